From an optimization exercise on the open Yosys and OpenROAD flow, aimed at small area and a short achievable clock period; shortcuts taken in it are not production practice.
Function was checked by simulation only, so behaviour that the tests miss may differ from the original.
Order is by start time. A run may have started before the one above it ended, and the first run may already hold edits.
Not every run is shown, and edits may drop behaviour that the tests do not exercise.
No activity file was given, so power comes from the tool's default toggle rates.

`design/flow/run.sh`:
```
#!/bin/bash
# synth_recipe.tcl (not shown) runs the flow's synth.tcl, then flattens the netlist and writes it again
# the make line also repeats each setting of config.mk as NAME=value (left out here)
make -C /OpenROAD-flow-scripts/flow DESIGN_CONFIG=/design/flow/config.mk WORK_HOME=/design/flow/orfs CLKGATE_MAP_FILE= SYNTH_SCRIPT=/design/flow/synth_recipe.tcl finish
```
`design/flow/config.mk`:
```
export PLATFORM = sky130hd
export DESIGN_NAME = mips_id_top
export DESIGN_NICKNAME = mips_id_top
export VERILOG_FILES = /design/flow/design.v
export SDC_FILE = /design/flow/constraint.sdc
export NUM_CORES = 4
export LEC_CHECK = 0
export CAP_MARGIN = 20
export CORE_MARGIN = 2
export CORE_UTILIZATION = 30
export SETUP_SLACK_MARGIN = 0.4
export SLEW_MARGIN = 20
```
`design/flow/design.v`:
```
package mips_id_pkg;
    typedef logic [31:0] word_t;       
    typedef logic [4:0]  reg_addr_t;
    typedef logic [15:0] imm16_t;
    typedef logic [25:0] jaddr_t;      
    typedef logic [2:0]  credit_t;
    typedef enum logic [1:0] {
        DO_ZERO,
        DO_LINK,
        DO_LUI,
        DO_CMP
    } do_sel_t;
    typedef enum logic [2:0] {
        CMP_EQ,
        CMP_NE,
        CMP_LEZ,
        CMP_GTZ,
        CMP_LTZ,
        CMP_GEZ,
        CMP_LT
    } cmp_op_t;
    typedef enum logic [1:0] {
        NPC_BRANCH,
        NPC_JUMP,
        NPC_REG
    } npc_sel_t;
endpackage
`timescale 1ns/1ps
import mips_id_pkg::*;
module id_control (
    input  mips_id_pkg::word_t    inst,
    output mips_id_pkg::cmp_op_t  cmp_op,
    output logic     cmp_imm,
    output logic     cmp_signed,
    output logic     ext_signed,
    output mips_id_pkg::do_sel_t  do_sel,
    output mips_id_pkg::npc_sel_t npc_sel,
    output logic     is_branch
);
    logic [5:0] opcode;
    logic [5:0] funct;
    assign opcode = inst[31:26];
    assign funct  = inst[5:0];
    always_comb begin
        cmp_op     = CMP_EQ;
        cmp_imm    = 1'b0;
        cmp_signed = 1'b1;
        ext_signed = 1'b1;
        do_sel     = DO_ZERO;
        npc_sel    = NPC_BRANCH;
        is_branch  = 1'b0;
        case (opcode)
            6'h00: begin
                case (funct)
                    6'h08: npc_sel = NPC_REG;
                    6'h09: begin
                        npc_sel = NPC_REG;
                        do_sel  = DO_LINK;
                    end
                    6'h2a: begin
                        cmp_op = CMP_LT;
                        do_sel = DO_CMP;
                    end
                    6'h2b: begin
                        cmp_op     = CMP_LT;
                        cmp_signed = 1'b0;
                        do_sel     = DO_CMP;
                    end
                    default: ;
                endcase
            end
            6'h01: begin
                is_branch = 1'b1;
                cmp_op    = inst[16] ? CMP_GEZ : CMP_LTZ;
            end
            6'h02: npc_sel = NPC_JUMP;
            6'h03: begin
                npc_sel = NPC_JUMP;
                do_sel  = DO_LINK;
            end
            6'h04: is_branch = 1'b1;
            6'h05: begin
                is_branch = 1'b1;
                cmp_op    = CMP_NE;
            end
            6'h06: begin
                is_branch = 1'b1;
                cmp_op    = CMP_LEZ;
            end
            6'h07: begin
                is_branch = 1'b1;
                cmp_op    = CMP_GTZ;
            end
            6'h0a: begin
                cmp_op  = CMP_LT;
                cmp_imm = 1'b1;
                do_sel  = DO_CMP;
            end
            6'h0b: begin
                cmp_op     = CMP_LT;
                cmp_imm    = 1'b1;
                cmp_signed = 1'b0;          
                do_sel     = DO_CMP;
            end
            6'h0c, 6'h0d, 6'h0e: ext_signed = 1'b0;
            6'h0f: do_sel = DO_LUI;
            default: ;
        endcase
    end
endmodule
`timescale 1ns/1ps
import mips_id_pkg::*;
module register_file (
    input  logic      clk,
    input  logic      arst_n,
    input  mips_id_pkg::reg_addr_t rs_addr,
    input  mips_id_pkg::reg_addr_t rt_addr,
    input  logic      wb_en,
    input  mips_id_pkg::reg_addr_t wb_addr,
    input  mips_id_pkg::word_t     wb_data,
    output mips_id_pkg::word_t     rs_val,
    output mips_id_pkg::word_t     rt_val
);
    mips_id_pkg::word_t regs [1:31];
    logic  wr_en;
    assign wr_en = wb_en && (wb_addr != 5'd0);
    always_ff @(posedge clk or negedge arst_n) begin
        if (!arst_n) begin
            for (int i = 1; i < 32; i++) begin
                regs[i] <= '0;
            end
        end else if (wr_en) begin
            regs[wb_addr] <= wb_data;
        end
    end
    always_comb begin
        if (rs_addr == 5'd0)
            rs_val = '0;
        else if (wr_en && (wb_addr == rs_addr))
            rs_val = wb_data;
        else
            rs_val = regs[rs_addr];
        if (rt_addr == 5'd0)
            rt_val = '0;
        else if (wr_en && (wb_addr == rt_addr))
            rt_val = wb_data;
        else
            rt_val = regs[rt_addr];
    end
endmodule
`timescale 1ns/1ps
import mips_id_pkg::*;
module branch_unit (
    input  mips_id_pkg::word_t    rs_val,
    input  mips_id_pkg::word_t    rt_val,
    input  mips_id_pkg::word_t    imm_ext,
    input  mips_id_pkg::word_t    pc4,
    input  mips_id_pkg::jaddr_t   jaddr,
    input  mips_id_pkg::cmp_op_t  cmp_op,
    input  logic     cmp_imm,
    input  logic     cmp_signed,
    input  mips_id_pkg::npc_sel_t npc_sel,
    input  logic     is_branch,
    output logic     cmp_true,
    output logic     jump,
    output mips_id_pkg::word_t    target
);
    mips_id_pkg::word_t cmp_b;
    logic  rs_zero;
    logic  rs_neg;
    logic  lt_signed;
    logic  lt_unsigned;
    assign cmp_b       = cmp_imm ? imm_ext : rt_val;
    assign rs_zero     = (rs_val == '0);
    assign rs_neg      = rs_val[31];
    assign lt_signed   = $signed(rs_val) < $signed(cmp_b);
    assign lt_unsigned = rs_val < cmp_b;
    always_comb begin
        case (cmp_op)
            CMP_EQ:  cmp_true = (rs_val == cmp_b);
            CMP_NE:  cmp_true = (rs_val != cmp_b);
            CMP_LEZ: cmp_true = rs_neg | rs_zero;
            CMP_GTZ: cmp_true = !rs_neg && !rs_zero;
            CMP_LTZ: cmp_true = rs_neg;
            CMP_GEZ: cmp_true = !rs_neg;
            CMP_LT:  cmp_true = cmp_signed ? lt_signed : lt_unsigned;
            default: cmp_true = 1'b0;
        endcase
    end
    assign jump = is_branch ? cmp_true : (npc_sel != NPC_BRANCH);
    always_comb begin
        case (npc_sel)
            NPC_JUMP: target = {pc4[31:28], jaddr, 2'b00};
            NPC_REG:  target = rs_val;
            default:  target = pc4 + {imm_ext[29:0], 2'b00};    
        endcase
    end
endmodule
`timescale 1ns/1ps
import mips_id_pkg::*;
module operand_unit (
    input  mips_id_pkg::imm16_t  imm,
    input  logic    ext_signed,
    input  mips_id_pkg::word_t   pc4,
    input  logic    cmp_true,
    input  mips_id_pkg::do_sel_t do_sel,
    output mips_id_pkg::word_t   imm_ext,
    output mips_id_pkg::word_t   do_val
);
    mips_id_pkg::word_t link_addr;
    mips_id_pkg::word_t lui_val;
    mips_id_pkg::word_t cmp_word;
    assign imm_ext = ext_signed ? {{16{imm[15]}}, imm} : {16'h0000, imm};
    assign link_addr = pc4 + 32'd4;
    assign lui_val   = {imm, 16'h0000};
    assign cmp_word  = {31'd0, cmp_true};    
    always_comb begin
        case (do_sel)
            DO_LINK: do_val = link_addr;
            DO_LUI:  do_val = lui_val;
            DO_CMP:  do_val = cmp_word;
            default: do_val = '0;
        endcase
    end
endmodule
`timescale 1ns/1ps
import mips_id_pkg::*;
module id_stage (
    input  logic  clk,
    input  logic  arst_n,
    input  logic  in_valid,
    input  mips_id_pkg::word_t in_inst,
    input  mips_id_pkg::word_t rs_val,
    input  mips_id_pkg::word_t rt_val,
    input  mips_id_pkg::word_t imm_ext,
    input  mips_id_pkg::word_t do_val,
    input  logic  jump,
    input  mips_id_pkg::word_t target,
    input  logic  credit_return,
    output logic  in_ready,
    output logic  out_valid,
    output mips_id_pkg::word_t out_inst,
    output mips_id_pkg::word_t out_rs_val,
    output mips_id_pkg::word_t out_rt_val,
    output mips_id_pkg::word_t out_imm,
    output mips_id_pkg::word_t out_do,
    output logic  out_jump,
    output mips_id_pkg::word_t out_target
);
    mips_id_pkg::credit_t credits;
    logic    accept;
    logic    credit_inc;
    assign in_ready   = (credits != '0);
    assign accept     = in_valid && in_ready;
    assign credit_inc = credit_return && (credits != mips_id_pkg::credit_t'(4));
    always_ff @(posedge clk or negedge arst_n) begin
        if (!arst_n) begin
            credits <= mips_id_pkg::credit_t'(4);
        end else begin
            case ({accept, credit_inc})
                2'b10:   credits <= credits - 3'd1;
                2'b01:   credits <= credits + 3'd1;
                default: credits <= credits;    
            endcase
        end
    end
    always_ff @(posedge clk or negedge arst_n) begin
        if (!arst_n) begin
            out_valid <= 1'b0;
        end else begin
            out_valid <= accept;
        end
    end
    always_ff @(posedge clk) begin
        if (accept) begin
            out_inst   <= in_inst;
            out_rs_val <= rs_val;
            out_rt_val <= rt_val;
            out_imm    <= imm_ext;
            out_do     <= do_val;
            out_jump   <= jump;
            out_target <= target;
        end
    end
endmodule
`timescale 1ns/1ps
import mips_id_pkg::*;
module mips_id_top (
    input  logic      clk,
    input  logic      arst_n,
    input  logic      in_valid,
    input  mips_id_pkg::word_t     in_inst,
    input  mips_id_pkg::word_t     in_pc4,
    input  logic      wb_en,
    input  mips_id_pkg::reg_addr_t wb_addr,
    input  mips_id_pkg::word_t     wb_data,
    input  logic      credit_return,
    output logic      in_ready,
    output logic      out_valid,
    output mips_id_pkg::word_t     out_inst,
    output mips_id_pkg::word_t     out_rs_val,
    output mips_id_pkg::word_t     out_rt_val,
    output mips_id_pkg::word_t     out_imm,
    output mips_id_pkg::word_t     out_do,
    output logic      out_jump,
    output mips_id_pkg::word_t     out_target
);
    mips_id_pkg::cmp_op_t  cmp_op;
    logic     cmp_imm;
    logic     cmp_signed;
    logic     ext_signed;
    mips_id_pkg::do_sel_t  do_sel;
    mips_id_pkg::npc_sel_t npc_sel;
    logic     is_branch;
    mips_id_pkg::word_t    rs_val;
    mips_id_pkg::word_t    rt_val;
    mips_id_pkg::word_t    imm_ext;
    mips_id_pkg::word_t    do_val;
    logic     cmp_true;
    logic     jump;
    mips_id_pkg::word_t    target;
    id_control id_control_i (
        .inst(in_inst), .cmp_op(cmp_op), .cmp_imm(cmp_imm), .cmp_signed(cmp_signed),
        .ext_signed(ext_signed), .do_sel(do_sel), .npc_sel(npc_sel), .is_branch(is_branch)
    );
    register_file register_file_i (
        .clk(clk), .arst_n(arst_n),
        .rs_addr(in_inst[25:21]), .rt_addr(in_inst[20:16]),
        .wb_en(wb_en), .wb_addr(wb_addr), .wb_data(wb_data),
        .rs_val(rs_val), .rt_val(rt_val)
    );
    branch_unit branch_unit_i (
        .rs_val(rs_val), .rt_val(rt_val), .imm_ext(imm_ext), .pc4(in_pc4),
        .jaddr(in_inst[25:0]), .cmp_op(cmp_op), .cmp_imm(cmp_imm),
        .cmp_signed(cmp_signed), .npc_sel(npc_sel), .is_branch(is_branch),
        .cmp_true(cmp_true), .jump(jump), .target(target)
    );
    operand_unit operand_unit_i (
        .imm(in_inst[15:0]), .ext_signed(ext_signed), .pc4(in_pc4),
        .cmp_true(cmp_true), .do_sel(do_sel), .imm_ext(imm_ext), .do_val(do_val)
    );
    id_stage id_stage_i (
        .clk(clk), .arst_n(arst_n), .in_valid(in_valid), .in_inst(in_inst),
        .rs_val(rs_val), .rt_val(rt_val), .imm_ext(imm_ext), .do_val(do_val),
        .jump(jump), .target(target), .credit_return(credit_return), .in_ready(in_ready),
        .out_valid(out_valid), .out_inst(out_inst), .out_rs_val(out_rs_val),
        .out_rt_val(out_rt_val), .out_imm(out_imm), .out_do(out_do),
        .out_jump(out_jump), .out_target(out_target)
    );
endmodule
```
`design/flow/constraint.sdc`:
```
create_clock -name core_clock -period 5.5 [get_ports {clk}]
set_input_delay 1.1000 -clock core_clock [delete_from_list [all_inputs] [get_ports {clk}]]
set_output_delay 1.1000 -clock core_clock [all_outputs]
set_load 0.01 [all_outputs]
```
==> summary.txt, run 1 <==
- Simple-gate share of the synthesized area: between 8 and 9%
- Synth Register Bits: ~1200
- Startpoint Class: input port
- Vias in the first global route: ~55000
- Sink Count: about 1200
- Adder-cell share of the synthesized area: 1.466%
- Top-count cell post-synth: mux2_2
- FF-to-FF setup slack: between 0.8 and 0.9 ns
- Dpl cell area: just over 70000 um2
- Ranking of synthesized cells by area: dfrtp_1 42%, mux2_2 19%, edfxtp_1 8.2%
- Post-synth EDFFs: between 150 and 200
- RSZ-0062 raised after global routing: false
- Xor/xnor share of the synthesized area: 1.024%
- Largest net degree at the start of global routing: roughly 120
- Clock slew seen by the registers of the worst setup and hold paths: about 0.06 ns
- Pins Over Slew Limit: 0
- Cts bufs inserted: roughly 140
- Cells after DPL: 8332
- DR vias: around 57000
- Syn-to-layout area delta: 33.15%
- DP Wirelength: about 250 mm
- Layout fillers: 18440
- Share of the synthesized area in the top cell type: between 40% and 50%
- Netlist cell types: between 80 and 90
- Share of cells above drive strength 1: 40.00%
- Yosys warning count: 6
- TritonCTS clock tree: built
- Asr flop ratio synth: 86.01%
- FMAX: approximately 190 MHz
- Rel. slew slack: between 20% and 30%
- Fin crit period: 5.155 ns
- H-tree levels: 4
- Max Cap Violations: 0
- Residual DRC: 0
- CTS max path bufs: 3
- Detailed Route Iter0 Violations: 9760
- Main flop type after synthesis: dfrtp_1
- Vias per inst: 6.555
- Syn Area/Cell: between 10 and 15 um2
- Critical R2R Launch: register_file_i.regs[7][25]$_DFFE_PN0P_
- Row Count: 162
- First-pass GRT wire length: 485.5 mm
- Post-synthesis compound-gate area fraction: between 10% and 20%
- Slowest stage delay, CP: 0.92 ns
- Min-delay worst type: input port to async pin
- Die Width: roughly 450 um
- Clk_skew: approximately 0.034 ns
- Worst-path maximum fanout: 12
- Min Hold Slack: roughly 0.38 ns
- PD cells: about 350 nW/um2
- Final core utilization: approximately 40%
- Gp weighted congestion: between 1 and 1.5
- CP Cell Sequence: buf_2 > buf_12 > buf_12 > buf_4 > nor3_4 > buf_4 > and3_1 > a2111oi_1 > nand4_1 > nor4_2 > buf_4 > o21ai_1 > ha_1 > nand4_1 > nor2_4 > and3_4 > nand4_1 > mux2_2 > o21ai_2 > o32ai_1 > a21oi_1 > nand2_1
- VDD IR-drop max: about 380 uV
- Post-CTS Hold Buffers: 0
- Fin cells: between 8000 and 9000
- Mapped Area: just under 60000 um2
- Tot GR Track Use: between 30% and 40%
- Initial Util: a little under a third
- Total power: 27.88 mW
- Die footprint: around 200000 um2
- Status: finished clean
- Core area: ~200000 um2
- Detail Route Antenna Nets: 0
- GR Overflow Total: 0
- Synth top cells by count: 1000 x mux2_2, 995 x dfrtp_1, 561 x a22oi_1
- Slowest library cell on the worst path: nor3_4
- CTS root buf: clkbuf_16
- Register area share after synthesis: between 50% and 60%
- Total Neg Setup Slack: 0 ns
- Slew @ Worst Pin: around 1.2 ns
- Crit end category: flop
- Fin area: about 79000 um2
- Initial antenna violation count: 38
- Setup Slack @ Placement: -1.375 ns
- Final hold vios: 0
- # nets final: approximately 6000
- Clock latency (worst-skew pair): roughly 0.85 ns
- Post-synth net total: between 5000 and 6000
- Cell taking the most area after synthesis: dfrtp_1
- Worst R2R End: id_stage_i.out_do[0]$_DFFE_PP_
- Reg2Reg Depth: 18
- Leak Pwr: ~34 nW
- Mux contribution to synthesized area: roughly a fifth
- Crit Path Category: input port to flop
- Tcrit/Tclk final: 93.73%
- Largest family of logic cells by synthesized area: multiplexers
- Family with the most delay on the worst path: simple AND/OR/NAND/NOR gates
- I/O Buffers: 300
- Top Ports: between 300 and 400
- DRT Pass-1 Iters: 10
- WP data required: a little over 6 ns
- Mapped Cells: approximately 5000
- Post-Route WL: 364.5 mm
- Routed len/inst: ~42 um
- Worst setup margin: between 0.3 and 0.4 ns
- Setup violators final: 0
- Die Ht: about 450 um
- CP arrival: ~5.8 ns
- Buf/Inv on CP: 6
-- worst register-to-register path: stages (launching register included) --
cell	delay (ns)
dfrtp_1	0.62
and3_1	0.29
a2111oi_1	0.64
nand3_1	0.14
nor4_1	0.52
o21ai_0	0.19
buf_4	0.18
ha_1	0.31
a21o_1	0.18
a21oi_2	0.13
nor2b_1	0.05
o21ai_1	0.14
nand2b_1	0.10
a21oi_2	0.13
nor2b_1	0.06
o21ai_2	0.24
nand3_2	0.12
mux2i_1	0.14
a32o_1	0.26
-- layer usage --
layer | vias to the layer above | track usage [%] | wire (um)
li1 | 21260 | - | -
met1 | 28740 | 43.50 | 135000
met2 | 5017 | 50.83 | 149900
met3 | 1675 | 13.65 | 46750
met4 | 24 | 25.92 | 32440
met5 | - | 0.6593 | 331
-- layout by cell type, fill, tap and decap left out, types with 12 or more instances in the layout --
master           Yosys  layout
a2111oi_0           38      31
a221oi_2             0      12
clkbuf_16            0     143
clkbuf_1           367      25
xnor2_1             27      27
nor2_1             160      87
a31oi_1             13      13
clkdlybuf4s50_1      0     284
a221oi_1           162     149
bufinv_16            0      15
a21o_1              17      17
edfxtp_1           162     162
diode_2              0      25
nor2_4               0      73
buf_12               0     155
nor4_2               2      14
dfrtp_1            995     995
a21oi_1            128     123
nor2b_1             18      14
a22o_1              93      93
nand2b_1            20      16
nand4_1            159     159
clkinv_2             0      20
nand3_1            116     110
a32oi_1             14      14
xor2_1              42      41
clkbuf_8             0      20
a22oi_1            561     560
nand2_1            137     129
and3_1             138     136
nor3_1              34      20
mux2i_1             16      16
mux2_2            1000    1000
inv_1               20      19
buf_6                9      21
a222oi_1            34      34
ha_1                66      65
nor4_1              50      28
buf_4               37     778
o21ai_0            136     129
-- report_power, final --
group | leakage [nW] | internal [mW] | switching, mW
combinational | 17.0 | 2.76 | 2.83
sequential | 14.3 | 10.5 | 1.88
clock | 2.35 | 5.77 | 4.14
total | 33.7 | 19.0 | 8.86
-- worst max-delay path by stage --
stage,from,to,cells after the start
global placement,in_inst[17],id_stage_i.out_do[0]$_DFFE_PP_,27
CTS,in_inst[24],id_stage_i.out_do[0]$_DFFE_PP_,23
floorplan,in_inst[18],id_stage_i.out_do[0]$_DFFE_PP_,21
finish,in_inst[23],id_stage_i.out_jump$_DFFE_PP_,22
global route,in_inst[25],id_stage_i.out_do[0]$_DFFE_PP_,22
detailed placement,in_inst[17],id_stage_i.out_do[0]$_DFFE_PP_,27
-- cells by family (layout without fill, tap and decap cells) --
kind of cell	Yosys count	count (layout)
adder cells (fa/ha/maj)	68	68
buffers and inverters	515	1533
XOR/XNOR	69	69
multiplexers	1017	1017
flip-flops	1158	1158
AO/OA/AOI/OAI	1259	1259
other	0	25
AND/OR/NAND/NOR	901	901
-- state kept, by name, summed over array words and instances (netlist names) --
register and flops:
id_stage_i.out_do 32, id_stage_i.out_rt_val 32, id_stage_i.out_jump 1, id_stage_i.out_imm 1
id_stage_i.out_valid 1, id_stage_i.credits 3, id_stage_i.out_target 32, register_file_i.regs 992
id_stage_i.out_inst 32, id_stage_i.out_rs_val 32
-- area by class of cell --
class / instances / area, um2 / share of cell area, %
tap: 2624 / 3283 / 4.176
inverter: 20 / 82.58 / 0.1050
sequential: 1158 / 29790 / 37.89
timing repair buffer: 1258 / 12290 / 15.64
multi-input combinational: 3314 / 28290 / 35.98
antenna: 25 / 62.56 / 0.07958
clock buffer: 187 / 3923 / 4.989
clock inverter: 68 / 894.6 / 1.138
-- timing repair --
item	4_1_cts	5_1_grt
setup buffers	33	5
resized for setup	90	68
pin swaps	23	23
setup endpoints to repair	2	2
gates cloned	3	1
==> run 2: changes to the inputs <==
==> design/flow/design.v (replaced) <==
package mips_id_pkg;
    typedef logic [31:0] word_t;       
    typedef logic [4:0]  reg_addr_t;
    typedef logic [15:0] imm16_t;
    typedef logic [25:0] jaddr_t;      
    typedef logic [2:0]  credit_t;
endpackage
`timescale 1ns/1ps
module id_control (
    input  logic [31:0] inst,
    output logic        zext,        
    output logic        is_jabs,     
    output logic        is_jreg,     
    output logic        is_link,     
    output logic        is_lui,
    output logic        is_slt,      
    output logic        cmp_imm,     
    output logic        cmp_signed,  
    output logic        is_uncond,   
    output logic        is_regimm,
    output logic        is_beq,
    output logic        is_bne,
    output logic        is_blez,
    output logic        is_bgtz
);
    logic [5:0] op;
    logic [5:0] fn;
    logic       special;
    assign op      = inst[31:26];
    assign fn      = inst[5:0];
    assign special = (op == 6'h00);
    assign zext       = (op == 6'h0c) || (op == 6'h0d) || (op == 6'h0e);
    assign is_jabs    = (op == 6'h02) || (op == 6'h03);
    assign is_jreg    = special && ((fn == 6'h08) || (fn == 6'h09));
    assign is_link    = (op == 6'h03) || (special && (fn == 6'h09));
    assign is_lui     = (op == 6'h0f);
    assign is_slt     = (special && ((fn == 6'h2a) || (fn == 6'h2b)))
                     || (op == 6'h0a) || (op == 6'h0b);
    assign cmp_imm    = !special;
    assign cmp_signed = special ? (fn == 6'h2a) : (op == 6'h0a);
    assign is_uncond  = is_jabs || is_jreg;
    assign is_regimm  = (op == 6'h01);
    assign is_beq     = (op == 6'h04);
    assign is_bne     = (op == 6'h05);
    assign is_blez    = (op == 6'h06);
    assign is_bgtz    = (op == 6'h07);
endmodule
`timescale 1ns/1ps
module register_file (
    input  logic        clk,
    input  logic        arst_n,
    input  logic [4:0]  rs_addr,
    input  logic [4:0]  rt_addr,
    input  logic        wb_en,
    input  logic [4:0]  wb_addr,
    input  logic [31:0] wb_data,
    output logic [31:0] rs_val,
    output logic [31:0] rt_val
);
    logic [31:1]       valid;
    logic [31:0]       regs [1:31];
    logic [31:1]       we;
    logic [31:1]       rs_sel;
    logic [31:1]       rt_sel;
    logic              wr_en;
    logic [31:0]       rs_raw;
    logic [31:0]       rt_raw;
    assign wr_en = wb_en && (wb_addr != 5'd0);
    for (genvar i = 1; i < 32; i++) begin : g_reg
        assign we[i]     = wb_en && (wb_addr == 5'(i));
        assign rs_sel[i] = valid[i] && (rs_addr == 5'(i));
        assign rt_sel[i] = valid[i] && (rt_addr == 5'(i));
        always_ff @(posedge clk or negedge arst_n) begin
            if (!arst_n) valid[i] <= 1'b0;
            else if (we[i]) valid[i] <= 1'b1;
        end
        always_ff @(posedge clk) begin
            if (we[i]) regs[i] <= wb_data;
        end
    end
    always_comb begin
        rs_raw = '0;
        rt_raw = '0;
        for (int i = 1; i < 32; i++) begin
            rs_raw = rs_raw | ({32{rs_sel[i]}} & regs[i]);
            rt_raw = rt_raw | ({32{rt_sel[i]}} & regs[i]);
        end
    end
    assign rs_val = (wr_en && (wb_addr == rs_addr)) ? wb_data : rs_raw;
    assign rt_val = (wr_en && (wb_addr == rt_addr)) ? wb_data : rt_raw;
endmodule
`timescale 1ns/1ps
module branch_unit (
    input  logic [31:0] rs_val,
    input  logic [31:0] rt_val,
    input  logic [15:0] imm,
    input  logic        rt0,         
    input  logic        cmp_imm,
    input  logic        cmp_signed,
    input  logic        is_uncond,
    input  logic        is_regimm,
    input  logic        is_beq,
    input  logic        is_bne,
    input  logic        is_blez,
    input  logic        is_bgtz,
    output logic        lt,
    output logic        jump
);
    logic [31:0] cmp_b;
    logic        eq;
    logic        rs_zero;
    logic        rs_neg;
    assign cmp_b   = cmp_imm ? {{16{imm[15]}}, imm} : rt_val;
    assign lt      = {rs_val[31] ^ cmp_signed, rs_val[30:0]} < {cmp_b[31] ^ cmp_signed, cmp_b[30:0]};
    assign eq      = (rs_val == rt_val);
    assign rs_zero = (rs_val == 32'd0);
    assign rs_neg  = rs_val[31];
    assign jump = is_uncond
               || (is_regimm && (rt0 ? !rs_neg : rs_neg))
               || (is_beq && eq)
               || (is_bne && !eq)
               || (is_blez && (rs_neg || rs_zero))
               || (is_bgtz && !rs_neg && !rs_zero);
endmodule
`timescale 1ns/1ps
module operand_unit (
    input  logic [31:0] inst,
    input  logic [31:0] pc4,
    input  logic        zext,
    input  logic        is_jabs,
    input  logic        is_link,
    input  logic        is_lui,
    output logic [31:0] target_pre,   
    output logic [31:0] do_pre        
);
    logic [31:0] imm_ext;
    logic [31:0] link_addr;
    assign imm_ext   = {{16{inst[15] & !zext}}, inst[15:0]};
    assign link_addr = pc4 + 32'd4;    
    assign target_pre = is_jabs ? {pc4[31:28], inst[25:0], 2'b00}
                                : pc4 + {imm_ext[29:0], 2'b00};
    assign do_pre = is_link ? link_addr
                  : is_lui  ? {inst[15:0], 16'h0000}
                  : 32'd0;
endmodule
`timescale 1ns/1ps
module id_stage (
    input  logic        clk,
    input  logic        arst_n,
    input  logic        in_valid,
    input  logic        credit_return,
    input  logic [31:0] in_inst,
    input  logic [31:0] rs_val,
    input  logic [31:0] rt_val,
    input  logic [31:0] target_pre,
    input  logic [31:0] do_pre,
    output logic        in_ready,
    output logic        out_valid,
    output logic [31:0] inst_q,
    output logic [31:0] rs_q,
    output logic [31:0] rt_q,
    output logic [31:0] target_q,
    output logic [31:0] do_q
);
    logic [2:0] credits;
    logic       accept;
    logic       credit_inc;
    assign in_ready   = (credits != 3'd0);
    assign accept     = in_valid && in_ready;
    assign credit_inc = credit_return && (credits != 3'(4));
    always_ff @(posedge clk or negedge arst_n) begin
        if (!arst_n) begin
            credits <= 3'(4);
        end else begin
            case ({accept, credit_inc})
                2'b10:   credits <= credits - 3'd1;
                2'b01:   credits <= credits + 3'd1;
                default: credits <= credits;    
            endcase
        end
    end
    always_ff @(posedge clk or negedge arst_n) begin
        if (!arst_n) out_valid <= 1'b0;
        else         out_valid <= accept;
    end
    always_ff @(posedge clk) begin
        inst_q   <= in_inst;
        rs_q     <= rs_val;
        rt_q     <= rt_val;
        target_q <= target_pre;
        do_q     <= do_pre;
    end
endmodule
`timescale 1ns/1ps
module mips_id_top (
    input  logic        clk,
    input  logic        arst_n,
    input  logic        in_valid,
    input  logic [31:0] in_inst,
    input  logic [31:0] in_pc4,
    input  logic        wb_en,
    input  logic [4:0]  wb_addr,
    input  logic [31:0] wb_data,
    input  logic        credit_return,
    output logic        in_ready,
    output logic        out_valid,
    output logic [31:0] out_inst,
    output logic [31:0] out_rs_val,
    output logic [31:0] out_rt_val,
    output logic [31:0] out_imm,
    output logic [31:0] out_do,
    output logic        out_jump,
    output logic [31:0] out_target
);
    logic [31:0] rs_val, rt_val;
    logic [31:0] target_pre, do_pre;
    logic [31:0] inst_q, rs_q, rt_q, target_q, do_q;
    logic        i_zext, i_jabs, i_link, i_lui;
    logic        q_zext, q_jreg, q_slt, q_cmp_imm, q_cmp_signed, q_uncond;
    logic        q_regimm, q_beq, q_bne, q_blez, q_bgtz;
    logic        lt;
    register_file register_file_i (
        .clk(clk), .arst_n(arst_n),
        .rs_addr(in_inst[25:21]), .rt_addr(in_inst[20:16]),
        .wb_en(wb_en), .wb_addr(wb_addr), .wb_data(wb_data),
        .rs_val(rs_val), .rt_val(rt_val)
    );
    id_control in_ctl_i (
        .inst(in_inst), .zext(i_zext), .is_jabs(i_jabs), .is_jreg(), .is_link(i_link),
        .is_lui(i_lui), .is_slt(), .cmp_imm(), .cmp_signed(), .is_uncond(), .is_regimm(),
        .is_beq(), .is_bne(), .is_blez(), .is_bgtz()
    );
    operand_unit operand_unit_i (
        .inst(in_inst), .pc4(in_pc4), .zext(i_zext), .is_jabs(i_jabs), .is_link(i_link),
        .is_lui(i_lui), .target_pre(target_pre), .do_pre(do_pre)
    );
    id_stage id_stage_i (
        .clk(clk), .arst_n(arst_n), .in_valid(in_valid), .credit_return(credit_return),
        .in_inst(in_inst), .rs_val(rs_val), .rt_val(rt_val), .target_pre(target_pre),
        .do_pre(do_pre), .in_ready(in_ready), .out_valid(out_valid), .inst_q(inst_q),
        .rs_q(rs_q), .rt_q(rt_q), .target_q(target_q), .do_q(do_q)
    );
    id_control out_ctl_i (
        .inst(inst_q), .zext(q_zext), .is_jabs(), .is_jreg(q_jreg), .is_link(),
        .is_lui(), .is_slt(q_slt), .cmp_imm(q_cmp_imm), .cmp_signed(q_cmp_signed),
        .is_uncond(q_uncond), .is_regimm(q_regimm), .is_beq(q_beq), .is_bne(q_bne),
        .is_blez(q_blez), .is_bgtz(q_bgtz)
    );
    branch_unit branch_unit_i (
        .rs_val(rs_q), .rt_val(rt_q), .imm(inst_q[15:0]), .rt0(inst_q[16]),
        .cmp_imm(q_cmp_imm), .cmp_signed(q_cmp_signed), .is_uncond(q_uncond),
        .is_regimm(q_regimm), .is_beq(q_beq), .is_bne(q_bne), .is_blez(q_blez),
        .is_bgtz(q_bgtz), .lt(lt), .jump(out_jump)
    );
    assign out_inst   = inst_q;
    assign out_rs_val = rs_q;
    assign out_rt_val = rt_q;
    assign out_imm    = {{16{inst_q[15] & !q_zext}}, inst_q[15:0]};
    assign out_target = q_jreg ? rs_q : target_q;
    assign out_do     = {do_q[31:1], do_q[0] | (q_slt & lt)};
endmodule
==> run 2 against run 1 <==
Effect of this change:
- synthesized cell count fell by 25%
- worst hold slack better by 0.099 ns
- wire length down 28%
- maximum frequency increased by 2.9%
- clock power shrank 7.2%
- clock skew grew 0.010 ns
- highest routed layer unchanged
==> summary.txt, run 2 <==
- Status: finished clean
- Vias per inst: between 6 and 7
- Top-count cell post-synth: edfxtp_1
- Startpoint Class: flop
- Simple-gate share of the synthesized area: 7.572%
- Family with the most delay on the worst path: compound AO/OA/AOI/OAI gates
- Slowest library cell on the worst path: or3_4
- Routed len/inst: just over 40 um
- FMAX: ~200 MHz
- # nets final: between 4000 and 5000
- Mapped Area: just over 50000 um2
- PD cells: between 300 and 400 nW/um2
- RSZ-0062 raised after global routing: true
- Most frequent cells in the layout: 992 x edfxtp_1, 364 x a22oi_1, 290 x clkdlybuf4s50_1
- Row Count: 151
- Total Neg Setup Slack: 0 ns
- Ranking of synthesized cells by area: edfxtp_1 58%, dfxtp_1 6.3%, a22oi_1 5.3%
- Main flop type after synthesis: edfxtp_1
- Largest family of logic cells by synthesized area: compound AO/OA/AOI/OAI gates
- Min-delay worst type: flop to flop
- Adder-cell share of the synthesized area: under 10%
- Clock latency (worst-skew pair): approximately 0.78 ns
- Top Ports: roughly 300
- Crit Path Category: flop to output port
- DR vias: between 40000 and 50000
- Layout fillers: about 16000
- Total power: between 20 and 25 mW
- First-pass GRT wire length: approximately 350 mm
- Core area: around 170000 um2
- Leak Pwr: approximately 21 nW
- DRT Pass-1 Iters: 10
- Slowest stage delay, CP: about 0.4 ns
- Worst-path maximum fanout: 16
- Register area share after synthesis: between 60% and 70%
- Final hold vios: 0
- Clock slew seen by the registers of the worst setup and hold paths: 0.06 ns
- Synth top cells by count: 992 x edfxtp_1, 364 x a22oi_1, 267 x a221oi_1, 267 x a22o_1, 211 x clkbuf_1
- Yosys warning count: 3
- Post-Route WL: about 260 mm
- H-tree levels: 4
- Fin cells: 6386
- Syn-to-layout area delta: 22.09%
- VDD IR-drop max: approximately 270 uV
- Setup Slack @ Placement: 0.5881 ns
- Dpl cell area: between 50000 and 60000 um2
- Worst setup margin: ~0.49 ns
- TritonCTS clock tree: built
- I/O Buffers: 300
- GR Overflow Total: 0
- Residual DRC: 0
- Synth Register Bits: 1187
- Buf/Inv on CP: 4
- Vias in the first global route: about 40000
- Detailed Route Iter0 Violations: 10730
- Largest net degree at the start of global routing: 56
- Largest register FFs: 992
- Share of the synthesized area in the top cell type: about three fifths
- Max Cap Violations: 0
- Fin area: ~62000 um2
- Pins Over Slew Limit: 0
- Cts bufs inserted: approximately 130
- Crit end category: output port
- CP Cell Sequence: or3_4 > nor4_4 > buf_4 > buf_4 > bufbuf_16 > a21oi_1 > ha_1 > nand4_1 > nor2_2 > a221oi_2 > o211ai_1 > a211o_1 > o31ai_4 > buf_2
- Min Hold Slack: between 0.4 and 0.5 ns
- Largest Register: register_file_i.regs
- Detail Route Antenna Nets: 0
- Initial antenna violation count: 20
- Cells after DPL: approximately 6100
- Final core utilization: a little under two fifths
- Crit path top cell by count: buf_4
- Slew @ Worst Pin: 1.356 ns
- Xor/xnor share of the synthesized area: under 10%
- Post-synth net total: around 3900
- Die Width: between 400 and 500 um
- Post-synthesis compound-gate area fraction: about 18%
- CP arrival: about 3.9 ns
- Setup violators final: 0
- Netlist cell types: between 60 and 70
- CTS root buf: clkbuf_16
- Mapped Cells: 3720
- Mux contribution to synthesized area: between 1 and 1.5%
- Die Ht: approximately 420 um
- Tcrit/Tclk final: approximately nine tenths
- Rel. slew slack: 9.622%
- Sink Count: 1187
- Initial Util: a little under a third
- Most common cell after layout, fill and taps aside: edfxtp_1
- WP data required: roughly 4.4 ns
- Fin crit period: 5.012 ns
- DP Wirelength: 157.4 mm
- Post-synth EDFFs: 992
- Syn Area/Cell: approximately 14 um2
- Share of cells above drive strength 1: ~15%
- CTS max path bufs: 3
- Die footprint: between 150000 and 200000 um2
- Clk_skew: around 0.044 ns
- Gp weighted congestion: 0.9812
- Tot GR Track Use: 29.05%
- Cell taking the most area after synthesis: edfxtp_1
- Asr flop ratio synth: under 10%
[run 2: cell count changes after synthesis, sizes merged, moves of 105 or more]
cell	previous run	this run
mux2	1001	33
a22oi	561	364
clkbuf	367	211
dfxtp	0	160
a22o	93	267
a221oi	162	267
dfrtp	995	34
edfxtp	162	992
[run 2: worst register-to-register path, stage by stage (launching register included)]
cell	delay, ns
dfrtp_1	0.36
and3_2	1.10
buf_4	0.35
buf_4	0.19
a221oi_1	0.09
nand4_1	0.15
nor3_1	0.07
a21oi_1	0.41
[run 2: worst paths after layout]
check                                                 startpoint  slack, ns  depth (start not counted)                                    end
setup / recovery                   id_stage_i.inst_q[30]$_DFF_P_       0.49                         14                              out_do[0]
hold / removal              register_file_i.valid[1]$_DFFE_PN0P_       0.48                          1   register_file_i.valid[1]$_DFFE_PN0P_
setup reg to reg           register_file_i.valid[17]$_DFFE_PN0P_       2.61                          7            id_stage_i.rs_q[19]$_DFF_P_
hold reg to reg             register_file_i.valid[1]$_DFFE_PN0P_       0.48                          1   register_file_i.valid[1]$_DFFE_PN0P_
max in group asynchronous                                 arst_n       4.39                          1  register_file_i.valid[18]$_DFFE_PN0P_
min in group asynchronous                                 arst_n       0.49                          1      id_stage_i.credits[0]$_DFFE_PN0P_
[run 2: final cells by class]
type / instances / area, um2 / area share [%]
sequential: 1187 / 33870 / 54.23
tap: 2218 / 2775 / 4.443
clock buffer: 158 / 3473 / 5.561
clock inverter: 81 / 960.9 / 1.539
antenna: 12 / 30.03 / 0.04808
timing repair buffer: 552 / 5306 / 8.496
multi-input combinational: 2158 / 15960 / 25.56
inverter: 20 / 75.07 / 0.1202
[run 2: layer usage]
layer | GRT usage, % | part of all wire, % | vias up
li1 | - | - | 16010
met1 | 34.31 | 32 | 21150
met2 | 42.24 | 41 | 5168
met3 | 13.55 | 18 | 1405
met4 | 18.96 | 8.3 | 16
met5 | 0 | 0.054 | -
[run 2: cells by family after synthesis]
group | Yosys count
fa+ha+maj | 64
flops | 1187
compound gates | 1205
simple gates | 741
buf+inv | 375
xor+xnor | 99
mux | 49
[run 2: power by group]
group / switching [mW] / internal, mW
Combinational: 1.33 / 0.946
Clock: 3.82 / 5.38
Sequential: 0.487 / 10.1
Total: 5.64 / 16.4
[run 2: timing repair]
action                     4_1_cts  5_1_grt
cloned                           1        0
setup endpoints to repair       26        1
hold buffers                     0        0
pin swaps                       10        8
gates resized for setup         15        5
setup buffers                    5        4
==> run 3: changes to the inputs <==
--- a/design/flow/design.v
+++ b/design/flow/design.v
@@ -46,6 +46,53 @@
     assign is_bgtz    = (op == 6'h07);
 endmodule
 `timescale 1ns/1ps
+module rf_aoi222 (
+    input  logic a1, a2, b1, b2, c1, c2,
+    output logic y
+);
+    assign y = !((a1 & a2) | (b1 & b2) | (c1 & c2));
+endmodule
+module rf_aoi22 (
+    input  logic a1, a2, b1, b2,
+    output logic y
+);
+    assign y = !((a1 & a2) | (b1 & b2));
+endmodule
+module rf_nand4 (
+    input  logic a, b, c, d,
+    output logic y
+);
+    assign y = !(a & b & c & d);
+endmodule
+module rf_nand3 (
+    input  logic a, b, c,
+    output logic y
+);
+    assign y = !(a & b & c);
+endmodule
+module rf_or3 (
+    input  logic a, b, c,
+    output logic y
+);
+    assign y = a | b | c;
+endmodule
+module rf_read_bit (
+    input  logic [31:0] sel,
+    input  logic [31:0] d,
+    output logic        y
+);
+    logic [10:0] n;
+    logic [2:0]  p;
+    for (genvar k = 0; k < 10; k++) begin : g_aoi
+        rf_aoi222 u (.a1(sel[3*k]), .a2(d[3*k]), .b1(sel[3*k+1]), .b2(d[3*k+1]),
+                     .c1(sel[3*k+2]), .c2(d[3*k+2]), .y(n[k]));
+    end
+    rf_aoi22 u_last (.a1(sel[30]), .a2(d[30]), .b1(sel[31]), .b2(d[31]), .y(n[10]));
+    rf_nand4 u_p0 (.a(n[0]), .b(n[1]), .c(n[2]), .d(n[3]), .y(p[0]));
+    rf_nand4 u_p1 (.a(n[4]), .b(n[5]), .c(n[6]), .d(n[7]), .y(p[1]));
+    rf_nand3 u_p2 (.a(n[8]), .b(n[9]), .c(n[10]), .y(p[2]));
+    rf_or3   u_y  (.a(p[0]), .b(p[1]), .c(p[2]), .y(y));
+endmodule
 module register_file (
     input  logic        clk,
     input  logic        arst_n,
@@ -60,16 +107,16 @@
     logic [31:1]       valid;
     logic [31:0]       regs [1:31];
     logic [31:1]       we;
-    logic [31:1]       rs_sel;
-    logic [31:1]       rt_sel;
+    logic [31:0]       rs_sel;
+    logic [31:0]       rt_sel;
     logic              wr_en;
-    logic [31:0]       rs_raw;
-    logic [31:0]       rt_raw;
     assign wr_en = wb_en && (wb_addr != 5'd0);
+    assign rs_sel[0] = wr_en && (wb_addr == rs_addr);
+    assign rt_sel[0] = wr_en && (wb_addr == rt_addr);
     for (genvar i = 1; i < 32; i++) begin : g_reg
         assign we[i]     = wb_en && (wb_addr == 5'(i));
-        assign rs_sel[i] = valid[i] && (rs_addr == 5'(i));
-        assign rt_sel[i] = valid[i] && (rt_addr == 5'(i));
+        assign rs_sel[i] = valid[i] && !we[i] && (rs_addr == 5'(i));
+        assign rt_sel[i] = valid[i] && !we[i] && (rt_addr == 5'(i));
         always_ff @(posedge clk or negedge arst_n) begin
             if (!arst_n) valid[i] <= 1'b0;
             else if (we[i]) valid[i] <= 1'b1;
@@ -78,18 +125,49 @@
             if (we[i]) regs[i] <= wb_data;
         end
     end
-    always_comb begin
-        rs_raw = '0;
-        rt_raw = '0;
-        for (int i = 1; i < 32; i++) begin
-            rs_raw = rs_raw | ({32{rs_sel[i]}} & regs[i]);
-            rt_raw = rt_raw | ({32{rt_sel[i]}} & regs[i]);
+    for (genvar b = 0; b < 32; b++) begin : g_bit
+        logic [31:0] d;
+        assign d[0] = wb_data[b];
+        for (genvar i = 1; i < 32; i++) begin : g_d
+            assign d[i] = regs[i][b];
         end
+        rf_read_bit u_rs (.sel(rs_sel), .d(d), .y(rs_val[b]));
+        rf_read_bit u_rt (.sel(rt_sel), .d(d), .y(rt_val[b]));
     end
-    assign rs_val = (wr_en && (wb_addr == rs_addr)) ? wb_data : rs_raw;
-    assign rt_val = (wr_en && (wb_addr == rt_addr)) ? wb_data : rt_raw;
 endmodule
 `timescale 1ns/1ps
+module cmp_tree (
+    input  logic [31:0] a,
+    input  logic [31:0] b,
+    output logic        lt,
+    output logic        eq
+);
+    logic [31:0] l0, e0;
+    logic [15:0] l1, e1;
+    logic [7:0]  l2, e2;
+    logic [3:0]  l3, e3;
+    logic [1:0]  l4, e4;
+    assign l0 = ~a & b;
+    assign e0 = ~(a ^ b);
+    for (genvar i = 0; i < 16; i++) begin : g1
+        assign l1[i] = l0[2*i+1] | (e0[2*i+1] & l0[2*i]);
+        assign e1[i] = e0[2*i+1] & e0[2*i];
+    end
+    for (genvar i = 0; i < 8; i++) begin : g2
+        assign l2[i] = l1[2*i+1] | (e1[2*i+1] & l1[2*i]);
+        assign e2[i] = e1[2*i+1] & e1[2*i];
+    end
+    for (genvar i = 0; i < 4; i++) begin : g3
+        assign l3[i] = l2[2*i+1] | (e2[2*i+1] & l2[2*i]);
+        assign e3[i] = e2[2*i+1] & e2[2*i];
+    end
+    for (genvar i = 0; i < 2; i++) begin : g4
+        assign l4[i] = l3[2*i+1] | (e3[2*i+1] & l3[2*i]);
+        assign e4[i] = e3[2*i+1] & e3[2*i];
+    end
+    assign lt = l4[1] | (e4[1] & l4[0]);
+    assign eq = e4[1] & e4[0];
+endmodule
 module branch_unit (
     input  logic [31:0] rs_val,
     input  logic [31:0] rt_val,
@@ -110,10 +188,13 @@
     logic        eq;
     logic        rs_zero;
     logic        rs_neg;
-    assign cmp_b   = cmp_imm ? {{16{imm[15]}}, imm} : rt_val;
-    assign lt      = {rs_val[31] ^ cmp_signed, rs_val[30:0]} < {cmp_b[31] ^ cmp_signed, cmp_b[30:0]};
-    assign eq      = (rs_val == rt_val);
-    assign rs_zero = (rs_val == 32'd0);
+    assign cmp_b = cmp_imm ? {{16{imm[15]}}, imm} : rt_val;
+    cmp_tree lt_i (
+        .a({rs_val[31] ^ cmp_signed, rs_val[30:0]}), .b({cmp_b[31] ^ cmp_signed, cmp_b[30:0]}),
+        .lt(lt), .eq()
+    );
+    assign eq = (rs_val == rt_val);
+    assign rs_zero = ~|rs_val;
     assign rs_neg  = rs_val[31];
     assign jump = is_uncond
                || (is_regimm && (rt0 ? !rs_neg : rs_neg))
@@ -134,12 +215,13 @@
     output logic [31:0] do_pre        
 );
     logic [31:0] imm_ext;
-    logic [31:0] link_addr;
-    assign imm_ext   = {{16{inst[15] & !zext}}, inst[15:0]};
-    assign link_addr = pc4 + 32'd4;    
-    assign target_pre = is_jabs ? {pc4[31:28], inst[25:0], 2'b00}
-                                : pc4 + {imm_ext[29:0], 2'b00};
-    assign do_pre = is_link ? link_addr
+    logic [29:0] offset;
+    logic [31:0] sum;
+    assign imm_ext = {{16{inst[15] & !zext}}, inst[15:0]};
+    assign offset  = is_link ? 30'd1 : imm_ext[29:0];
+    assign sum     = pc4 + {offset, 2'b00};
+    assign target_pre = is_jabs ? {pc4[31:28], inst[25:0], 2'b00} : sum;
+    assign do_pre = is_link ? sum
                   : is_lui  ? {inst[15:0], 16'h0000}
                   : 32'd0;
 endmodule
@@ -152,15 +234,19 @@
     input  logic [31:0] in_inst,
     input  logic [31:0] rs_val,
     input  logic [31:0] rt_val,
-    input  logic [31:0] target_pre,
-    input  logic [31:0] do_pre,
+    input  logic [31:0] target,
+    input  logic [31:0] do_val,
+    input  logic        jump,
+    input  logic        imm_hi,
     output logic        in_ready,
     output logic        out_valid,
     output logic [31:0] inst_q,
     output logic [31:0] rs_q,
     output logic [31:0] rt_q,
     output logic [31:0] target_q,
-    output logic [31:0] do_q
+    output logic [31:0] do_q,
+    output logic        jump_q,
+    output logic        imm_hi_q
 );
     logic [2:0] credits;
     logic       accept;
@@ -187,8 +273,10 @@
         inst_q   <= in_inst;
         rs_q     <= rs_val;
         rt_q     <= rt_val;
-        target_q <= target_pre;
-        do_q     <= do_pre;
+        target_q <= target;
+        do_q     <= do_val;
+        jump_q   <= jump;
+        imm_hi_q <= imm_hi;
     end
 endmodule
 `timescale 1ns/1ps
@@ -214,11 +302,11 @@
 );
     logic [31:0] rs_val, rt_val;
     logic [31:0] target_pre, do_pre;
-    logic [31:0] inst_q, rs_q, rt_q, target_q, do_q;
-    logic        i_zext, i_jabs, i_link, i_lui;
-    logic        q_zext, q_jreg, q_slt, q_cmp_imm, q_cmp_signed, q_uncond;
-    logic        q_regimm, q_beq, q_bne, q_blez, q_bgtz;
-    logic        lt;
+    logic [31:0] inst_q;
+    logic        zext, jabs, jreg, link, lui, slt, cmp_imm, cmp_signed, uncond;
+    logic        regimm, beq, bne, blez, bgtz;
+    logic        imm_hi_q;
+    logic        lt, jump;
     register_file register_file_i (
         .clk(clk), .arst_n(arst_n),
         .rs_addr(in_inst[25:21]), .rt_addr(in_inst[20:16]),
@@ -226,36 +314,30 @@
         .rs_val(rs_val), .rt_val(rt_val)
     );
     id_control in_ctl_i (
-        .inst(in_inst), .zext(i_zext), .is_jabs(i_jabs), .is_jreg(), .is_link(i_link),
-        .is_lui(i_lui), .is_slt(), .cmp_imm(), .cmp_signed(), .is_uncond(), .is_regimm(),
-        .is_beq(), .is_bne(), .is_blez(), .is_bgtz()
+        .inst(in_inst), .zext(zext), .is_jabs(jabs), .is_jreg(jreg), .is_link(link),
+        .is_lui(lui), .is_slt(slt), .cmp_imm(cmp_imm), .cmp_signed(cmp_signed),
+        .is_uncond(uncond), .is_regimm(regimm), .is_beq(beq), .is_bne(bne),
+        .is_blez(blez), .is_bgtz(bgtz)
     );
     operand_unit operand_unit_i (
-        .inst(in_inst), .pc4(in_pc4), .zext(i_zext), .is_jabs(i_jabs), .is_link(i_link),
-        .is_lui(i_lui), .target_pre(target_pre), .do_pre(do_pre)
+        .inst(in_inst), .pc4(in_pc4), .zext(zext), .is_jabs(jabs), .is_link(link),
+        .is_lui(lui), .target_pre(target_pre), .do_pre(do_pre)
+    );
+    branch_unit branch_unit_i (
+        .rs_val(rs_val), .rt_val(rt_val), .imm(in_inst[15:0]), .rt0(in_inst[16]),
+        .cmp_imm(cmp_imm), .cmp_signed(cmp_signed), .is_uncond(uncond),
+        .is_regimm(regimm), .is_beq(beq), .is_bne(bne), .is_blez(blez),
+        .is_bgtz(bgtz), .lt(lt), .jump(jump)
     );
     id_stage id_stage_i (
         .clk(clk), .arst_n(arst_n), .in_valid(in_valid), .credit_return(credit_return),
-        .in_inst(in_inst), .rs_val(rs_val), .rt_val(rt_val), .target_pre(target_pre),
-        .do_pre(do_pre), .in_ready(in_ready), .out_valid(out_valid), .inst_q(inst_q),
-        .rs_q(rs_q), .rt_q(rt_q), .target_q(target_q), .do_q(do_q)
-    );
-    id_control out_ctl_i (
-        .inst(inst_q), .zext(q_zext), .is_jabs(), .is_jreg(q_jreg), .is_link(),
-        .is_lui(), .is_slt(q_slt), .cmp_imm(q_cmp_imm), .cmp_signed(q_cmp_signed),
-        .is_uncond(q_uncond), .is_regimm(q_regimm), .is_beq(q_beq), .is_bne(q_bne),
-        .is_blez(q_blez), .is_bgtz(q_bgtz)
+        .in_inst(in_inst), .rs_val(rs_val), .rt_val(rt_val),
+        .target(jreg ? rs_val : target_pre),
+        .do_val({do_pre[31:1], do_pre[0] | (slt & lt)}), .jump(jump),
+        .in_ready(in_ready), .out_valid(out_valid), .inst_q(inst_q),
+        .rs_q(out_rs_val), .rt_q(out_rt_val), .target_q(out_target), .do_q(out_do),
+        .jump_q(out_jump), .imm_hi(in_inst[15] & !zext), .imm_hi_q(imm_hi_q)
     );
-    branch_unit branch_unit_i (
-        .rs_val(rs_q), .rt_val(rt_q), .imm(inst_q[15:0]), .rt0(inst_q[16]),
-        .cmp_imm(q_cmp_imm), .cmp_signed(q_cmp_signed), .is_uncond(q_uncond),
-        .is_regimm(q_regimm), .is_beq(q_beq), .is_bne(q_bne), .is_blez(q_blez),
-        .is_bgtz(q_bgtz), .lt(lt), .jump(out_jump)
-    );
-    assign out_inst   = inst_q;
-    assign out_rs_val = rs_q;
-    assign out_rt_val = rt_q;
-    assign out_imm    = {{16{inst_q[15] & !q_zext}}, inst_q[15:0]};
-    assign out_target = q_jreg ? rs_q : target_q;
-    assign out_do     = {do_q[31:1], do_q[0] | (q_slt & lt)};
+    assign out_inst = inst_q;
+    assign out_imm  = {{16{imm_hi_q}}, inst_q[15:0]};
 endmodule
--- a/design/flow/config.mk
+++ b/design/flow/config.mk
@@ -7,6 +7,7 @@
 export LEC_CHECK = 0
 export CAP_MARGIN = 20
 export CORE_MARGIN = 2
-export CORE_UTILIZATION = 30
+export CORE_UTILIZATION = 35
 export SETUP_SLACK_MARGIN = 0.4
 export SLEW_MARGIN = 20
+export SYNTH_HIERARCHICAL = 1
==> run 3 against run 2 <==
Effect of this change:
- still clean
- utilization up 11 points
- register-to-register slack lost 1.5 ns
- synthesized area fell by 4.1%
- maximum frequency shrank 3.2%
- first-iteration DRC count shrank 18%
- clock power shrank 2.8%
- setup slack worse by 0.17 ns
- synthesized cell count is 17% lower
- critical path depth increased by 4
- worst hold slack worse by 0.020 ns
- highest routed layer unchanged
==> summary.txt, run 3 <==
- Vias in the first global route: 38360
- Detail Route Antenna Nets: 0
- FF-to-FF setup slack: roughly 1.1 ns
- Initial Util: 35.19%
- First-pass GRT wire length: 287.1 mm
- Setup crit start: in_inst[17]
- Yosys warning count: 9
- Max Cap Violations: 0
- Leak Pwr: 23.61 nW
- Die footprint: 143100 um2
- Comb pwr share: approximately 15%
- Most frequent cells in the layout: 992 x edfxtp_1, 776 x buf_4, 640 x a222oi_1
- # nets final: 4454
- Mapped Area: between 40000 and 50000 um2
- Worst R2R End: id_stage_i.do_q[0]$_DFF_P_
- Tot GR Track Use: about 28%
- CTS root buf: clkbuf_16
- DP Wirelength: ~160 mm
- Core area: roughly 140000 um2
- CP arrival: 5.85 ns
- Sink Count: between 1000 and 1500
- Post-synth net total: between 3000 and 4000
- Routed len/inst: about 33 um
- Crit Path Category: input port to flop
- Syn Area/Cell: 15.98 um2
- Syn-to-layout area delta: 36.26%
- Share of cells above drive strength 1: a little under a third
- Post-Route WL: between 200 and 250 mm
- Status: finished clean
- Most common cell after layout, fill and taps aside: edfxtp_1
- Vias per inst: 6.404
- Reg power frac: a little under half
- Post-CTS Hold Buffers: 0
- Clock slew seen by the registers of the worst setup and hold paths: approximately 0.060 ns
- Multi-input logic area: between 15000 and 20000 um2
- Largest Register: register_file_i.regs
- Critical R2R Launch: register_file_i.valid[5]$_DFFE_PN0P_
- Fin area: ~67000 um2
- Reg2Reg Depth: 16
- Largest register FFs: about 1000
- Layout fillers: about 12000
- DRT Pass-1 Iters: 13
- Largest net degree at the start of global routing: 36
- Dpl cell area: about 62000 um2
- Sw frac: between 20% and 30%
- Detailed Route Iter0 Violations: 8796
- PD cells: about 340 nW/um2
- Slew @ Worst Pin: between 1 and 1.5 ns
- Crit end category: flop
- Top Ports: approximately 300
- Clock share of power: between 30% and 40%
- Reg area: about 34000 um2
- Mapped Cells: 3070
- Row Count: ~140
- Residual DRC: 0
- Gp weighted congestion: 1.016
- Final hold vios: 0
- Fin crit period: approximately 5.2 ns
- Clock latency (worst-skew pair): ~0.79 ns
- Pins Over Slew Limit: 0
- Cts bufs inserted: ~130
- CTS max path bufs: 3
- Final core utilization: a little under half
- Initial antenna violation count: 19
- Switch Pwr: approximately 5.8 mW
- GR Overflow Total: 0
- WP data required: roughly 6.2 ns
- Int Power: around 17 mW
- I/O Buffers: 300
- Clk_skew: ~0.027 ns
- Setup violators final: 0
- DR vias: around 40000
- Tcrit/Tclk final: 94.14%
- TritonCTS clock tree: built
- Startpoint Class: input port
- Hold Path Sink: register_file_i.valid[23]$_DFFE_PN0P_
- Die Width: 378.3 um
- RSZ-0062 raised after global routing: true
- Hold Crit Start: register_file_i.valid[23]$_DFFE_PN0P_
- Rel. slew slack: between 10% and 20%
- H-tree levels: 4
- FMAX: approximately 190 MHz
- Worst-path maximum fanout: 16
- Die Ht: 378.3 um
- VDD IR-drop max: 345.4 uV
- Min-delay worst type: flop to flop
- Hold path depth: 1
-- run 3: changes by cell type in the layout (fill, tap and decap cells not counted), sizes merged, moves of 46 or more --
cell / before / now
buf: 261 / 866
and3: 72 / 4
nor2: 157 / 66
nand3: 135 / 76
or3: 3 / 69
a222oi: 65 / 640
a221oi: 267 / 3
inv: 26 / 72
a22oi: 364 / 64
a22o: 267 / 10
a21oi: 127 / 42
-- run 3: worst max path at each step --
stage / slack [ns] / end
floorplan: 0.40 / id_stage_i.do_q[0]$_DFF_P_
global placement: -0.91 / id_stage_i.do_q[0]$_DFF_P_
detailed placement: -0.87 / id_stage_i.do_q[0]$_DFF_P_
CTS: 0.40 / id_stage_i.do_q[0]$_DFF_P_
global route: 0.35 / id_stage_i.do_q[0]$_DFF_P_
finish: 0.32 / id_stage_i.do_q[0]$_DFF_P_
-- run 3: stage by stage --
stage	cells	hold slack [ns]	setup TNS, ns	total power [mW]	worst slack [ns]
global placement	6009	0.4464	-2.697	13.66	-0.9141
floorplan	3070	0.4324	0	11.56	0.4013
CTS	6255	0.4614	0	22.57	0.4004
finish	6272	0.4618	0	22.56	0.3224
detailed placement	6009	0.4452	-2.612	13.67	-0.8708
global route	6267	0.4663	0	23.13	0.3478
-- run 3: layer usage --
metal	share of wire, %	vias to the layer above	track usage (%)
met3	12	533	7.221
met1	36	19980	34.80
li1	-	16430	-
met4	6.4	20	15.86
met5	0.058	-	0
met2	46	3202	45.70
-- run 3: critical path: stages --
cell	delay [ns]
clkdlybuf4s50_1	0.50
buf_6	0.15
nand2b_4	0.14
or2_4	0.22
nor3_4	0.07
buf_4	0.23
buf_4	0.22
a222oi_1	0.48
nand4_1	0.43
or3_4	0.53
mux2_2	0.27
ha_1	0.30
nand2_1	0.10
nor4_2	0.06
a221o_1	0.33
a211o_1	0.33
a21o_1	0.21
a21o_1	0.15
-- run 3: cell type report --
| type | instances | share of cell area [%] |
|---|---|---|
| sequential | 1189 | 50.74 |
| multi-input combinational | 1735 | 23.37 |
| timing repair buffer | 1162 | 15.45 |
| clock buffer | 171 | 5.360 |
| tap | 1876 | 3.512 |
| clock inverter | 69 | 1.185 |
| inverter | 64 | 0.3595 |
| antenna | 6 | 0.02247 |
-- run 3: repair_timing --
action,4_1_cts,5_1_grt
pin swaps,35,29
cloned,0,2
gates resized for setup,60,42
setup endpoints to repair,2,6
setup buffers,6,9
-- run 3: power by group through the flow --
stage	combinational [mW]	clock, mW	sequential, mW
after floorplan	1.11	0	10.5
after global placement	3.26	0	10.4
after detailed placement	3.27	0	10.4
after CTS	3.31	9.04	10.2
after global routing	3.51	9.37	10.2
final	3.39	8.94	10.2
==> run 4: changes to the inputs <==
--- a/design/flow/design.v
+++ b/design/flow/design.v
@@ -36,7 +36,7 @@
     assign is_lui     = (op == 6'h0f);
     assign is_slt     = (special && ((fn == 6'h2a) || (fn == 6'h2b)))
                      || (op == 6'h0a) || (op == 6'h0b);
-    assign cmp_imm    = !special;
+    assign cmp_imm    = (op == 6'h0a) || (op == 6'h0b);
     assign cmp_signed = special ? (fn == 6'h2a) : (op == 6'h0a);
     assign is_uncond  = is_jabs || is_jreg;
     assign is_regimm  = (op == 6'h01);
@@ -52,12 +52,6 @@
 );
     assign y = !((a1 & a2) | (b1 & b2) | (c1 & c2));
 endmodule
-module rf_aoi22 (
-    input  logic a1, a2, b1, b2,
-    output logic y
-);
-    assign y = !((a1 & a2) | (b1 & b2));
-endmodule
 module rf_nand4 (
     input  logic a, b, c, d,
     output logic y
@@ -70,28 +64,40 @@
 );
     assign y = !(a & b & c);
 endmodule
-module rf_or3 (
+module rf_nor3 (
     input  logic a, b, c,
     output logic y
 );
-    assign y = a | b | c;
+    assign y = !(a | b | c);
+endmodule
+module rf_mux2i (
+    input  logic s, a0, a1,
+    output logic y
+);
+    assign y = !(s ? a1 : a0);
+endmodule
+module rf_nand2 (
+    input  logic a, b,
+    output logic y
+);
+    assign y = !(a & b);
 endmodule
 module rf_read_bit (
-    input  logic [31:0] sel,
-    input  logic [31:0] d,
-    output logic        y
+    input  logic [31:1] sel,
+    input  logic [31:1] d,
+    output logic        y_n
 );
     logic [10:0] n;
     logic [2:0]  p;
     for (genvar k = 0; k < 10; k++) begin : g_aoi
-        rf_aoi222 u (.a1(sel[3*k]), .a2(d[3*k]), .b1(sel[3*k+1]), .b2(d[3*k+1]),
-                     .c1(sel[3*k+2]), .c2(d[3*k+2]), .y(n[k]));
+        rf_aoi222 u (.a1(sel[3*k+1]), .a2(d[3*k+1]), .b1(sel[3*k+2]), .b2(d[3*k+2]),
+                     .c1(sel[3*k+3]), .c2(d[3*k+3]), .y(n[k]));
     end
-    rf_aoi22 u_last (.a1(sel[30]), .a2(d[30]), .b1(sel[31]), .b2(d[31]), .y(n[10]));
+    rf_nand2 u_last (.a(sel[31]), .b(d[31]), .y(n[10]));
     rf_nand4 u_p0 (.a(n[0]), .b(n[1]), .c(n[2]), .d(n[3]), .y(p[0]));
     rf_nand4 u_p1 (.a(n[4]), .b(n[5]), .c(n[6]), .d(n[7]), .y(p[1]));
     rf_nand3 u_p2 (.a(n[8]), .b(n[9]), .c(n[10]), .y(p[2]));
-    rf_or3   u_y  (.a(p[0]), .b(p[1]), .c(p[2]), .y(y));
+    rf_nor3  u_y  (.a(p[0]), .b(p[1]), .c(p[2]), .y(y_n));
 endmodule
 module register_file (
     input  logic        clk,
@@ -107,16 +113,19 @@
     logic [31:1]       valid;
     logic [31:0]       regs [1:31];
     logic [31:1]       we;
-    logic [31:0]       rs_sel;
-    logic [31:0]       rt_sel;
+    logic [31:1]       rs_sel;
+    logic [31:1]       rt_sel;
     logic              wr_en;
-    assign wr_en = wb_en && (wb_addr != 5'd0);
-    assign rs_sel[0] = wr_en && (wb_addr == rs_addr);
-    assign rt_sel[0] = wr_en && (wb_addr == rt_addr);
+    logic              rs_hit;
+    logic              rt_hit;
+    logic [31:0]       wb_data_n;
+    assign wr_en  = wb_en && (wb_addr != 5'd0);
+    assign rs_hit = wr_en && (wb_addr == rs_addr);
+    assign rt_hit = wr_en && (wb_addr == rt_addr);
     for (genvar i = 1; i < 32; i++) begin : g_reg
         assign we[i]     = wb_en && (wb_addr == 5'(i));
-        assign rs_sel[i] = valid[i] && !we[i] && (rs_addr == 5'(i));
-        assign rt_sel[i] = valid[i] && !we[i] && (rt_addr == 5'(i));
+        assign rs_sel[i] = valid[i] && (rs_addr == 5'(i));
+        assign rt_sel[i] = valid[i] && (rt_addr == 5'(i));
         always_ff @(posedge clk or negedge arst_n) begin
             if (!arst_n) valid[i] <= 1'b0;
             else if (we[i]) valid[i] <= 1'b1;
@@ -125,58 +134,105 @@
             if (we[i]) regs[i] <= wb_data;
         end
     end
+    assign wb_data_n = ~wb_data;
     for (genvar b = 0; b < 32; b++) begin : g_bit
-        logic [31:0] d;
-        assign d[0] = wb_data[b];
+        logic [31:1] d;
+        logic        rs_n, rt_n;
         for (genvar i = 1; i < 32; i++) begin : g_d
             assign d[i] = regs[i][b];
         end
-        rf_read_bit u_rs (.sel(rs_sel), .d(d), .y(rs_val[b]));
-        rf_read_bit u_rt (.sel(rt_sel), .d(d), .y(rt_val[b]));
+        rf_read_bit u_rs (.sel(rs_sel), .d(d), .y_n(rs_n));
+        rf_read_bit u_rt (.sel(rt_sel), .d(d), .y_n(rt_n));
+        rf_mux2i u_rs_byp (.s(rs_hit), .a0(rs_n), .a1(wb_data_n[b]), .y(rs_val[b]));
+        rf_mux2i u_rt_byp (.s(rt_hit), .a0(rt_n), .a1(wb_data_n[b]), .y(rt_val[b]));
     end
 endmodule
 `timescale 1ns/1ps
-module cmp_tree (
+module cmp_leaf (
+    input  logic a, b,
+    output logic l, g
+);
+    assign l = !a & b;
+    assign g = a & !b;
+endmodule
+module cmp_pn (
+    input  logic lh, gh, ll, gl,
+    output logic ln, gn
+);
+    assign ln = !((lh | ll) & !gh);
+    assign gn = !((gh | gl) & !lh);
+endmodule
+module cmp_np (
+    input  logic lnh, gnh, lnl, gnl,
+    output logic l, g
+);
+    assign l = !((lnh & lnl) | !gnh);
+    assign g = !((gnh & gnl) | !lnh);
+endmodule
+module cmp_front (
     input  logic [31:0] a,
     input  logic [31:0] b,
-    output logic        lt,
-    output logic        eq
+    output logic [7:0]  l2,
+    output logic [7:0]  g2
 );
-    logic [31:0] l0, e0;
-    logic [15:0] l1, e1;
-    logic [7:0]  l2, e2;
-    logic [3:0]  l3, e3;
-    logic [1:0]  l4, e4;
-    assign l0 = ~a & b;
-    assign e0 = ~(a ^ b);
-    for (genvar i = 0; i < 16; i++) begin : g1
-        assign l1[i] = l0[2*i+1] | (e0[2*i+1] & l0[2*i]);
-        assign e1[i] = e0[2*i+1] & e0[2*i];
-    end
-    for (genvar i = 0; i < 8; i++) begin : g2
-        assign l2[i] = l1[2*i+1] | (e1[2*i+1] & l1[2*i]);
-        assign e2[i] = e1[2*i+1] & e1[2*i];
-    end
-    for (genvar i = 0; i < 4; i++) begin : g3
-        assign l3[i] = l2[2*i+1] | (e2[2*i+1] & l2[2*i]);
-        assign e3[i] = e2[2*i+1] & e2[2*i];
-    end
-    for (genvar i = 0; i < 2; i++) begin : g4
-        assign l4[i] = l3[2*i+1] | (e3[2*i+1] & l3[2*i]);
-        assign e4[i] = e3[2*i+1] & e3[2*i];
+    logic [31:0] l0, g0;
+    logic [15:0] ln1, gn1;
+    for (genvar i = 0; i < 32; i++) begin : g_0
+        cmp_leaf u (.a(a[i]), .b(b[i]), .l(l0[i]), .g(g0[i]));
+    end
+    for (genvar i = 0; i < 16; i++) begin : g_1
+        cmp_pn u (.lh(l0[2*i+1]), .gh(g0[2*i+1]), .ll(l0[2*i]), .gl(g0[2*i]),
+                  .ln(ln1[i]), .gn(gn1[i]));
     end
-    assign lt = l4[1] | (e4[1] & l4[0]);
-    assign eq = e4[1] & e4[0];
+    for (genvar i = 0; i < 8; i++) begin : g_2
+        cmp_np u (.lnh(ln1[2*i+1]), .gnh(gn1[2*i+1]), .lnl(ln1[2*i]), .gnl(gn1[2*i]),
+                  .l(l2[i]), .g(g2[i]));
+    end
+endmodule
+module cmp_back (
+    input  logic [7:0] l2,
+    input  logic [7:0] g2,
+    output logic       lt,
+    output logic       gt
+);
+    logic [3:0] ln3, gn3;
+    logic [1:0] l4, g4;
+    logic       ln5, gn5;
+    for (genvar i = 0; i < 4; i++) begin : g_3
+        cmp_pn u (.lh(l2[2*i+1]), .gh(g2[2*i+1]), .ll(l2[2*i]), .gl(g2[2*i]),
+                  .ln(ln3[i]), .gn(gn3[i]));
+    end
+    for (genvar i = 0; i < 2; i++) begin : g_4
+        cmp_np u (.lnh(ln3[2*i+1]), .gnh(gn3[2*i+1]), .lnl(ln3[2*i]), .gnl(gn3[2*i]),
+                  .l(l4[i]), .g(g4[i]));
+    end
+    cmp_pn u_5 (.lh(l4[1]), .gh(g4[1]), .ll(l4[0]), .gl(g4[0]), .ln(ln5), .gn(gn5));
+    assign lt = !ln5;
+    assign gt = !gn5;
 endmodule
 module branch_unit (
     input  logic [31:0] rs_val,
     input  logic [31:0] rt_val,
     input  logic [15:0] imm,
-    input  logic        rt0,         
-    input  logic        cmp_imm,
+    input  logic        cmp_imm,     
     input  logic        cmp_signed,
+    output logic [7:0]  l2,
+    output logic [7:0]  g2
+);
+    logic [31:0] cmp_b;
+    assign cmp_b = cmp_imm ? {{16{imm[15]}}, imm} : rt_val;
+    cmp_front cmp_i (
+        .a({rs_val[31] ^ cmp_signed, rs_val[30:0]}), .b({cmp_b[31] ^ cmp_signed, cmp_b[30:0]}),
+        .l2(l2), .g2(g2)
+    );
+endmodule
+module branch_resolve (
+    input  logic [31:0] rs_val,
+    input  logic [7:0]  l2,
+    input  logic [7:0]  g2,
     input  logic        is_uncond,
-    input  logic        is_regimm,
+    input  logic        is_bltz,
+    input  logic        is_bgez,
     input  logic        is_beq,
     input  logic        is_bne,
     input  logic        is_blez,
@@ -184,20 +240,14 @@
     output logic        lt,
     output logic        jump
 );
-    logic [31:0] cmp_b;
-    logic        eq;
-    logic        rs_zero;
-    logic        rs_neg;
-    assign cmp_b = cmp_imm ? {{16{imm[15]}}, imm} : rt_val;
-    cmp_tree lt_i (
-        .a({rs_val[31] ^ cmp_signed, rs_val[30:0]}), .b({cmp_b[31] ^ cmp_signed, cmp_b[30:0]}),
-        .lt(lt), .eq()
-    );
-    assign eq = (rs_val == rt_val);
+    logic gt, eq, rs_zero, rs_neg;
+    cmp_back cmp_i (.l2(l2), .g2(g2), .lt(lt), .gt(gt));
+    assign eq      = !lt && !gt;
     assign rs_zero = ~|rs_val;
     assign rs_neg  = rs_val[31];
     assign jump = is_uncond
-               || (is_regimm && (rt0 ? !rs_neg : rs_neg))
+               || (is_bltz && rs_neg)
+               || (is_bgez && !rs_neg)
                || (is_beq && eq)
                || (is_bne && !eq)
                || (is_blez && (rs_neg || rs_zero))
@@ -236,8 +286,10 @@
     input  logic [31:0] rt_val,
     input  logic [31:0] target,
     input  logic [31:0] do_val,
-    input  logic        jump,
     input  logic        imm_hi,
+    input  logic [7:0]  cmp_l,
+    input  logic [7:0]  cmp_g,
+    input  logic [7:0]  flags,
     output logic        in_ready,
     output logic        out_valid,
     output logic [31:0] inst_q,
@@ -245,8 +297,10 @@
     output logic [31:0] rt_q,
     output logic [31:0] target_q,
     output logic [31:0] do_q,
-    output logic        jump_q,
-    output logic        imm_hi_q
+    output logic        imm_hi_q,
+    output logic [7:0]  cmp_l_q,
+    output logic [7:0]  cmp_g_q,
+    output logic [7:0]  flags_q
 );
     logic [2:0] credits;
     logic       accept;
@@ -275,8 +329,10 @@
         rt_q     <= rt_val;
         target_q <= target;
         do_q     <= do_val;
-        jump_q   <= jump;
         imm_hi_q <= imm_hi;
+        cmp_l_q  <= cmp_l;
+        cmp_g_q  <= cmp_g;
+        flags_q  <= flags;
     end
 endmodule
 `timescale 1ns/1ps
@@ -302,11 +358,13 @@
 );
     logic [31:0] rs_val, rt_val;
     logic [31:0] target_pre, do_pre;
-    logic [31:0] inst_q;
+    logic [31:0] inst_q, rs_q, do_q;
     logic        zext, jabs, jreg, link, lui, slt, cmp_imm, cmp_signed, uncond;
     logic        regimm, beq, bne, blez, bgtz;
+    logic [7:0]  cmp_l, cmp_g, cmp_l_q, cmp_g_q;
+    logic [7:0]  flags, flags_q;
     logic        imm_hi_q;
-    logic        lt, jump;
+    logic        lt;
     register_file register_file_i (
         .clk(clk), .arst_n(arst_n),
         .rs_addr(in_inst[25:21]), .rt_addr(in_inst[20:16]),
@@ -324,20 +382,27 @@
         .is_lui(lui), .target_pre(target_pre), .do_pre(do_pre)
     );
     branch_unit branch_unit_i (
-        .rs_val(rs_val), .rt_val(rt_val), .imm(in_inst[15:0]), .rt0(in_inst[16]),
-        .cmp_imm(cmp_imm), .cmp_signed(cmp_signed), .is_uncond(uncond),
-        .is_regimm(regimm), .is_beq(beq), .is_bne(bne), .is_blez(blez),
-        .is_bgtz(bgtz), .lt(lt), .jump(jump)
+        .rs_val(rs_val), .rt_val(rt_val), .imm(in_inst[15:0]), .cmp_imm(cmp_imm),
+        .cmp_signed(cmp_signed), .l2(cmp_l), .g2(cmp_g)
     );
+    assign flags = {slt, uncond, regimm && !in_inst[16], regimm && in_inst[16],
+                    beq, bne, blez, bgtz};
     id_stage id_stage_i (
         .clk(clk), .arst_n(arst_n), .in_valid(in_valid), .credit_return(credit_return),
         .in_inst(in_inst), .rs_val(rs_val), .rt_val(rt_val),
-        .target(jreg ? rs_val : target_pre),
-        .do_val({do_pre[31:1], do_pre[0] | (slt & lt)}), .jump(jump),
+        .target(jreg ? rs_val : target_pre), .do_val(do_pre),
+        .imm_hi(in_inst[15] & !zext), .cmp_l(cmp_l), .cmp_g(cmp_g), .flags(flags),
         .in_ready(in_ready), .out_valid(out_valid), .inst_q(inst_q),
-        .rs_q(out_rs_val), .rt_q(out_rt_val), .target_q(out_target), .do_q(out_do),
-        .jump_q(out_jump), .imm_hi(in_inst[15] & !zext), .imm_hi_q(imm_hi_q)
+        .rs_q(rs_q), .rt_q(out_rt_val), .target_q(out_target), .do_q(do_q),
+        .imm_hi_q(imm_hi_q), .cmp_l_q(cmp_l_q), .cmp_g_q(cmp_g_q), .flags_q(flags_q)
+    );
+    branch_resolve branch_resolve_i (
+        .rs_val(rs_q), .l2(cmp_l_q), .g2(cmp_g_q), .is_uncond(flags_q[6]),
+        .is_bltz(flags_q[5]), .is_bgez(flags_q[4]), .is_beq(flags_q[3]), .is_bne(flags_q[2]),
+        .is_blez(flags_q[1]), .is_bgtz(flags_q[0]), .lt(lt), .jump(out_jump)
     );
-    assign out_inst = inst_q;
-    assign out_imm  = {{16{imm_hi_q}}, inst_q[15:0]};
+    assign out_inst   = inst_q;
+    assign out_rs_val = rs_q;
+    assign out_imm    = {{16{imm_hi_q}}, inst_q[15:0]};
+    assign out_do     = {do_q[31:1], do_q[0] | (flags_q[7] & lt)};
 endmodule
--- a/design/flow/config.mk
+++ b/design/flow/config.mk
@@ -8,6 +8,6 @@
 export CAP_MARGIN = 20
 export CORE_MARGIN = 2
 export CORE_UTILIZATION = 35
-export SETUP_SLACK_MARGIN = 0.4
+export SETUP_SLACK_MARGIN = 2.0
 export SLEW_MARGIN = 20
 export SYNTH_HIERARCHICAL = 1
==> run 4 against run 3 <==
Effect of this change:
- highest routed layer unchanged
- global-route usage decreased by 0.41 points
- setup slack improved by 1.3 ns
- clock power about the same
- still clean on timing, DRC and antenna
- synthesized area rose by 1.4%
- critical endpoint is now out_jump
- worst hold slack worse by 0.0057 ns
- wire length is 2.2% higher
- sequential cell count rose by 23
==> summary.txt, run 4 <==
- Leak Pwr: 22.00 nW
- Residual DRC: 0
- Rel. slew slack: between 30% and 40%
- Final hold vios: 0
- Yosys warning count: 9
- Tot GR Track Use: between 20% and 30%
- PD cells: about 350 nW/um2
- Status: finished clean
- Detailed Route Iter0 Violations: about 9900
- Slowest stage delay, CP: 0.35 ns
- Core area: roughly 140000 um2
- Top-count cell post-synth: edfxtp_1
- Detail Route Antenna Nets: 0
- CTS max path bufs: 3
- Main flop type after synthesis: edfxtp_1
- Total power: 22.68 mW
- Buf/Inv on CP: 3
- Most frequent cells in the layout: 992 x edfxtp_1, 640 x a222oi_1, 329 x buf_4
- Reg2Reg Depth: 12
- Cell taking the most area after synthesis: edfxtp_1
- Post-Route WL: about 210 mm
- Met2 Use GR: 42.24%
- Reg area: ~34000 um2
- Layout fillers: 12530
- Share of cells above drive strength 1: between 20% and 30%
- Register area share after synthesis: between 60% and 70%
- Initial antenna violation count: 17
- DP Wirelength: between 100 and 150 mm
- WP depth: 10
- Multi-input logic area: ~16000 um2
- Die footprint: about 150000 um2
- Max Cap Violations: 0
- Met3 Track Usage GR: 10.04%
- Die Ht: 380.9 um
- Setup crit start: id_stage_i.cmp_l_q[6]$_DFF_P_
- Crit path top cell by count: o21bai_4
- TritonCTS clock tree: built
- Startpoint Class: flop
- Min-delay worst type: input port to async pin
- Min Hold Slack: 0.4560 ns
- Most common cell after layout, fill and taps aside: edfxtp_1
- Mapped Cells: 3126
- Critical R2R Launch: register_file_i.valid[18]$_DFFE_PN0P_
- Asr flop ratio synth: under 10%
- Clock slew seen by the registers of the worst setup and hold paths: 0.06 ns
- Largest net degree at the start of global routing: 36
- Family with the most delay on the worst path: compound AO/OA/AOI/OAI gates
- Syn Area/Cell: approximately 16 um2
- Vias in the first global route: 37650
- Crit end category: output port
- Worst R2R End: id_stage_i.cmp_g_q[3]$_DFF_P_
- Pins Over Slew Limit: 0
- Netlist cell types: 78
- GR Overflow Total: 0
- CTS root buf: clkbuf_16
- Initial Util: between 30% and 40%
- Clk_skew: between 0.03 and 0.04 ns
- Routed len/inst: ~36 um
- CP Cell Sequence: o21bai_4 > a21boi_4 > buf_6 > o21bai_4 > inv_2 > nor2_4 > mux2_4 > nor4_4 > mux2i_2 > buf_2
- Ranking of synthesized cells by area: edfxtp_1 60%, a222oi_1 13%, dfxtp_1 7.4%
- Worst-path maximum fanout: 2
- Die Width: about 380 um
- CP endpoint: out_jump
- Mapped Area: approximately 50000 um2
- Slew @ Worst Pin: 0.9552 ns
- Synth Register Bits: 1212
- Row Count: about 140
- Tcrit/Tclk final: between 70% and 80%
- Met1 layer usage reported by global route: around 36%
- Gp weighted congestion: ~0.97
- Setup violators final: 0
- Fin cells: between 5000 and 6000
- Post-synth EDFFs: ~990
- RSZ-0062 raised after global routing: true
- Total Neg Setup Slack: 0 ns
- WP data required: 4.40 ns
- Share of the synthesized area in the top cell type: 59.92%
- Sink Count: 1212
- I/O Buffers: 300
- Top Ports: 301
- Largest Register: register_file_i.regs
- Slowest library cell on the worst path: mux2_4
- DR vias: approximately 40000
- H-tree levels: 4
- Vias per inst: 6.693
- Fin crit period: slightly below 4 ns
- Cells after DPL: about 5600
- First-pass GRT wire length: 287.3 mm
- Largest register FFs: ~1000
- FMAX: ~250 MHz
- Clock latency (worst-skew pair): a little under 0.8 ns
- Most used routing layer in global routing: met2
- Syn-to-layout area delta: 29.45%
- Cts bufs inserted: 131
- CP arrival: 2.82 ns
- Crit Path Category: flop to output port
- FF-to-FF setup slack: between 2 and 2.5 ns
- # nets final: just over 4000
- VDD IR-drop max: 243.5 uV
- DRT Pass-1 Iters: 14
- Synth top cells by count: 992 x edfxtp_1, 640 x a222oi_1, 185 x dfxtp_1
- Post-synth net total: 3264
-- run 4: stage by stage --
stage	worst slack (ns)	util, %	instance area [um2]
global route	1.494	45.55	64330
finish	1.577	45.56	64350
CTS	1.573	44.85	63350
detailed placement	0.1545	41.01	57920
floorplan	1.244	-	50060
global placement	0.09525	41.01	57920
-- run 4: cells by family after synthesis --
logic type	Yosys count	synth area share, %
muxes	134	3.199
and+or+nand+nor	743	9.106
AOI/OAI and AO/OA	835	15.60
adders and majority gates	32	0.8356
xor gates and xnor gates	37	0.6518
buffers and inverters	133	1.480
DFF	1212	69.13
-- run 4: worst min path at each step --
stage	from	to	slack, ns	cells after the start
final	arst_n	id_stage_i.out_valid$_DFF_PN0_	0.46	1
after global routing	register_file_i.valid[30]$_DFFE_PN0P_	register_file_i.valid[30]$_DFFE_PN0P_	0.50	1
after CTS	arst_n	id_stage_i.out_valid$_DFF_PN0_	0.43	1
after detailed placement	register_file_i.valid[29]$_DFFE_PN0P_	register_file_i.valid[29]$_DFFE_PN0P_	0.46	1
after global placement	register_file_i.valid[23]$_DFFE_PN0P_	register_file_i.valid[23]$_DFFE_PN0P_	0.46	1
after floorplan	register_file_i.valid[12]$_DFFE_PN0P_	register_file_i.valid[12]$_DFFE_PN0P_	0.44	1
-- run 4: layout make-up --
type,count,share of cell area (%)
Inverter,64,0.3733
Tap cell,1890,3.675
Multi-Input combinational cell,1784,24.92
Clock buffer,174,5.697
Clock inverter,66,1.052
Antenna cell,8,0.03111
Timing Repair Buffer,729,10.84
Sequential cell,1212,53.41
-- run 4: power by group --
part | total [mW] | internal [mW] | switching, mW
sequential | 10.5 | 10.3 | 0.248
combinational | 3.17 | 1.45 | 1.72
clock | 8.96 | 5.19 | 3.77
-- run 4: per-layer routing --
| layer | routed length [um] | up-vias |
|---|---|---|
| met5 | 97 | - |
| met4 | 11160 | 16 |
| met3 | 33620 | 658 |
| met2 | 93590 | 3704 |
| met1 | 75380 | 19680 |
| li1 | - | 15610 |
-- run 4: worst reg2reg max path, delay by kind of cell (launching register included) --
family	cells	cell delay (ns)
flip-flops	1	0.51
AO/OA/AOI/OAI	4	0.91
buffers and inverters	3	0.48
multiplexers	1	0.12
AND/OR/NAND/NOR	4	1.14
-- run 4: per-module statistics from Yosys (local to each module, per instance), excerpt --
module	area (um2)	cells inside	flip-flops and latches
rf_nor3	10.01	1	0
rf_mux2i	10.01	1	0
cmp_pn	15.01	2	0
rf_nand2	3.754	1	0
cmp_np	15.01	2	0
operand_unit	2365	347	0
branch_resolve	122.6	17	0
rf_nand4	6.256	1	0
cmp_back	7.507	2	0
id_stage	3915	202	189
rf_aoi222	10.01	1	0
mips_id_top	810.8	72	0
cmp_leaf	15.01	2	0
-- run 4: repair_timing --
action | 4_1_cts | 5_1_grt
setup buffers | 44 | 58
endpoints found under the setup margin | 107 | 54
hold buffers | 0 | 0
pin swaps | 106 | 108
cloned | 5 | 2
resized for setup | 278 | 135
==> run 5: changes to the inputs <==
--- a/design/flow/design.v
+++ b/design/flow/design.v
@@ -21,7 +21,11 @@
     output logic        is_beq,
     output logic        is_bne,
     output logic        is_blez,
-    output logic        is_bgtz
+    output logic        is_bgtz,
+    output logic        cmp_rt,      
+    output logic        j_lt,        
+    output logic        j_eq,        
+    output logic        j_gt         
 );
     logic [5:0] op;
     logic [5:0] fn;
@@ -37,13 +41,19 @@
     assign is_slt     = (special && ((fn == 6'h2a) || (fn == 6'h2b)))
                      || (op == 6'h0a) || (op == 6'h0b);
     assign cmp_imm    = (op == 6'h0a) || (op == 6'h0b);
-    assign cmp_signed = special ? (fn == 6'h2a) : (op == 6'h0a);
+    assign cmp_signed = special ? (fn == 6'h2a)
+                                : ((op == 6'h0a) || (op == 6'h01) || (op == 6'h06)
+                                   || (op == 6'h07));
+    assign cmp_rt     = special || (op == 6'h04) || (op == 6'h05);
     assign is_uncond  = is_jabs || is_jreg;
     assign is_regimm  = (op == 6'h01);
     assign is_beq     = (op == 6'h04);
     assign is_bne     = (op == 6'h05);
     assign is_blez    = (op == 6'h06);
     assign is_bgtz    = (op == 6'h07);
+    assign j_lt = is_uncond || is_bne || is_blez || (is_regimm && !inst[16]);
+    assign j_eq = is_uncond || is_beq || is_blez || (is_regimm && inst[16]);
+    assign j_gt = is_uncond || is_bne || is_bgtz || (is_regimm && inst[16]);
 endmodule
 `timescale 1ns/1ps
 module rf_aoi222 (
@@ -149,12 +159,23 @@
 endmodule
 `timescale 1ns/1ps
 module cmp_leaf (
-    input  logic a, b,
+    input  logic a, rt, im, sel,
     output logic l, g
 );
+    logic b;
+    assign b = sel ? im : rt;
     assign l = !a & b;
     assign g = a & !b;
 endmodule
+module cmp_leaf_s (
+    input  logic a, rt, im, sel, s,
+    output logic l, g
+);
+    logic b;
+    assign b = sel ? im : rt;
+    assign l = s ? (a & !b) : (!a & b);
+    assign g = s ? (!a & b) : (a & !b);
+endmodule
 module cmp_pn (
     input  logic lh, gh, ll, gl,
     output logic ln, gn
@@ -171,15 +192,21 @@
 endmodule
 module cmp_front (
     input  logic [31:0] a,
-    input  logic [31:0] b,
-    output logic [7:0]  l2,
-    output logic [7:0]  g2
+    input  logic [31:0] rt,
+    input  logic [31:0] im,
+    input  logic        sel,
+    input  logic        s,
+    output logic [3:0]  ln3,
+    output logic [3:0]  gn3
 );
     logic [31:0] l0, g0;
     logic [15:0] ln1, gn1;
-    for (genvar i = 0; i < 32; i++) begin : g_0
-        cmp_leaf u (.a(a[i]), .b(b[i]), .l(l0[i]), .g(g0[i]));
+    logic [7:0]  l2, g2;
+    for (genvar i = 0; i < 31; i++) begin : g_0
+        cmp_leaf u (.a(a[i]), .rt(rt[i]), .im(im[i]), .sel(sel), .l(l0[i]), .g(g0[i]));
     end
+    cmp_leaf_s u_31 (.a(a[31]), .rt(rt[31]), .im(im[31]), .sel(sel), .s(s),
+                     .l(l0[31]), .g(g0[31]));
     for (genvar i = 0; i < 16; i++) begin : g_1
         cmp_pn u (.lh(l0[2*i+1]), .gh(g0[2*i+1]), .ll(l0[2*i]), .gl(g0[2*i]),
                   .ln(ln1[i]), .gn(gn1[i]));
@@ -188,72 +215,167 @@
         cmp_np u (.lnh(ln1[2*i+1]), .gnh(gn1[2*i+1]), .lnl(ln1[2*i]), .gnl(gn1[2*i]),
                   .l(l2[i]), .g(g2[i]));
     end
-endmodule
-module cmp_back (
-    input  logic [7:0] l2,
-    input  logic [7:0] g2,
-    output logic       lt,
-    output logic       gt
-);
-    logic [3:0] ln3, gn3;
-    logic [1:0] l4, g4;
-    logic       ln5, gn5;
     for (genvar i = 0; i < 4; i++) begin : g_3
         cmp_pn u (.lh(l2[2*i+1]), .gh(g2[2*i+1]), .ll(l2[2*i]), .gl(g2[2*i]),
                   .ln(ln3[i]), .gn(gn3[i]));
     end
+endmodule
+module cmp_back (
+    input  logic [3:0] ln3,
+    input  logic [3:0] gn3,
+    output logic       ln,      
+    output logic       gn       
+);
+    logic [1:0] l4, g4;
     for (genvar i = 0; i < 2; i++) begin : g_4
         cmp_np u (.lnh(ln3[2*i+1]), .gnh(gn3[2*i+1]), .lnl(ln3[2*i]), .gnl(gn3[2*i]),
                   .l(l4[i]), .g(g4[i]));
     end
-    cmp_pn u_5 (.lh(l4[1]), .gh(g4[1]), .ll(l4[0]), .gl(g4[0]), .ln(ln5), .gn(gn5));
-    assign lt = !ln5;
-    assign gt = !gn5;
+    cmp_pn u_5 (.lh(l4[1]), .gh(g4[1]), .ll(l4[0]), .gl(g4[0]), .ln(ln), .gn(gn));
 endmodule
 module branch_unit (
     input  logic [31:0] rs_val,
     input  logic [31:0] rt_val,
     input  logic [15:0] imm,
+    input  logic        cmp_rt,      
     input  logic        cmp_imm,     
     input  logic        cmp_signed,
-    output logic [7:0]  l2,
-    output logic [7:0]  g2
+    output logic [3:0]  ln3,
+    output logic [3:0]  gn3
 );
-    logic [31:0] cmp_b;
-    assign cmp_b = cmp_imm ? {{16{imm[15]}}, imm} : rt_val;
     cmp_front cmp_i (
-        .a({rs_val[31] ^ cmp_signed, rs_val[30:0]}), .b({cmp_b[31] ^ cmp_signed, cmp_b[30:0]}),
-        .l2(l2), .g2(g2)
+        .a(rs_val), .rt(rt_val), .im({{16{imm[15] & cmp_imm}}, imm & {16{cmp_imm}}}),
+        .sel(!cmp_rt), .s(cmp_signed), .ln3(ln3), .gn3(gn3)
     );
 endmodule
+module gx_nand2 (
+    input  logic a, b,
+    output logic y
+);
+    assign y = !(a & b);
+endmodule
+module jump_sel (
+    input  logic ln, gn, j_lt, j_eq, j_gt,
+    output logic jump
+);
+    assign jump = !ln ? j_lt : !gn ? j_gt : j_eq;
+endmodule
 module branch_resolve (
-    input  logic [31:0] rs_val,
-    input  logic [7:0]  l2,
-    input  logic [7:0]  g2,
-    input  logic        is_uncond,
-    input  logic        is_bltz,
-    input  logic        is_bgez,
-    input  logic        is_beq,
-    input  logic        is_bne,
-    input  logic        is_blez,
-    input  logic        is_bgtz,
+    input  logic [3:0]  ln3,
+    input  logic [3:0]  gn3,
+    input  logic        j_lt,
+    input  logic        j_eq,
+    input  logic        j_gt,
     output logic        lt,
     output logic        jump
 );
-    logic gt, eq, rs_zero, rs_neg;
-    cmp_back cmp_i (.l2(l2), .g2(g2), .lt(lt), .gt(gt));
-    assign eq      = !lt && !gt;
-    assign rs_zero = ~|rs_val;
-    assign rs_neg  = rs_val[31];
-    assign jump = is_uncond
-               || (is_bltz && rs_neg)
-               || (is_bgez && !rs_neg)
-               || (is_beq && eq)
-               || (is_bne && !eq)
-               || (is_blez && (rs_neg || rs_zero))
-               || (is_bgtz && !rs_neg && !rs_zero);
+    logic ln, gn;
+    cmp_back cmp_i (.ln3(ln3), .gn3(gn3), .ln(ln), .gn(gn));
+    jump_sel jump_i (.ln(ln), .gn(gn), .j_lt(j_lt), .j_eq(j_eq), .j_gt(j_gt), .jump(jump));
+    assign lt = !ln;
 endmodule
 `timescale 1ns/1ps
+module gx_xor2 (
+    input  logic a, b,
+    output logic y
+);
+    assign y = a ^ b;
+endmodule
+module gx_mux2 (
+    input  logic s, a0, a1,
+    output logic y
+);
+    assign y = s ? a1 : a0;
+endmodule
+module gt_pn (
+    input  logic gh, th, gl, tl,
+    output logic gn, tn
+);
+    assign gn = !(gh | (th & gl));
+    assign tn = !(th & tl);
+endmodule
+module gt_np (
+    input  logic gnh, tnh, gnl, tnl,
+    output logic g, t
+);
+    assign g = !(gnh & (tnh | gnl));
+    assign t = !(tnh | tnl);
+endmodule
+module gx_inv (
+    input  logic a,
+    output logic y
+);
+    assign y = !a;
+endmodule
+module add16 (
+    input  logic [15:0] a,
+    input  logic [15:0] b,
+    output logic [15:0] s,
+    output logic        co
+);
+    logic [15:0] g [0:4];
+    logic [15:0] t [0:4];
+    logic [15:0] p;
+    assign g[0] = a & b;
+    assign t[0] = a | b;
+    for (genvar i = 0; i < 16; i++) begin : g_p
+        gx_xor2 u (.a(a[i]), .b(b[i]), .y(p[i]));
+    end
+    for (genvar k = 1; k <= 4; k++) begin : g_lvl
+        localparam int D = 1 << (k - 1);
+        for (genvar i = 0; i < 16; i++) begin : g_node
+            if (i >= D) begin : g_c
+                if (k % 2 == 1) begin : g_o
+                    gt_pn u (.gh(g[k-1][i]), .th(t[k-1][i]), .gl(g[k-1][i-D]),
+                             .tl(t[k-1][i-D]), .gn(g[k][i]), .tn(t[k][i]));
+                end else begin : g_e
+                    gt_np u (.gnh(g[k-1][i]), .tnh(t[k-1][i]), .gnl(g[k-1][i-D]),
+                             .tnl(t[k-1][i-D]), .g(g[k][i]), .t(t[k][i]));
+                end
+            end else begin : g_pass
+                gx_inv ug (.a(g[k-1][i]), .y(g[k][i]));
+                assign t[k][i] = 1'b0;
+            end
+        end
+    end
+    assign s[0] = p[0];
+    for (genvar i = 1; i < 16; i++) begin : g_s
+        gx_xor2 u (.a(p[i]), .b(g[4][i-1]), .y(s[i]));
+    end
+    assign co = g[4][15];
+endmodule
+module inc_n #(
+    parameter int N = 14
+) (
+    input  logic [N-1:0] x,
+    output logic [N-1:0] y
+);
+    for (genvar j = 0; j < N; j++) begin : g_b
+        logic ones;
+        if (j == 0) begin : g_0
+            assign ones = 1'b1;
+        end else begin : g_j
+            assign ones = &x[j-1:0];
+        end
+        gx_xor2 u (.a(x[j]), .b(ones), .y(y[j]));
+    end
+endmodule
+module dec_n #(
+    parameter int N = 14
+) (
+    input  logic [N-1:0] x,
+    output logic [N-1:0] y
+);
+    for (genvar j = 0; j < N; j++) begin : g_b
+        logic zeros;
+        if (j == 0) begin : g_0
+            assign zeros = 1'b1;
+        end else begin : g_j
+            assign zeros = ~|x[j-1:0];
+        end
+        gx_xor2 u (.a(x[j]), .b(zeros), .y(y[j]));
+    end
+endmodule
 module operand_unit (
     input  logic [31:0] inst,
     input  logic [31:0] pc4,
@@ -264,14 +386,26 @@
     output logic [31:0] target_pre,   
     output logic [31:0] do_pre        
 );
-    logic [31:0] imm_ext;
-    logic [29:0] offset;
+    logic [15:0] lo;
+    logic        co;
+    logic [13:0] hi_inc, hi_dec, hi_c0, hi_c1;
+    logic        ext;         
     logic [31:0] sum;
-    assign imm_ext = {{16{inst[15] & !zext}}, inst[15:0]};
-    assign offset  = is_link ? 30'd1 : imm_ext[29:0];
-    assign sum     = pc4 + {offset, 2'b00};
+    logic [29:0] link_hi;
+    add16 add_i (.a(pc4[17:2]), .b(inst[15:0]), .s(lo), .co(co));
+    inc_n #(.N(14)) hi_inc_i (.x(pc4[31:18]), .y(hi_inc));
+    dec_n #(.N(14)) hi_dec_i (.x(pc4[31:18]), .y(hi_dec));
+    assign ext   = inst[15] & !zext;
+    assign hi_c0 = ext ? hi_dec : pc4[31:18];
+    assign hi_c1 = ext ? pc4[31:18] : hi_inc;
+    assign sum[1:0]  = pc4[1:0];
+    assign sum[17:2] = lo;
+    for (genvar j = 0; j < 14; j++) begin : g_hi
+        gx_mux2 u (.s(co), .a0(hi_c0[j]), .a1(hi_c1[j]), .y(sum[18+j]));
+    end
+    inc_n #(.N(30)) link_i (.x(pc4[31:2]), .y(link_hi));
     assign target_pre = is_jabs ? {pc4[31:28], inst[25:0], 2'b00} : sum;
-    assign do_pre = is_link ? sum
+    assign do_pre = is_link ? {link_hi, pc4[1:0]}
                   : is_lui  ? {inst[15:0], 16'h0000}
                   : 32'd0;
 endmodule
@@ -287,9 +421,9 @@
     input  logic [31:0] target,
     input  logic [31:0] do_val,
     input  logic        imm_hi,
-    input  logic [7:0]  cmp_l,
-    input  logic [7:0]  cmp_g,
-    input  logic [7:0]  flags,
+    input  logic [3:0]  cmp_l,
+    input  logic [3:0]  cmp_g,
+    input  logic [3:0]  flags,
     output logic        in_ready,
     output logic        out_valid,
     output logic [31:0] inst_q,
@@ -298,9 +432,9 @@
     output logic [31:0] target_q,
     output logic [31:0] do_q,
     output logic        imm_hi_q,
-    output logic [7:0]  cmp_l_q,
-    output logic [7:0]  cmp_g_q,
-    output logic [7:0]  flags_q
+    output logic [3:0]  cmp_l_q,
+    output logic [3:0]  cmp_g_q,
+    output logic [3:0]  flags_q
 );
     logic [2:0] credits;
     logic       accept;
@@ -360,9 +494,9 @@
     logic [31:0] target_pre, do_pre;
     logic [31:0] inst_q, rs_q, do_q;
     logic        zext, jabs, jreg, link, lui, slt, cmp_imm, cmp_signed, uncond;
-    logic        regimm, beq, bne, blez, bgtz;
-    logic [7:0]  cmp_l, cmp_g, cmp_l_q, cmp_g_q;
-    logic [7:0]  flags, flags_q;
+    logic        regimm, beq, bne, blez, bgtz, cmp_rt, j_lt, j_eq, j_gt;
+    logic [3:0]  cmp_l, cmp_g, cmp_l_q, cmp_g_q;
+    logic [3:0]  flags, flags_q;
     logic        imm_hi_q;
     logic        lt;
     register_file register_file_i (
@@ -375,18 +509,17 @@
         .inst(in_inst), .zext(zext), .is_jabs(jabs), .is_jreg(jreg), .is_link(link),
         .is_lui(lui), .is_slt(slt), .cmp_imm(cmp_imm), .cmp_signed(cmp_signed),
         .is_uncond(uncond), .is_regimm(regimm), .is_beq(beq), .is_bne(bne),
-        .is_blez(blez), .is_bgtz(bgtz)
+        .is_blez(blez), .is_bgtz(bgtz), .cmp_rt(cmp_rt), .j_lt(j_lt), .j_eq(j_eq), .j_gt(j_gt)
     );
     operand_unit operand_unit_i (
         .inst(in_inst), .pc4(in_pc4), .zext(zext), .is_jabs(jabs), .is_link(link),
         .is_lui(lui), .target_pre(target_pre), .do_pre(do_pre)
     );
     branch_unit branch_unit_i (
-        .rs_val(rs_val), .rt_val(rt_val), .imm(in_inst[15:0]), .cmp_imm(cmp_imm),
-        .cmp_signed(cmp_signed), .l2(cmp_l), .g2(cmp_g)
+        .rs_val(rs_val), .rt_val(rt_val), .imm(in_inst[15:0]), .cmp_rt(cmp_rt),
+        .cmp_imm(cmp_imm), .cmp_signed(cmp_signed), .ln3(cmp_l), .gn3(cmp_g)
     );
-    assign flags = {slt, uncond, regimm && !in_inst[16], regimm && in_inst[16],
-                    beq, bne, blez, bgtz};
+    assign flags = {slt, j_lt, j_eq, j_gt};
     id_stage id_stage_i (
         .clk(clk), .arst_n(arst_n), .in_valid(in_valid), .credit_return(credit_return),
         .in_inst(in_inst), .rs_val(rs_val), .rt_val(rt_val),
@@ -397,12 +530,11 @@
         .imm_hi_q(imm_hi_q), .cmp_l_q(cmp_l_q), .cmp_g_q(cmp_g_q), .flags_q(flags_q)
     );
     branch_resolve branch_resolve_i (
-        .rs_val(rs_q), .l2(cmp_l_q), .g2(cmp_g_q), .is_uncond(flags_q[6]),
-        .is_bltz(flags_q[5]), .is_bgez(flags_q[4]), .is_beq(flags_q[3]), .is_bne(flags_q[2]),
-        .is_blez(flags_q[1]), .is_bgtz(flags_q[0]), .lt(lt), .jump(out_jump)
+        .ln3(cmp_l_q), .gn3(cmp_g_q), .j_lt(flags_q[2]), .j_eq(flags_q[1]), .j_gt(flags_q[0]),
+        .lt(lt), .jump(out_jump)
     );
     assign out_inst   = inst_q;
     assign out_rs_val = rs_q;
     assign out_imm    = {{16{imm_hi_q}}, inst_q[15:0]};
-    assign out_do     = {do_q[31:1], do_q[0] | (flags_q[7] & lt)};
+    assign out_do     = {do_q[31:1], do_q[0] | (flags_q[3] & lt)};
 endmodule
--- a/design/flow/config.mk
+++ b/design/flow/config.mk
@@ -8,6 +8,6 @@
 export CAP_MARGIN = 20
 export CORE_MARGIN = 2
 export CORE_UTILIZATION = 35
-export SETUP_SLACK_MARGIN = 2.0
+export SETUP_SLACK_MARGIN = 2.4
 export SLEW_MARGIN = 20
 export SYNTH_HIERARCHICAL = 1
==> run 5 against run 4 <==
Effect of this change:
- wire length grew 2.0%
- sequential share of layout area fell by 1.4 points
- power decreased by 5.6%
- global-route usage fell by 0.44 points
- via count grew 1.8%
- die area increased by 1.7%
- still clean
- first-iteration DRC count rose by 5.1%
- critical path depth is 3 higher
- clock-buffer cell count decreased by 15
- maximum frequency grew 19%
- highest routed layer unchanged
- utilization rose by 0.19 points
==> summary.txt, run 5 <==
- Residual DRC: 0
- Total Neg Setup Slack: 0 ns
- Detail Route Antenna Nets: 0
- Tot GR Track Use: between 20% and 30%
- GR Overflow Total: 0
- Final hold vios: 0
- Routed len/inst: about 36 um
- Clock latency (worst-skew pair): 0.77 ns
- Die Width: a little under 400 um
- Sink Count: 1200
- Slew @ Worst Pin: around 1.1 ns
- TritonCTS clock tree: built
- Worst-path maximum fanout: 7
- Final core utilization: ~46%
- Post-synth net total: 3319
- Most frequent cells in the layout: 992 x edfxtp_1, 640 x a222oi_1, 262 x buf_4
- # nets final: 4087
- Crit end category: flop
- Dpl cell area: just under 60000 um2
- Initial antenna violation count: 12
- PD cells: about 330 nW/um2
- Cells after DPL: approximately 5600
- DP Wirelength: between 100 and 150 mm
- DRT Pass-1 Iters: 20
- Share of cells above drive strength 1: 27.68%
- First-pass GRT wire length: between 200 and 300 mm
- Min-delay worst type: input port to async pin
- CTS root buf: clkbuf_16
- Row Count: 139
- Die Ht: approximately 380 um
- Rel. slew slack: roughly 25%
- Leak Pwr: 22.72 nW
- WP data required: about 6 ns
- Initial Util: 35.26%
- DR vias: roughly 40000
- CTS max path bufs: 3
- I/O Buffers: 300
- Cts bufs inserted: 121
- Yosys warning count: 14
- Fin crit period: approximately 3.3 ns
- Mapped Cells: 3211
- Fin cells: 5993
- Die footprint: around 150000 um2
- Post-Route WL: about 220 mm
- Top Ports: roughly 300
- Clock slew seen by the registers of the worst setup and hold paths: ~0.06 ns
- Syn-to-layout area delta: 29.77%
- Pins Over Slew Limit: 0
- Clk_skew: around 0.042 ns
- Crit Path Category: input port to flop
- Tcrit/Tclk final: between 60% and 70%
- CP arrival: 3.94 ns
- H-tree levels: 3
- Startpoint Class: input port
- Status: finished clean
- RSZ-0062 raised after global routing: true
- Largest net degree at the start of global routing: 36
- Setup violators final: 0
- Mapped Area: roughly 50000 um2
- Max Cap Violations: 0
- Min Hold Slack: approximately 0.50 ns
- Detailed Route Iter0 Violations: around 10000
- Largest Register: register_file_i.regs
- Syn Area/Cell: around 16 um2
- Gp weighted congestion: roughly 0.94
- Core area: approximately 140000 um2
- Vias per inst: roughly 6.7
- Fin area: roughly 66000 um2
- Vias in the first global route: 37760
- FMAX: 302.9 MHz
- Most common cell after layout, fill and taps aside: edfxtp_1
- Largest register FFs: approximately 990
- VDD IR-drop max: about 270 uV
## run 5: cell types whose count changed in the layout (fill, tap and decap cells not counted), moves of 23 or more
cell / delta
clkdlybuf4s50_1: -23
and2_2: +30
buf_4: -67
nor2b_1: -45
and3_4: +23
and2_1: +28
nor2_1: +27
xor2_1: +84
buf_12: +45
and2b_2: -32
mux2_2: +26
## run 5: final cells by class
class                   count  area (um2)
diodes                      7       17.52
fillers                 12470       77840
repair buffers            707        7831
clock buffers             159        3299
multi-input cells        1882       17030
well taps                1903        2381
clock inverters            68       688.2
flip-flops and latches   1200       34140
inverters                  67       256.5
## run 5: path summary, 6_finish.rpt
check	start	endpoint	slack, ns	cells after the start
setup / recovery	in_inst[18]	id_stage_i.cmp_l_q[3]$_DFF_P_	2.20	13
hold / removal	arst_n	register_file_i.valid[4]$_DFFE_PN0P_	0.50	1
setup reg to reg	register_file_i.valid[4]$_DFFE_PN0P_	id_stage_i.cmp_l_q[3]$_DFF_P_	2.37	11
hold reg to reg	register_file_i.valid[13]$_DFFE_PN0P_	register_file_i.valid[13]$_DFFE_PN0P_	0.50	1
max in group asynchronous	arst_n	register_file_i.valid[5]$_DFFE_PN0P_	4.34	1
min in group core_clock	register_file_i.valid[13]$_DFFE_PN0P_	register_file_i.valid[13]$_DFFE_PN0P_	0.50	1
## run 5: stage by stage
stage	power, mW	setup slack [ns]
after floorplan	11.52	1.034
after global placement	12.86	0.5135
after detailed placement	12.87	0.5010
after CTS	21.28	2.278
after global routing	21.92	2.213
final	21.41	2.198
## run 5: worst max-delay path: stages
cell and delay (ns):
buf_12 0.12, nor3b_2 0.18, and3_4 0.21, buf_12 0.16, a222oi_1 0.42, nand4_1 0.34
nor3_2 0.26, mux2i_2 0.10, mux2_4 0.32, mux2i_4 0.20, o21bai_2 0.20, a21boi_2 0.16
o21bai_1 0.15
## run 5: what timing repair did
action / CTS / global route
hold buffers: 0 / 0
resized for setup: 324 / 152
setup endpoints to repair: 275 / 38
cloned: 18 / 11
pin swaps: 88 / 157
setup buffers: 63 / 53
## run 5: metal layers
metal	up-vias	share of wire (%)	wire length [um]	track usage (%)
li1	15790	-	-	-
met1	19860	35	76550	35.29
met2	3923	42	92220	40.79
met3	795	16	35160	9.556
met4	10	6.5	14150	15.00
met5	-	0.032	69	0
## run 5: power breakdown
group          internal (mW)  total (mW)  switching [mW]
Combinational           1.22        2.68            1.46
Clock                   4.77        8.37            3.60
Sequential              10.2        10.4           0.201
Total                   16.1        21.4            5.26
==> run 6: changes to the inputs <==
==> design/flow/flow/run.sh (new file) <==
#!/bin/bash
# The standard layout (standard.sh, unchanged synthesis and flow steps), except that
# the input and output ports are buffered with the smallest buffer, sky130_fd_sc_hd__buf_1,
# instead of the delay buffer the resizer picks by default. Timing repair still upsizes the
# port buffers that lie on critical paths. The whole make output goes to standard_flow.log;
# ORFS keeps each step's log under orfs/logs/.
set -euo pipefail
export BUFFER_PORTS_ARGS="-buffer_cell sky130_fd_sc_hd__buf_1"
bash standard.sh > standard_flow.log 2>&1
==> design/flow/standard.sh (new file) <==
#!/bin/bash
# synth_recipe.tcl (not shown) runs the flow's synth.tcl, then flattens the netlist and writes it again
# the make line also repeats each setting of config.mk as NAME=value (left out here)
make -C /OpenROAD-flow-scripts/flow DESIGN_CONFIG=/design/flow/config.mk WORK_HOME=/design/flow/orfs CLKGATE_MAP_FILE= SYNTH_SCRIPT=/design/flow/synth_recipe.tcl "${@:-finish}"
removed: design/flow/run.sh
==> run 6 against run 5 <==
Effect of this change:
- largest power group unchanged
- critical path type unchanged
- critical endpoint is now id_stage_i.cmp_g_q[2]$_DFF_P_
- power down 2.1%
- still clean
- sequential power is essentially flat
- via count shrank 1.4%
==> summary.txt, run 6 <==
- Status: finished clean
- Most common cell after layout, fill and taps aside: edfxtp_1
- Largest net degree at the start of global routing: 36
- Family with the most delay on the worst path: simple AND/OR/NAND/NOR gates
- Tcrit/Tclk final: between 60% and 70%
- Yosys warning count: 14
- PD cells: about 330 nW/um2
- Detail Route Antenna Nets: 0
- I/O Buffers: 300
- DP Wirelength: approximately 130 mm
- Crit Path Category: input port to flop
- FMAX: slightly below 300 MHz
- Rel. slew slack: roughly 27%
- Startpoint Class: input port
- Most frequent cells in the layout: 992 x edfxtp_1, 640 x a222oi_1, 281 x buf_1
- Mapped Cells: 3211
- Die footprint: between 100000 and 150000 um2
- Post-CTS Hold Buffers: 0
- Post-Route WL: 211.9 mm
- Top Ports: ~300
- Syn-to-layout area delta: 24.55%
- WP data required: 6.15 ns
- First-pass GRT wire length: between 200 and 300 mm
- H-tree levels: 3
- Slew @ Worst Pin: between 1 and 1.5 ns
- Die Ht: 384.2 um
- Total power: between 20 and 25 mW
- Residual DRC: 0
- Total Neg Setup Slack: 0 ns
- Vias per inst: approximately 6.7
- DRT Pass-1 Iters: 14
- Slowest library cell on the worst path: a222oi_1
- Fin area: between 60000 and 70000 um2
- Cts bufs inserted: approximately 120
- Worst-path maximum fanout: 8
- # nets final: 4048
- Core area: 143500 um2
- Mapped Area: between 50000 and 60000 um2
- Max Cap Violations: 0
- Crit path top cell by count: buf_6
- Layout fillers: ~13000
- Vias in the first global route: 37410
- CTS max path bufs: 3
- Clock latency (worst-skew pair): between 0.7 and 0.8 ns
- Largest register FFs: roughly 990
- Detailed Route Iter0 Violations: 9774
- TritonCTS clock tree: built
- CTS root buf: clkbuf_16
- Row Count: 139
- Fin crit period: 3.466 ns
- Final hold vios: 0
- Dpl cell area: between 50000 and 60000 um2
- Largest Register: register_file_i.regs
- Final core utilization: 43.91%
- Initial Util: around a third
- Leak Pwr: 21.44 nW
- Die Width: about 380 um
- Post-synth net total: 3319
- CP Cell Sequence: buf_6 > buf_6 > nor2b_4 > buf_6 > and3_4 > buf_12 > a222oi_1 > nand4_1 > nor3_2 > mux2i_1 > buf_4 > mux2i_4 > and2_4 > o21bai_4 > a21boi_4 > o21bai_1
- Clock slew seen by the registers of the worst setup and hold paths: about 0.07 ns
- Clk_skew: ~0.042 ns
- Slowest stage delay, CP: between 0.5 and 0.6 ns
- Min-delay worst type: input port to async pin
- Buf/Inv on CP: 5
- Routed len/inst: 35.61 um
- RSZ-0062 raised after global routing: true
- VDD IR-drop max: 265.0 uV
- CP arrival: slightly above 4 ns
- Gp weighted congestion: between 0.9 and 1
- Setup violators final: 0
- Crit end category: flop
- Tot GR Track Use: a little over a quarter
- Sink Count: 1200
- GR Overflow Total: 0
- Initial antenna violation count: 15
- Share of cells above drive strength 1: a little over a quarter
- DR vias: about 40000
- Pins Over Slew Limit: 0
- Syn Area/Cell: 15.75 um2
==> run 6: final timing paths <==
kind / startpoint / endpoint / slack (ns) / cells after the start
worst max-delay path: in_inst[16] / id_stage_i.cmp_g_q[2]$_DFF_P_ / 2.03 / 16
worst min-delay path: arst_n / id_stage_i.credits[0]$_DFFE_PN0P_ / 0.45 / 1
worst max register to register: register_file_i.valid[24]$_DFFE_PN0P_ / id_stage_i.cmp_l_q[3]$_DFF_P_ / 2.20 / 11
worst min register to register: register_file_i.valid[4]$_DFFE_PN0P_ / register_file_i.valid[4]$_DFFE_PN0P_ / 0.49 / 1
max in group asynchronous: arst_n / register_file_i.valid[18]$_DFFE_PN0P_ / 4.45 / 1
min in group core_clock: register_file_i.valid[4]$_DFFE_PN0P_ / register_file_i.valid[4]$_DFFE_PN0P_ / 0.49 / 1
==> run 6: cell type report <==
type                       count  area (um2)  share of cell area, %
clock buffer                 153        3324                  5.277
sequential                  1200       34130                  54.17
timing repair buffer         665        5478                  8.694
tap                         1903        2381                  3.779
antenna                        5       12.51                0.01986
inverter                      67       251.5                 0.3992
clock inverter                74       578.1                 0.9175
multi-input combinational   1885       16850                  26.74
==> run 6: repair_timing <==
item / 4_1_cts / 5_1_grt
setup endpoints to repair: 167 / 30
cloned: 16 / 6
setup buffers: 67 / 38
resized for setup: 193 / 125
pin swaps: 115 / 131
==> run 6: report_power, final <==
group	switching (mW)	internal [mW]
Sequential	0.221	10.2
Clock	3.62	4.55
Combinational	1.48	0.932
==> run 6: worst register-to-register path: stages (launching register included) <==
cell and delay, ns:
dfrtp_1 0.59, and3_4 0.38, buf_4 0.22, a222oi_1 0.42, nand4_1 0.30, nor3_2 0.33
mux2i_4 0.12, mux2i_2 0.20, nor2_2 0.08, o21bai_4 0.19, a21boi_4 0.26, o21bai_1 0.13
==> run 6: metal layers <==
metal	global-route usage, %	part of all wire [%]	vias up
met5	0	0.15	-
met4	15.80	6.4	24
met3	10.14	16	746
met2	40.22	43	3791
met1	34.49	35	19560
li1	-	-	15690
==> run 6: metrics by stage <==
stage                     setup WS [ns]  cells  hold slack [ns]
after floorplan                   1.034   3211           0.4393
after global placement           0.2027   5591           0.4627
after detailed placement         0.1870   5592           0.4686
after CTS                         2.233   5902           0.4605
after global routing              2.028   5949           0.4827
final                             2.034   5952           0.4471
==> run 7: changes to the inputs <==
==> design/flow/run.sh (new file) <==
#!/bin/bash
# synth_recipe.tcl (not shown) runs the flow's synth.tcl, then flattens the netlist and writes it again
# the make line also repeats each setting of config.mk as NAME=value (left out here)
make -C /OpenROAD-flow-scripts/flow DESIGN_CONFIG=/design/flow/config.mk WORK_HOME=/design/flow/orfs CLKGATE_MAP_FILE= SYNTH_SCRIPT=/design/flow/synth_recipe.tcl finish
--- a/design/flow/config.mk
+++ b/design/flow/config.mk
@@ -8,6 +8,8 @@
 export CAP_MARGIN = 20
 export CORE_MARGIN = 2
 export CORE_UTILIZATION = 35
-export SETUP_SLACK_MARGIN = 2.4
+export CTS_CLUSTER_DIAMETER = 70
+export CTS_CLUSTER_SIZE = 20
+export SETUP_SLACK_MARGIN = 2.2
 export SLEW_MARGIN = 20
 export SYNTH_HIERARCHICAL = 1
removed: design/flow/flow/run.sh
removed: design/flow/standard.sh
==> run 7 against run 6 <==
Effect of this change:
- still clean on timing, DRC and antenna
- critical path depth decreased by 2
- combinational power rose by 12%
- global-route usage rose by 0.80 points
- clock power shrank 17%
- maximum frequency increased by 1.2%
- synthesized area did not move
- synthesized cell count did not move
- first-iteration DRC count up 11%
- clock-buffer cell count decreased by 49
- worst hold slack better by 0.041 ns
- via count rose by 1.2%
- sequential share of layout area is 1.3 points lower
- highest routed layer unchanged
==> summary.txt, run 7 <==
- PD cells: a little over 300 nW/um2
- Worst-path maximum fanout: 10
- Die Ht: 384.2 um
- Leak Pwr: 22.12 nW
- Met2 Use GR: 40.56%
- Most common cell after layout, fill and taps aside: edfxtp_1
- Tcrit/Tclk final: between 60% and 70%
- # nets final: 4062
- I/O Buffers: 300
- Vias per inst: slightly below 7
- Detail Route Antenna Nets: 0
- DRT Pass-1 Iters: 11
- Slowest library cell on the worst path: a222oi_1
- FMAX: about 300 MHz
- CTS root buf: clkbuf_16
- Setup crit start: in_inst[18]
- Reg2Reg Depth: 10
- VDD IR-drop max: between 200 and 300 uV
- Top Ports: 301
- Core area: ~140000 um2
- Initial Util: 35.26%
- Slew @ Worst Pin: around 1.1 ns
- Cells after DPL: between 5000 and 6000
- CP Cell Sequence: buf_8 > buf_8 > nor3b_4 > and3_4 > buf_12 > a222oi_1 > nand4_1 > nor3_2 > mux2i_4 > mux2_4 > mux2i_4 > o21bai_4 > a21boi_2 > o21bai_1
- Residual DRC: 0
- Syn-to-layout area delta: 27.53%
- Most used routing layer in global routing: met2
- Startpoint Class: input port
- Fin crit period: ~3.4 ns
- Vias in the first global route: about 38000
- DR vias: just over 40000
- Die Width: 384.2 um
- Mapped Area: 50580 um2
- Worst R2R End: id_stage_i.cmp_l_q[3]$_DFF_P_
- Die footprint: ~150000 um2
- Post-Route WL: 222.3 mm
- Critical R2R Launch: register_file_i.valid[15]$_DFFE_PN0P_
- Yosys warning count: 14
- RSZ-0062 raised after global routing: true
- Final hold vios: 0
- Row Count: 139
- Gp weighted congestion: roughly 0.9
- Largest Register: register_file_i.regs
- Post-CTS Hold Buffers: 0
- Status: finished clean
- Initial antenna violation count: 13
- Crit end category: flop
- Total Neg Setup Slack: 0 ns
- Crit Path Category: input port to flop
- GR Overflow Total: 0
- Cts bufs inserted: 84
- Final core utilization: approximately 45%
- First-pass GRT wire length: a little under 300 mm
- Setup violators final: 0
- Pins Over Slew Limit: 0
- Most frequent cells in the layout: 992 x edfxtp_1, 640 x a222oi_1, 278 x buf_4
- CTS max path bufs: 3
- H-tree levels: 3
- Met3 Track Usage GR: a little under an eighth
- Clock latency (worst-skew pair): ~0.76 ns
- Fin cells: a little under 6000
- TritonCTS clock tree: built
- Clk_skew: approximately 0.047 ns
- Share of cells above drive strength 1: 26.67%
- Rel. slew slack: 27.36%
- Dpl cell area: 58440 um2
- WP data required: 6.11 ns
- FF-to-FF setup slack: between 2 and 2.5 ns
- Min-delay worst type: input port to async pin
- Max Cap Violations: 0
- Met1 layer usage reported by global route: a little over a third
- Tot GR Track Use: 28.15%
- Sink Count: between 1000 and 1500
- Mapped Cells: ~3200
- Largest net degree at the start of global routing: 36
- Clock slew seen by the registers of the worst setup and hold paths: around 0.080 ns
- Slowest stage delay, CP: just over 0.4 ns
- Routed len/inst: 37.49 um
- DP Wirelength: 125.2 mm
- CP arrival: a little over 4 ns
- Syn Area/Cell: roughly 16 um2
- Largest register FFs: 992
- Detailed Route Iter0 Violations: ~11000
- Fin area: approximately 65000 um2
- Post-synth net total: about 3300
==> run 7: cell count changes in the layout (fill, tap and decap cells not counted), moves of 6 or more <==
| cell | change |
|---|---|
| clkbuf_1 | -6 |
| dlymetal6s2s_1 | +8 |
| buf_1 | -281 |
| clkinv_2 | -11 |
| and3_1 | -8 |
| clkdlybuf4s50_1 | +263 |
| clkbuf_16 | -33 |
| buf_4 | +55 |
| dlygate4sd2_1 | +13 |
| clkinv_1 | -31 |
| buf_16 | +6 |
| buf_6 | -23 |
==> run 7: report_power, final <==
group / leakage (nW) / switching [mW] / internal, mW
clock: 1.39 / 3.47 / 3.30
sequential: 10.8 / 0.190 / 10.1
combinational: 9.96 / 1.48 / 1.21
total: 22.1 / 5.14 / 14.7
==> run 7: worst max-delay path by stage <==
stage	cells after the start	to	slack, ns
6_report	14	id_stage_i.cmp_l_q[3]$_DFF_P_	2.07
5_1_grt	14	id_stage_i.cmp_g_q[1]$_DFF_P_	2.09
4_1_cts	13	id_stage_i.cmp_l_q[3]$_DFF_P_	2.16
3_5_place_dp	12	id_stage_i.cmp_l_q[1]$_DFF_P_	0.36
3_3_place_gp	12	id_stage_i.cmp_g_q[1]$_DFF_P_	0.38
2_1_floorplan	10	id_stage_i.cmp_l_q[3]$_DFF_P_	1.03
==> run 7: worst max-delay path: cells and delay by family <==
family / cells / cell delay [ns]
buffers and inverters: 3 / 0.43
and+or+nand+nor: 4 / 0.94
muxes: 3 / 0.63
AOI/OAI and AO/OA: 4 / 0.91
==> run 7: routing by layer <==
layer | share of wire (%) | wire (um)
met1 | 34 | 75890
met3 | 17 | 38590
met4 | 7.1 | 15820
met5 | 0.068 | 152
met2 | 41 | 91850
==> run 7: final cells by class <==
| type | instances | area [um2] |
|---|---|---|
| clock inverter | 48 | 595.6 |
| timing repair buffer | 721 | 7989 |
| tap | 1903 | 2381 |
| multi-input combinational | 1880 | 16860 |
| antenna | 7 | 17.52 |
| sequential | 1200 | 34130 |
| fill | 12540 | 78970 |
| clock buffer | 104 | 2271 |
| inverter | 67 | 265.3 |
==> run 7: per-stage QoR <==
step           worst slack (ns)  power (mW)  hold WS (ns)
3_3_place_gp             0.3796       12.86        0.4646
3_5_place_dp             0.3559       12.88        0.4634
5_1_grt                   2.086       20.24        0.5238
6_report                  2.074       19.79        0.4878
2_1_floorplan             1.034       11.52        0.4393
4_1_cts                   2.159       19.64        0.4924
==> run 7: repair_timing <==
item,4_1_cts,5_1_grt
setup endpoints to repair,87,25
pin swaps,68,134
gates cloned,20,11
setup buffers,66,59
gates resized for setup,253,151
==> run 8: changes to the inputs <==
==> design/flow/flow/run.sh (new file) <==
#!/bin/bash
# The standard layout (standard.sh, unchanged synthesis and flow steps), except that
# the input and output ports are buffered with the smallest buffer, sky130_fd_sc_hd__buf_1,
# instead of the delay buffer the resizer picks by default. Timing repair still upsizes the
# port buffers that lie on critical paths. The whole make output goes to standard_flow.log;
# ORFS keeps each step's log under orfs/logs/.
set -euo pipefail
export BUFFER_PORTS_ARGS="-buffer_cell sky130_fd_sc_hd__buf_1"
bash standard.sh > standard_flow.log 2>&1
==> design/flow/standard.sh (new file) <==
#!/bin/bash
# synth_recipe.tcl (not shown) runs the flow's synth.tcl, then flattens the netlist and writes it again
# the make line also repeats each setting of config.mk as NAME=value (left out here)
make -C /OpenROAD-flow-scripts/flow DESIGN_CONFIG=/design/flow/config.mk WORK_HOME=/design/flow/orfs CLKGATE_MAP_FILE= SYNTH_SCRIPT=/design/flow/synth_recipe.tcl "${@:-finish}"
removed: design/flow/run.sh
==> run 8 against run 7 <==
Effect of this change:
- sequential share of layout area increased by 2.8 points
- critical endpoint is now id_stage_i.cmp_g_q[1]$_DFF_P_
- still clean on timing, DRC and antenna
- register-to-register slack worse by 0.11 ns
- sequential cell count did not move
- setup slack lost 0.11 ns
- first-iteration DRC count down 8.5%
- via count down 2.0%
- critical path depth up 1
- critical path type unchanged
- global-route usage down 0.89 points
- utilization is 2.3 points lower
- highest routed layer unchanged
- wire length decreased by 4.3%
==> summary.txt, run 8 <==
- Detail Route Antenna Nets: 0
- CP arrival: roughly 4.2 ns
- Reg power frac: a little over half
- DRT Pass-1 Iters: 22
- Routed len/inst: about 36 um
- Residual DRC: 0
- # nets final: 4003
- Worst R2R End: id_stage_i.cmp_l_q[3]$_DFF_P_
- Family with the most delay on the worst path: simple AND/OR/NAND/NOR gates
- Pins Over Slew Limit: 0
- Slew @ Worst Pin: about 1.2 ns
- Total Neg Setup Slack: 0 ns
- TritonCTS clock tree: built
- Post-CTS Hold Buffers: 0
- FMAX: between 200 and 300 MHz
- Die footprint: 147600 um2
- Setup violators final: 0
- First-pass GRT wire length: approximately 280 mm
- Yosys warning count: 14
- Vias per inst: between 6 and 7
- PD cells: ~320 nW/um2
- Reg area: 34130 um2
- Fin crit period: roughly 3.5 ns
- Crit Path Category: input port to flop
- Max Cap Violations: 0
- Die Width: roughly 380 um
- I/O Buffers: 300
- Initial antenna violation count: 18
- Comb pwr share: 12.0%
- Int Power: about 14 mW
- Sw frac: between 20% and 30%
- Top Ports: roughly 300
- Slowest stage delay, CP: approximately 0.52 ns
- Core area: between 100000 and 150000 um2
- Leak Pwr: 20.72 nW
- Post-synth net total: around 3300
- Mapped Area: approximately 51000 um2
- Largest Register: register_file_i.regs
- Syn Area/Cell: about 16 um2
- CTS root buf: clkbuf_16
- Buf/Inv on CP: 4
- Clock latency (worst-skew pair): approximately 0.76 ns
- Crit end category: flop
- Vias in the first global route: 36760
- Sink Count: 1200
- Most frequent cells in the layout: 992 x edfxtp_1, 640 x a222oi_1, 280 x buf_1
- Startpoint Class: input port
- Slowest library cell on the worst path: a222oi_1
- DR vias: 39500
- Dpl cell area: 56140 um2
- H-tree levels: 3
- Min-delay worst type: input port to async pin
- Largest register FFs: between 900 and 1000
- Clk_skew: 0.04415 ns
- Tot GR Track Use: between 20% and 30%
- Crit path top cell by count: buf_4
- FF-to-FF setup slack: between 2 and 2.5 ns
- Post-Route WL: around 210 mm
- Die Ht: approximately 380 um
- Critical R2R Launch: register_file_i.valid[12]$_DFFE_PN0P_
- Clock share of power: about a third
- Worst-path maximum fanout: 10
- Fin area: a little over 60000 um2
- Share of cells above drive strength 1: around 25%
- Status: finished clean
- Multi-input logic area: 16920 um2
- CP Cell Sequence: buf_4 > nor3b_4 > buf_4 > buf_4 > and3_2 > a222oi_1 > nand4_1 > nor3_2 > mux2i_1 > buf_4 > mux2i_1 > and2_1 > o21bai_1 > a21boi_1 > o21bai_1
- Rel. slew slack: a little over a fifth
- Final hold vios: 0
- Clock slew seen by the registers of the worst setup and hold paths: approximately 0.090 ns
- Switch Pwr: 5.217 mW
- Layout fillers: 12880
- Gp weighted congestion: 0.9348
- Reg2Reg Depth: 12
- WP data required: around 6 ns
- Initial Util: between 30% and 40%
- Detailed Route Iter0 Violations: 9897
- Cts bufs inserted: 87
- RSZ-0062 raised after global routing: true
- Setup Slack @ Placement: approximately 0.3 ns
- CTS max path bufs: 3
- Tcrit/Tclk final: 64.38%
- Syn-to-layout area delta: 21.10%
- Worst setup margin: between 1.5 and 2 ns
- DP Wirelength: about 130 mm
- VDD IR-drop max: approximately 260 uV
- Row Count: about 140
- GR Overflow Total: 0
- Most common cell after layout, fill and taps aside: edfxtp_1
- Mapped Cells: ~3200
- Largest net degree at the start of global routing: 36
## run 8: what timing repair did
| item | CTS | global route |
|---|---|---|
| resized for setup | 225 | 77 |
| pin swaps | 76 | 70 |
| endpoints found under the setup margin | 63 | 23 |
| setup buffers | 56 | 23 |
| cloned | 15 | 4 |
## run 8: per-stage QoR
stage / hold WS [ns] / power (mW) / std cells / utilization, %
floorplan: 0.4393 / 11.52 / 3211 / -
global placement: 0.4610 / 12.58 / 5609 / 39.10
detailed placement: 0.4635 / 12.60 / 5611 / 39.13
CTS: 0.5035 / 19.46 / 5838 / 42.27
global route: 0.5123 / 20.04 / 5867 / 42.68
finish: 0.4835 / 19.55 / 5875 / 42.70
## run 8: cell type report
cell class | instances | share of cell area [%]
Sequential cell | 1200 | 55.71
Multi-Input combinational cell | 1891 | 27.62
Clock buffer | 101 | 3.691
Timing Repair Buffer | 648 | 7.545
Clock inverter | 55 | 1.095
Antenna cell | 10 | 0.04085
Tap cell | 1903 | 3.887
Inverter | 67 | 0.4146
## run 8: worst max-delay path by stage
stage	start	endpoint	slack, ns	cells after the start
final	in_inst[20]	id_stage_i.cmp_g_q[1]$_DFF_P_	1.96	15
after global routing	in_inst[20]	id_stage_i.cmp_g_q[1]$_DFF_P_	1.96	15
after global placement	in_inst[22]	id_stage_i.cmp_g_q[3]$_DFF_P_	0.15	13
after detailed placement	in_inst[22]	id_stage_i.cmp_g_q[3]$_DFF_P_	0.29	14
after CTS	in_inst[20]	id_stage_i.cmp_l_q[3]$_DFF_P_	2.11	15
after floorplan	wb_addr[3]	id_stage_i.cmp_l_q[3]$_DFF_P_	1.03	10
## run 8: routing by layer
layer	track usage [%]	part of all wire [%]	wire length, um
met1	34.29	35	75260
met2	41.88	44	92880
met3	8.471	15	31140
met4	14.69	6.3	13460
met5	0.06498	0.038	81
## run 8: power groups by stage
stage	Combinational (mW)	Clock (mW)	Sequential (mW)
after floorplan	0.987	0	10.5
after global placement	2.06	0	10.5
after detailed placement	2.07	0	10.5
after CTS	2.22	6.88	10.4
after global routing	2.44	7.21	10.4
final	2.35	6.83	10.4
## run 8: worst register-to-register path: stages (launching register included)
cell,delay [ns]
dfrtp_1,0.48
and3_4,0.28
buf_12,0.20
a222oi_1,0.38
nand4_1,0.27
nor3_2,0.23
mux2i_1,0.08
buf_4,0.14
mux2_4,0.31
mux2i_4,0.21
o21bai_4,0.19
a21boi_2,0.16
o21bai_1,0.16
==> run 9: changes to the inputs <==
==> design/flow/flow/run.sh (replaced) <==
#!/bin/bash
# The standard layout (standard.sh, unchanged synthesis and flow steps), except that
# the input and output ports are buffered with a small buffer, sky130_fd_sc_hd__buf_2,
# instead of the delay buffer the resizer picks by default. Timing repair still upsizes the
# port buffers that lie on critical paths. The whole make output goes to standard_flow.log;
# ORFS keeps each step's log under orfs/logs/.
set -euo pipefail
export BUFFER_PORTS_ARGS="-buffer_cell sky130_fd_sc_hd__buf_2"
bash standard.sh > standard_flow.log 2>&1
==> run 9 against run 8 <==
Effect of this change:
- combinational power is 2% lower
- largest cell class unchanged
- first-iteration DRC count is 3.0% lower
- sequential cell count did not move
- wire length down 1.4%
- synthesized area unchanged
- setup slack better by 0.091 ns
- non-clock buffer count fell by 41
- utilization about the same
- power down 1.2%
- register-to-register slack better by 0.04 ns
- final area barely moved
==> summary.txt, run 9 <==
- DP Wirelength: 130.5 mm
- I/O Buffers: 300
- Hold Crit Start: register_file_i.valid[21]$_DFFE_PN0P_
- Syn Area/Cell: 15.75 um2
- Residual DRC: 0
- Die Width: 384.2 um
- Reg2Reg Depth: 11
- Tcrit/Tclk final: a little over three fifths
- Mapped Cells: roughly 3200
- Pins Over Slew Limit: 0
- GR Overflow Total: 0
- Status: finished clean
- Gp weighted congestion: about 0.95
- CP Cell Sequence: buf_4 > and3_4 > and3_4 > buf_12 > a222oi_1 > nand3_1 > nor3_2 > mux2i_4 > or2_4 > mux2i_4 > o21bai_4 > a21boi_4 > o21bai_1
- Leak Pwr: approximately 21 nW
- Critical R2R Launch: register_file_i.valid[15]$_DFFE_PN0P_
- Met3 Track Usage GR: 9.055%
- Detail Route Antenna Nets: 0
- Slowest stage delay, CP: 0.44 ns
- Post-CTS Hold Buffers: 0
- Total Neg Setup Slack: 0 ns
- Clock slew seen by the registers of the worst setup and hold paths: roughly 0.080 ns
- Cts bufs inserted: between 80 and 90
- Buf/Inv on CP: 2
- Mapped Area: about 50000 um2
- Post-synth net total: 3319
- Detailed Route Iter0 Violations: ~9600
- Syn-to-layout area delta: 21.06%
- H-tree levels: 3
- Tot GR Track Use: a little over a quarter
- Yosys warning count: 14
- Largest net degree at the start of global routing: 36
- Fin crit period: between 3 and 4 ns
- DRT Pass-1 Iters: 11
- Routed len/inst: between 30 and 40 um
- CP arrival: between 4 and 5 ns
- Core area: around 140000 um2
- FF-to-FF setup slack: 2.30 ns
- Slew @ Worst Pin: around 1.2 ns
- Initial Util: a little over a third
- Die Ht: 384.2 um
- Hold Path Sink: register_file_i.valid[21]$_DFFE_PN0P_
- Crit end category: flop
- Post-Route WL: between 200 and 250 mm
- Row Count: ~140
- Rel. slew slack: ~16%
- CTS root buf: clkbuf_16
- Family with the most delay on the worst path: simple AND/OR/NAND/NOR gates
- Initial antenna violation count: 21
- Most common cell after layout, fill and taps aside: edfxtp_1
- Most frequent cells in the layout: 992 x edfxtp_1, 640 x a222oi_1, 289 x buf_2
- Worst R2R End: id_stage_i.cmp_g_q[3]$_DFF_P_
- FMAX: approximately 290 MHz
- Final hold vios: 0
- Clk_skew: between 0.04 and 0.05 ns
- Most used routing layer in global routing: met2
- CTS max path bufs: 3
- Top Ports: ~300
- Worst-path maximum fanout: 16
- Crit Path Category: input port to flop
- Setup violators final: 0
- Max Cap Violations: 0
- Vias per inst: 6.697
- VDD IR-drop max: ~270 uV
- Slowest library cell on the worst path: a222oi_1
- Min-delay worst type: flop to flop
- PD cells: approximately 320 nW/um2
- Die footprint: 147600 um2
- Min Hold Slack: 0.5212 ns
- # nets final: just under 4000
- RSZ-0062 raised after global routing: true
- Largest Register: register_file_i.regs
- Vias in the first global route: between 30000 and 40000
- Met2 Use GR: 40.59%
- WP data required: roughly 6.1 ns
- TritonCTS clock tree: built
- Largest register FFs: between 900 and 1000
- Hold path depth: 1
- Startpoint Class: input port
- First-pass GRT wire length: 281.3 mm
- DR vias: a little under 40000
- Met1 layer usage reported by global route: between 30% and 40%
- Sink Count: 1200
- Share of cells above drive strength 1: roughly a third
- Clock latency (worst-skew pair): about 0.7 ns
-- run 9: cell count changes in the layout (fill, tap and decap cells not counted), sizes merged --
cell / change
bufbuf: +4
inv: +3
buf: -42
bufinv: -1
and3: -11
clkinvlp: -1
diode: +4
clkbuf: +1
clkinv: -9
-- run 9: stage by stage --
step	util (%)	setup slack [ns]	std cells	power (mW)	instance area, um2
after floorplan	-	1.034	3211	11.52	50760
after global placement	39.10	0.6053	5541	12.57	56100
after detailed placement	39.11	0.5871	5542	12.59	56120
after CTS	42.24	2.200	5777	19.21	60610
after global routing	42.67	2.023	5817	19.78	61220
final	42.68	2.050	5823	19.31	61240
-- run 9: worst max-delay path by stage --
stage	endpoint	slack (ns)	from	cells past startpoint
6_report	id_stage_i.cmp_g_q[3]$_DFF_P_	2.05	in_inst[25]	13
5_1_grt	id_stage_i.cmp_g_q[3]$_DFF_P_	2.02	in_inst[23]	14
4_1_cts	id_stage_i.cmp_g_q[3]$_DFF_P_	2.20	in_inst[19]	14
3_5_place_dp	id_stage_i.cmp_l_q[1]$_DFF_P_	0.59	in_inst[16]	13
3_3_place_gp	id_stage_i.cmp_g_q[1]$_DFF_P_	0.61	in_inst[16]	13
2_1_floorplan	id_stage_i.cmp_l_q[3]$_DFF_P_	1.03	wb_addr[3]	10
-- run 9: final cells by class --
| class | count | area (um2) |
|---|---|---|
| multi-input cells | 1880 | 16760 |
| fillers | 12770 | 82240 |
| diodes | 14 | 35.03 |
| inverters | 67 | 251.5 |
| clock buffers | 105 | 2275 |
| clock inverters | 47 | 534.3 |
| repair buffers | 607 | 4873 |
| flip-flops and latches | 1200 | 34130 |
| well taps | 1903 | 2381 |
-- run 9: timing repair --
| action | in CTS | in global routing |
|---|---|---|
| cloned | 7 | 6 |
| gates resized for setup | 207 | 56 |
| pin swaps | 89 | 105 |
| setup buffers | 76 | 25 |
| endpoints found under the setup margin | 30 | 10 |
-- run 9: per-layer routing --
layer | vias up | share of wire [%]
met3 | 686 | 16
met4 | 31 | 6.1
met2 | 3571 | 43
met5 | - | 0.25
met1 | 19240 | 35
li1 | 15470 | -
-- run 9: worst register-to-register path: stages (launching register included) --
cell and delay, ns:
dfrtp_1 0.57, and3_4 0.35, buf_4 0.26, a222oi_1 0.35, nand4_1 0.20, nor3_2 0.30, mux2i_4 0.13, or2_4 0.28
mux2i_4 0.20, o21bai_4 0.17, a21boi_4 0.20, o21bai_1 0.12
-- run 9: where the power goes --
group	leakage [nW]	internal (mW)	total (mW)	switching, mW
Sequential	10.8	10.1	10.4	0.204
Combinational	9.24	0.909	2.31	1.40
Clock	1.37	3.21	6.65	3.44
Total	21.4	14.3	19.3	5.04
==> run 10: changes to the inputs <==
==> design/flow/run.sh (new file) <==
#!/bin/bash
# synth_recipe.tcl (not shown) runs the flow's synth.tcl, then flattens the netlist and writes it again
# the make line also repeats each setting of config.mk as NAME=value (left out here)
make -C /OpenROAD-flow-scripts/flow DESIGN_CONFIG=/design/flow/config.mk WORK_HOME=/design/flow/orfs CLKGATE_MAP_FILE= SYNTH_SCRIPT=/design/flow/synth_recipe.tcl finish
--- a/design/flow/config.mk
+++ b/design/flow/config.mk
@@ -8,8 +8,6 @@
 export CAP_MARGIN = 20
 export CORE_MARGIN = 2
 export CORE_UTILIZATION = 35
-export CTS_CLUSTER_DIAMETER = 70
-export CTS_CLUSTER_SIZE = 20
 export SETUP_SLACK_MARGIN = 2.2
 export SLEW_MARGIN = 20
 export SYNTH_HIERARCHICAL = 1
removed: design/flow/flow/run.sh
removed: design/flow/standard.sh
==> run 10 against run 9 <==
Effect of this change:
- non-clock buffer count is 93 higher
- highest routed layer unchanged
- wire length is 5.2% higher
- die area stayed put
- critical endpoint is now id_stage_i.cmp_g_q[1]$_DFF_P_
- clock power is 31% higher
- critical path depth is 3 higher
- final area is 7.0% higher
- register-to-register slack better by 0.10 ns
- still clean on timing, DRC and antenna
==> summary.txt, run 10 <==
- Status: finished clean
- Clock latency (worst-skew pair): approximately 0.77 ns
- First-pass GRT wire length: 291.8 mm
- Mapped Area: ~50000 um2
- Clk_skew: ~0.024 ns
- Tot GR Track Use: 28.20%
- Detail Route Antenna Nets: 0
- Syn-to-layout area delta: 29.55%
- Leak Pwr: approximately 23 nW
- Most frequent cells in the layout: 992 x edfxtp_1, 640 x a222oi_1, 273 x buf_4
- Largest net degree at the start of global routing: 36
- Crit path top cell by count: buf_12
- VDD IR-drop max: roughly 330 uV
- Residual DRC: 0
- Row Count: 139
- GR Overflow Total: 0
- Fin area: ~66000 um2
- Tcrit/Tclk final: 62.45%
- Vias per inst: 6.734
- Vias in the first global route: around 38000
- Die Ht: just under 400 um
- Yosys warning count: 14
- H-tree levels: 4
- # nets final: 4088
- Slowest stage delay, CP: between 0.3 and 0.4 ns
- Die Width: between 300 and 400 um
- Min-delay worst type: input port to async pin
- Crit Path Category: input port to flop
- Startpoint Class: input port
- Largest register FFs: a little under 1000
- Post-synth net total: 3319
- Top Ports: around 300
- Routed len/inst: around 37 um
- Gp weighted congestion: about 0.9
- Setup violators final: 0
- Reg area: approximately 34000 um2
- Mapped Cells: approximately 3200
- Layout fillers: around 12000
- I/O Buffers: 300
- CTS max path bufs: 3
- Dpl cell area: approximately 58000 um2
- Post-Route WL: roughly 220 mm
- Final hold vios: 0
- Initial Util: roughly a third
- Family with the most delay on the worst path: simple AND/OR/NAND/NOR gates
- RSZ-0062 raised after global routing: true
- Multi-input logic area: roughly 17000 um2
- PD cells: 332.3 nW/um2
- Largest Register: register_file_i.regs
- Total Neg Setup Slack: 0 ns
- Detailed Route Iter0 Violations: approximately 10000
- DR vias: a little over 40000
- Fin crit period: about 3.4 ns
- Worst setup margin: roughly 2.1 ns
- Most common cell after layout, fill and taps aside: edfxtp_1
- Sink Count: 1200
- Worst-path maximum fanout: 8
- CP Cell Sequence: buf_6 > buf_12 > nor3b_4 > and3_4 > buf_12 > buf_12 > a222oi_1 > nand4_1 > nor3_2 > mux2i_4 > mux2i_4 > and2_4 > buf_4 > o21bai_4 > a21boi_2 > o21bai_1
- Share of cells above drive strength 1: 27.10%
- Core area: ~140000 um2
- Slowest library cell on the worst path: a222oi_1
- CTS root buf: clkbuf_16
- Max Cap Violations: 0
- Syn Area/Cell: approximately 16 um2
- CP arrival: between 4 and 5 ns
- Buf/Inv on CP: 5
- Slew @ Worst Pin: between 1 and 1.5 ns
- DP Wirelength: about 130 mm
- Rel. slew slack: about 28%
- TritonCTS clock tree: built
- Setup Slack @ Placement: 0.3559 ns
- DRT Pass-1 Iters: 14
- Die footprint: 147600 um2
- Crit end category: flop
- Initial antenna violation count: 11
- Cts bufs inserted: about 130
- FMAX: 291.1 MHz
- Pins Over Slew Limit: 0
- WP data required: 6.14 ns
- Clock slew seen by the registers of the worst setup and hold paths: 0.07 ns
[run 10: cell type report]
| type | count | share of cell area (%) |
|---|---|---|
| diodes | 13 | 0.04964 |
| clock buffers | 178 | 5.512 |
| clock inverters | 56 | 0.8725 |
| inverters | 67 | 0.4048 |
| multi-input cells | 1880 | 25.80 |
| flip-flops and latches | 1200 | 52.08 |
| well taps | 1903 | 3.633 |
| repair buffers | 700 | 11.64 |
[run 10: where the power goes]
part	internal, mW	leakage (nW)	switching (mW)
logic	1.21	9.84	1.48
registers	10.2	10.8	0.188
clock network	5.01	2.04	3.72
total	16.4	22.7	5.39
[run 10: worst paths after layout]
path / from / end / slack, ns / cells past startpoint
min reg2reg: register_file_i.valid[17]$_DFFE_PN0P_ / register_file_i.valid[17]$_DFFE_PN0P_ / 0.49 / 1
max: in_inst[18] / id_stage_i.cmp_g_q[1]$_DFF_P_ / 2.07 / 16
min in group core_clock: register_file_i.valid[17]$_DFFE_PN0P_ / register_file_i.valid[17]$_DFFE_PN0P_ / 0.49 / 1
max reg2reg: register_file_i.valid[12]$_DFFE_PN0P_ / id_stage_i.cmp_l_q[3]$_DFF_P_ / 2.40 / 11
max in group asynchronous: arst_n / register_file_i.valid[26]$_DFFE_PN0P_ / 4.46 / 1
min: arst_n / id_stage_i.out_valid$_DFF_PN0_ / 0.44 / 1
[run 10: layer usage]
layer	share of wire (%)	track usage [%]	routed length [um]	vias to the layer above
met3	17	11.74	37980	792
li1	-	-	-	15790
met5	0.086	0	191	-
met4	7.0	16.88	15550	8
met2	41	40.59	91130	3958
met1	34	35.23	75980	19840
[run 10: through the flow]
step	hold WS [ns]	std cells	util [%]	power, mW
final	0.4436	5997	45.67	21.78
after global routing	0.5024	5987	45.66	22.30
after CTS	0.4497	5923	44.84	21.63
after detailed placement	0.4634	5615	40.73	12.88
after floorplan	0.4393	3211	-	11.52
after global placement	0.4646	5615	40.73	12.86
[run 10: timing repair]
item                       4_1_cts  5_1_grt
hold buffers                     0        0
setup buffers                   54       56
setup endpoints to repair       86       24
resized for setup              258      156
gates cloned                    20        5
pin swaps                       62      109
==> run 11: changes to the inputs <==
==> design/flow/flow/run.sh (new file) <==
#!/bin/bash
# The standard layout (standard.sh, unchanged synthesis and flow steps), except that
# the input and output ports are buffered with a small buffer, sky130_fd_sc_hd__buf_2,
# instead of the delay buffer the resizer picks by default. Timing repair still upsizes the
# port buffers that lie on critical paths. The whole make output goes to standard_flow.log;
# ORFS keeps each step's log under orfs/logs/.
set -euo pipefail
export BUFFER_PORTS_ARGS="-buffer_cell sky130_fd_sc_hd__buf_2"
bash standard.sh > standard_flow.log 2>&1
==> design/flow/standard.sh (new file) <==
#!/bin/bash
# synth_recipe.tcl (not shown) runs the flow's synth.tcl, then flattens the netlist and writes it again
# the make line also repeats each setting of config.mk as NAME=value (left out here)
make -C /OpenROAD-flow-scripts/flow DESIGN_CONFIG=/design/flow/config.mk WORK_HOME=/design/flow/orfs CLKGATE_MAP_FILE= SYNTH_SCRIPT=/design/flow/synth_recipe.tcl "${@:-finish}"
removed: design/flow/run.sh
==> run 11 against run 10 <==
Effect of this change:
- utilization is 2.1 points lower
- non-clock buffer count fell by 120
- final area decreased by 4.7%
- global-route usage shrank 1.3 points
- still clean on timing, DRC and antenna
- wire length down 5.2%
- sequential cell count stayed put
- synthesized area unchanged
- clock power is 2.4% higher
- sequential power is essentially flat
- critical path type unchanged
- die area is the same
- synthesized cell count unchanged
==> summary.txt, run 11 <==
- CTS root buf: clkbuf_16
- Slowest library cell on the worst path: a222oi_1
- Post-synth net total: around 3300
- CTS max path bufs: 3
- Initial Util: about a third
- Pins Over Slew Limit: 0
- Largest net degree at the start of global routing: 36
- Row Count: approximately 140
- Tcrit/Tclk final: 62.22%
- Worst-path maximum fanout: 12
- TritonCTS clock tree: built
- Top layer in use: met5
- Clock latency (worst-skew pair): 0.76 ns
- Share of cells above drive strength 1: a little under a third
- Setup violators final: 0
- Most common cell after layout, fill and taps aside: edfxtp_1
- M1 WL: approximately 75 mm
- Residual DRC: 0
- Min-delay worst type: input port to async pin
- Yosys warning count: 14
- Buf/Inv on CP: 4
- Vias per inst: approximately 6.7
- RSZ-0062 raised after global routing: true
- Worst R2R End: id_stage_i.cmp_g_q[1]$_DFF_P_
- Fin cells: about 6000
- Vias in the first global route: between 30000 and 40000
- Crit Path Category: input port to flop
- WL met2: 90.31 mm
- Gp weighted congestion: about 0.95
- Dpl cell area: around 56000 um2
- PD cells: approximately 350 nW/um2
- Top Ports: ~300
- Sink Count: 1200
- # nets final: around 4000
- Total power: between 20 and 25 mW
- Met3 routed WL: about 32 mm
- Mapped Area: between 50000 and 60000 um2
- First-pass GRT wire length: ~280 mm
- Cts bufs inserted: 130
- Die Ht: 384.2 um
- Detailed Route Iter0 Violations: 9736
- Critical R2R Launch: register_file_i.valid[13]$_DFFE_PN0P_
- H-tree levels: 4
- GR Overflow Total: 0
- Setup Slack @ Placement: between 0.5 and 0.6 ns
- Slew @ Worst Pin: 1.249 ns
- Min Hold Slack: ~0.49 ns
- DP Wirelength: 130.5 mm
- Routed len/inst: roughly 36 um
- Fin area: about 62000 um2
- Die footprint: 147600 um2
- VDD IR-drop max: roughly 290 uV
- Rel. slew slack: about 16%
- Startpoint Class: input port
- DRT Pass-1 Iters: 12
- Family with the most delay on the worst path: simple AND/OR/NAND/NOR gates
- Tot GR Track Use: 26.90%
- Status: finished clean
- Final core utilization: 43.55%
- Worst setup margin: between 2 and 2.5 ns
- Mapped Cells: ~3200
- DR vias: between 30000 and 40000
- FMAX: 292.2 MHz
- FF-to-FF setup slack: 2.24 ns
- CP arrival: between 4 and 5 ns
- Clk_skew: 0.03358 ns
- Post-Route WL: around 210 mm
- Crit end category: flop
- Syn Area/Cell: about 16 um2
- Fin crit period: 3.422 ns
- Most frequent cells in the layout: 992 x edfxtp_1, 640 x a222oi_1, 290 x buf_2
- I/O Buffers: 300
- Syn-to-layout area delta: 23.52%
- Largest register FFs: slightly below 1000
- WP data required: 6.13 ns
- Max Cap Violations: 0
- Reg2Reg Depth: 12
- Clock slew seen by the registers of the worst setup and hold paths: about 0.06 ns
- CP Cell Sequence: buf_12 > nor2b_4 > buf_12 > and3_4 > buf_12 > buf_4 > a222oi_1 > nand4_1 > nor3_2 > mux2i_1 > mux2i_1 > and2_1 > o21bai_1 > a21boi_2 > o21bai_1
- Largest Register: register_file_i.regs
- Initial antenna violation count: 18
- Crit path top cell by count: buf_12
- Die Width: a little under 400 um
- Core area: ~140000 um2
- Total Neg Setup Slack: 0 ns
- Final hold vios: 0
- Detail Route Antenna Nets: 0
- Cells after DPL: approximately 5500
- Slowest stage delay, CP: between 0.4 and 0.5 ns
- Leak Pwr: around 22 nW
-- run 11: power by group --
part | internal (mW) | switching (mW)
registers | 10.2 | 0.200
clock network | 5.20 | 3.74
logic | 0.897 | 1.39
total | 16.3 | 5.33
-- run 11: final cells by class --
class | count | area [um2]
Sequential cell | 1200 | 34130
Multi-Input combinational cell | 1879 | 16750
Fill cell | 12600 | 81000
Inverter | 67 | 251.5
Clock buffer | 175 | 3649
Clock inverter | 58 | 660.6
Tap cell | 1903 | 2381
Antenna cell | 14 | 35.03
Timing Repair Buffer | 580 | 4623
-- run 11: layer usage --
metal,vias up,track usage [%]
met5,-,0
met2,3530,40.47
met1,19440,34.13
li1,15540,-
met4,16,13.81
met3,671,9.450
-- run 11: repair_timing --
action / in CTS / in global routing
resized for setup: 162 / 92
cloned: 7 / 6
hold buffers: 0 / 0
setup endpoints to repair: 25 / 11
setup buffers: 47 / 26
hold endpoints to repair: 0 / 0
pin swaps: 70 / 90
-- run 11: how the worst max path moves through the flow --
stage	startpoint	to	slack [ns]	depth (start not counted)
2_1_floorplan	wb_addr[3]	id_stage_i.cmp_l_q[3]$_DFF_P_	1.03	10
3_3_place_gp	in_inst[16]	id_stage_i.cmp_g_q[1]$_DFF_P_	0.61	13
3_5_place_dp	in_inst[16]	id_stage_i.cmp_l_q[1]$_DFF_P_	0.59	13
4_1_cts	in_inst[18]	id_stage_i.cmp_g_q[2]$_DFF_P_	2.19	14
5_1_grt	in_inst[18]	id_stage_i.cmp_g_q[3]$_DFF_P_	2.04	15
6_report	in_inst[16]	id_stage_i.cmp_g_q[1]$_DFF_P_	2.08	15
-- run 11: worst reg2reg max path: stages (launching register included) --
cell	delay (ns)
dfrtp_1	0.53
and3_4	0.29
buf_12	0.17
buf_4	0.16
a222oi_1	0.49
nand4_1	0.19
nor3_2	0.27
mux2i_1	0.23
mux2i_1	0.22
and2_1	0.18
o21bai_1	0.14
a21boi_2	0.19
o21bai_1	0.08

[what the ideal ports hide]
The flow's constraints put no driver on any port. The routed layouts listed below were extracted and timed again, unchanged, in two steps. Step 1: set_driving_cell puts a clkbuf_16 on clk and a buf_2 on each other input, an assumption about the parent block. Step 2, shift: input delay + t, output delay - t, t = (earliest + latest rising clock arrival at the registers) / 2. This alone moves slack from input paths to output paths. Slacks: ideal ports / drivers / drivers and shift; pairs: ideal ports / drivers.
run	t, ns	setup slack, ns	latest minus earliest clock arrival (ns)	worst data-port slew with drivers (ns)
run 1	0.924	0.345 / 0.307 / -0.618	0.045 / 0.045	0.38
run 2	0.831	0.488 / 0.415 / 0.474	0.045 / 0.044	0.21
run 3	0.858	0.322 / 0.359 / -0.499	0.032 / 0.032	0.11
run 4	0.851	1.577 / 1.498 / 0.810	0.041 / 0.041	0.12
run 5	0.837	2.198 / 2.176 / 1.390	0.045 / 0.045	0.08
run 6	0.839	2.034 / 2.053 / 1.214	0.043 / 0.043	0.14
run 7	0.817	2.074 / 2.088 / 1.271	0.059 / 0.058	0.18
run 8	0.823	1.959 / 2.011 / 1.189	0.047 / 0.047	0.15
run 9	0.772	2.050 / 2.084 / 1.311	0.047 / 0.047	0.21
run 10	0.845	2.065 / 2.099 / 1.253	0.029 / 0.029	0.17
run 11	0.819	2.078 / 2.096 / 1.277	0.040 / 0.040	0.20
Met with ideal ports but missed after step 2: setup timing in run 1 and run 3. The setup slack of run 1, which loses most, moves by -0.038 ns with the drivers and by -0.963 ns with both steps.
